Source: an optimization exercise on an open RTL-to-GDS flow (aim: small area and a short achievable clock period). Production flows keep margins and buffers that such runs may drop.
RTL that was checked went through simulation tests only; none was proved equivalent to the original.
Runs are listed by start time; runs that overlapped did not see each other's results, and the first one shown may already differ from the original design.
Some runs may be left out. An edit can pass the tests and still lose a function that they never use.
For runs 6 and 8 to 11, only the layout was checked, not whether the RTL still works.
Power is estimated from default activity; no workload was simulated.

==> config.mk <==
export PLATFORM = sky130hd
export DESIGN_NAME = system_crossbar_rr
export DESIGN_NICKNAME = system_crossbar_rr
export VERILOG_FILES = /design/flow/design.v
export SDC_FILE = /design/flow/constraint.sdc
export NUM_CORES = 4
export LEC_CHECK = 0
export CAP_MARGIN = 20
export CORE_AREA = 10 10 550 550
export DIE_AREA = 0 0 560 560
export SLEW_MARGIN = 20
==> constraint.sdc <==
create_clock -name core_clock -period 7.0 [get_ports {clk}]
set_input_delay 1.4000 -clock core_clock [delete_from_list [all_inputs] [get_ports {clk}]]
set_output_delay 1.4000 -clock core_clock [all_outputs]
set_load 0.01 [all_outputs]
==> design.v <==
module system_crossbar_rr #(
  parameter int NUM_MASTERS    = 9,
  parameter int NUM_SLAVES     = 4,
  parameter int ADDR_WIDTH     = 32,
  parameter int DATA_WIDTH     = 32,
  parameter int ID_WIDTH       = 4,
  parameter logic [NUM_SLAVES*ADDR_WIDTH-1:0] SLAVE_BASE =
    {32'h3000_0000, 32'h2000_0000, 32'h1000_0000, 32'h0000_0000},
  parameter logic [NUM_SLAVES*ADDR_WIDTH-1:0] SLAVE_MASK =
    {32'hFFFF_0000, 32'hFFFF_0000, 32'hFFFF_0000, 32'hF000_0000},
  parameter logic [NUM_MASTERS-1:0] HI_PRIO_MASK = 9'h1FE,
  parameter int TIMEOUT_CYCLES = 256
) (
  input  logic                             clk,
  input  logic                             rst,
  input  logic [NUM_MASTERS-1:0]           m_req,
  input  logic [NUM_MASTERS-1:0]           m_we,
  input  logic [NUM_MASTERS*ADDR_WIDTH-1:0] m_addr,
  input  logic [NUM_MASTERS*DATA_WIDTH-1:0] m_wdata,
  input  logic [NUM_MASTERS*ID_WIDTH-1:0]   m_id,
  output logic [NUM_MASTERS-1:0]           m_ack,
  output logic [NUM_MASTERS-1:0]           m_err,
  output logic [NUM_MASTERS*DATA_WIDTH-1:0] m_rdata,
  output logic [NUM_SLAVES-1:0]            s_req,
  output logic [NUM_SLAVES-1:0]            s_we,
  output logic [NUM_SLAVES*ADDR_WIDTH-1:0] s_addr,
  output logic [NUM_SLAVES*DATA_WIDTH-1:0] s_wdata,
  output logic [NUM_SLAVES*ID_WIDTH-1:0]   s_id,
  input  logic [NUM_SLAVES-1:0]            s_ack,
  input  logic [NUM_SLAVES*DATA_WIDTH-1:0] s_rdata
);
  localparam int MW = (NUM_MASTERS > 1) ? $clog2(NUM_MASTERS) : 1;
  localparam int SW = (NUM_SLAVES > 1) ? $clog2(NUM_SLAVES) : 1;
  localparam int CW = $clog2(TIMEOUT_CYCLES);
  localparam logic [CW-1:0] CNT_LAST = CW'(TIMEOUT_CYCLES - 1);
  localparam logic [MW-1:0] MST_LAST = MW'(NUM_MASTERS - 1);
  typedef enum logic [1:0] {ST_IDLE, ST_BUSY, ST_RESP} state_t;
  state_t                           r_state [NUM_SLAVES];
  logic [MW-1:0]                    r_ptr   [NUM_SLAVES];
  logic [MW-1:0]                    r_win   [NUM_SLAVES];
  logic [CW-1:0]                    r_cnt   [NUM_SLAVES];
  logic [NUM_SLAVES-1:0]            r_s_req, r_s_we;
  logic [NUM_SLAVES*ADDR_WIDTH-1:0] r_s_addr;
  logic [NUM_SLAVES*DATA_WIDTH-1:0] r_s_wdata;
  logic [NUM_SLAVES*ID_WIDTH-1:0]   r_s_id;
  logic [NUM_MASTERS-1:0]           r_m_ack, r_m_err, r_dack, r_cool;
  logic [NUM_MASTERS*DATA_WIDTH-1:0] r_m_rdata;
  logic [NUM_MASTERS-1:0]           w_hit;
  logic [SW-1:0]                    w_sel   [NUM_MASTERS];
  logic [NUM_MASTERS-1:0]           w_reqv  [NUM_SLAVES];
  logic [NUM_MASTERS-1:0]           w_elig  [NUM_SLAVES];
  logic [NUM_SLAVES-1:0]            w_gnt, w_done, w_tmo;
  logic [MW-1:0]                    w_gidx  [NUM_SLAVES];
  logic [NUM_MASTERS-1:0]           w_derr, w_ack_nxt, w_err_nxt;
  logic [NUM_MASTERS*DATA_WIDTH-1:0] w_rdata_nxt;
  assign s_req   = r_s_req;
  assign s_we    = r_s_we;
  assign s_addr  = r_s_addr;
  assign s_wdata = r_s_wdata;
  assign s_id    = r_s_id;
  assign m_ack   = r_m_ack;
  assign m_err   = r_m_err;
  assign m_rdata = r_m_rdata;
  always_comb begin
    for (int m = 0; m < NUM_MASTERS; m++) begin
      w_hit[m] = 1'b0;
      w_sel[m] = '0;
      for (int s = NUM_SLAVES - 1; s >= 0; s--) begin
        if ((m_addr[m*ADDR_WIDTH +: ADDR_WIDTH] & SLAVE_MASK[s*ADDR_WIDTH +: ADDR_WIDTH])
            == SLAVE_BASE[s*ADDR_WIDTH +: ADDR_WIDTH]) begin
          w_hit[m] = 1'b1;
          w_sel[m] = SW'(s);
        end
      end
    end
  end
  always_comb begin
    int v_idx;
    v_idx = 0;
    for (int s = 0; s < NUM_SLAVES; s++) begin
      w_reqv[s] = '0;
      w_gnt[s]  = 1'b0;
      w_gidx[s] = '0;
      for (int m = 0; m < NUM_MASTERS; m++)
        w_reqv[s][m] = m_req[m] & w_hit[m] & (w_sel[m] == SW'(s));
      w_elig[s] = (|(w_reqv[s] & HI_PRIO_MASK)) ? (w_reqv[s] & HI_PRIO_MASK)
                                                 : (w_reqv[s] & ~HI_PRIO_MASK);
      for (int k = 0; k < NUM_MASTERS; k++) begin
        v_idx = int'(r_ptr[s]) + k;
        if (v_idx >= NUM_MASTERS) v_idx = v_idx - NUM_MASTERS;
        if (!w_gnt[s] && w_elig[s][v_idx]) begin
          w_gnt[s]  = 1'b1;
          w_gidx[s] = MW'(v_idx);
        end
      end
    end
  end
  always_comb begin
    w_ack_nxt   = '0;
    w_err_nxt   = '0;
    w_rdata_nxt = '0;
    w_done      = '0;
    w_tmo       = '0;
    w_derr      = '0;
    for (int s = 0; s < NUM_SLAVES; s++) begin
      w_done[s] = (r_state[s] == ST_BUSY) && s_ack[s];
      w_tmo[s]  = (r_state[s] == ST_BUSY) && !s_ack[s] && (r_cnt[s] == CNT_LAST);
      for (int m = 0; m < NUM_MASTERS; m++) begin
        if ((w_done[s] || w_tmo[s]) && (r_win[s] == MW'(m))) begin
          w_ack_nxt[m] = 1'b1;
          w_err_nxt[m] = w_tmo[s];
          if (w_done[s])
            w_rdata_nxt[m*DATA_WIDTH +: DATA_WIDTH] = s_rdata[s*DATA_WIDTH +: DATA_WIDTH];
        end
      end
    end
    for (int m = 0; m < NUM_MASTERS; m++) begin
      w_derr[m] = m_req[m] & ~w_hit[m] & ~r_dack[m] & ~r_cool[m];
      if (w_derr[m]) begin
        w_ack_nxt[m] = 1'b1;
        w_err_nxt[m] = 1'b1;
      end
    end
  end
  always_ff @(posedge clk or posedge rst) begin
    if (rst) begin
      for (int s = 0; s < NUM_SLAVES; s++) begin
        r_state[s] <= ST_IDLE;
        r_ptr[s]   <= '0;
        r_win[s]   <= '0;
        r_cnt[s]   <= '0;
      end
      r_s_req   <= '0;
      r_s_we    <= '0;
      r_s_addr  <= '0;
      r_s_wdata <= '0;
      r_s_id    <= '0;
    end else begin
      for (int s = 0; s < NUM_SLAVES; s++) begin
        case (r_state[s])
          ST_IDLE: begin
            if (w_gnt[s]) begin
              r_s_req[s]                             <= 1'b1;
              r_s_we[s]                              <= m_we[w_gidx[s]];
              r_s_addr[s*ADDR_WIDTH +: ADDR_WIDTH]   <= m_addr[w_gidx[s]*ADDR_WIDTH +: ADDR_WIDTH];
              r_s_wdata[s*DATA_WIDTH +: DATA_WIDTH]  <= m_wdata[w_gidx[s]*DATA_WIDTH +: DATA_WIDTH];
              r_s_id[s*ID_WIDTH +: ID_WIDTH]         <= m_id[w_gidx[s]*ID_WIDTH +: ID_WIDTH];
              r_win[s]   <= w_gidx[s];
              r_ptr[s]   <= (w_gidx[s] == MST_LAST) ? '0 : w_gidx[s] + 1'b1;
              r_cnt[s]   <= '0;
              r_state[s] <= ST_BUSY;
            end
          end
          ST_BUSY: begin
            if (w_done[s] || w_tmo[s]) begin
              r_s_req[s] <= 1'b0;
              r_state[s] <= ST_RESP;
            end else begin
              r_cnt[s] <= r_cnt[s] + 1'b1;
            end
          end
          ST_RESP: r_state[s] <= ST_IDLE;
          default: r_state[s] <= ST_IDLE;
        endcase
      end
    end
  end
  always_ff @(posedge clk or posedge rst) begin
    if (rst) begin
      r_m_ack   <= '0;
      r_m_err   <= '0;
      r_m_rdata <= '0;
      r_dack    <= '0;
      r_cool    <= '0;
    end else begin
      r_m_ack   <= w_ack_nxt;
      r_m_err   <= w_err_nxt;
      r_m_rdata <= w_rdata_nxt;
      r_dack    <= w_derr;
      r_cool    <= r_dack;
    end
  end
endmodule
==> run.sh <==
#!/bin/bash
# synth_recipe.tcl (not shown) runs the flow's synth.tcl, then flattens the netlist and writes it again
# the make line also repeats each setting of config.mk as NAME=value (left out here)
make -C /OpenROAD-flow-scripts/flow DESIGN_CONFIG=/design/flow/config.mk WORK_HOME=/design/flow/orfs CLKGATE_MAP_FILE= SYNTH_SCRIPT=/design/flow/synth_recipe.tcl finish
==> reports/metrics.yaml, run 1 <==
outcome:
  status: "finished clean"
clocking:
  h-tree-depth: 3
  clockBufferDepth: 3
  ctsRootBufferMaster: "clkbuf_16"
  cts_tree: "built"
  clk_transition_reported_paths_ns: 0.06
  clk_latency_ns: 0.76
  clock-sinks: 676
  cts_hold_buffers: 0
  ctsResizeCount: 0
  cts_buffers: 86
  cts_setup_buffers: 0
detailed_routing:
  wl_um: 456500
  ant_nets: 0
  vias: 80477
  drt-initial-drc-count: 10699
  drt_pass1_iterations: 7
  viasPerCell: 5.747
  remaining_drc_errors: 0
  wl_per_cell_um: 32.60
cells_and_area:
  fin_nets: 10836
  layout-drive-gt1-share_pct: 12.77
  area_delta_synth_final_pct: 40.20
  fin_cells: 14004
sta:
  report.final.slew_viol_count: 0
  fmax_mhz: 155.4
  whs_ns: 0.3756
  slew_headroom_pct: 22.01
  rsz0062_at_grt: "no"
  post-route-period-util_pct: 91.94
  worst_pin_slew_ns: 1.167
  setup_violations: 0
  final.min_clock_period_ns: 6.435
  clock_skew_ns: 0.07240
  finalHoldViolations: 0
hold_path:
  hold_depth: 0
  holdCritPathClass: "flop to flop"
synthesis:
  syn_inst: 8460
  ys_seq_elements: 676
  synth-edff-count: 0
  ys_warn_count: 9
  syn-cell-area_mm2: 0.06567
  ys_types: 120
  ys_seq_area_share_pct: 25.76
  yosys_most_used_dff: "dfrtp_1"
  ys_async_sr_fraction_pct: 100.0
  syn_avg_cell_area_um2: 7.762
worst_setup_path:
  reg2reg_depth: 19
  slowest_stage: "a211oi_1"
  worst-endpoint-arrival_ns: 7.04
  worstSetupEndpointType: "flop"
  required_ns: 7.61
  path_delay_family: "simple AND/OR/NAND/NOR gates"
  worstPathCellList: "clkdlybuf4s50_1, nor3b_1, nand4_1, o22ai_1, or3_1, nor3_1, o211a_1, or2_1, or3_1, a41o_1, a211oi_1, nor2_4, buf_12, mux2i_1, o211ai_1, buf_4, nand3_1"
  critPathMaxStageDelay_ns: 0.78
  critPathMostFrequentCell: "or3_1"
  path_buf_inv: 3
  cp_num_cells: 17
  crit_type: "input port to flop"
  critPathMaxFanout: 15
  start_kind: "input port"
run:
  drv_cap: 0
floorplanning:
  core_mm2: 0.2906
  fp-row-count: 198
  initial_core_util_pct: 22.60
  die_h_um: 560
  die_w_um: 560
  dieArea_mm2: 0.3136
  ios: 1350
placement:
  dp_cells: 13780
  numPortBuffers: 1349
  post-dp-hpwl_um: 364200
  routabilityCongestion: 1.029
grt:
  antenna_found_initial: 129
  grt_max_degree: 141
  grtUsageTotal_pct: 27.28
  grt_pass1_wl_um: 624900
  grt_pass1_vias: 76064
  gr-total-overflow: 0
[sequential cells by signal, indices dropped and copies added (netlist names)]
name,flops
r_m_err,9
r_cool,9
r_state,8
r_s_addr,128
r_s_req,4
r_m_rdata,288
r_s_wdata,128
r_win,16
r_ptr,16
r_dack,9
r_s_id,16
r_m_ack,9
r_s_we,4
r_cnt,32
[synth_stat cells (67+ instances only)]
master,instances,area (um2)
clkbuf_1,480,1802
mux2_2,67,754.5
inv_1,78,292.8
a22oi_1,187,1404
nand2b_1,84,525.5
ha_1,104,1301
o211ai_1,103,773.2
nand2_1,1167,4380
and2_1,118,738.2
nor2b_1,92,575.6
mux2i_1,895,8959
dfrtp_1,676,16920
o311ai_0,203,1778
a31oi_1,71,444.2
a211oi_1,96,720.7
o21ai_0,729,3649
and3_1,127,794.5
buf_1,94,352.8
xnor2_1,90,788.3
nand3_1,421,2107
a21oi_1,490,2452
nor3_1,211,1056
buf_2,183,915.9
nor2_1,412,1546
nand4_1,114,713.2
[per-stage QoR]
| step | area (um2) | setup TNS (ns) | setup WS [ns] | util (%) |
|---|---|---|---|---|
| 6_report | 92070 | 0 | 0.5645 | 31.68 |
| 5_1_grt | 92010 | 0 | 0.5095 | 31.66 |
| 4_1_cts | 91880 | 0 | 0.8145 | 31.62 |
| 3_5_place_dp | 88970 | 0 | 0.02664 | 30.62 |
| 3_3_place_gp | 88950 | -2.086 | -0.1212 | 30.61 |
| 2_1_floorplan | 65670 | -2464.88 | -3.646 | - |
[cell type report]
class	count	area, um2
Antenna cell	73	182.7
Clock buffer	106	2357
Clock inverter	45	559.3
Fill cell	30760	198500
Inverter	87	330.3
Multi-Input combinational cell	6920	45720
Sequential cell	676	16920
Tap cell	3900	4880
Timing Repair Buffer	2197	21120
[cells in the final DEF (no fill, tap or decap), drive strengths merged, types with 35 or more instances in the layout]
master,instances
or2,42
clkinv,35
a221oi,68
nand2,1167
inv,88
and3,127
or3,35
a22oi,189
nand3,423
dfrtp,676
a21oi,491
nor3,219
xnor2,91
mux2i,895
a31oi,72
o311ai,205
nor2b,92
nor2,416
a21boi,43
buf,848
nor4,67
o21ai,782
o211ai,103
nand4,114
diode,73
o22ai,42
clkbuf,106
a211o,40
ha,104
nand2b,84
a221o,53
a211oi,101
nor3b,35
clkdlybuf4s50,1349
a21o,46
and2,123
mux2,67
[metal layers]
layer  wire length [um]  vias to the layer above  GRT usage (%)
met4              36370                       44          18.16
met1             176500                    38804          33.10
met3              42740                     1283          6.708
met5                295                        -              0
li1                   -                    34928              -
met2             200600                     5418          42.72
[worst paths after layout]
check,from,end,slack (ns)
max,m_req[5],r_s_wdata[70]$_DFFE_PP0P_,0.56
min,r_dack[1]$_DFF_PP0_,r_cool[1]$_DFF_PP0_,0.38
max reg2reg,r_ptr[2][3]$_DFFE_PP0P_,r_s_wdata[70]$_DFFE_PP0P_,0.72
min reg2reg,r_dack[1]$_DFF_PP0_,r_cool[1]$_DFF_PP0_,0.38
max in group asynchronous,rst,r_m_rdata[236]$_DFF_PP0_,4.30
min in group asynchronous,rst,r_s_addr[30]$_DFFE_PP0P_,1.19
[kinds of logic after synthesis]
logic type,after synthesis,synth area share (%)
AOI/OAI and AO/OA,2632,27.03
muxes,972,15.13
DFF,676,25.76
xor gates and xnor gates,124,1.665
buffers and inverters,864,5.409
and+or+nand+nor,3088,23.02
adders and majority gates,104,1.982
Power of run 1 is not shown: default switching activity piles up to over one toggle a cycle in this logic, so the estimate is an artifact.
==> inputs of run 2 (changes only) <==
==> design.v (replaced) <==
module system_crossbar_rr #(
  parameter int NUM_MASTERS    = 9,
  parameter int NUM_SLAVES     = 4,
  parameter int ADDR_WIDTH     = 32,
  parameter int DATA_WIDTH     = 32,
  parameter int ID_WIDTH       = 4,
  parameter logic [NUM_SLAVES*ADDR_WIDTH-1:0] SLAVE_BASE =
    {32'h3000_0000, 32'h2000_0000, 32'h1000_0000, 32'h0000_0000},
  parameter logic [NUM_SLAVES*ADDR_WIDTH-1:0] SLAVE_MASK =
    {32'hFFFF_0000, 32'hFFFF_0000, 32'hFFFF_0000, 32'hF000_0000},
  parameter logic [NUM_MASTERS-1:0] HI_PRIO_MASK = 9'h1FE,
  parameter int TIMEOUT_CYCLES = 256
) (
  input  logic                             clk,
  input  logic                             rst,
  input  logic [NUM_MASTERS-1:0]           m_req,
  input  logic [NUM_MASTERS-1:0]           m_we,
  input  logic [NUM_MASTERS*ADDR_WIDTH-1:0] m_addr,
  input  logic [NUM_MASTERS*DATA_WIDTH-1:0] m_wdata,
  input  logic [NUM_MASTERS*ID_WIDTH-1:0]   m_id,
  output logic [NUM_MASTERS-1:0]           m_ack,
  output logic [NUM_MASTERS-1:0]           m_err,
  output logic [NUM_MASTERS*DATA_WIDTH-1:0] m_rdata,
  output logic [NUM_SLAVES-1:0]            s_req,
  output logic [NUM_SLAVES-1:0]            s_we,
  output logic [NUM_SLAVES*ADDR_WIDTH-1:0] s_addr,
  output logic [NUM_SLAVES*DATA_WIDTH-1:0] s_wdata,
  output logic [NUM_SLAVES*ID_WIDTH-1:0]   s_id,
  input  logic [NUM_SLAVES-1:0]            s_ack,
  input  logic [NUM_SLAVES*DATA_WIDTH-1:0] s_rdata
);
  localparam int NM = NUM_MASTERS;
  localparam int NS = NUM_SLAVES;
  localparam int AW = ADDR_WIDTH;
  localparam int DW = DATA_WIDTH;
  localparam int IW = ID_WIDTH;
  localparam int CW = $clog2(TIMEOUT_CYCLES);
  localparam logic [CW-1:0] CNT_LAST = CW'(TIMEOUT_CYCLES - 1);
  logic [NS-1:0]  r_busy, r_resp, r_terr;
  logic [NS-1:0][NM-1:0] r_win;
  logic [NS-1:0][CW-1:0] r_cnt;
  logic [NS-1:0][DW-1:0] r_rd;
  logic [NM-1:0]  r_dack, r_cool;
  logic [NM-1:0]  w_hit;
  logic [NM-1:0][NS-1:0] w_match;
  logic [NS-1:0][NM-1:0] w_reqv;
  logic [NS-1:0][NM-1:0] w_gnt;
  logic [NS-1:0]  w_start, w_fin, w_tmo;
  logic [NM-1:0]  w_derr;
  logic [NS-1:0][NM-1:0] w_sel;
  function automatic logic [NM-1:0] rr_pick(input logic [NM-1:0] req, input logic [NM-1:0] win);
    logic [NM-1:0] after, res;
    logic seen, found;
    seen = win[NM-1];
    for (int m = 0; m < NM; m++) begin
      after[m] = seen;
      seen = seen | win[m];
    end
    res = '0;
    found = 1'b0;
    for (int m = 0; m < NM; m++)
      if (!found && req[m] && after[m]) begin res[m] = 1'b1; found = 1'b1; end
    for (int m = 0; m < NM; m++)
      if (!found && req[m]) begin res[m] = 1'b1; found = 1'b1; end
    rr_pick = res;
  endfunction
  for (genvar m = 0; m < NM; m++) begin : g_dec
    for (genvar s = 0; s < NS; s++) begin : g_s
      assign w_match[m][s] =
        (m_addr[m*AW +: AW] & SLAVE_MASK[s*AW +: AW]) == SLAVE_BASE[s*AW +: AW];
      if (s == 0) begin : g_first
        assign w_reqv[s][m] = m_req[m] & w_match[m][s];
      end else begin : g_rest
        assign w_reqv[s][m] = m_req[m] & w_match[m][s] & ~(|w_match[m][s-1:0]);
      end
    end
    assign w_hit[m]  = |w_match[m];
    assign w_derr[m] = m_req[m] & ~w_hit[m] & ~r_dack[m] & ~r_cool[m];
  end
  for (genvar s = 0; s < NS; s++) begin : g_arb
    logic [NM-1:0] hi, lo;
    assign hi          = w_reqv[s] & HI_PRIO_MASK;
    assign lo          = w_reqv[s] & ~HI_PRIO_MASK;
    assign w_gnt[s]    = (|hi) ? rr_pick(hi, r_win[s]) : rr_pick(lo, r_win[s]);
    assign w_start[s]  = ~r_busy[s] & ~r_resp[s] & (|w_reqv[s]);
    assign w_fin[s]    = r_busy[s] & (s_ack[s] | (r_cnt[s] == CNT_LAST));
    assign w_tmo[s]    = ~s_ack[s] & (r_cnt[s] == CNT_LAST);
    assign w_sel[s]    = r_resp[s] ? r_win[s] : '0;
  end
  always_ff @(posedge clk or posedge rst) begin
    if (rst) begin
      r_busy <= '0;
      r_resp <= '0;
      r_dack <= '0;
      r_cool <= '0;
      for (int s = 0; s < NS; s++) r_win[s] <= NM'(1) << (NM - 1);
    end else begin
      r_busy <= w_start | (r_busy & ~w_fin);
      r_resp <= w_fin;
      r_dack <= w_derr;
      r_cool <= r_dack;
      for (int s = 0; s < NS; s++)
        if (w_start[s]) r_win[s] <= w_gnt[s];
    end
  end
  always_ff @(posedge clk) begin
    r_terr <= w_tmo;
    for (int s = 0; s < NS; s++) begin
      r_cnt[s] <= r_busy[s] ? r_cnt[s] + 1'b1 : '0;
      r_rd[s]  <= s_rdata[s*DW +: DW];
    end
  end
  logic [NS-1:0][AW-1:0] w_pa;
  logic [NS-1:0][DW-1:0] w_pd;
  logic [NS-1:0][IW-1:0] w_pi;
  logic [NS-1:0]         w_pw;
  always_comb begin
    w_pa = '0;
    w_pd = '0;
    w_pi = '0;
    w_pw = '0;
    for (int s = 0; s < NS; s++)
      for (int m = 0; m < NM; m++) begin
        w_pa[s] = w_pa[s] | ({AW{r_win[s][m]}} & m_addr[m*AW +: AW]);
        w_pd[s] = w_pd[s] | ({DW{r_win[s][m]}} & m_wdata[m*DW +: DW]);
        w_pi[s] = w_pi[s] | ({IW{r_win[s][m]}} & m_id[m*IW +: IW]);
        w_pw[s] = w_pw[s] | (r_win[s][m] & m_we[m]);
      end
  end
  assign s_req = r_busy;
  for (genvar s = 0; s < NS; s++) begin : g_spay
    assign s_addr[s*AW +: AW]  = (w_pa[s] & ~SLAVE_MASK[s*AW +: AW]) | SLAVE_BASE[s*AW +: AW];
    assign s_wdata[s*DW +: DW] = w_pd[s];
    assign s_id[s*IW +: IW]    = w_pi[s];
    assign s_we[s]             = w_pw[s];
  end
  logic [NM-1:0][DW-1:0] w_rd;
  always_comb begin
    m_ack = r_dack;
    m_err = r_dack;
    w_rd  = '0;
    for (int m = 0; m < NM; m++)
      for (int s = 0; s < NS; s++) begin
        m_ack[m] = m_ack[m] | w_sel[s][m];
        m_err[m] = m_err[m] | (w_sel[s][m] & r_terr[s]);
        w_rd[m]  = w_rd[m]  | ({DW{w_sel[s][m]}} & r_rd[s]);
      end
  end
  assign m_rdata = w_rd;
endmodule
==> run 2 against run 1 <==
  * Non-clock buffer count down 783
  * Die area unchanged
  * Core utilization down 17 points
  * Clock skew down 0.058 ns
  * Fmax up 12%
  * First-iteration DRC count up 9.1%
  * Cell count down 40%
  * Routed wire length down 20%
  * Critical path type is now input port to output port
==> reports/metrics.yaml, run 2 <==
outcome:
  status: "finished clean"
worst_setup_path:
  critPathMaxFanout: 2  # -13
  critPathMostFrequentCell: "clkdlybuf4s50_1"
  required_ns: 5.60  # -2.01 ns
  crit_type: "input port to output port"
  start_kind: "input port"
  critPathMaxStageDelay_ns: 1.08  # +0.30 ns
  worst-endpoint-arrival_ns: 4.33  # -2.71 ns
  slowest_stage: "a222oi_1"
  worstPathCellList: "clkdlybuf4s50_1, a222oi_1, nand3_1, clkdlybuf4s50_1"
  worstSetupEndpointType: "output port"
sta:
  fin_setup_tns_ns: 0  # unchanged
  fin_ws_ns: 1.269  # +0.7040 ns
  report.final.slew_viol_count: 0  # unchanged
  clock_skew_ns: 0.01469  # -0.05771 ns
  finalHoldViolations: 0  # unchanged
  post-route-period-util_pct: 81.88  # -10 points
  final.min_clock_period_ns: 5.731  # -0.7040 ns
  slew_headroom_pct: 13.98  # -8.0 points
  rsz0062_at_grt: "no"
  setup_violations: 0  # unchanged
  fmax_mhz: 174.5  # +12%
  worst_pin_slew_ns: 1.289  # +0.1215 ns
power_and_ir_drop:
  seqPwrFrac_pct: 26.4
  pwr-share-clk_pct: 23.9
  p_leak_nw: 14.85
  power_switching_share_pct: 46.78
  p_int_w: 0.003711
  p_total_w: 0.006972
  p_per_area_mw_per_mm2: 159.2
  ir_worst_vdd_v: 0.0002728
  switchingPower_w: 0.003261
  pwr-share-comb_pct: 49.7
synthesis:
  synth_xor_area_share_pct: 0.5508  # -1.1 points
  yosys_most_used_dff: "dfxtp_1"
  synth_comb_area_leader: "compound AO/OA/AOI/OAI gates"
  synthSimpleGateAreaFrac_pct: 18.52  # -4.5 points
  synth_top_area_cell: "a22oi_1"
  synth.mux.area_fraction_pct: 0.08853  # -15 points
  syn_inst: 3438  # -59%
  ys_async_sr_fraction_pct: 27.43  # -73 points
  syn-cell-area_mm2: 0.02544  # -61%
  ys_seq_area_share_pct: 19.02  # -6.7 points
  synth_compound_area_share_pct: 52.11  # +25 points
  yosysMostFrequentCell: "a22oi_1"
  ys_types: 80  # -33%
  synth_area_leaders: "a22oi_1 24%, dfxtp_1 13%, a222oi_1 8.8%"
  ys_warn_count: 1  # -8
  synth-edff-count: 0  # unchanged
  ys_seq_elements: 226  # -67%
  netlist_top_cells_count: "812 x a22oi_1, 428 x clkbuf_1, 382 x nand2_1"
  syn_avg_cell_area_um2: 7.400  # -4.7%
  netlist.area_leader.share_pct: 23.96  # -1.8 points
  synthAdderAreaFrac_pct: 0.1967  # -1.8 points
cells_and_area:
  regMostFlops: "r_rd"
  largest_register_ffs: 128  # -56%
  fin_nets: 5127  # -53%
  layout-drive-gt1-share_pct: 6.528  # -6.2 points
  mostFrequentLayoutCell: "clkdlybuf4s50_1"
  reg.largest.list: "r_rd: 128 flops, r_win: 36 flops, r_cnt: 32 flops"
  post-route-util_pct: 15.07  # -17 points
  fillCellCount: 33151  # +7.8%
  final_cell_mix: "1,297 x clkdlybuf4s50_1, 812 x a22oi_1, 382 x nand2_1, 272 x nand3_1, 226 x a22o_1"
  area_delta_synth_final_pct: 72.15
detailed_routing:
  viasPerCell: 5.081  # -12%
  remaining_drc_errors: 0  # unchanged
  wl_per_cell_um: 43.40  # +33%
  drt-initial-drc-count: 11672  # +9.1%
  drt_pass1_iterations: 17  # +10
  ant_nets: 0  # unchanged
  vias: 42983  # -47%
  wl_um: 367200  # -20%
grt:
  grt_pass1_wl_um: 455000  # -27%
  gr-total-overflow: 0  # unchanged
  grtUsageTotal_pct: 21.69  # -5.6 points
  grt_pass1_vias: 38593  # -49%
  grt_max_degree: 63  # -55%
  antenna_found_initial: 303  # +130%
clocking:
  clk_transition_reported_paths_ns: 0.06  # about the same
  ctsRootBufferMaster: "clkbuf_16"
  cts_tree: "built"
  clockBufferDepth: 3  # unchanged
  h-tree-depth: 1  # -2
  cts_setup_buffers: 0  # unchanged
  cts_hold_buffers: 0  # unchanged
  clock-sinks: 226  # -67%
  cts_buffers: 30  # -65%
  clk_latency_ns: 0.61  # -0.15 ns
  ctsResizeCount: 0  # unchanged
placement:
  numPortBuffers: 1297  # -3.9%
  dp_slack_ns: 1.480  # +1.454 ns
  post-dp-hpwl_um: 291300  # -20%
  routabilityCongestion: 1.028  # about the same
hold_path:
  holdCritPathClass: "flop to flop"
floorplanning:
  core_mm2: 0.2906  # unchanged
  die_w_um: 560  # unchanged
  die_h_um: 560  # unchanged
  fp-row-count: 198  # unchanged
  dieArea_mm2: 0.3136  # unchanged
  initial_core_util_pct: 8.755  # -14 points
  ios: 1350  # unchanged
run:
  drv_cap: 0  # unchanged
run 2: changes by cell type in the layout (fill, tap and decap cells not counted), sizes merged, moves of 618 or more:
cell,change
o21ai,-741
a22oi,+623
buf,-731
mux2i,-895
dfrtp,-618
nand2,-785
run 2: worst paths after layout:
path | from | to | slack (ns) | cells after the start
max in group asynchronous | rst | r_win[30]$_DFFE_PP0P_ | 4.71 | 3
min in group asynchronous | rst | r_win[13]$_DFFE_PP0P_ | 1.56 | 3
hold reg to reg | r_cnt[8]$_SDFF_PN0_ | r_cnt[8]$_SDFF_PN0_ | 0.45 | 1
hold / removal | r_cnt[8]$_SDFF_PN0_ | r_cnt[8]$_SDFF_PN0_ | 0.45 | 1
setup reg to reg | r_win[9]$_DFFE_PP0P_ | r_win[13]$_DFFE_PP0P_ | 3.85 | 9
setup / recovery | m_addr[178] | s_addr[18] | 1.27 | 4
run 2: power by group through the flow:
stage          Sequential, W  Clock (W)  Combinational, W
2_1_floorplan        0.00141          0           0.00119
3_3_place_gp         0.00184          0           0.00339
3_5_place_dp         0.00183          0           0.00340
4_1_cts              0.00181    0.00170           0.00341
5_1_grt              0.00181    0.00174           0.00359
6_report             0.00184    0.00166           0.00347
run 2: per-layer routing:
layer	wire, um	GRT usage [%]	up-vias
met2	153200	32.66	4951
met1	118900	22.25	20160
met5	1235	0.01524	-
li1	-	-	16196
met3	60610	13.42	1550
met4	33160	14.88	126
run 2: critical path: cells and delay by family:
family,cells,cell delay [ns]
buf+inv,2,1.19
compound gates,1,1.08
simple gates,1,0.64
run 2: layout make-up:
class	instances	area, um2	share of cell area (%)
Sequential cell	226	4975	11.36
Antenna cell	179	447.9	1.023
Timing Repair Buffer	1414	13870	31.67
Clock buffer	40	913.4	2.086
Tap cell	3900	4880	11.14
Inverter	15	56.30	0.1286
Multi-Input combinational cell	2672	18520	42.28
Clock inverter	14	135.1	0.3085
run 2: per-stage QoR:
stage,area (um2),hold WS (ns),instances
2_1_floorplan,25630,0.3959,3488
3_3_place_gp,42230,0.4167,8221
3_5_place_dp,42290,0.4274,8226
4_1_cts,43340,0.4371,8280
5_1_grt,43560,0.4620,8364
6_report,43800,0.4453,8460
run 2: logic make-up (layout without fill, tap and decap cells):
logic type	Yosys count	count (layout)
xor gates and xnor gates	16	16
AOI/OAI and AO/OA	1631	1631
other	2	231
adders and majority gates	4	4
muxes	2	2
DFF	226	226
and+or+nand+nor	967	967
buffers and inverters	590	1483
==> inputs of run 3 (changes only) <==
==> flow/run.sh (new file) <==
#!/bin/bash
# The standard layout, with the smallest buffer as the port buffer on every input and output.
set -euo pipefail
export BUFFER_PORTS_ARGS="-buffer_cell sky130_fd_sc_hd__buf_1"
bash standard.sh > standard_flow.log 2>&1
==> standard.sh (new file) <==
#!/bin/bash
# synth_recipe.tcl (not shown) runs the flow's synth.tcl, then flattens the netlist and writes it again
# the make line also repeats each setting of config.mk as NAME=value (left out here)
make -C /OpenROAD-flow-scripts/flow DESIGN_CONFIG=/design/flow/config.mk WORK_HOME=/design/flow/orfs CLKGATE_MAP_FILE= SYNTH_SCRIPT=/design/flow/synth_recipe.tcl "${@:-finish}"
--- a/config.mk
+++ b/config.mk
@@ -6,6 +6,7 @@
 export NUM_CORES = 4
 export LEC_CHECK = 0
 export CAP_MARGIN = 20
-export CORE_AREA = 10 10 550 550
-export DIE_AREA = 0 0 560 560
+export CORE_AREA = 5 5 355 355
+export DIE_AREA = 0 0 360 360
+export PLACE_DENSITY = 0.45
 export SLEW_MARGIN = 20
removed: run.sh
==> run 3 against run 2 <==
  * The run now fails in I/O pin placement
  * Synthesized cell count stayed put
  * Area after synthesis unchanged
==> reports/metrics.yaml, run 3 <==
outcome:
  status: "stopped before the end"
  failing_step: "I/O pin placement"
  error: "[ERROR PPL-0024] Number of IO pins (1350) exceeds maximum number of available positions (1300). Increase the die perimeter from 1440.00um to 1836.00um."
floorplanning:
  fp-row-count: 128  # -35%
  die_h_um: 360  # -36%
  die_w_um: 360  # -36%
  initial_core_util_pct: 20.90  # +12 points
synthesis:
  syn-cell-area_mm2: 0.02544  # unchanged
  synth_top_area_cell: "a22oi_1"
  netlist_top_cells_count: "812 x a22oi_1, 428 x clkbuf_1, 382 x nand2_1"
  synth-edff-count: 0  # unchanged
  syn_inst: 3438  # unchanged
  netlist.area_leader.share_pct: 23.96  # unchanged
  ys_warn_count: 1  # unchanged
  synth_area_leaders: "a22oi_1 24%, dfxtp_1 13%, a222oi_1 8.8%"
  syn_avg_cell_area_um2: 7.400  # unchanged
  yosysMostFrequentCell: "a22oi_1"
  yosys_most_used_dff: "dfxtp_1"
  ys_seq_elements: 226  # unchanged
  ys_seq_area_share_pct: 19.02  # unchanged
  ys_types: 80  # unchanged
  ys_async_sr_fraction_pct: 27.43  # unchanged
-- run 3: logic make-up after synthesis --
| kind of cell | share of synthesized area (%) |
|---|---|
| AO/OA/AOI/OAI | 52.11 |
| adder cells (fa/ha/maj) | 0.1967 |
| multiplexers | 0.08852 |
| other | 0.02952 |
| AND/OR/NAND/NOR | 18.52 |
| XOR/XNOR | 0.5508 |
| buffers and inverters | 9.477 |
| flip-flops | 19.02 |
==> inputs of run 4 (changes only) <==
--- a/config.mk
+++ b/config.mk
@@ -6,7 +6,10 @@
 export NUM_CORES = 4
 export LEC_CHECK = 0
 export CAP_MARGIN = 20
-export CORE_AREA = 5 5 355 355
-export DIE_AREA = 0 0 360 360
-export PLACE_DENSITY = 0.45
+export CELL_PAD_IN_SITES_DETAIL_PLACEMENT = 1
+export CELL_PAD_IN_SITES_GLOBAL_PLACEMENT = 2
+export CORE_AREA = 10 10 550 550
+export DIE_AREA = 0 0 560 560
+export PLACE_DENSITY = 0.35
+export SETUP_SLACK_MARGIN = 2.0
 export SLEW_MARGIN = 20
==> run 4 against run 3 <==
  * Now clean on timing, DRC and antenna
  * Area after synthesis did not move
  * Synthesized cell count stayed put
==> reports/metrics.yaml, run 4 <==
sta:
  final.min_clock_period_ns: 4.943
  report.final.slew_viol_count: 0
  finalHoldViolations: 0
  clock_skew_ns: 0.01530
  fmax_mhz: 202.3
  setup_violations: 0
  fin_setup_tns_ns: 0
  slew_headroom_pct: 21.88
  worst_pin_slew_ns: 1.162
  rsz0062_at_grt: "no"
  post-route-period-util_pct: 70.61
synthesis:
  synth_top_area_cell: "a22oi_1"
  netlist.area_leader.share_pct: 23.96  # unchanged
  ys_async_sr_fraction_pct: 27.43  # unchanged
  synth-edff-count: 0  # unchanged
  ys_warn_count: 1  # unchanged
  yosysMostFrequentCell: "a22oi_1"
  syn-cell-area_mm2: 0.02544  # unchanged
  netlist_top_cells_count: "812 x a22oi_1, 428 x clkbuf_1, 382 x nand2_1"
  synth_area_leaders: "a22oi_1 24%, dfxtp_1 13%, a222oi_1 8.8%"
  syn_avg_cell_area_um2: 7.400  # unchanged
  ys_seq_elements: 226  # unchanged
  yosys_most_used_dff: "dfxtp_1"
  ys_seq_area_share_pct: 19.02  # unchanged
  syn_inst: 3438  # unchanged
  ys_types: 80  # unchanged
detailed_routing:
  ant_nets: 0
  wl_per_cell_um: 44.38
  drt_pass1_iterations: 13
  dr_wl_met3_um: 35100
  dr.max_layer_used: "met5"
  remaining_drc_errors: 0
  met1Wirelength_um: 145000
  drt-initial-drc-count: 6230
  wl_um: 373500
  vias: 41015
  viasPerCell: 4.873
  wl_met2_um: 172600
grt:
  antenna_found_initial: 214
  grt_pass1_wl_um: 470400
  grt_pass1_vias: 40045
  grtUsageTotal_pct: 22.23
  gr-total-overflow: 0
  grt_max_degree: 59
power_and_ir_drop:
  switchingPower_w: 0.003535
  p_per_area_mw_per_mm2: 191.4
  pwr-share-comb_pct: 44.3
  p_leak_nw: 11.78
  power_switching_share_pct: 51.25
  seqPwrFrac_pct: 25.7
  ir_worst_vdd_v: 0.0001448
  p_int_w: 0.003362
  pwr-share-clk_pct: 30.0
worst_setup_path:
  r2r_slack_ns: 3.43
  critPathMaxStageDelay_ns: 0.85
  crit_type: "flop to output port"
  path_buf_inv: 2
  worst-endpoint-arrival_ns: 3.54
  worstPathCellList: "buf_4, a22oi_1, nand3_1, buf_1"
  reg2reg_from: "r_win[18]$_DFFE_PP0P_"
  required_ns: 5.60
  slowest_stage: "dfrtp_4"
  r2r-end: "r_win[21]$_DFFE_PP0P_"
  path_delay_family: "buffers and inverters"
  critPathMaxFanout: 36
  start_kind: "flop"
  reg2reg_depth: 9
  cp_num_cells: 4
  worstSetupEndpointType: "output port"
floorplanning:
  initial_core_util_pct: 8.755  # -12 points
  dieArea_mm2: 0.3136
  ios: 1350
  die_w_um: 560  # +56%
  die_h_um: 560  # +56%
  fp-row-count: 198  # +55%
  core_mm2: 0.2906
cells_and_area:
  reg.largest.list: "r_rd: 128 flops, r_win: 36 flops, r_cnt: 32 flops"
  layout-drive-gt1-share_pct: 7.269
  mostFrequentLayoutCell: "buf_1"
  post-route-util_pct: 12.40
  final_cell_mix: "1,293 x buf_1, 812 x a22oi_1, 382 x nand2_1, 272 x nand3_1, 226 x a22o_1"
  regMostFlops: "r_rd"
  fillCellCount: 35265
  design_area_mm2: 0.03603
  area_delta_synth_final_pct: 41.61
  largest_register_ffs: 128
  fin_nets: 5155
  fin_cells: 8416
clocking:
  clock-sinks: 226
  cts_tree: "built"
  ctsRootBufferMaster: "clkbuf_16"
  clk_transition_reported_paths_ns: 0.05
  cts_buffers: 39
  clk_latency_ns: 0.61
  cts_setup_buffers: 0
  h-tree-depth: 2
  clockBufferDepth: 3
run:
  drv_cap: 0
placement:
  post-dp-hpwl_um: 290100
  routabilityCongestion: 0.9003
  place_area_mm2: 0.03447
  numPortBuffers: 1297
  dp_cells: 8246
hold_path:
  hold_depth: 1
  min_from: "r_cnt[0]$_SDFF_PN0_"
  whs_endpoint: "r_cnt[0]$_SDFF_PN0_"
  holdCritPathClass: "flop to flop"
outcome:
  status: "finished clean"
run 4: cell counts after synthesis:
No cell type changed its count.
run 4: metal layers:
metal / GRT usage (%) / vias to the layer above
li1: - / 16150
met1: 26.40 / 21293
met2: 36.63 / 2861
met3: 6.905 / 621
met4: 9.981 / 90
met5: 0 / -
run 4: cell families (layout without fill, tap and decap cells):
kind of cell               count (synthesis)  in the layout  share of synthesized area, %
adders and majority gates                  4              4                        0.1967
and+or+nand+nor                          967            967                         18.52
other                                      2            152                       0.02952
buffers and inverters                    590           1518                         9.477
muxes                                      2              2                       0.08852
DFF                                      226            226                         19.02
AOI/OAI and AO/OA                       1631           1631                         52.11
xor gates and xnor gates                  16             16                        0.5508
run 4: through the flow:
| stage | hold WS, ns | power (W) | setup WS, ns |
|---|---|---|---|
| 6_report | 0.4484 | 0.006897 | 2.057 |
| 2_1_floorplan | 0.3959 | 0.002602 | 3.646 |
| 3_3_place_gp | 0.4365 | 0.004754 | 1.281 |
| 3_5_place_dp | 0.4399 | 0.004823 | 1.949 |
| 4_1_cts | 0.4495 | 0.006963 | 2.002 |
| 5_1_grt | 0.4694 | 0.007085 | 2.022 |
run 4: timing repair:
item / 4_1_cts / 5_1_grt
resized for setup: 5 / 4
hold buffers: 0 / 0
setup endpoints to repair: 29 / 2
run 4: power groups by stage:
stage	clock network (W)	logic (W)	registers, W
6_report	0.00207	0.00305	0.00178
5_1_grt	0.00219	0.00312	0.00178
4_1_cts	0.00216	0.00303	0.00178
3_5_place_dp	0	0.00302	0.00180
3_3_place_gp	0	0.00295	0.00181
2_1_floorplan	0	0.00119	0.00141
run 4: worst max-delay path by stage:
stage | start | to | slack, ns
after detailed placement | m_addr[91] | r_win[31]$_DFFE_PP0P_ | 1.95
after global routing | r_win[17]$_DFFE_PP1P_ | m_rdata[283] | 2.02
final | r_win[27]$_DFFE_PP0P_ | s_we[3] | 2.06
after CTS | r_win[27]$_DFFE_PP0P_ | s_we[3] | 2.00
after floorplan | m_addr[96] | s_addr[0] | 3.65
after global placement | m_addr[214] | s_addr[22] | 1.28
run 4: layout make-up:
cell class,instances,area [um2],share of cell area (%)
inverters,15,56.30,0.1563
clock inverters,13,186.4,0.5175
multi-input cells,2672,18600,51.64
diodes,100,250.2,0.6946
flip-flops and latches,226,4975,13.81
repair buffers,1433,5962,16.55
well taps,3900,4880,13.54
clock buffers,57,1114,3.091
==> inputs of run 5 (changes only) <==
--- a/config.mk
+++ b/config.mk
@@ -11,5 +11,5 @@
 export CORE_AREA = 10 10 550 550
 export DIE_AREA = 0 0 560 560
 export PLACE_DENSITY = 0.35
-export SETUP_SLACK_MARGIN = 2.0
+export SETUP_SLACK_MARGIN = 3.5
 export SLEW_MARGIN = 20
==> run 5 against run 4 <==
  * Count of clock-buffer cells in the layout unchanged
  * Flip-flop and latch count is the same
  * Critical path type is now input port to output port
  * Sequential share of layout area is 5.2 points lower
  * Hold slack barely moved
  * Register-to-register slack better by 0.17 ns
  * Via count grew 12%
  * First-iteration DRC count is 6.3% higher
==> reports/metrics.yaml, run 5 <==
synthesis:
  netlist_top_cells_count: "812 x a22oi_1, 428 x clkbuf_1, 382 x nand2_1"
  syn-cell-area_mm2: 0.02544  # unchanged
  netlist.area_leader.share_pct: 23.96  # unchanged
  ys_async_sr_fraction_pct: 27.43  # unchanged
  synth_area_leaders: "a22oi_1 24%, dfxtp_1 13%, a222oi_1 8.8%"
  yosysMostFrequentCell: "a22oi_1"
  yosys_most_used_dff: "dfxtp_1"
  syn_inst: 3438  # unchanged
  synth_top_area_cell: "a22oi_1"
  synth-edff-count: 0  # unchanged
  ys_warn_count: 1  # unchanged
  ys_seq_elements: 226  # unchanged
  ys_types: 80  # unchanged
  syn_avg_cell_area_um2: 7.400  # unchanged
  ys_seq_area_share_pct: 19.02  # unchanged
worst_setup_path:
  reg2reg_from: "r_win[17]$_DFFE_PP1P_"
  reg2reg_depth: 13  # +4
  worst-endpoint-arrival_ns: 2.77  # -0.77 ns
  required_ns: 5.60  # about the same
  r2r_slack_ns: 3.60  # +0.17 ns
  r2r-end: "r_win[13]$_DFFE_PP0P_"
  worstSetupEndpointType: "output port"
  start_kind: "input port"
  crit_type: "input port to output port"
  critPathMaxFanout: 3  # -92%
detailed_routing:
  wl_per_cell_um: 48.59  # +9.5%
  drt_pass1_iterations: 14  # +1
  wl_um: 441400  # +18%
  vias: 45884  # +12%
  drt-initial-drc-count: 6620  # +6.3%
  remaining_drc_errors: 0  # unchanged
  ant_nets: 0  # unchanged
  viasPerCell: 5.051  # +3.6%
power_and_ir_drop:
  pwr-share-comb_pct: 56.0  # +12 points
  switchingPower_w: 0.004151  # +17%
  p_int_w: 0.004302  # +28%
  power_switching_share_pct: 49.11  # -2.1 points
  p_leak_nw: 21.99  # +87%
  ir_worst_vdd_v: 0.0001487  # +2.7%
  pwr-share-clk_pct: 24.7  # -5.3 points
  seqPwrFrac_pct: 19.4  # -6.3 points
  p_per_area_mw_per_mm2: 146.5  # -23%
run:
  drv_cap: 0  # unchanged
sta:
  report.final.slew_viol_count: 0  # unchanged
  post-route-period-util_pct: 59.59  # -11 points
  clock_skew_ns: 0.01917  # +0.003867 ns
  rsz0062_at_grt: "yes"
  worst_pin_slew_ns: 1.157  # -0.005609 ns
  fin_setup_tns_ns: 0  # unchanged
  final.min_clock_period_ns: 4.171  # -0.7715 ns
  fmax_mhz: 239.7  # +18%
  setup_violations: 0  # unchanged
  finalHoldViolations: 0  # unchanged
  slew_headroom_pct: 22.89  # +1.0 points
grt:
  grt_pass1_vias: 44681  # +12%
  grt_max_degree: 53  # -10%
  gr-total-overflow: 0  # unchanged
  grt_pass1_wl_um: 537900  # +14%
  grtUsageTotal_pct: 25.76  # +3.5 points
  antenna_found_initial: 179  # -16%
floorplanning:
  ios: 1350  # unchanged
  dieArea_mm2: 0.3136  # unchanged
  core_mm2: 0.2906  # unchanged
  fp-row-count: 198  # unchanged
  die_w_um: 560  # unchanged
  die_h_um: 560  # unchanged
  initial_core_util_pct: 8.755  # unchanged
cells_and_area:
  area_delta_synth_final_pct: 126.8
  layout-drive-gt1-share_pct: 50.46  # +43 points
  final_cell_mix: "666 x buf_6, 639 x buf_1, 438 x a22oi_2, 374 x a22oi_1, 286 x nand2_1"
  reg.largest.list: "r_rd: 128 flops, r_win: 36 flops, r_cnt: 32 flops"
  post-route-util_pct: 19.85  # +7.5 points
  largest_register_ffs: 128  # unchanged
  mostFrequentLayoutCell: "buf_6"
  fin_nets: 5842  # +13%
  regMostFlops: "r_rd"
clocking:
  cts_hold_buffers: 0  # unchanged
  cts_tree: "built"
  clk_latency_ns: 0.63  # +0.02 ns
  clock-sinks: 226  # unchanged
  clockBufferDepth: 3  # unchanged
  h-tree-depth: 2  # unchanged
  clk_transition_reported_paths_ns: 0.05  # about the same
  cts_buffers: 39  # unchanged
  ctsRootBufferMaster: "clkbuf_16"
outcome:
  status: "finished clean"
hold_path:
  hold_depth: 1  # unchanged
  holdCritPathClass: "flop to flop"
  min_from: "r_cnt[0]$_SDFF_PN0_"
  whs_endpoint: "r_cnt[0]$_SDFF_PN0_"
placement:
  routabilityCongestion: 0.9003  # unchanged
  numPortBuffers: 1297  # unchanged
  post-dp-hpwl_um: 290100  # unchanged
==> run 5: timing repair <==
action,4_1_cts,5_1_grt
gates cloned,98,28
endpoints found under the setup margin,560,563
pin swaps,850,636
setup buffers,460,101
resized for setup,2739,696
==> run 5: critical path, stage by stage <==
cell and delay (ns):
buf_6 0.10, a22o_1 0.25, a221oi_4 0.54, buf_6 0.21, nand3_4 0.07, buf_6 0.17
==> run 5: worst max-delay path by stage <==
stage                     cells after the start  slack, ns                     to                  from
final                                         6       2.83             s_addr[19]           m_addr[115]
after global routing                          6       2.89             s_addr[19]  r_win[3]$_DFFE_PP0P_
after CTS                                     6       2.84             s_addr[19]  r_win[3]$_DFFE_PP0P_
after detailed placement                      8       1.95  r_win[31]$_DFFE_PP0P_            m_addr[91]
after global placement                        5       1.28             s_addr[22]           m_addr[214]
after floorplan                               3       3.65              s_addr[0]            m_addr[96]
==> run 5: routing by layer <==
metal	GRT usage, %	wire length (um)	up-vias
met5	0	567	-
met4	14.17	33570	88
met3	8.355	43120	963
met2	41.33	194900	3500
met1	30.29	169300	23682
li1	-	-	17651
==> run 5: layout make-up <==
class / count / area [um2]
Clock inverter: 13 / 186.4
Timing Repair Buffer: 2116 / 22140
Inverter: 15 / 56.30
Tap cell: 3900 / 4880
Clock buffer: 57 / 1114
Fill cell: 33525 / 232900
Multi-Input combinational cell: 2676 / 24130
Sequential cell: 226 / 4987
Antenna cell: 81 / 202.7
==> run 5: cells by family after synthesis <==
| family | synth area share [%] |
|---|---|
| buffers and inverters | 9.477 |
| XOR/XNOR | 0.5508 |
| multiplexers | 0.08852 |
| other | 0.02952 |
| AND/OR/NAND/NOR | 18.52 |
| flip-flops | 19.02 |
| adder cells (fa/ha/maj) | 0.1967 |
| AO/OA/AOI/OAI | 52.11 |
==> run 5: power groups by stage <==
stage | Clock (W) | Combinational (W) | Sequential [W]
final | 0.00209 | 0.00473 | 0.00164
after global placement | 0 | 0.00295 | 0.00181
after CTS | 0.00216 | 0.00438 | 0.00162
after global routing | 0.00220 | 0.00474 | 0.00164
after floorplan | 0 | 0.00119 | 0.00141
after detailed placement | 0 | 0.00302 | 0.00180
==> run 5: metrics by stage <==
stage	power [W]	worst slack, ns	cells	area, um2	hold slack [ns]
6_report	0.008453	2.829	9084	57690	0.4486
5_1_grt	0.008571	2.886	9042	57590	0.4706
4_1_cts	0.008155	2.842	8874	53070	0.4495
3_5_place_dp	0.004823	1.949	8246	34470	0.4399
3_3_place_gp	0.004754	1.281	8231	34250	0.4365
2_1_floorplan	0.002602	3.646	3488	25630	0.3959
==> inputs of run 6 (changes only) <==
--- a/design.v
+++ b/design.v
@@ -38,6 +38,8 @@
   localparam logic [CW-1:0] CNT_LAST = CW'(TIMEOUT_CYCLES - 1);
   logic [NS-1:0]  r_busy, r_resp, r_terr;
   logic [NS-1:0][NM-1:0] r_win;
+  logic [NS-1:0][NM-1:0] r_wind;
+  logic [NS-1:0][NM-1:0] r_sel;
   logic [NS-1:0][CW-1:0] r_cnt;
   logic [NS-1:0][DW-1:0] r_rd;
   logic [NM-1:0]  r_dack, r_cool;
@@ -47,7 +49,6 @@
   logic [NS-1:0][NM-1:0] w_gnt;
   logic [NS-1:0]  w_start, w_fin, w_tmo;
   logic [NM-1:0]  w_derr;
-  logic [NS-1:0][NM-1:0] w_sel;
   function automatic logic [NM-1:0] rr_pick(input logic [NM-1:0] req, input logic [NM-1:0] win);
     logic [NM-1:0] after, res;
     logic seen, found;
@@ -85,7 +86,6 @@
     assign w_start[s]  = ~r_busy[s] & ~r_resp[s] & (|w_reqv[s]);
     assign w_fin[s]    = r_busy[s] & (s_ack[s] | (r_cnt[s] == CNT_LAST));
     assign w_tmo[s]    = ~s_ack[s] & (r_cnt[s] == CNT_LAST);
-    assign w_sel[s]    = r_resp[s] ? r_win[s] : '0;
   end
   always_ff @(posedge clk or posedge rst) begin
     if (rst) begin
@@ -93,14 +93,17 @@
       r_resp <= '0;
       r_dack <= '0;
       r_cool <= '0;
+      r_sel  <= '0;
       for (int s = 0; s < NS; s++) r_win[s] <= NM'(1) << (NM - 1);
     end else begin
       r_busy <= w_start | (r_busy & ~w_fin);
       r_resp <= w_fin;
       r_dack <= w_derr;
       r_cool <= r_dack;
-      for (int s = 0; s < NS; s++)
+      for (int s = 0; s < NS; s++) begin
         if (w_start[s]) r_win[s] <= w_gnt[s];
+        r_sel[s] <= w_fin[s] ? r_win[s] : '0;
+      end
     end
   end
   always_ff @(posedge clk) begin
@@ -108,6 +111,7 @@
     for (int s = 0; s < NS; s++) begin
       r_cnt[s] <= r_busy[s] ? r_cnt[s] + 1'b1 : '0;
       r_rd[s]  <= s_rdata[s*DW +: DW];
+      if (~r_busy[s] & ~r_resp[s]) r_wind[s] <= w_gnt[s];
     end
   end
   logic [NS-1:0][AW-1:0] w_pa;
@@ -122,7 +126,7 @@
     for (int s = 0; s < NS; s++)
       for (int m = 0; m < NM; m++) begin
         w_pa[s] = w_pa[s] | ({AW{r_win[s][m]}} & m_addr[m*AW +: AW]);
-        w_pd[s] = w_pd[s] | ({DW{r_win[s][m]}} & m_wdata[m*DW +: DW]);
+        w_pd[s] = w_pd[s] | ({DW{r_wind[s][m]}} & m_wdata[m*DW +: DW]);
         w_pi[s] = w_pi[s] | ({IW{r_win[s][m]}} & m_id[m*IW +: IW]);
         w_pw[s] = w_pw[s] | (r_win[s][m] & m_we[m]);
       end
@@ -141,9 +145,9 @@
     w_rd  = '0;
     for (int m = 0; m < NM; m++)
       for (int s = 0; s < NS; s++) begin
-        m_ack[m] = m_ack[m] | w_sel[s][m];
-        m_err[m] = m_err[m] | (w_sel[s][m] & r_terr[s]);
-        w_rd[m]  = w_rd[m]  | ({DW{w_sel[s][m]}} & r_rd[s]);
+        m_ack[m] = m_ack[m] | r_sel[s][m];
+        m_err[m] = m_err[m] | (r_sel[s][m] & r_terr[s]);
+        w_rd[m]  = w_rd[m]  | ({DW{r_sel[s][m]}} & r_rd[s]);
       end
   end
   assign m_rdata = w_rd;
==> flow/run.sh (replaced) <==
#!/bin/bash
# The standard layout, with two changes: every input and output port gets the smallest buffer
# as its port buffer, and the ports are placed on the die edge in the bit-sliced order that
# flow/io.tcl gives (generated by gen/make_io.py), sourced right after the floorplan.
set -euo pipefail
export BUFFER_PORTS_ARGS="-buffer_cell sky130_fd_sc_hd__buf_1"
export IO_CONSTRAINTS="$PWD/flow/io.tcl"
bash standard.sh > standard_flow.log 2>&1
==> flow/io.tcl (new file) <==
# Place the ports on the die edge in bit-sliced order, so that each data bit's inputs and
# outputs sit next to each other. Sourced by the floorplan step (IO_CONSTRAINTS).
set nm 9
set ns 4
set w 32
set iw 4
proc bits {name n w b} {
  set r {}
  for {set i 0} {$i < $n} {incr i} { lappend r "${name}\[[expr {$i * $w + $b}]\]" }
  return $r
}
set order {clk rst}
foreach n {m_req m_ack m_err} { lappend order {*}[bits $n $nm 1 0] }
foreach n {s_req s_ack} { lappend order {*}[bits $n $ns 1 0] }
lappend order {*}[bits m_we $nm 1 0] {*}[bits s_we $ns 1 0]
for {set b [expr {$w - 1}]} {$b >= 16} {incr b -1} {
  lappend order {*}[bits m_addr $nm $w $b] {*}[bits s_addr $ns $w $b]
}
for {set i 0} {$i < $iw} {incr i} {
  lappend order {*}[bits m_id $nm $iw $i] {*}[bits s_id $ns $iw $i]
}
for {set b 15} {$b >= 0} {incr b -1} {
  lappend order {*}[bits m_addr $nm $w $b] {*}[bits s_addr $ns $w $b]
  lappend order {*}[bits m_wdata $nm $w $b] {*}[bits s_wdata $ns $w $b]
}
for {set b 16} {$b < $w} {incr b} {
  lappend order {*}[bits m_wdata $nm $w $b] {*}[bits s_wdata $ns $w $b]
}
for {set b 0} {$b < $w} {incr b} {
  lappend order {*}[bits s_rdata $ns $w $b] {*}[bits m_rdata $nm $w $b]
}

# Walk the edge clockwise from the bottom-left corner, keeping clear of the corners.
set die [ord::get_die_area]
set dx [lindex $die 2]
set dy [lindex $die 3]
set mg 12.0
set lx [expr {$dx - 2 * $mg}]
set ly [expr {$dy - 2 * $mg}]
set per [expr {2 * ($lx + $ly)}]
set n [llength $order]
set i 0
foreach p $order {
  set t [expr {($i + 0.5) / $n * $per}]
  if {$t < $ly} {
    place_pin -pin_name $p -layer met3 -location [list 0 [expr {$mg + $t}]] -force_to_die_boundary
  } elseif {$t < $ly + $lx} {
    place_pin -pin_name $p -layer met2 -location [list [expr {$mg + $t - $ly}] $dy] -force_to_die_boundary
  } elseif {$t < 2 * $ly + $lx} {
    place_pin -pin_name $p -layer met3 -location [list $dx [expr {$dy - $mg - ($t - $ly - $lx)}]] -force_to_die_boundary
  } else {
    place_pin -pin_name $p -layer met2 -location [list [expr {$dx - $mg - ($t - 2 * $ly - $lx)}] 0] -force_to_die_boundary
  }
  incr i
}
==> config.mk (replaced) <==
export PLATFORM = sky130hd
export DESIGN_NAME = system_crossbar_rr
export DESIGN_NICKNAME = system_crossbar_rr
export VERILOG_FILES = /design/flow/design.v
export SDC_FILE = /design/flow/constraint.sdc
export NUM_CORES = 4
export LEC_CHECK = 0
export CAP_MARGIN = 20
export CORE_AREA = 10 10 490 490
export DIE_AREA = 0 0 500 500
export PLACE_DENSITY = 0.35
export SETUP_SLACK_MARGIN = 2.5
export SLEW_MARGIN = 20
==> run 6 against run 5 <==
  * Register-to-register slack better by 0.17 ns
  * Fmax is 3.0% lower
  * Still clean
  * Clock power hardly changed
  * Largest cell class unchanged
  * Sequential share of layout area is 10 points higher
  * Count of clock-buffer cells in the layout is 10 lower
  * Hold slack worse by 0.0070 ns
==> reports/metrics.yaml, run 6 <==
sta:
  post-route-period-util_pct: 61.44  # +1.8 points
  fin_setup_tns_ns: 0  # unchanged
  fmax_mhz: 232.5  # -3.0%
  final.min_clock_period_ns: 4.301  # +0.1293 ns
  report.final.slew_viol_count: 0  # unchanged
  worst_pin_slew_ns: 1.329  # +0.1724 ns
  finalHoldViolations: 0  # unchanged
  whs_ns: 0.4416  # -0.007016 ns
  clock_skew_ns: 0.04919  # +0.03002 ns
  rsz0062_at_grt: "no"
  setup_violations: 0  # unchanged
  slew_headroom_pct: 11.40  # -11 points
  fin_ws_ns: 2.699  # -0.1293 ns
grt:
  antenna_found_initial: 14  # -92%
  use_met2_pct: 27.65  # -14 points
  met3_usage_pct: 6.799  # -1.6 points
  busiest_layer: "met2"
  grt_pass1_vias: 41711  # -6.6%
  grt_pass1_wl_um: 319900  # -41%
  grtUsageTotal_pct: 17.36  # -8.4 points
  met1_usage_pct: 20.30  # -10 points
  grt_max_degree: 55  # +3.8%
  gr-total-overflow: 0  # unchanged
clocking:
  cts_buffers: 36  # -7.7%
  cts_hold_buffers: 0  # unchanged
  cts_tree: "built"
  h-tree-depth: 2  # unchanged
  clockBufferDepth: 3  # unchanged
  ctsRootBufferMaster: "clkbuf_16"
  ctsResizeCount: 0  # -100%
  clock-sinks: 298  # +32%
  cts_setup_buffers: 0  # -100%
  clk_transition_reported_paths_ns: 0.06  # about the same
  clk_latency_ns: 0.61  # -0.02 ns
floorplanning:
  die_h_um: 500  # -11%
  dieArea_mm2: 0.2500  # -20%
  die_w_um: 500  # -11%
  initial_core_util_pct: 12.15  # +3.4 points
  fp-row-count: 176  # -11%
  core_mm2: 0.2297  # -21%
  ios: 1350  # unchanged
detailed_routing:
  vias: 41402  # -9.8%
  drt_pass1_iterations: 14  # unchanged
  wl_per_cell_um: 31.74  # -35%
  ant_nets: 0  # unchanged
  remaining_drc_errors: 0  # unchanged
  drt-initial-drc-count: 8912  # +35%
  wl_um: 239000  # -46%
  viasPerCell: 5.499  # +8.9%
cells_and_area:
  fin_cells: 7529  # -17%
  area_delta_synth_final_pct: 30.96
  final_cell_mix: "1,297 x buf_1, 807 x a22oi_1, 390 x nand2_1, 262 x nand3_1, 235 x a22o_1"
  largest_register_ffs: 128  # unchanged
  mostFrequentLayoutCell: "buf_1"
  regMostFlops: "r_rd"
  layout-drive-gt1-share_pct: 5.759  # -45 points
  fin_nets: 5237  # -10%
placement:
  dp_slack_ns: 2.424  # +0.4753 ns
  post-dp-hpwl_um: 171700  # -41%
  dp_cells: 7456  # -9.6%
  routabilityCongestion: 0.9155  # +1.7%
  numPortBuffers: 1297  # unchanged
synthesis:
  synth_top_area_cell: "a22oi_1"
  yosysMostFrequentCell: "a22oi_1"
  ys_async_sr_fraction_pct: 32.89  # +5.5 points
  syn-cell-area_mm2: 0.02790  # +9.7%
  ys_types: 90  # +13%
  synth-edff-count: 36  # +36
  ys_seq_elements: 298  # +32%
  netlist_top_cells_count: "807 x a22oi_1, 469 x clkbuf_1, 390 x nand2_1"
  ys_warn_count: 1  # unchanged
  syn_inst: 3562  # +3.6%
  syn_avg_cell_area_um2: 7.833  # +5.9%
  yosys_most_used_dff: "dfxtp_1"
  synth_area_leaders: "a22oi_1 22%, dfxtp_1 12%, dfrtp_1 8.4%"
  netlist.area_leader.share_pct: 21.71  # -2.2 points
  ys_seq_area_share_pct: 24.45  # +5.4 points
power_and_ir_drop:
  p_leak_nw: 12.64  # -43%
  power_switching_share_pct: 39.59  # -9.5 points
  pwr-share-comb_pct: 30.3  # -26 points
  ir_worst_vdd_v: 0.0001304  # -12%
  pwr-share-clk_pct: 35.5  # +11 points
  p_total_w: 0.005823  # -31%
  seqPwrFrac_pct: 34.1  # +15 points
  p_int_w: 0.003518  # -18%
  switchingPower_w: 0.002305  # -44%
  p_per_area_mw_per_mm2: 159.4  # +8.8%
hold_path:
  holdCritPathClass: "flop to flop"
  hold_depth: 0  # -1
worst_setup_path:
  start_kind: "flop"
  crit_type: "flop to output port"
  worstSetupEndpointType: "output port"
  reg2reg_depth: 8  # -5
  worst-endpoint-arrival_ns: 2.90  # +0.13 ns
  critPathMaxFanout: 30  # +27
  required_ns: 5.60  # about the same
outcome:
  status: "finished clean"
run:
  drv_cap: 0  # unchanged
[run 6: cell types whose count changed in the layout (fill, tap and decap cells not counted), moves of 118 or more]
cell      before   now
a221oi_1       1   226
a221oi_2     184     0
a22oi_1      374   807
a22oi_2      438     2
buf_1        639  1297
buf_12       234     2
buf_16       123     0
buf_4        222    87
buf_6        666     0
nand3_1      144   262
[run 6: power by group through the flow]
stage	Clock [W]	Combinational (W)	Sequential (W)
4_1_cts	0.00213	0.00170	0.00198
6_report	0.00207	0.00177	0.00199
3_3_place_gp	0	0.00169	0.00201
5_1_grt	0.00219	0.00183	0.00200
3_5_place_dp	0	0.00170	0.00201
2_1_floorplan	0	0.000879	0.00188
[run 6: per-layer routing]
metal  vias to the layer above  part of all wire [%]  wire (um)
li1                      16485                     -          -
met1                     20159                    37      87860
met2                      3977                    45     107500
met3                       763                    13      31220
met4                        18                   5.0      12060
met5                         -                  0.13        313
[run 6: area by class of cell]
type	instances	area (um2)
inverters	17	66.31
fillers	26472	193100
clock buffers	47	1003
diodes	6	15.01
multi-input cells	2730	18920
well taps	3026	3786
clock inverters	19	262.8
repair buffers	1386	5562
flip-flops and latches	298	6924
[run 6: metrics by stage]
stage / util, % / area (um2)
after CTS: 15.88 / 36470
after detailed placement: 15.33 / 35200
after global routing: 15.90 / 36530
after global placement: 15.32 / 35200
after floorplan: - / 28090
final: 15.91 / 36540
[run 6: kinds of logic after synthesis]
kind of cell / Yosys count / share of synthesized area [%]
DFF: 298 / 24.45
other: 2 / 0.02692
AOI/OAI and AO/OA: 1669 / 48.80
xor gates and xnor gates: 16 / 0.5022
adders and majority gates: 4 / 0.1794
buffers and inverters: 584 / 8.587
muxes: 8 / 0.3229
and+or+nand+nor: 981 / 17.13
[run 6: path summary, 6_finish.rpt]
kind                                        from                     to  slack, ns
max in group asynchronous                    rst    r_sel[17]$_DFF_PP0_       4.80
min in group asynchronous                    rst    r_dack[1]$_DFF_PP0_       1.00
min reg2reg                  r_dack[4]$_DFF_PP0_    r_cool[4]$_DFF_PP0_       0.44
max                          r_wind[5]$_DFFE_PP_            s_wdata[19]       2.70
min                          r_dack[4]$_DFF_PP0_    r_cool[4]$_DFF_PP0_       0.44
max reg2reg                r_win[27]$_DFFE_PP0P_  r_win[29]$_DFFE_PP0P_       3.77
[run 6: critical path: stages (launching register included)]
cell and delay, ns:
edfxtp_1 0.79, buf_4 0.67, a222oi_1 0.28, nand3_1 0.18, buf_1 0.20
==> inputs of run 7 (changes only) <==
==> design.v: back to that of run 2 <==
--- a/config.mk
+++ b/config.mk
@@ -9,5 +9,5 @@
 export CORE_AREA = 10 10 490 490
 export DIE_AREA = 0 0 500 500
 export PLACE_DENSITY = 0.35
-export SETUP_SLACK_MARGIN = 2.5
+export SETUP_SLACK_MARGIN = 2.0
 export SLEW_MARGIN = 20
==> run 7 against run 6 <==
  * Area after synthesis decreased by 8.8%
  * Final area down 7.7%
  * Still clean
  * Routed wire length down 13%
  * Via count is 6.3% lower
  * Hold slack worse by 0.0087 ns
  * Flip-flop and latch count down 72
==> reports/metrics.yaml, run 7 <==
synthesis:
  syn-cell-area_mm2: 0.02544  # -8.8%
  ys_seq_area_share_pct: 19.02  # -5.4 points
  ys_warn_count: 1  # unchanged
  syn_inst: 3438  # -3.5%
  ys_seq_elements: 226  # -24%
  syn_avg_cell_area_um2: 7.400  # -5.5%
  synth_top_area_cell: "a22oi_1"
  netlist_top_cells_count: "812 x a22oi_1, 428 x clkbuf_1, 382 x nand2_1"
  yosysMostFrequentCell: "a22oi_1"
  ys_types: 80  # -11%
  synth-edff-count: 0  # -100%
  synth_area_leaders: "a22oi_1 24%, dfxtp_1 13%, a222oi_1 8.8%"
  netlist.area_leader.share_pct: 23.96  # +2.2 points
  ys_async_sr_fraction_pct: 27.43  # -5.5 points
  yosys_most_used_dff: "dfxtp_1"
floorplanning:
  ios: 1350  # unchanged
  die_h_um: 500  # unchanged
  dieArea_mm2: 0.2500  # unchanged
  core_mm2: 0.2297  # unchanged
  die_w_um: 500  # unchanged
  initial_core_util_pct: 11.08  # -1.1 points
  fp-row-count: 176  # unchanged
sta:
  slew_headroom_pct: 15.66  # +4.3 points
  post-route-period-util_pct: 68.52  # +7.1 points
  setup_violations: 0  # unchanged
  fin_ws_ns: 2.204  # -0.4953 ns
  clock_skew_ns: 0.01271  # -0.03648 ns
  finalHoldViolations: 0  # unchanged
  whs_ns: 0.4330  # -0.008667 ns
  rsz0062_at_grt: "no"
  worst_pin_slew_ns: 1.265  # -0.06396 ns
  fin_setup_tns_ns: 0  # unchanged
  final.min_clock_period_ns: 4.796  # +0.4953 ns
  report.final.slew_viol_count: 0  # unchanged
  fmax_mhz: 208.5  # -10%
detailed_routing:
  drt_pass1_iterations: 13  # -1
  ant_nets: 0  # unchanged
  wl_per_cell_um: 28.14  # -11%
  viasPerCell: 5.265  # -4.3%
  remaining_drc_errors: 0  # unchanged
  vias: 38804  # -6.3%
  wl_um: 207400  # -13%
  drt-initial-drc-count: 7188  # -19%
cells_and_area:
  final-seq-area_mm2: 0.004975  # -28%
  fillCellCount: 26685  # +0.80%
  post-route-util_pct: 14.68  # -1.2 points
  final_cell_mix: "1,297 x buf_1, 812 x a22oi_1, 382 x nand2_1, 272 x nand3_1, 226 x a22o_1"
  largest_register_ffs: 128  # unchanged
  multi_input_comb_area_mm2: 0.01843  # -2.6%
  fin_cells: 7370  # -2.1%
  mostFrequentLayoutCell: "buf_1"
  layout-drive-gt1-share_pct: 5.258  # -0.50 points
  reg.largest.list: "r_rd: 128 flops, r_win: 36 flops, r_cnt: 32 flops"
  fin_nets: 5084  # -2.9%
  regMostFlops: "r_rd"
  area_delta_synth_final_pct: 32.57
power_and_ir_drop:
  ir_worst_vdd_v: 0.0001934  # +48%
  p_per_area_mw_per_mm2: 154.5  # -3.1%
  p_leak_nw: 11.26  # -11%
grt:
  grtUsageTotal_pct: 15.01  # -2.4 points
  antenna_found_initial: 13  # -1
  grt_pass1_vias: 39501  # -5.3%
  grt_max_degree: 71  # +29%
  gr-total-overflow: 0  # unchanged
  grt_pass1_wl_um: 286100  # -11%
worst_setup_path:
  critPathMaxFanout: 34  # +13%
  cp_num_cells: 4  # unchanged
  path_delay_family: "simple AND/OR/NAND/NOR gates"
  slowest_stage: "and2_2"
  critPathMaxStageDelay_ns: 1.07  # +0.28 ns
  required_ns: 5.60  # about the same
  worst-endpoint-arrival_ns: 3.40  # +0.50 ns
  start_kind: "flop"
  worstSetupEndpointType: "output port"
  path_buf_inv: 1  # -1
  reg2reg_depth: 9  # +1
  worstPathCellList: "and2_2, a22oi_1, nand2_1, buf_1"
  crit_type: "flop to output port"
placement:
  numPortBuffers: 1297  # unchanged
  dp_cells: 7310  # -2.0%
  routabilityCongestion: 0.9156  # about the same
  dp_slack_ns: 2.535  # +0.1114 ns
  post-dp-hpwl_um: 152900  # -11%
clocking:
  clk_transition_reported_paths_ns: 0.06  # about the same
  clockBufferDepth: 3  # unchanged
  cts_setup_buffers: 0  # unchanged
  h-tree-depth: 1  # -1
  cts_buffers: 28  # -22%
  ctsResizeCount: 0  # unchanged
  clk_latency_ns: 0.64  # +0.03 ns
  cts_tree: "built"
  ctsRootBufferMaster: "clkbuf_16"
  cts_hold_buffers: 0  # unchanged
  clock-sinks: 226  # -24%
outcome:
  status: "finished clean"
run:
  drv_cap: 0  # unchanged
hold_path:
  hold_depth: 0  # unchanged
  holdCritPathClass: "flop to flop"
run 7: cell type report:
type,count,share of cell area [%]
multi-input combinational,2672,54.64
timing repair buffer,1373,16.37
sequential,226,14.75
tap,3026,11.23
clock buffer,32,2.341
clock inverter,18,0.4452
inverter,15,0.1669
antenna,8,0.05936
run 7: logic make-up (layout without fill, tap and decap cells):
kind of cell / Yosys count / count (layout) / synth area share [%]
buf+inv: 590 / 1438 / 9.477
simple gates: 967 / 967 / 18.52
flops: 226 / 226 / 19.02
fa+ha+maj: 4 / 4 / 0.1967
compound gates: 1631 / 1631 / 52.11
xor+xnor: 16 / 16 / 0.5508
mux: 2 / 2 / 0.08852
other cells: 2 / 60 / 0.02952
run 7: stage by stage:
stage	power, W	instance area (um2)
2_1_floorplan	0.002602	25630
5_1_grt	0.005447	33710
4_1_cts	0.005221	33650
3_3_place_gp	0.003674	32690
6_report	0.005210	33730
3_5_place_dp	0.003674	32710
run 7: report_power, final:
group | internal, W | switching (W) | total, W
logic | 0.000685 | 0.00134 | 0.00202
clock network | 0.000823 | 0.000700 | 0.00152
registers | 0.00137 | 0.000297 | 0.00166
run 7: path summary, 6_finish.rpt:
kind / startpoint / endpoint / slack, ns
worst max-delay path: r_win[17]$_DFFE_PP1P_ / m_rdata[264] / 2.20
worst min-delay path: r_dack[1]$_DFF_PP0_ / r_cool[1]$_DFF_PP0_ / 0.43
max in group asynchronous: rst / r_win[28]$_DFFE_PP0P_ / 5.33
min in group asynchronous: rst / r_dack[6]$_DFF_PP0_ / 0.95
worst max register to register: r_win[28]$_DFFE_PP0P_ / r_win[34]$_DFFE_PP0P_ / 3.97
worst min register to register: r_dack[1]$_DFF_PP0_ / r_cool[1]$_DFF_PP0_ / 0.43
run 7: metal layers:
metal	vias to the layer above	share of wire, %	global-route usage, %
met5	-	0	0
met4	0	4.5	6.371
met1	18766	38	18.18
li1	15894	-	-
met3	615	10	3.240
met2	3529	47	25.56
==> inputs of run 8 (changes only) <==
==> design.v: back to that of run 6 <==
--- a/config.mk
+++ b/config.mk
@@ -9,5 +9,5 @@
 export CORE_AREA = 10 10 490 490
 export DIE_AREA = 0 0 500 500
 export PLACE_DENSITY = 0.35
-export SETUP_SLACK_MARGIN = 2.0
+export SETUP_SLACK_MARGIN = 3.0
 export SLEW_MARGIN = 20
==> run 8 against run 7 <==
  * Still clean on timing, DRC and antenna
  * Combinational power fell by 12%
  * Cell count rose by 2.2%
  * Die area did not move
  * Critical path type unchanged
==> reports/metrics.yaml, run 8 <==
synthesis:
  synth-edff-count: 36  # +36
  ys_seq_area_share_pct: 24.45  # +5.4 points
  synth_top_area_cell: "a22oi_1"
  ys_types: 90  # +13%
  ys_seq_elements: 298  # +32%
  synth_compound_area_share_pct: 48.80  # -3.3 points
  synth.mux.area_fraction_pct: 0.3229  # +0.23 points
  yosysMostFrequentCell: "a22oi_1"
  synthAdderAreaFrac_pct: 0.1794  # -0.017 points
  synth_xor_area_share_pct: 0.5022  # -0.049 points
  synth_area_leaders: "a22oi_1 22%, dfxtp_1 12%, dfrtp_1 8.4%"
  synthSimpleGateAreaFrac_pct: 17.13  # -1.4 points
  syn-cell-area_mm2: 0.02790  # +9.7%
  synth_comb_area_leader: "compound AO/OA/AOI/OAI gates"
  syn_inst: 3562  # +3.6%
  ys_async_sr_fraction_pct: 32.89  # +5.5 points
  netlist_top_cells_count: "807 x a22oi_1, 469 x clkbuf_1, 390 x nand2_1"
  yosys_most_used_dff: "dfxtp_1"
  ys_warn_count: 1  # unchanged
  syn_avg_cell_area_um2: 7.833  # +5.9%
  netlist.area_leader.share_pct: 21.71  # -2.2 points
run:
  drv_cap: 0  # unchanged
grt:
  grtUsageTotal_pct: 17.36  # +2.3 points
  antenna_found_initial: 13  # unchanged
  grt_pass1_wl_um: 319800  # +12%
  grt_max_degree: 55  # -23%
  grt_pass1_vias: 41711  # +5.6%
  gr-total-overflow: 0  # unchanged
detailed_routing:
  remaining_drc_errors: 0  # unchanged
  vias: 41388  # +6.7%
  viasPerCell: 5.495  # +4.4%
  wl_per_cell_um: 31.76  # +13%
  drt-initial-drc-count: 8799  # +22%
  wl_um: 239200  # +15%
  drt_pass1_iterations: 15  # +2
  ant_nets: 0  # unchanged
sta:
  report.final.slew_viol_count: 0  # unchanged
  finalHoldViolations: 0  # unchanged
  fin_setup_tns_ns: 0  # unchanged
  worst_pin_slew_ns: 1.296  # +0.03049 ns
  fmax_mhz: 246.2  # +18%
  setup_violations: 0  # unchanged
  post-route-period-util_pct: 58.03  # -10 points
  clock_skew_ns: 0.04744  # +0.03473 ns
  final.min_clock_period_ns: 4.062  # -0.7342 ns
  rsz0062_at_grt: "no"
  slew_headroom_pct: 13.63  # -2.0 points
clocking:
  ctsRootBufferMaster: "clkbuf_16"
  h-tree-depth: 2  # +1
  clock-sinks: 298  # +32%
  clk_transition_reported_paths_ns: 0.07  # about the same
  cts_hold_buffers: 0  # unchanged
  cts_tree: "built"
  clockBufferDepth: 3  # unchanged
  cts_buffers: 36  # +29%
  clk_latency_ns: 0.61  # -0.03 ns
power_and_ir_drop:
  p_per_area_mw_per_mm2: 159.2  # +3.1%
  ir_worst_vdd_v: 0.0001314  # -32%
  p_leak_nw: 12.66  # +12%
floorplanning:
  initial_core_util_pct: 12.15  # +1.1 points
  ios: 1350  # unchanged
  die_h_um: 500  # unchanged
  dieArea_mm2: 0.2500  # unchanged
  die_w_um: 500  # unchanged
  core_mm2: 0.2297  # unchanged
  fp-row-count: 176  # unchanged
worst_setup_path:
  required_ns: 5.60  # about the same
  worst-endpoint-arrival_ns: 2.66  # -0.74 ns
  crit_type: "flop to output port"
  worstSetupEndpointType: "output port"
  critPathMaxFanout: 25  # -26%
  r2r_slack_ns: 3.77  # -0.20 ns
  start_kind: "flop"
outcome:
  status: "finished clean"
cells_and_area:
  fin_nets: 5240  # +3.1%
  layout-drive-gt1-share_pct: 5.822  # +0.56 points
  mostFrequentLayoutCell: "buf_1"
  regMostFlops: "r_rd"
  largest_register_ffs: 128  # unchanged
  design_area_mm2: 0.03657  # +8.4%
  final_cell_mix: "1,297 x buf_1, 807 x a22oi_1, 390 x nand2_1, 262 x nand3_1, 235 x a22o_1"
  area_delta_synth_final_pct: 31.06
hold_path:
  holdCritPathClass: "flop to flop"
placement:
  place_area_mm2: 0.03520  # +7.6%
  post-dp-hpwl_um: 171700  # +12%
  routabilityCongestion: 0.9155  # about the same
  numPortBuffers: 1297  # unchanged
[run 8: path summary, 6_finish.rpt]
path                                        from                     to  cells past startpoint
min in group asynchronous                    rst    r_dack[1]$_DFF_PP0_                      2
setup reg to reg           r_win[27]$_DFFE_PP0P_  r_win[29]$_DFFE_PP0P_                      8
hold / removal               r_dack[1]$_DFF_PP0_    r_cool[1]$_DFF_PP0_                      0
setup / recovery            r_win[7]$_DFFE_PP0P_              s_addr[1]                      4
hold reg to reg              r_dack[1]$_DFF_PP0_    r_cool[1]$_DFF_PP0_                      0
max in group asynchronous                    rst    r_sel[25]$_DFF_PP0_                      3
[run 8: stage by stage]
step | hold slack (ns) | std cells | setup slack, ns | total power [W] | util (%)
after floorplan | 0.3962 | 3612 | 3.045 | 0.002758 | -
after global placement | 0.4273 | 7456 | 2.425 | 0.003706 | 15.32
after detailed placement | 0.4350 | 7456 | 2.424 | 0.003711 | 15.33
after CTS | 0.4472 | 7524 | 2.993 | 0.005809 | 15.89
after global routing | 0.4700 | 7527 | 3.007 | 0.006014 | 15.92
final | 0.4413 | 7532 | 2.938 | 0.005823 | 15.92
[run 8: repair_timing]
action	CTS	global route
pin swaps	0	0
setup endpoints to repair	32	1
resized for setup	2	0
setup buffers	2	1
[run 8: power by group]
part           switching, W  leakage [nW]  internal [W]
Clock              0.000884         0.623       0.00118
Sequential         0.000166          3.01       0.00182
Combinational       0.00125          9.02      0.000524
Total               0.00230          12.7       0.00352
[run 8: cell type report]
| type | count | area (um2) |
|---|---|---|
| clock buffers | 47 | 1003 |
| diodes | 6 | 15.01 |
| fillers | 26474 | 193100 |
| multi-input cells | 2730 | 18920 |
| well taps | 3026 | 3786 |
| inverters | 17 | 66.31 |
| flip-flops and latches | 298 | 6924 |
| clock inverters | 19 | 262.8 |
| repair buffers | 1389 | 5592 |
[run 8: layer usage]
layer  vias to the layer above  share of wire, %  GRT usage [%]
met5                         -              0.10         0.6470
met4                        16               5.2          8.313
met3                       776                13          6.781
met2                      3988                45          27.64
met1                     20122                37          20.32
li1                      16486                 -              -
[run 8: cell families (layout without fill, tap and decap cells)]
kind of cell               Yosys count  count (layout)
DFF                                298             298
other                                2              58
adders and majority gates            4               4
muxes                                8               8
and+or+nand+nor                    981             981
buffers and inverters              584            1472
AOI/OAI and AO/OA                 1669            1669
xor gates and xnor gates            16              16
[run 8: critical path, cell delays in order (launching register included)]
cell,delay (ns)
dfrtp_2,0.93
buf_4,0.48
a222oi_1,0.16
nand3_1,0.20
buf_1,0.18
==> inputs of run 9 (changes only) <==
--- a/design.v
+++ b/design.v
@@ -111,7 +111,7 @@
     for (int s = 0; s < NS; s++) begin
       r_cnt[s] <= r_busy[s] ? r_cnt[s] + 1'b1 : '0;
       r_rd[s]  <= s_rdata[s*DW +: DW];
-      if (~r_busy[s] & ~r_resp[s]) r_wind[s] <= w_gnt[s];
+      r_wind[s] <= (~r_busy[s] & ~r_resp[s]) ? w_gnt[s] : r_win[s];
     end
   end
   logic [NS-1:0][AW-1:0] w_pa;
==> run 9 against run 8 <==
  * Still clean on timing, DRC and antenna
  * First-iteration DRC count is 1.1% lower
  * Sequential share of layout area shrank 0.74 points
  * Setup slack improved by 0.13 ns
  * Critical path depth up 1
  * Die area unchanged
  * Non-clock buffer count decreased by 7
  * Global-route usage about the same
  * Core utilization is 0.13 points lower
  * Sequential power is essentially flat
  * Clock power hardly changed
  * Area after synthesis shrank 0.69%
  * Critical endpoint is now s_we[1]
==> reports/metrics.yaml, run 9 <==
cells_and_area:
  fin_nets: 5289  # +0.94%
  mostFrequentLayoutCell: "buf_1"
  regMostFlops: "r_rd"
  final_cell_mix: "1,297 x buf_1, 807 x a22oi_1, 430 x nand2_1, 265 x nand3_1, 233 x a222oi_1"
  design_area_mm2: 0.03627  # -0.81%
  largest_register_ffs: 128  # unchanged
  area_delta_synth_final_pct: 30.90
  layout-drive-gt1-share_pct: 6.087  # +0.26 points
synthesis:
  netlist_top_cells_count: "807 x a22oi_1, 462 x clkbuf_1, 430 x nand2_1"
  ys_seq_elements: 298  # unchanged
  yosys_most_used_dff: "dfxtp_1"
  yosysMostFrequentCell: "a22oi_1"
  synth_area_leaders: "a22oi_1 22%, dfxtp_1 14%, dfrtp_1 8.5%"
  synth_top_area_cell: "a22oi_1"
  ys_seq_area_share_pct: 23.32  # -1.1 points
  syn_avg_cell_area_um2: 7.640  # -2.5%
  ys_types: 76  # -16%
  ys_async_sr_fraction_pct: 32.89  # unchanged
  syn-cell-area_mm2: 0.02771  # -0.69%
  synth-edff-count: 0  # -100%
  netlist.area_leader.share_pct: 21.86  # +0.15 points
  syn_inst: 3627  # +1.8%
  ys_warn_count: 1  # unchanged
sta:
  report.final.slew_viol_count: 0  # unchanged
  whs_ns: 0.4342  # -0.007145 ns
  setup_violations: 0  # unchanged
  rsz0062_at_grt: "no"
  post-route-period-util_pct: 56.23  # -1.8 points
  fmax_mhz: 254.0  # +3.2%
  worst_pin_slew_ns: 1.273  # -0.02248 ns
  slew_headroom_pct: 15.13  # +1.5 points
  finalHoldViolations: 0  # unchanged
  clock_skew_ns: 0.06706  # +0.01962 ns
  fin_ws_ns: 3.064  # +0.1257 ns
  final.min_clock_period_ns: 3.936  # -0.1257 ns
  fin_setup_tns_ns: 0  # unchanged
placement:
  routabilityCongestion: 0.9137  # -0.20%
  numPortBuffers: 1297  # unchanged
  post-dp-hpwl_um: 172100  # +0.22%
  dp_slack_ns: 2.436  # +0.01249 ns
  place_area_mm2: 0.03494  # -0.73%
hold_path:
  holdCritPathClass: "flop to flop"
  min_from: "r_dack[3]$_DFF_PP0_"
worst_setup_path:
  worst-endpoint-arrival_ns: 2.54  # -0.12 ns
  worstSetupEndpointType: "output port"
  start_kind: "flop"
  crit_type: "flop to output port"
  reg2reg_from: "r_win[18]$_DFFE_PP0P_"
  critPathMaxFanout: 22  # -12%
  setup.worst_path.start: "r_win[15]$_DFFE_PP0P_"
  required_ns: 5.60  # about the same
power_and_ir_drop:
  p_leak_nw: 12.70  # +0.36%
  p_total_w: 0.005642  # -3.1%
  p_per_area_mw_per_mm2: 155.5  # -2.3%
  ir_worst_vdd_v: 0.0001573  # +20%
outcome:
  status: "finished clean"
detailed_routing:
  drt_pass1_iterations: 14  # -1
  ant_nets: 0  # unchanged
  wl_um: 238400  # -0.33%
  drt-initial-drc-count: 8701  # -1.1%
  wl_per_cell_um: 31.43  # -1.0%
  viasPerCell: 5.503  # +0.14%
  vias: 41743  # +0.86%
  remaining_drc_errors: 0  # unchanged
floorplanning:
  die_w_um: 500  # unchanged
  fp-row-count: 176  # unchanged
  initial_core_util_pct: 12.06  # -0.084 points
  core_mm2: 0.2297  # unchanged
  dieArea_mm2: 0.2500  # unchanged
  die_h_um: 500  # unchanged
  ios: 1350  # unchanged
clocking:
  clock-sinks: 298  # unchanged
  clk_latency_ns: 0.65  # +0.04 ns
  cts_buffers: 38  # +5.6%
  clockBufferDepth: 3  # unchanged
  ctsRootBufferMaster: "clkbuf_16"
  h-tree-depth: 2  # unchanged
  cts_hold_buffers: 0  # unchanged
  cts_tree: "built"
  clk_transition_reported_paths_ns: 0.06  # about the same
grt:
  grt_pass1_wl_um: 319200  # -0.22%
  grt_pass1_vias: 41749  # +0.091%
  grt_max_degree: 44  # -20%
  gr-total-overflow: 0  # unchanged
  grtUsageTotal_pct: 17.31  # -0.049 points
  antenna_found_initial: 15  # +2
run:
  drv_cap: 0  # unchanged
## run 9: cell count changes after synthesis, moves of 9 or more
cell	change
nand4_1	+14
o21ai_1	-17
a21oi_1	-11
dfxtp_1	+36
nor4_1	+12
o21ai_0	+19
a31oi_1	-9
or4_1	-13
nand2_1	+40
a22o_1	-11
a21o_1	+11
edfxtp_1	-36
buf_1	+17
## run 9: critical path: stages (launching register included)
cell	delay, ns
dfrtp_2	0.98
buf_4	0.38
a22o_1	0.16
a221oi_1	0.05
nand3_1	0.18
buf_1	0.20
## run 9: final timing paths
| check | end | slack (ns) | cells past startpoint |
|---|---|---|---|
| setup / recovery | s_we[1] | 3.06 | 5 |
| hold / removal | r_cool[3]$_DFF_PP0_ | 0.43 | 0 |
| setup reg to reg | r_wind[21]$_DFF_P_ | 3.49 | 8 |
| hold reg to reg | r_cool[3]$_DFF_PP0_ | 0.43 | 0 |
| max in group asynchronous | r_win[32]$_DFFE_PP0P_ | 4.64 | 4 |
| min in group asynchronous | r_dack[0]$_DFF_PP0_ | 0.79 | 2 |
## run 9: layout make-up
| type | count | area (um2) |
|---|---|---|
| Antenna cell | 9 | 22.52 |
| Clock buffer | 51 | 1050 |
| Clock inverter | 19 | 200.2 |
| Fill cell | 26555 | 193400 |
| Inverter | 15 | 57.56 |
| Multi-Input combinational cell | 2786 | 19030 |
| Sequential cell | 298 | 6599 |
| Tap cell | 3026 | 3786 |
| Timing Repair Buffer | 1382 | 5528 |
## run 9: per-layer routing
metal | track usage [%] | vias up | share of wire [%]
met5 | 0.5709 | - | 0.075
met4 | 8.063 | 11 | 5.0
met3 | 6.720 | 728 | 13
met2 | 27.68 | 4018 | 45
met1 | 20.28 | 20336 | 37
li1 | - | 16650 | -
## run 9: metrics by stage
step / instances / util [%]
after global placement: 7505 / 15.21
after CTS: 7575 / 15.76
after floorplan: 3677 / -
final: 7586 / 15.79
after detailed placement: 7505 / 15.21
after global routing: 7577 / 15.78
## run 9: power by group
group | switching (W) | internal, W | total [W]
Sequential | 0.000178 | 0.00178 | 0.00196
Clock | 0.000911 | 0.00114 | 0.00205
Combinational | 0.00112 | 0.000506 | 0.00163
## run 9: cell families after synthesis
family | count (synthesis) | share of synthesized area (%)
xor gates and xnor gates | 16 | 0.5057
AOI/OAI and AO/OA | 1668 | 48.98
DFF | 298 | 23.32
adders and majority gates | 4 | 0.1806
buffers and inverters | 593 | 8.774
muxes | 4 | 0.1445
and+or+nand+nor | 1042 | 18.08
other | 2 | 0.02710
## run 9: timing repair
action,4_1_cts,5_1_grt
setup buffers,0,0
gates resized for setup,3,2
setup endpoints to repair,3,4
gates cloned,0,0
==> inputs of run 10 (changes only) <==
--- a/flow/io.tcl
+++ b/flow/io.tcl
@@ -30,26 +30,38 @@
   lappend order {*}[bits s_rdata $ns $w $b] {*}[bits m_rdata $nm $w $b]
 }
 
-# Walk the edge clockwise from the bottom-left corner, keeping clear of the corners.
+# Walk the edge clockwise from the bottom-left corner, keeping clear of the corners. The left
+# and right edges (met3) take pins two met3 tracks apart; the top and bottom edges (met2) share
+# the rest evenly.
 set die [ord::get_die_area]
 set dx [lindex $die 2]
 set dy [lindex $die 3]
 set mg 12.0
 set lx [expr {$dx - 2 * $mg}]
 set ly [expr {$dy - 2 * $mg}]
-set per [expr {2 * ($lx + $ly)}]
 set n [llength $order]
+set nv [expr {int($ly / 1.4)}]
+set nh [expr {($n - 2 * $nv) / 2}]
+set cnt [list $nv [expr {$n - 2 * $nv - $nh}] $nv $nh]
 set i 0
+set e 0
+set k 0
 foreach p $order {
-  set t [expr {($i + 0.5) / $n * $per}]
-  if {$t < $ly} {
-    place_pin -pin_name $p -layer met3 -location [list 0 [expr {$mg + $t}]] -force_to_die_boundary
-  } elseif {$t < $ly + $lx} {
-    place_pin -pin_name $p -layer met2 -location [list [expr {$mg + $t - $ly}] $dy] -force_to_die_boundary
-  } elseif {$t < 2 * $ly + $lx} {
-    place_pin -pin_name $p -layer met3 -location [list $dx [expr {$dy - $mg - ($t - $ly - $lx)}]] -force_to_die_boundary
+  while {$k >= [lindex $cnt $e]} { incr e; set k 0 }
+  set ne [lindex $cnt $e]
+  if {$e == 0} {
+    set d [expr {($k + 0.5) / $ne * $ly}]
+    place_pin -pin_name $p -layer met3 -location [list 0 [expr {$mg + $d}]] -force_to_die_boundary
+  } elseif {$e == 1} {
+    set d [expr {($k + 0.5) / $ne * $lx}]
+    place_pin -pin_name $p -layer met2 -location [list [expr {$mg + $d}] $dy] -force_to_die_boundary
+  } elseif {$e == 2} {
+    set d [expr {($k + 0.5) / $ne * $ly}]
+    place_pin -pin_name $p -layer met3 -location [list $dx [expr {$dy - $mg - $d}]] -force_to_die_boundary
   } else {
-    place_pin -pin_name $p -layer met2 -location [list [expr {$dx - $mg - ($t - 2 * $ly - $lx)}] 0] -force_to_die_boundary
+    set d [expr {($k + 0.5) / $ne * $lx}]
+    place_pin -pin_name $p -layer met2 -location [list [expr {$dx - $mg - $d}] 0] -force_to_die_boundary
   }
+  incr k
   incr i
 }
--- a/config.mk
+++ b/config.mk
@@ -6,8 +6,8 @@
 export NUM_CORES = 4
 export LEC_CHECK = 0
 export CAP_MARGIN = 20
-export CORE_AREA = 10 10 490 490
-export DIE_AREA = 0 0 500 500
+export CORE_AREA = 10 10 410 410
+export DIE_AREA = 0 0 420 420
 export PLACE_DENSITY = 0.35
 export SETUP_SLACK_MARGIN = 3.0
 export SLEW_MARGIN = 20
==> run 10 against run 9 <==
  * Register-to-register slack better by 0.18 ns
  * Total power is 2.4% higher
  * Area after synthesis stayed put
  * Final area is 2.6% lower
  * Critical path depth is 1 lower
  * Hold slack better by 0.0071 ns
  * Clock power is 6% higher
  * Critical endpoint is now s_wdata[100]
  * Still clean on timing, DRC and antenna
  * Fmax is 1.1% lower
  * Via count hardly changed
  * Non-clock buffer count is 23 higher
  * First-iteration DRC count is 2.0% higher
  * Sequential power hardly changed
  * Largest cell class unchanged
==> reports/metrics.yaml, run 10 <==
outcome:
  status: "finished clean"
grt:
  grt_pass1_vias: 41058  # -1.7%
  antenna_found_initial: 27  # +12
  gr-total-overflow: 0  # unchanged
  grt_max_degree: 53  # +20%
  grt_pass1_wl_um: 320700  # +0.49%
  grtUsageTotal_pct: 24.86  # +7.5 points
synthesis:
  netlist.area_leader.share_pct: 21.86  # unchanged
  netlist_top_cells_count: "807 x a22oi_1, 462 x clkbuf_1, 430 x nand2_1"
  ys_seq_elements: 298  # unchanged
  ys_seq_area_share_pct: 23.32  # unchanged
  synth_top_area_cell: "a22oi_1"
  synth_area_leaders: "a22oi_1 22%, dfxtp_1 14%, dfrtp_1 8.5%"
  ys_async_sr_fraction_pct: 32.89  # unchanged
  yosys_most_used_dff: "dfxtp_1"
  syn_inst: 3627  # unchanged
  ys_types: 76  # unchanged
  syn_avg_cell_area_um2: 7.640  # unchanged
  yosysMostFrequentCell: "a22oi_1"
  synth-edff-count: 0  # unchanged
  syn-cell-area_mm2: 0.02771  # unchanged
  ys_warn_count: 1  # unchanged
cells_and_area:
  fin_nets: 5313  # +0.45%
  area_delta_synth_final_pct: 27.49
  layout-drive-gt1-share_pct: 5.791  # -0.30 points
  fillCellCount: 18136  # -32%
  final_cell_mix: "1,297 x buf_1, 807 x a22oi_1, 430 x nand2_1, 265 x nand3_1, 233 x a222oi_1"
  regMostFlops: "r_rd"
  mostFrequentLayoutCell: "buf_1"
  post-route-util_pct: 22.25  # +6.5 points
  largest_register_ffs: 128  # unchanged
floorplanning:
  ios: 1350  # unchanged
  dieArea_mm2: 0.1764  # -29%
  core_mm2: 0.1587  # -31%
  initial_core_util_pct: 17.46  # +5.4 points
  die_h_um: 420  # -16%
  fp-row-count: 146  # -17%
  die_w_um: 420  # -16%
detailed_routing:
  ant_nets: 0  # unchanged
  drt_pass1_iterations: 12  # -2
  drt-initial-drc-count: 8872  # +2.0%
  viasPerCell: 6.265  # +14%
  vias: 41758  # +0.036%
  wl_um: 239700  # +0.54%
  wl_per_cell_um: 35.97  # +14%
  remaining_drc_errors: 0  # unchanged
power_and_ir_drop:
  p_per_area_mw_per_mm2: 163.5  # +5.1%
  ir_worst_vdd_v: 0.0001525  # -3.0%
  p_leak_nw: 12.94  # +1.9%
clocking:
  cts_setup_buffers: 0  # unchanged
  cts_tree: "built"
  h-tree-depth: 2  # unchanged
  ctsRootBufferMaster: "clkbuf_16"
  clk_transition_reported_paths_ns: 0.07  # about the same
  clock-sinks: 298  # unchanged
  cts_buffers: 39  # +2.6%
  clockBufferDepth: 3  # unchanged
  cts_hold_buffers: 0  # unchanged
  clk_latency_ns: 0.61  # -0.04 ns
hold_path:
  holdCritPathClass: "flop to flop"
  min_from: "r_dack[2]$_DFF_PP0_"
worst_setup_path:
  reg2reg_from: "r_win[19]$_DFFE_PP0P_"
  worstSetupEndpointType: "output port"
  critPathMaxFanout: 32  # +45%
  crit_type: "flop to output port"
  worst-endpoint-arrival_ns: 2.58  # +0.04 ns
  setup.worst_path.start: "r_wind[30]$_DFF_P_"
  required_ns: 5.60  # about the same
  start_kind: "flop"
sta:
  final.min_clock_period_ns: 3.980  # +0.04361 ns
  fmax_mhz: 251.3  # -1.1%
  report.final.slew_viol_count: 0  # unchanged
  worst_pin_slew_ns: 1.281  # +0.007742 ns
  finalHoldViolations: 0  # unchanged
  clock_skew_ns: 0.04337  # -0.02368 ns
  fin_setup_tns_ns: 0  # unchanged
  rsz0062_at_grt: "no"
  setup_violations: 0  # unchanged
  slew_headroom_pct: 14.61  # -0.52 points
  post-route-period-util_pct: 56.86  # +0.62 points
placement:
  routabilityCongestion: 0.9070  # -0.73%
  numPortBuffers: 1297  # unchanged
  post-dp-hpwl_um: 169600  # -1.4%
run:
  drv_cap: 0  # unchanged
## run 10: kinds of logic (layout without fill, tap and decap cells)
kind of cell | Yosys count | count (layout) | synth area share [%]
AOI/OAI and AO/OA | 1668 | 1668 | 48.98
xor gates and xnor gates | 16 | 16 | 0.5057
adders and majority gates | 4 | 4 | 0.1806
buffers and inverters | 593 | 1492 | 8.774
DFF | 298 | 298 | 23.32
muxes | 4 | 4 | 0.1445
other | 2 | 69 | 0.02710
and+or+nand+nor | 1042 | 1042 | 18.08
## run 10: where the power goes
part / total [W] / switching (W) / internal (W)
combinational: 0.00164 / 0.00113 / 0.000508
clock: 0.00217 / 0.000903 / 0.00127
sequential: 0.00197 / 0.000189 / 0.00178
## run 10: per-stage QoR
step	power, W	worst slack (ns)	hold slack (ns)	cells	area (um2)
after floorplan	0.002689	3.045	0.3962	3677	27900
after global placement	0.003590	2.612	0.4205	6575	33870
after detailed placement	0.003575	2.662	0.4269	6575	33890
after CTS	0.005761	3.007	0.4448	6647	35260
after global routing	0.005976	3.007	0.4536	6660	35320
final	0.005776	3.020	0.4413	6665	35330
## run 10: area by class of cell
cell class,instances,area [um2],share of cell area (%)
Sequential cell,298,6550,18.54
Timing Repair Buffer,1405,5699,16.13
Inverter,15,58.81,0.1665
Clock buffer,59,1152,3.262
Clock inverter,13,215.2,0.6092
Tap cell,2072,2592,7.338
Antenna cell,17,42.54,0.1204
Multi-Input combinational cell,2786,19020,53.83
## run 10: routing by layer
metal	GRT usage (%)	up-vias	part of all wire, %
met5	0	-	0.025
met4	12.33	8	5.5
met3	6.451	747	11
met2	40.78	3850	46
met1	29.93	20462	37
li1	-	16691	-
## run 10: worst paths after layout
path,slack [ns],depth (start not counted),endpoint
worst max-delay path,3.02,4,s_wdata[100]
worst min-delay path,0.44,0,r_cool[2]$_DFF_PP0_
worst max register to register,3.67,8,r_win[21]$_DFFE_PP0P_
worst min register to register,0.44,0,r_cool[2]$_DFF_PP0_
max in group asynchronous,4.83,3,r_win[34]$_DFFE_PP0P_
min in group asynchronous,0.89,2,r_cool[6]$_DFF_PP0_
## run 10: what timing repair did
action                                  in CTS  in global routing
gates resized for setup                      1                  3
gates cloned                                 0                  0
endpoints found under the setup margin      16                  2
## run 10: worst max-delay path: stages, from the launching register on
cell	delay [ns]
dfxtp_2	1.05
a22o_1	0.28
a221oi_1	0.05
nand3_1	0.18
buf_1	0.36
==> inputs of run 11 (changes only) <==
--- a/design.v
+++ b/design.v
@@ -38,7 +38,6 @@
   localparam logic [CW-1:0] CNT_LAST = CW'(TIMEOUT_CYCLES - 1);
   logic [NS-1:0]  r_busy, r_resp, r_terr;
   logic [NS-1:0][NM-1:0] r_win;
-  logic [NS-1:0][NM-1:0] r_wind;
   logic [NS-1:0][NM-1:0] r_sel;
   logic [NS-1:0][CW-1:0] r_cnt;
   logic [NS-1:0][DW-1:0] r_rd;
@@ -111,7 +110,6 @@
     for (int s = 0; s < NS; s++) begin
       r_cnt[s] <= r_busy[s] ? r_cnt[s] + 1'b1 : '0;
       r_rd[s]  <= s_rdata[s*DW +: DW];
-      r_wind[s] <= (~r_busy[s] & ~r_resp[s]) ? w_gnt[s] : r_win[s];
     end
   end
   logic [NS-1:0][AW-1:0] w_pa;
@@ -126,7 +124,7 @@
     for (int s = 0; s < NS; s++)
       for (int m = 0; m < NM; m++) begin
         w_pa[s] = w_pa[s] | ({AW{r_win[s][m]}} & m_addr[m*AW +: AW]);
-        w_pd[s] = w_pd[s] | ({DW{r_wind[s][m]}} & m_wdata[m*DW +: DW]);
+        w_pd[s] = w_pd[s] | ({DW{r_win[s][m]}} & m_wdata[m*DW +: DW]);
         w_pi[s] = w_pi[s] | ({IW{r_win[s][m]}} & m_id[m*IW +: IW]);
         w_pw[s] = w_pw[s] | (r_win[s][m] & m_we[m]);
       end
==> flow/io.tcl (replaced) <==
# Place the ports on the die edge in bit-sliced order, so that each data bit's inputs and
# outputs sit next to each other. Sourced by the floorplan step (IO_CONSTRAINTS).
set nm 9
set ns 4
set w 32
set iw 4
proc bits {name n w b} {
  set r {}
  for {set i 0} {$i < $n} {incr i} { lappend r "${name}\[[expr {$i * $w + $b}]\]" }
  return $r
}
set order {clk rst}
foreach n {m_req m_ack m_err} { lappend order {*}[bits $n $nm 1 0] }
foreach n {s_req s_ack} { lappend order {*}[bits $n $ns 1 0] }
lappend order {*}[bits m_we $nm 1 0] {*}[bits s_we $ns 1 0]
for {set b [expr {$w - 1}]} {$b >= 16} {incr b -1} {
  lappend order {*}[bits m_addr $nm $w $b] {*}[bits s_addr $ns $w $b]
}
for {set i 0} {$i < $iw} {incr i} {
  lappend order {*}[bits m_id $nm $iw $i] {*}[bits s_id $ns $iw $i]
}
for {set b 15} {$b >= 0} {incr b -1} {
  lappend order {*}[bits m_addr $nm $w $b] {*}[bits s_addr $ns $w $b]
  lappend order {*}[bits m_wdata $nm $w $b] {*}[bits s_wdata $ns $w $b]
}
for {set b 16} {$b < $w} {incr b} {
  lappend order {*}[bits m_wdata $nm $w $b] {*}[bits s_wdata $ns $w $b]
}
for {set b 0} {$b < $w} {incr b} {
  lappend order {*}[bits s_rdata $ns $w $b] {*}[bits m_rdata $nm $w $b]
}

# Walk the edge clockwise from the bottom-left corner, keeping clear of the corners.
set die [ord::get_die_area]
set dx [lindex $die 2]
set dy [lindex $die 3]
set mg 12.0
set lx [expr {$dx - 2 * $mg}]
set ly [expr {$dy - 2 * $mg}]
set per [expr {2 * ($lx + $ly)}]
set n [llength $order]
set i 0
foreach p $order {
  set t [expr {($i + 0.5) / $n * $per}]
  if {$t < $ly} {
    place_pin -pin_name $p -layer met3 -location [list 0 [expr {$mg + $t}]] -force_to_die_boundary
  } elseif {$t < $ly + $lx} {
    place_pin -pin_name $p -layer met2 -location [list [expr {$mg + $t - $ly}] $dy] -force_to_die_boundary
  } elseif {$t < 2 * $ly + $lx} {
    place_pin -pin_name $p -layer met3 -location [list $dx [expr {$dy - $mg - ($t - $ly - $lx)}]] -force_to_die_boundary
  } else {
    place_pin -pin_name $p -layer met2 -location [list [expr {$dx - $mg - ($t - 2 * $ly - $lx)}] 0] -force_to_die_boundary
  }
  incr i
}
--- a/config.mk
+++ b/config.mk
@@ -6,8 +6,8 @@
 export NUM_CORES = 4
 export LEC_CHECK = 0
 export CAP_MARGIN = 20
-export CORE_AREA = 10 10 410 410
-export DIE_AREA = 0 0 420 420
+export CORE_AREA = 10 10 490 490
+export DIE_AREA = 0 0 500 500
 export PLACE_DENSITY = 0.35
 export SETUP_SLACK_MARGIN = 3.0
 export SLEW_MARGIN = 20
==> run 11 against run 10 <==
  * Cell count up 12%
  * Count of clock-buffer cells in the layout shrank 12
  * Largest cell class unchanged
  * First-iteration DRC count shrank 16%
==> reports/metrics.yaml, run 11 <==
floorplanning:
  core_mm2: 0.2297  # +45%
  initial_core_util_pct: 11.57  # -5.9 points
  ios: 1350  # unchanged
  fp-row-count: 176  # +21%
  die_w_um: 500  # +19%
  die_h_um: 500  # +19%
  dieArea_mm2: 0.2500  # +42%
grt:
  grt_pass1_vias: 40669  # -0.95%
  grtUsageTotal_pct: 15.58  # -9.3 points
  grt_pass1_wl_um: 295100  # -8.0%
  antenna_found_initial: 10  # -63%
  grt_max_degree: 69  # +30%
  gr-total-overflow: 0  # unchanged
cells_and_area:
  area_delta_synth_final_pct: 32.95
  fin_nets: 5164  # -2.8%
  post-route-util_pct: 15.38  # -6.9 points
  mostFrequentLayoutCell: "buf_1"
  layout-drive-gt1-share_pct: 5.180  # -0.61 points
  final_cell_mix: "1,297 x buf_1, 806 x a22oi_1, 392 x nand2_1, 271 x nand3_1, 233 x a222oi_1"
  reg.largest.list: "r_rd: 128 flops, r_sel: 36 flops, r_win: 36 flops"
  regMostFlops: "r_rd"
  largest_register_ffs: 128  # unchanged
sta:
  report.final.slew_viol_count: 0  # unchanged
  post-route-period-util_pct: 57.26  # +0.41 points
  setup_violations: 0  # unchanged
  worst_pin_slew_ns: 1.247  # -0.03389 ns
  finalHoldViolations: 0  # unchanged
  slew_headroom_pct: 16.87  # +2.3 points
  final.min_clock_period_ns: 4.008  # +0.02863 ns
  fmax_mhz: 249.5  # -0.71%
  fin_setup_tns_ns: 0  # unchanged
  rsz0062_at_grt: "no"
  clock_skew_ns: 0.04287  # -0.0005022 ns
power_and_ir_drop:
  p_leak_nw: 11.98  # -7.4%
  ir_worst_vdd_v: 0.0001628  # +6.7%
  p_per_area_mw_per_mm2: 146.4  # -10%
outcome:
  status: "finished clean"
clocking:
  clock-sinks: 262  # -12%
  cts_tree: "built"
  ctsRootBufferMaster: "clkbuf_16"
  h-tree-depth: 2  # unchanged
  cts_buffers: 34  # -13%
  clockBufferDepth: 3  # unchanged
  cts_hold_buffers: 0  # unchanged
  clk_transition_reported_paths_ns: 0.06  # about the same
  clk_latency_ns: 0.57  # -0.04 ns
hold_path:
  holdCritPathClass: "flop to flop"
detailed_routing:
  viasPerCell: 5.349  # -15%
  vias: 39861  # -4.5%
  wl_um: 218000  # -9.1%
  drt_pass1_iterations: 14  # +2
  drt-initial-drc-count: 7414  # -16%
  remaining_drc_errors: 0  # unchanged
  wl_per_cell_um: 29.25  # -19%
  ant_nets: 0  # unchanged
synthesis:
  syn_inst: 3518  # -3.0%
  ys_async_sr_fraction_pct: 37.40  # +4.5 points
  ys_seq_area_share_pct: 21.60  # -1.7 points
  ys_seq_elements: 262  # -12%
  synth_top_area_cell: "a22oi_1"
  ys_types: 74  # -2.6%
  synth_area_leaders: "a22oi_1 23%, dfxtp_1 12%, dfrtp_1 8.9%"
  syn-cell-area_mm2: 0.02657  # -4.1%
  ys_warn_count: 1  # unchanged
  netlist.area_leader.share_pct: 22.77  # +0.91 points
  yosysMostFrequentCell: "a22oi_1"
  yosys_most_used_dff: "dfxtp_1"
  syn_avg_cell_area_um2: 7.553  # -1.1%
  synth-edff-count: 0  # unchanged
  netlist_top_cells_count: "806 x a22oi_1, 442 x clkbuf_1, 392 x nand2_1"
placement:
  numPortBuffers: 1297  # unchanged
  routabilityCongestion: 0.9126  # +0.62%
  post-dp-hpwl_um: 154400  # -9.0%
run:
  drv_cap: 0  # unchanged
worst_setup_path:
  crit_type: "input port to flop"
  start_kind: "input port"
  required_ns: 7.43  # +1.83 ns
  critPathMaxFanout: 11  # -66%
  worstSetupEndpointType: "flop"
  worst-endpoint-arrival_ns: 4.44  # +1.86 ns
[run 11: changes by cell type after synthesis, moves of 7 or more]
cell,change
a211oi_1,-7
a21o_1,-10
a32oi_1,+7
and3_1,+7
buf_1,+29
clkbuf_1,-20
dfxtp_1,-36
nand2_1,-38
nand4_1,-9
nor2_1,-7
o31ai_1,+8
or3_1,-12
[run 11: cell type report]
| cell class | count | area (um2) |
|---|---|---|
| fill | 26520 | 194400 |
| multi-input combinational | 2705 | 18600 |
| sequential | 262 | 5928 |
| timing repair buffer | 1379 | 5832 |
| tap | 3026 | 3786 |
| clock buffer | 47 | 959.7 |
| clock inverter | 14 | 150.1 |
| inverter | 14 | 53.80 |
| antenna | 5 | 12.51 |
[run 11: metrics by stage]
step | power (W) | instance area [um2] | setup WS, ns | hold WS [ns] | instances
after detailed placement | 0.003347 | 33790 | 2.521 | 0.4268 | 7368
after CTS | 0.005169 | 35040 | 2.983 | 0.4393 | 7432
after global placement | 0.003351 | 33770 | 2.526 | 0.4196 | 7367
after floorplan | 0.002494 | 26760 | 3.045 | 0.3962 | 3568
final | 0.005171 | 35330 | 2.992 | 0.4416 | 7452
after global routing | 0.005406 | 35320 | 3.004 | 0.4493 | 7448
[run 11: worst max-delay path, cell delays in order]
cell	delay (ns)
buf_1	0.12
nor4_1	0.96
and4_1	0.67
a22oi_1	0.14
o21ai_0	0.56
o21ai_0	0.24
a32oi_1	0.24
o21ai_0	0.10
[run 11: final timing paths]
path,slack (ns),from,end,cells past startpoint
max in group asynchronous,4.68,rst,r_win[14]$_DFFE_PP0P_,3
worst max register to register,3.46,r_win[28]$_DFFE_PP0P_,r_win[34]$_DFFE_PP0P_,7
worst max-delay path,2.99,m_addr[272],r_win[32]$_DFFE_PP0P_,8
min in group asynchronous,0.89,rst,r_dack[1]$_DFF_PP0_,2
worst min-delay path,0.44,r_dack[1]$_DFF_PP0_,r_cool[1]$_DFF_PP0_,0
worst min register to register,0.44,r_dack[1]$_DFF_PP0_,r_cool[1]$_DFF_PP0_,0
[run 11: cell families (layout without fill, tap and decap cells)]
logic type,after synthesis,after routing,synth area share (%)
AOI/OAI and AO/OA,1655,1655,50.73
and+or+nand+nor,975,975,17.56
buffers and inverters,601,1454,9.239
DFF,262,262,21.60
xor gates and xnor gates,16,16,0.5274
adders and majority gates,4,4,0.1884
muxes,3,3,0.1224
other,2,57,0.02826
[run 11: where the power goes]
part           switching [W]  total, W  leakage (nW)  internal [W]
sequential          0.000228   0.00180          2.57       0.00157
combinational        0.00106   0.00159          8.87      0.000531
clock               0.000777   0.00179         0.538       0.00101
total                0.00206   0.00517          12.0       0.00311
[run 11: repair_timing]
action	in CTS	in global routing
setup endpoints to repair	152	39
pin swaps	0	0
gates resized for setup	20	7
endpoints found under the hold margin	0	0
setup buffers	3	14
[run 11: metal layers]
| layer | routed length (um) | part of all wire, % | vias up | global-route usage, % |
|---|---|---|---|---|
| li1 | - | - | 16212 | - |
| met1 | 80610 | 37 | 19394 | 18.48 |
| met2 | 101700 | 47 | 3590 | 25.96 |
| met3 | 25210 | 12 | 663 | 4.591 |
| met4 | 10500 | 4.8 | 2 | 6.924 |
| met5 | 9 | 0.0041 | - | 0 |
==> inputs of run 12 (changes only) <==
--- a/design.v
+++ b/design.v
@@ -38,6 +38,7 @@
   localparam logic [CW-1:0] CNT_LAST = CW'(TIMEOUT_CYCLES - 1);
   logic [NS-1:0]  r_busy, r_resp, r_terr;
   logic [NS-1:0][NM-1:0] r_win;
+  logic [NS-1:0][NM-1:0] r_wind;
   logic [NS-1:0][NM-1:0] r_sel;
   logic [NS-1:0][CW-1:0] r_cnt;
   logic [NS-1:0][DW-1:0] r_rd;
@@ -93,6 +94,7 @@
       r_dack <= '0;
       r_cool <= '0;
       r_sel  <= '0;
+      r_wind <= '0;
       for (int s = 0; s < NS; s++) r_win[s] <= NM'(1) << (NM - 1);
     end else begin
       r_busy <= w_start | (r_busy & ~w_fin);
@@ -102,6 +104,7 @@
       for (int s = 0; s < NS; s++) begin
         if (w_start[s]) r_win[s] <= w_gnt[s];
         r_sel[s] <= w_fin[s] ? r_win[s] : '0;
+        if (~r_busy[s] & ~r_resp[s]) r_wind[s] <= w_gnt[s];
       end
     end
   end
@@ -124,7 +127,7 @@
     for (int s = 0; s < NS; s++)
       for (int m = 0; m < NM; m++) begin
         w_pa[s] = w_pa[s] | ({AW{r_win[s][m]}} & m_addr[m*AW +: AW]);
-        w_pd[s] = w_pd[s] | ({DW{r_win[s][m]}} & m_wdata[m*DW +: DW]);
+        w_pd[s] = w_pd[s] | ({DW{r_wind[s][m]}} & m_wdata[m*DW +: DW]);
         w_pi[s] = w_pi[s] | ({IW{r_win[s][m]}} & m_id[m*IW +: IW]);
         w_pw[s] = w_pw[s] | (r_win[s][m] & m_we[m]);
       end
--- a/config.mk
+++ b/config.mk
@@ -5,6 +5,7 @@
 export SDC_FILE = /design/flow/constraint.sdc
 export NUM_CORES = 4
 export LEC_CHECK = 0
+export ABC_CLOCK_PERIOD_IN_PS = 2000
 export CAP_MARGIN = 20
 export CORE_AREA = 10 10 490 490
 export DIE_AREA = 0 0 500 500
==> run 12 against run 11 <==
  * Critical path type is now flop to output port
  * Largest cell class unchanged
  * Final area rose by 3.2%
  * Area after synthesis increased by 5.4%
  * Critical path depth shrank 3
  * Still clean on timing, DRC and antenna
  * Non-clock buffer count is 2 higher
  * Clock power rose by 16%
  * Highest routed layer unchanged
  * Routed wire length is 9.5% higher
  * Global-route usage up 1.8 points
  * Via count is 4.9% higher
  * Core utilization rose by 0.49 points
  * Count of clock-buffer cells in the layout stayed put
  * Fmax rose by 2.5%
==> reports/metrics.yaml, run 12 <==
outcome:
  status: "finished clean"
synthesis:
  ys_async_sr_fraction_pct: 44.97  # +7.6 points
  synthSimpleGateAreaFrac_pct: 17.95  # +0.38 points
  synth_comb_area_leader: "compound AO/OA/AOI/OAI gates"
  syn_avg_cell_area_um2: 7.688  # +1.8%
  ys_types: 89  # +20%
  ys_seq_area_share_pct: 23.71  # +2.1 points
  yosys_most_used_dff: "dfxtp_1"
  ys_seq_elements: 298  # +14%
  synth_top_area_cell: "a22oi_1"
  synthAdderAreaFrac_pct: 0.1787  # -0.0097 points
  synth_compound_area_share_pct: 48.48  # -2.2 points
  syn-cell-area_mm2: 0.02801  # +5.4%
  synth_xor_area_share_pct: 0.5004  # -0.027 points
  netlist.area_leader.share_pct: 21.74  # -1.0 points
  synth_area_leaders: "a22oi_1 22%, dfxtp_1 12%, dfrtp_1 12%"
  ys_warn_count: 1  # unchanged
  synth.mux.area_fraction_pct: 0.03574  # -0.087 points
  syn_inst: 3643  # +3.6%
  synth-edff-count: 0  # unchanged
  yosysMostFrequentCell: "a22oi_1"
  netlist_top_cells_count: "811 x a22oi_1, 489 x clkbuf_1, 416 x nand2_1"
grt:
  gr-total-overflow: 0  # unchanged
  grt_max_degree: 55  # -20%
  grtUsageTotal_pct: 17.36  # +1.8 points
  grt_pass1_vias: 42059  # +3.4%
  grt_pass1_wl_um: 320300  # +8.6%
  antenna_found_initial: 8  # -2
cells_and_area:
  fillCellCount: 26508  # -0.045%
  final-seq-area_mm2: 0.006782  # +14%
  fin_cells: 7564  # +1.5%
  fin_nets: 5270  # +2.1%
  final_cell_mix: "1,297 x buf_1, 811 x a22oi_1, 416 x nand2_1, 278 x nand3_1, 234 x a222oi_1"
  area_delta_synth_final_pct: 30.16
  largest_register_ffs: 128  # unchanged
  multi_input_comb_area_mm2: 0.01901  # +2.2%
  layout-drive-gt1-share_pct: 6.113  # +0.93 points
  mostFrequentLayoutCell: "buf_1"
  regMostFlops: "r_rd"
placement:
  post-dp-hpwl_um: 172700  # +12%
  routabilityCongestion: 0.8984  # -1.6%
  dp_cells: 7487  # +1.6%
  numPortBuffers: 1297  # unchanged
detailed_routing:
  dr_wl_met3_um: 30950  # +23%
  drt_pass1_iterations: 15  # +1
  wl_per_cell_um: 31.55  # +7.8%
  ant_nets: 0  # unchanged
  remaining_drc_errors: 0  # unchanged
  dr.max_layer_used: "met5"
  met1Wirelength_um: 88170  # +9.4%
  wl_met2_um: 107800  # +6.1%
  wl_um: 238600  # +9.5%
  vias: 41834  # +4.9%
  viasPerCell: 5.531  # +3.4%
  drt-initial-drc-count: 8391  # +13%
worst_setup_path:
  r2r-end: "r_wind[4]$_DFFE_PP0P_"
  reg2reg_depth: 8  # +1
  worst-endpoint-arrival_ns: 2.51  # -1.93 ns
  setup.worst_path.start: "r_wind[34]$_DFFE_PP0P_"
  r2r_slack_ns: 3.80  # +0.34 ns
  crit_path_end: "s_wdata[122]"
  crit_type: "flop to output port"
  start_kind: "flop"
  required_ns: 5.60  # -1.83 ns
  worstSetupEndpointType: "output port"
  reg2reg_from: "r_win[1]$_DFFE_PP0P_"
  critPathMaxFanout: 14  # +3
clocking:
  clockBufferDepth: 3  # unchanged
  ctsRootBufferMaster: "clkbuf_16"
  clk_transition_reported_paths_ns: 0.06  # about the same
  cts_tree: "built"
  cts_buffers: 37  # +8.8%
  h-tree-depth: 2  # unchanged
  clk_latency_ns: 0.60  # +0.03 ns
  clock-sinks: 298  # +14%
  cts_hold_buffers: 0  # unchanged
  cts_setup_buffers: 0  # -3
floorplanning:
  fp-row-count: 176  # unchanged
  core_mm2: 0.2297  # unchanged
  die_h_um: 500  # unchanged
  dieArea_mm2: 0.2500  # unchanged
  initial_core_util_pct: 12.19  # +0.63 points
  die_w_um: 500  # unchanged
  ios: 1350  # unchanged
sta:
  setup_violations: 0  # unchanged
  slew_headroom_pct: 15.47  # -1.4 points
  final.min_clock_period_ns: 3.910  # -0.09808 ns
  worst_pin_slew_ns: 1.268  # +0.02101 ns
  finalHoldViolations: 0  # unchanged
  fin_setup_tns_ns: 0  # unchanged
  report.final.slew_viol_count: 0  # unchanged
  rsz0062_at_grt: "no"
  post-route-period-util_pct: 55.86  # -1.4 points
  clock_skew_ns: 0.03923  # -0.003644 ns
  fmax_mhz: 255.7  # +2.5%
power_and_ir_drop:
  p_leak_nw: 12.93  # +7.9%
  ir_worst_vdd_v: 0.0001843  # +13%
  p_per_area_mw_per_mm2: 153.4  # +4.8%
hold_path:
  holdCritPathClass: "flop to flop"
run:
  drv_cap: 0  # unchanged
-- run 12: cell count changes after synthesis, sizes merged, moves of 7 or more --
cell    delta
a32oi      -9
nor3      +10
nand2     +23
o31ai     -10
nor4       +7
and4       +7
a21bo      +9
dfrtp     +36
buf       -22
a21o      +18
nand4     +11
nand3      +7
clkbuf    +46
nor2       -7
-- run 12: area by class of cell --
cell class,count,area share (%)
tap,3026,10.39
inverter,14,0.1545
sequential,298,18.60
clock buffer,47,2.725
antenna,7,0.04805
multi-input combinational,2770,52.14
clock inverter,21,0.7620
timing repair buffer,1381,15.18
-- run 12: worst min path at each step --
stage	cells past startpoint	endpoint	slack, ns	startpoint
floorplan	0	r_cool[0]$_DFF_PP0_	0.40	r_dack[0]$_DFF_PP0_
global placement	1	r_cnt[0]$_SDFF_PN0_	0.43	r_cnt[0]$_SDFF_PN0_
detailed placement	0	r_cool[0]$_DFF_PP0_	0.44	r_dack[0]$_DFF_PP0_
CTS	0	r_cool[2]$_DFF_PP0_	0.46	r_dack[2]$_DFF_PP0_
global route	0	r_cool[8]$_DFF_PP0_	0.46	r_dack[8]$_DFF_PP0_
finish	0	r_cool[8]$_DFF_PP0_	0.45	r_dack[8]$_DFF_PP0_
-- run 12: power breakdown --
group	switching, W	internal [W]	total (W)
registers	0.000188	0.00178	0.00197
clock network	0.000901	0.00118	0.00208
logic	0.00106	0.000480	0.00154
total	0.00215	0.00344	0.00559
-- run 12: cell families (layout without fill, tap and decap cells) --
kind of cell / after synthesis / after routing
flops: 298 / 298
xor+xnor: 16 / 16
other cells: 2 / 59
fa+ha+maj: 4 / 4
compound gates: 1664 / 1664
simple gates: 1033 / 1033
mux: 1 / 1
buf+inv: 625 / 1463
-- run 12: worst max-delay path, stage by stage (launching register included) --
cell,delay [ns]
dfrtp_4,0.72
buf_4,0.44
buf_4,0.27
a222oi_1,0.11
nand3_1,0.14
buf_1,0.17
-- run 12: per-stage QoR --
stage	utilization [%]	cell area [um2]	power, W	hold WS (ns)	setup WS [ns]
global placement	15.28	35100	0.003479	0.4294	2.521
floorplan	-	28200	0.002655	0.3962	3.491
CTS	15.84	36390	0.005581	0.4575	3.049
global route	15.87	36440	0.005778	0.4612	3.070
detailed placement	15.28	35100	0.003474	0.4406	2.778
finish	15.87	36450	0.005590	0.4512	3.090
-- run 12: layer usage --
layer / up-vias / GRT usage (%)
li1: 16582 / -
met1: 20320 / 20.47
met2: 4113 / 27.84
met3: 810 / 6.704
met4: 9 / 7.649
met5: - / 0.3806
-- run 12: timing repair --
item | CTS | global route
hold endpoints to repair | 0 | 0
setup endpoints to repair | 20 | 1
gates resized for setup | 4 | 1
==> inputs of run 13 (changes only) <==
--- a/design.v
+++ b/design.v
@@ -38,8 +38,6 @@
   localparam logic [CW-1:0] CNT_LAST = CW'(TIMEOUT_CYCLES - 1);
   logic [NS-1:0]  r_busy, r_resp, r_terr;
   logic [NS-1:0][NM-1:0] r_win;
-  logic [NS-1:0][NM-1:0] r_wind;
-  logic [NS-1:0][NM-1:0] r_sel;
   logic [NS-1:0][CW-1:0] r_cnt;
   logic [NS-1:0][DW-1:0] r_rd;
   logic [NM-1:0]  r_dack, r_cool;
@@ -93,8 +91,6 @@
       r_resp <= '0;
       r_dack <= '0;
       r_cool <= '0;
-      r_sel  <= '0;
-      r_wind <= '0;
       for (int s = 0; s < NS; s++) r_win[s] <= NM'(1) << (NM - 1);
     end else begin
       r_busy <= w_start | (r_busy & ~w_fin);
@@ -103,8 +99,6 @@
       r_cool <= r_dack;
       for (int s = 0; s < NS; s++) begin
         if (w_start[s]) r_win[s] <= w_gnt[s];
-        r_sel[s] <= w_fin[s] ? r_win[s] : '0;
-        if (~r_busy[s] & ~r_resp[s]) r_wind[s] <= w_gnt[s];
       end
     end
   end
@@ -115,10 +109,17 @@
       r_rd[s]  <= s_rdata[s*DW +: DW];
     end
   end
-  logic [NS-1:0][AW-1:0] w_pa;
-  logic [NS-1:0][DW-1:0] w_pd;
-  logic [NS-1:0][IW-1:0] w_pi;
-  logic [NS-1:0]         w_pw;
+  logic [NS*NM-1:0] w_winf, w_self;
+  logic [NS*DW-1:0] w_rdf;
+  logic [NS*AW-1:0] w_pa;
+  logic [NS*DW-1:0] w_pd;
+  logic [NS*IW-1:0] w_pi;
+  logic [NS-1:0]    w_pw;
+  assign w_winf = r_win;
+  for (genvar s = 0; s < NS; s++) begin : g_sel
+    assign w_self[s*NM +: NM] = r_resp[s] ? r_win[s] : '0;
+  end
+  assign w_rdf  = r_rd;
   always_comb begin
     w_pa = '0;
     w_pd = '0;
@@ -126,30 +127,26 @@
     w_pw = '0;
     for (int s = 0; s < NS; s++)
       for (int m = 0; m < NM; m++) begin
-        w_pa[s] = w_pa[s] | ({AW{r_win[s][m]}} & m_addr[m*AW +: AW]);
-        w_pd[s] = w_pd[s] | ({DW{r_wind[s][m]}} & m_wdata[m*DW +: DW]);
-        w_pi[s] = w_pi[s] | ({IW{r_win[s][m]}} & m_id[m*IW +: IW]);
-        w_pw[s] = w_pw[s] | (r_win[s][m] & m_we[m]);
+        w_pa[s*AW +: AW] = w_pa[s*AW +: AW] | ({AW{w_winf[s*NM+m]}} & m_addr[m*AW +: AW]);
+        w_pd[s*DW +: DW] = w_pd[s*DW +: DW] | ({DW{w_winf[s*NM+m]}} & m_wdata[m*DW +: DW]);
+        w_pi[s*IW +: IW] = w_pi[s*IW +: IW] | ({IW{w_winf[s*NM+m]}} & m_id[m*IW +: IW]);
+        w_pw[s]          = w_pw[s] | (w_winf[s*NM+m] & m_we[m]);
       end
   end
-  assign s_req = r_busy;
-  for (genvar s = 0; s < NS; s++) begin : g_spay
-    assign s_addr[s*AW +: AW]  = (w_pa[s] & ~SLAVE_MASK[s*AW +: AW]) | SLAVE_BASE[s*AW +: AW];
-    assign s_wdata[s*DW +: DW] = w_pd[s];
-    assign s_id[s*IW +: IW]    = w_pi[s];
-    assign s_we[s]             = w_pw[s];
-  end
-  logic [NM-1:0][DW-1:0] w_rd;
+  assign s_req   = r_busy;
+  assign s_addr  = (w_pa & ~SLAVE_MASK) | SLAVE_BASE;
+  assign s_wdata = w_pd;
+  assign s_id    = w_pi;
+  assign s_we    = w_pw;
   always_comb begin
-    m_ack = r_dack;
-    m_err = r_dack;
-    w_rd  = '0;
+    m_ack   = r_dack;
+    m_err   = r_dack;
+    m_rdata = '0;
     for (int m = 0; m < NM; m++)
       for (int s = 0; s < NS; s++) begin
-        m_ack[m] = m_ack[m] | r_sel[s][m];
-        m_err[m] = m_err[m] | (r_sel[s][m] & r_terr[s]);
-        w_rd[m]  = w_rd[m]  | ({DW{r_sel[s][m]}} & r_rd[s]);
+        m_ack[m] = m_ack[m] | w_self[s*NM+m];
+        m_err[m] = m_err[m] | (w_self[s*NM+m] & r_terr[s]);
+        m_rdata[m*DW +: DW] = m_rdata[m*DW +: DW] | ({DW{w_self[s*NM+m]}} & w_rdf[s*DW +: DW]);
       end
   end
-  assign m_rdata = w_rd;
 endmodule
--- a/config.mk
+++ b/config.mk
@@ -5,7 +5,6 @@
 export SDC_FILE = /design/flow/constraint.sdc
 export NUM_CORES = 4
 export LEC_CHECK = 0
-export ABC_CLOCK_PERIOD_IN_PS = 2000
 export CAP_MARGIN = 20
 export CORE_AREA = 10 10 490 490
 export DIE_AREA = 0 0 500 500
==> run 13 against run 12 <==
  * Final area shrank 3.6%
  * Flip-flop and latch count down 72
  * Clock skew down 0.025 ns
  * Sequential share of layout area shrank 4.4 points
  * Critical path type unchanged
  * Still clean on timing, DRC and antenna
  * Synthesized cell count decreased by 4.6%
  * First-iteration DRC count shrank 0.18%
==> reports/metrics.yaml, run 13 <==
power_and_ir_drop:
  seqPwrFrac_pct: 28.8  # -6.4 points
  ir_worst_vdd_v: 0.0001751  # -5.0%
  p_int_w: 0.003093  # -10%
  p_leak_nw: 11.76  # -9.0%
  pwr-share-comb_pct: 43.3  # +16 points
  power_switching_share_pct: 44.82  # +6.3 points
  p_total_w: 0.005605  # +0.27%
  p_per_area_mw_per_mm2: 159.5  # +4.0%
  switchingPower_w: 0.002512  # +17%
  pwr-share-clk_pct: 27.9  # -9.3 points
sta:
  setup_violations: 0  # unchanged
  finalHoldViolations: 0  # unchanged
  post-route-period-util_pct: 57.19  # +1.3 points
  rsz0062_at_grt: "yes"
  final.min_clock_period_ns: 4.003  # +0.09302 ns
  clock_skew_ns: 0.01424  # -0.02499 ns
  fmax_mhz: 249.8  # -2.3%
  slew_headroom_pct: 18.20  # +2.7 points
  worst_pin_slew_ns: 1.216  # -0.05214 ns
  fin_setup_tns_ns: 0  # unchanged
  report.final.slew_viol_count: 0  # unchanged
grt:
  grtUsageTotal_pct: 16.47  # -0.89 points
  grt_pass1_wl_um: 306700  # -4.3%
  gr-total-overflow: 0  # unchanged
  busiest_layer: "met2"
  met1_usage_pct: 20.59  # +0.13 points
  grt_max_degree: 63  # +15%
  met3_usage_pct: 4.381  # -2.3 points
  use_met2_pct: 26.61  # -1.2 points
  grt_pass1_vias: 40547  # -3.6%
  antenna_found_initial: 20  # +12
placement:
  post-dp-hpwl_um: 156400  # -9.5%
  numPortBuffers: 1297  # unchanged
  routabilityCongestion: 0.8995  # +0.12%
  place_area_mm2: 0.03286  # -6.4%
detailed_routing:
  drt-initial-drc-count: 8376  # -0.18%
  drt_pass1_iterations: 12  # -3
  vias: 40256  # -3.8%
  viasPerCell: 5.390  # -2.5%
  wl_um: 232800  # -2.4%
  wl_per_cell_um: 31.17  # -1.2%
  ant_nets: 0  # unchanged
  remaining_drc_errors: 0  # unchanged
worst_setup_path:
  required_ns: 5.60  # about the same
  worst-endpoint-arrival_ns: 2.60  # +0.09 ns
  crit_type: "flop to output port"
  critPathMaxFanout: 20  # +6
  start_kind: "flop"
  reg2reg_depth: 8  # unchanged
  worstSetupEndpointType: "output port"
floorplanning:
  die_h_um: 500  # unchanged
  fp-row-count: 176  # unchanged
  initial_core_util_pct: 11.21  # -0.98 points
  die_w_um: 500  # unchanged
  dieArea_mm2: 0.2500  # unchanged
  ios: 1350  # unchanged
  core_mm2: 0.2297  # unchanged
clocking:
  clock-sinks: 226  # -24%
  cts_hold_buffers: 0  # unchanged
  cts_tree: "built"
  clk_transition_reported_paths_ns: 0.06  # about the same
  h-tree-depth: 1  # -1
  clockBufferDepth: 3  # unchanged
  ctsRootBufferMaster: "clkbuf_16"
  clk_latency_ns: 0.63  # +0.03 ns
  cts_buffers: 27  # -27%
cells_and_area:
  reg.largest.list: "r_rd: 128 flops, r_win: 36 flops, r_cnt: 32 flops"
  regMostFlops: "r_rd"
  design_area_mm2: 0.03513  # -3.6%
  layout-drive-gt1-share_pct: 6.694  # +0.58 points
  largest_register_ffs: 128  # unchanged
  fillCellCount: 26552  # +0.17%
  fin_nets: 5185  # -1.6%
  mostFrequentLayoutCell: "buf_1"
  area_delta_synth_final_pct: 36.43
  final_cell_mix: "1,297 x buf_1, 817 x a22oi_1, 376 x nand2_1, 278 x nand3_1"
synthesis:
  synth-edff-count: 0  # unchanged
  syn_avg_cell_area_um2: 7.408  # -3.6%
  netlist_top_cells_count: "817 x a22oi_1, 433 x clkbuf_1, 376 x nand2_1"
  yosysMostFrequentCell: "a22oi_1"
  ys_seq_area_share_pct: 18.79  # -4.9 points
  synth_area_leaders: "a22oi_1 24%, dfxtp_1 13%, a222oi_1 8.7%"
  synth_top_area_cell: "a22oi_1"
  ys_warn_count: 1  # unchanged
  netlist.area_leader.share_pct: 23.82  # +2.1 points
  ys_seq_elements: 226  # -24%
  ys_async_sr_fraction_pct: 27.43  # -18 points
  syn-cell-area_mm2: 0.02575  # -8.1%
  syn_inst: 3476  # -4.6%
  ys_types: 84  # -5.6%
  yosys_most_used_dff: "dfxtp_1"
run:
  drv_cap: 0  # unchanged
outcome:
  status: "finished clean"
hold_path:
  hold_depth: 1  # +1
  holdCritPathClass: "flop to flop"
## run 13: changes by cell type in the layout (fill, tap and decap cells not counted), moves of 10 or more
cell	delta
o21ai_1	-10
and2_1	-29
buf_4	-30
dfrtp_4	+28
and2_4	+51
dfrtp_2	-96
nand2_1	-40
buf_12	+28
a21o_1	-18
a21oi_1	+12
and2_2	+10
buf_6	+27
## run 13: final cells by class
cell class	count	area (um2)	share of cell area, %
Inverter	14	52.55	0.1496
Antenna cell	6	15.01	0.04274
Tap cell	3026	3786	10.78
Multi-Input combinational cell	2732	18970	54.01
Clock inverter	7	88.84	0.2529
Clock buffer	42	873.3	2.486
Timing Repair Buffer	1416	6362	18.11
Sequential cell	226	4980	14.17
## run 13: routing by layer
layer | routed length, um | vias to the layer above
met4 | 10840 | 4
met1 | 89930 | 19584
li1 | - | 16244
met2 | 104400 | 3792
met3 | 27520 | 632
met5 | 137 | -
## run 13: cell families after synthesis
kind of cell    Yosys count  synth area share (%)
simple gates            980                 18.69
flops                   226                 18.79
fa+ha+maj                 4                0.1944
other cells               2               0.02916
buf+inv                 593                 9.455
compound gates         1652                 52.17
xor+xnor                 16                0.5442
mux                       3                0.1215
## run 13: critical path, cell delays in order (launching register included)
cell and delay (ns):
dfrtp_4 0.74, and2_2 0.72, a22oi_1 0.19, nand2_1 0.15
buf_1 0.17
## run 13: power by group through the flow
stage | combinational [W] | clock (W) | sequential (W)
6_report | 0.00243 | 0.00156 | 0.00162
4_1_cts | 0.00231 | 0.00160 | 0.00162
5_1_grt | 0.00256 | 0.00165 | 0.00161
2_1_floorplan | 0.00127 | 0 | 0.00141
3_3_place_gp | 0.00203 | 0 | 0.00172
3_5_place_dp | 0.00203 | 0 | 0.00172
## run 13: final timing paths
path	to	startpoint	slack, ns
setup / recovery	m_rdata[186]	r_win[14]$_DFFE_PP0P_	3.00
hold / removal	r_dack[6]$_DFF_PP0_	r_cool[6]$_DFF_PP0_	0.41
setup reg to reg	r_win[30]$_DFFE_PP0P_	r_win[27]$_DFFE_PP0P_	3.63
hold reg to reg	r_dack[6]$_DFF_PP0_	r_cool[6]$_DFF_PP0_	0.41
max in group asynchronous	r_win[12]$_DFFE_PP0P_	rst	5.27
min in group asynchronous	r_cool[8]$_DFF_PP0_	rst	1.01
## run 13: what timing repair did
item                       CTS  global route
pin swaps                   18             7
cloned                      18             7
resized for setup           82            23
setup buffers               45            20
setup endpoints to repair  493           308
## run 13: per-stage QoR
| stage | util (%) | cells | hold WS, ns | setup slack, ns |
|---|---|---|---|---|
| final | 15.30 | 7469 | 0.4068 | 2.997 |
| after global routing | 15.29 | 7467 | 0.4099 | 2.996 |
| after CTS | 15.13 | 7436 | 0.4015 | 2.872 |
| after detailed placement | 14.31 | 7324 | 0.3963 | 2.610 |
| after global placement | 14.29 | 7322 | 0.3928 | 2.636 |
| after floorplan | - | 3526 | 0.3826 | 3.619 |
==> inputs of run 14 (changes only) <==
--- a/design.v
+++ b/design.v
@@ -38,6 +38,7 @@
   localparam logic [CW-1:0] CNT_LAST = CW'(TIMEOUT_CYCLES - 1);
   logic [NS-1:0]  r_busy, r_resp, r_terr;
   logic [NS-1:0][NM-1:0] r_win;
+  logic [NS-1:0][NM-1:0] r_sel;
   logic [NS-1:0][CW-1:0] r_cnt;
   logic [NS-1:0][DW-1:0] r_rd;
   logic [NM-1:0]  r_dack, r_cool;
@@ -91,6 +92,7 @@
       r_resp <= '0;
       r_dack <= '0;
       r_cool <= '0;
+      r_sel  <= '0;
       for (int s = 0; s < NS; s++) r_win[s] <= NM'(1) << (NM - 1);
     end else begin
       r_busy <= w_start | (r_busy & ~w_fin);
@@ -99,6 +101,7 @@
       r_cool <= r_dack;
       for (int s = 0; s < NS; s++) begin
         if (w_start[s]) r_win[s] <= w_gnt[s];
+        r_sel[s] <= w_fin[s] ? r_win[s] : '0;
       end
     end
   end
@@ -116,9 +119,7 @@
   logic [NS*IW-1:0] w_pi;
   logic [NS-1:0]    w_pw;
   assign w_winf = r_win;
-  for (genvar s = 0; s < NS; s++) begin : g_sel
-    assign w_self[s*NM +: NM] = r_resp[s] ? r_win[s] : '0;
-  end
+  assign w_self = r_sel;
   assign w_rdf  = r_rd;
   always_comb begin
     w_pa = '0;
--- a/config.mk
+++ b/config.mk
@@ -9,5 +9,5 @@
 export CORE_AREA = 10 10 490 490
 export DIE_AREA = 0 0 500 500
 export PLACE_DENSITY = 0.35
-export SETUP_SLACK_MARGIN = 3.0
+export SETUP_SLACK_MARGIN = 3.3
 export SLEW_MARGIN = 20
==> run 14 against run 13 <==
  * Critical path depth did not move
  * Routed wire length rose by 5.1%
  * Synthesized cell count rose by 1.2%
  * Fmax rose by 5.4%
  * Largest cell class unchanged
  * Non-clock buffer count rose by 81
  * Via count rose by 1.2%
  * Area after synthesis rose by 3.2%
  * First-iteration DRC count fell by 9.3%
  * Global-route usage rose by 1.0 points
  * Sequential share of layout area rose by 1.2 points
==> reports/metrics.yaml, run 14 <==
cells_and_area:
  fillCellCount: 26329  # -0.84%
  layout-drive-gt1-share_pct: 15.09  # +8.4 points
  regMostFlops: "r_rd"
  final_cell_mix: "1,178 x buf_1, 806 x a22oi_1, 392 x nand2_1, 270 x nand3_1, 233 x a222oi_1"
  reg.largest.list: "r_rd: 128 flops, r_sel: 36 flops, r_win: 36 flops"
  largest_register_ffs: 128  # unchanged
  area_delta_synth_final_pct: 46.03
  mostFrequentLayoutCell: "buf_1"
  fin_nets: 5282  # +1.9%
synthesis:
  ys_async_sr_fraction_pct: 37.40  # +10 points
  synth_xor_area_share_pct: 0.5274  # -0.017 points
  ys_warn_count: 1  # unchanged
  syn-cell-area_mm2: 0.02657  # +3.2%
  synth_area_leaders: "a22oi_1 23%, dfxtp_1 12%, dfrtp_1 8.9%"
  ys_seq_elements: 262  # +16%
  synthAdderAreaFrac_pct: 0.1884  # -0.0060 points
  yosys_most_used_dff: "dfxtp_1"
  synth-edff-count: 0  # unchanged
  netlist_top_cells_count: "806 x a22oi_1, 442 x clkbuf_1, 392 x nand2_1"
  synth_top_area_cell: "a22oi_1"
  synthSimpleGateAreaFrac_pct: 17.56  # -1.1 points
  ys_types: 74  # -12%
  yosysMostFrequentCell: "a22oi_1"
  ys_seq_area_share_pct: 21.60  # +2.8 points
  synth_compound_area_share_pct: 50.73  # -1.4 points
  syn_avg_cell_area_um2: 7.553  # +2.0%
  netlist.area_leader.share_pct: 22.77  # -1.0 points
  synth_comb_area_leader: "compound AO/OA/AOI/OAI gates"
  synth.mux.area_fraction_pct: 0.1224  # +0.00096 points
  syn_inst: 3518  # +1.2%
sta:
  slew_headroom_pct: 27.83  # +9.6 points
  report.final.slew_viol_count: 0  # unchanged
  whs_ns: 0.4258  # +0.01898 ns
  setup_violations: 0  # unchanged
  finalHoldViolations: 0  # unchanged
  post-route-period-util_pct: 54.26  # -2.9 points
  fmax_mhz: 263.3  # +5.4%
  fin_setup_tns_ns: 0  # unchanged
  clock_skew_ns: 0.03548  # +0.02125 ns
  final.min_clock_period_ns: 3.798  # -0.2050 ns
  fin_ws_ns: 3.202  # +0.2050 ns
  worst_pin_slew_ns: 1.080  # -0.1355 ns
  rsz0062_at_grt: "yes"
placement:
  numPortBuffers: 1297  # unchanged
  routabilityCongestion: 0.9394  # +4.4%
  dp_slack_ns: 2.544  # -0.06596 ns
  post-dp-hpwl_um: 155100  # -0.83%
detailed_routing:
  viasPerCell: 5.376  # -0.26%
  drt_pass1_iterations: 14  # +2
  wl_per_cell_um: 32.26  # +3.5%
  remaining_drc_errors: 0  # unchanged
  ant_nets: 0  # unchanged
  wl_um: 244600  # +5.1%
  vias: 40759  # +1.2%
  drt-initial-drc-count: 7595  # -9.3%
clocking:
  cts_tree: "built"
  cts_buffers: 34  # +26%
  clockBufferDepth: 3  # unchanged
  h-tree-depth: 2  # +1
  clk_transition_reported_paths_ns: 0.07  # about the same
  cts_hold_buffers: 0  # unchanged
  clk_latency_ns: 0.57  # -0.06 ns
  clock-sinks: 262  # +16%
  ctsRootBufferMaster: "clkbuf_16"
grt:
  grt_pass1_vias: 41248  # +1.7%
  grt_pass1_wl_um: 321300  # +4.8%
  antenna_found_initial: 24  # +20%
  grt_max_degree: 64  # +1.6%
  gr-total-overflow: 0  # unchanged
  grtUsageTotal_pct: 17.47  # +1.0 points
hold_path:
  min_from: "r_dack[0]$_DFF_PP0_"
  whs_endpoint: "r_cool[0]$_DFF_PP0_"
  holdCritPathClass: "flop to flop"
  hold_depth: 0  # -1
floorplanning:
  die_w_um: 500  # unchanged
  fp-row-count: 176  # unchanged
  core_mm2: 0.2297  # unchanged
  initial_core_util_pct: 11.57  # +0.36 points
  ios: 1350  # unchanged
  dieArea_mm2: 0.2500  # unchanged
  die_h_um: 500  # unchanged
power_and_ir_drop:
  switchingPower_w: 0.002219  # -12%
  p_per_area_mw_per_mm2: 144.1  # -9.7%
  p_int_w: 0.003374  # +9.1%
  pwr-share-comb_pct: 34.4  # -8.9 points
  p_leak_nw: 13.86  # +18%
  seqPwrFrac_pct: 30.9  # +2.1 points
  ir_worst_vdd_v: 0.0001575  # -10%
  pwr-share-clk_pct: 34.7  # +6.8 points
  power_switching_share_pct: 39.68  # -5.1 points
worst_setup_path:
  worstSetupEndpointType: "output port"
  r2r-end: "r_win[6]$_DFFE_PP0P_"
  reg2reg_depth: 9  # +1
  crit_type: "flop to output port"
  required_ns: 5.60  # about the same
  r2r_slack_ns: 3.73  # +0.10 ns
  start_kind: "flop"
  critPathMaxFanout: 62  # +210%
  worst-endpoint-arrival_ns: 2.40  # -0.20 ns
  reg2reg_from: "r_win[0]$_DFFE_PP0P_"
run:
  drv_cap: 0  # unchanged
outcome:
  status: "finished clean"
==> run 14: changes by cell type in the layout (fill, tap and decap cells not counted), sizes merged, moves of 9 or more <==
cell / before / now
a21oi: 36 / 27
a22oi: 817 / 806
and2: 93 / 64
and4: 13 / 4
buf: 1416 / 1426
clkbuf: 42 / 116
dfrtp: 58 / 94
diode: 6 / 16
nand2: 376 / 393
==> run 14: power by group through the flow <==
| stage | clock [W] | combinational, W | sequential (W) |
|---|---|---|---|
| 3_5_place_dp | 0 | 0.00153 | 0.00184 |
| 3_3_place_gp | 0 | 0.00153 | 0.00184 |
| 6_report | 0.00194 | 0.00192 | 0.00173 |
| 4_1_cts | 0.00199 | 0.00179 | 0.00173 |
| 2_1_floorplan | 0 | 0.000881 | 0.00161 |
| 5_1_grt | 0.00206 | 0.00202 | 0.00174 |
==> run 14: layer usage <==
metal | global-route usage [%] | share of wire [%]
met5 | 0 | 0.0053
met4 | 7.674 | 4.5
met1 | 20.80 | 38
met3 | 5.407 | 11
met2 | 28.82 | 47
==> run 14: area by class of cell <==
type,count,area (um2),share of cell area [%]
clock inverter,17,246.5,0.6353
tap,3026,3786,9.758
antenna,16,40.04,0.1032
clock buffer,45,962.2,2.480
inverter,14,56.30,0.1451
timing repair buffer,1497,7795,20.09
multi-input combinational,2705,19950,51.43
sequential,262,5961,15.36
==> run 14: timing repair <==
action / in CTS / in global routing
hold endpoints to repair: 0 / 0
gates resized for setup: 153 / 316
setup buffers: 83 / 20
gates cloned: 9 / 9
endpoints found under the setup margin: 269 / 239
pin swaps: 31 / 90
==> run 14: how the worst max path moves through the flow <==
| stage | slack, ns | cells after the start | to | start |
|---|---|---|---|---|
| finish | 3.20 | 4 | s_addr[2] | r_win[1]$_DFFE_PP0P_ |
| global route | 3.21 | 7 | s_we[0] | r_win[3]$_DFFE_PP0P_ |
| CTS | 3.20 | 6 | s_wdata[22] | r_win[3]$_DFFE_PP0P_ |
| detailed placement | 2.54 | 8 | r_win[20]$_DFFE_PP0P_ | m_addr[176] |
| global placement | 2.53 | 8 | r_win[32]$_DFFE_PP0P_ | m_addr[272] |
| floorplan | 3.48 | 8 | r_win[21]$_DFFE_PP0P_ | m_addr[49] |
==> run 14: critical path, cell delays in order (launching register included) <==
cell,delay [ns]
dfrtp_4,0.52
buf_16,0.23
a221oi_2,0.44
nand3_1,0.15
buf_2,0.18
==> run 14: kinds of logic after synthesis <==
group / Yosys count
DFF: 262
AOI/OAI and AO/OA: 1655
muxes: 3
buffers and inverters: 601
other: 2
xor gates and xnor gates: 16
adders and majority gates: 4
and+or+nand+nor: 975
==> run 14: through the flow <==
stage,cell area [um2],total power [W],util [%],std cells
3_3_place_gp,33910,0.003368,14.76,7383
3_5_place_dp,33920,0.003365,14.77,7383
5_1_grt,38770,0.005824,16.88,7571
6_report,38800,0.005593,16.89,7582
4_1_cts,37100,0.005513,16.15,7537
2_1_floorplan,26760,0.002494,-,3568
==> inputs of run 15 (changes only) <==
--- a/config.mk
+++ b/config.mk
@@ -8,6 +8,6 @@
 export CAP_MARGIN = 20
 export CORE_AREA = 10 10 490 490
 export DIE_AREA = 0 0 500 500
-export PLACE_DENSITY = 0.35
-export SETUP_SLACK_MARGIN = 3.3
+export PLACE_DENSITY = 0.55
+export SETUP_SLACK_MARGIN = 3.0
 export SLEW_MARGIN = 20
==> run 15 against run 14 <==
  * Cell count shrank 2.0%
  * First-iteration DRC count increased by 21%
  * Setup slack lost 0.22 ns
  * Total power is 12% lower
  * Area after synthesis is the same
  * Sequential power is 5% higher
  * Register-to-register slack better by 0.04 ns
  * Global-route usage down 4.3 points
  * Non-clock buffer count decreased by 128
  * Clock power down 15%
  * Critical endpoint is now s_wdata[95]
  * Largest power group is now registers
  * Highest routed layer unchanged
==> reports/metrics.yaml, run 15 <==
synthesis:
  synth-edff-count: 0  # unchanged
  ys_warn_count: 1  # unchanged
  ys_seq_elements: 262  # unchanged
  yosys_most_used_dff: "dfxtp_1"
  ys_types: 74  # unchanged
  netlist_top_cells_count: "806 x a22oi_1, 442 x clkbuf_1, 392 x nand2_1"
  synth_area_leaders: "a22oi_1 23%, dfxtp_1 12%, dfrtp_1 8.9%"
  ys_async_sr_fraction_pct: 37.40  # unchanged
  synth_top_area_cell: "a22oi_1"
  syn-cell-area_mm2: 0.02657  # unchanged
  syn_avg_cell_area_um2: 7.553  # unchanged
  syn_inst: 3518  # unchanged
  netlist.area_leader.share_pct: 22.77  # unchanged
  yosysMostFrequentCell: "a22oi_1"
  ys_seq_area_share_pct: 21.60  # unchanged
clocking:
  cts_hold_buffers: 0  # unchanged
  clk_latency_ns: 0.61  # +0.04 ns
  clockBufferDepth: 3  # unchanged
  cts_buffers: 25  # -26%
  h-tree-depth: 1  # -1
  clk_transition_reported_paths_ns: 0.07  # about the same
  ctsRootBufferMaster: "clkbuf_16"
  clock-sinks: 262  # unchanged
  cts_tree: "built"
floorplanning:
  dieArea_mm2: 0.2500  # unchanged
  core_mm2: 0.2297  # unchanged
  die_h_um: 500  # unchanged
  ios: 1350  # unchanged
  fp-row-count: 176  # unchanged
  die_w_um: 500  # unchanged
  initial_core_util_pct: 11.57  # unchanged
cells_and_area:
  post-route-util_pct: 15.23  # -1.7 points
  fin_nets: 5145  # -2.6%
  final_cell_mix: "1,297 x buf_1, 806 x a22oi_1, 392 x nand2_1, 271 x nand3_1, 233 x a222oi_1"
  multi_input_comb_area_mm2: 0.01859  # -6.8%
  regMostFlops: "r_rd"
  layout-drive-gt1-share_pct: 4.754  # -10 points
  fillCellCount: 26558  # +0.87%
  fin_cells: 7430  # -2.0%
  area_delta_synth_final_pct: 31.61
  final-seq-area_mm2: 0.005921  # -0.67%
  reg.largest.list: "r_rd: 128 flops, r_sel: 36 flops, r_win: 36 flops"
  mostFrequentLayoutCell: "buf_1"
  largest_register_ffs: 128  # unchanged
worst_setup_path:
  setup.worst_path.start: "r_win[25]$_DFFE_PP0P_"
  crit_path_end: "s_wdata[95]"
  r2r-end: "r_win[34]$_DFFE_PP0P_"
  required_ns: 5.60  # about the same
  worst-endpoint-arrival_ns: 2.62  # +0.22 ns
  start_kind: "flop"
  reg2reg_depth: 7  # -2
  crit_type: "flop to output port"
  critPathMaxFanout: 29  # -53%
  r2r_slack_ns: 3.77  # +0.04 ns
  worstSetupEndpointType: "output port"
  reg2reg_from: "r_win[35]$_DFFE_PP1P_"
grt:
  grt_pass1_vias: 38879  # -5.7%
  antenna_found_initial: 7  # -71%
  gr-total-overflow: 0  # unchanged
  grt_pass1_wl_um: 256000  # -20%
  grt_max_degree: 68  # +6.3%
  grtUsageTotal_pct: 13.20  # -4.3 points
placement:
  numPortBuffers: 1297  # unchanged
  post-dp-hpwl_um: 137900  # -11%
  routabilityCongestion: 0.9311  # -0.88%
  dp_cells: 7361  # -0.30%
outcome:
  status: "finished clean"
power_and_ir_drop:
  p_total_w: 0.004896  # -12%
  p_per_area_mw_per_mm2: 140.0  # -2.9%
  ir_worst_vdd_v: 0.0001553  # -1.4%
  p_leak_nw: 11.83  # -15%
detailed_routing:
  ant_nets: 0  # unchanged
  wl_um: 185800  # -24%
  drt-initial-drc-count: 9221  # +21%
  vias: 39131  # -4.0%
  wl_per_cell_um: 25.00  # -22%
  viasPerCell: 5.267  # -2.0%
  remaining_drc_errors: 0  # unchanged
  drt_pass1_iterations: 17  # +3
run:
  drv_cap: 0  # unchanged
sta:
  clock_skew_ns: 0.02486  # -0.01062 ns
  slew_headroom_pct: 17.24  # -11 points
  fin_setup_tns_ns: 0  # unchanged
  final.min_clock_period_ns: 4.020  # +0.2215 ns
  fmax_mhz: 248.8  # -5.5%
  rsz0062_at_grt: "yes"
  post-route-period-util_pct: 57.43  # +3.2 points
  report.final.slew_viol_count: 0  # unchanged
  whs_ns: 0.4463  # +0.02044 ns
  worst_pin_slew_ns: 1.241  # +0.1612 ns
  finalHoldViolations: 0  # unchanged
  setup_violations: 0  # unchanged
hold_path:
  holdCritPathClass: "flop to flop"
run 15: changes by cell type in the layout (fill, tap and decap cells not counted), moves of 31 or more:
cell      delta
a221oi_2   -204
clkbuf_2    -64
buf_2       -46
buf_12      -31
a221oi_1   +204
buf_1      +119
buf_4       -68
run 15: area by class of cell:
cell class / instances / share of cell area (%)
Antenna cell: 8 / 0.05725
Clock buffer: 32 / 2.007
Clock inverter: 14 / 0.7478
Inverter: 14 / 0.1574
Multi-Input combinational cell: 2705 / 53.16
Sequential cell: 262 / 16.93
Tap cell: 3026 / 10.83
Timing Repair Buffer: 1369 / 16.11
run 15: stage by stage:
| step | area, um2 | setup slack (ns) |
|---|---|---|
| floorplan | 26760 | 3.045 |
| global placement | 33720 | 2.642 |
| detailed placement | 33720 | 2.663 |
| CTS | 34780 | 3.000 |
| global route | 34950 | 2.994 |
| finish | 34970 | 2.980 |
run 15: timing repair:
action                                 4_1_cts  5_1_grt
setup endpoints to repair                  145       80
setup buffers                                2       12
pin swaps                                    0        0
endpoints found under the hold margin        0        0
gates resized for setup                     16        7
cloned                                       0        0
run 15: per-layer routing:
metal | vias to the layer above | track usage (%) | part of all wire, %
met1 | 18228 | 15.51 | 35
met5 | - | 0 | 0.013
li1 | 16160 | - | -
met3 | 705 | 4.862 | 15
met4 | 4 | 6.305 | 5.6
met2 | 4034 | 21.23 | 45
run 15: kinds of logic (layout without fill, tap and decap cells):
group	count (synthesis)	after routing	synth area share, %
DFF	262	262	21.60
adders and majority gates	4	4	0.1884
muxes	3	3	0.1224
other	2	60	0.02826
AOI/OAI and AO/OA	1655	1655	50.73
buffers and inverters	601	1429	9.239
and+or+nand+nor	975	975	17.56
xor gates and xnor gates	16	16	0.5274
run 15: power by group:
group / total, W / switching (W) / internal (W) / leakage, nW
clock network: 0.00164 / 0.000694 / 0.000944 / 0.468
registers: 0.00181 / 0.000241 / 0.00157 / 2.57
logic: 0.00145 / 0.000932 / 0.000518 / 8.79
total: 0.00490 / 0.00187 / 0.00303 / 11.8
run 15: worst max-delay path: stages (launching register included):
cell and delay (ns):
dfrtp_4 0.82, buf_4 0.54, a222oi_1 0.20, nand3_1 0.15, buf_1 0.17
run 15: worst min-delay path by stage:
stage	startpoint	cells after the start	to
after floorplan	r_dack[0]$_DFF_PP0_	0	r_cool[0]$_DFF_PP0_
after global placement	r_dack[3]$_DFF_PP0_	0	r_cool[3]$_DFF_PP0_
after detailed placement	r_dack[0]$_DFF_PP0_	0	r_cool[0]$_DFF_PP0_
after CTS	r_dack[3]$_DFF_PP0_	0	r_cool[3]$_DFF_PP0_
after global routing	r_dack[3]$_DFF_PP0_	0	r_cool[3]$_DFF_PP0_
final	r_dack[3]$_DFF_PP0_	0	r_cool[3]$_DFF_PP0_
==> inputs of run 16 (changes only) <==
--- a/design.v
+++ b/design.v
@@ -38,7 +38,6 @@
   localparam logic [CW-1:0] CNT_LAST = CW'(TIMEOUT_CYCLES - 1);
   logic [NS-1:0]  r_busy, r_resp, r_terr;
   logic [NS-1:0][NM-1:0] r_win;
-  logic [NS-1:0][NM-1:0] r_sel;
   logic [NS-1:0][CW-1:0] r_cnt;
   logic [NS-1:0][DW-1:0] r_rd;
   logic [NM-1:0]  r_dack, r_cool;
@@ -92,7 +91,6 @@
       r_resp <= '0;
       r_dack <= '0;
       r_cool <= '0;
-      r_sel  <= '0;
       for (int s = 0; s < NS; s++) r_win[s] <= NM'(1) << (NM - 1);
     end else begin
       r_busy <= w_start | (r_busy & ~w_fin);
@@ -101,7 +99,6 @@
       r_cool <= r_dack;
       for (int s = 0; s < NS; s++) begin
         if (w_start[s]) r_win[s] <= w_gnt[s];
-        r_sel[s] <= w_fin[s] ? r_win[s] : '0;
       end
     end
   end
@@ -119,7 +116,9 @@
   logic [NS*IW-1:0] w_pi;
   logic [NS-1:0]    w_pw;
   assign w_winf = r_win;
-  assign w_self = r_sel;
+  for (genvar s = 0; s < NS; s++) begin : g_sel
+    assign w_self[s*NM +: NM] = r_resp[s] ? r_win[s] : '0;
+  end
   assign w_rdf  = r_rd;
   always_comb begin
     w_pa = '0;
==> run 16 against run 15 <==
  * Area after synthesis fell by 3.1%
  * Combinational power rose by 43%
  * Critical path depth did not move
==> reports/metrics.yaml, run 16 <==
synthesis:
  synthAdderAreaFrac_pct: 0.1944  # +0.0060 points
  ys_async_sr_fraction_pct: 27.43  # -10 points
  ys_seq_area_share_pct: 18.79  # -2.8 points
  netlist.area_leader.share_pct: 23.82  # +1.0 points
  synth_area_leaders: "a22oi_1 24%, dfxtp_1 13%, a222oi_1 8.7%"
  ys_seq_elements: 226  # -14%
  yosysMostFrequentCell: "a22oi_1"
  ys_warn_count: 1  # unchanged
  syn_inst: 3476  # -1.2%
  synth_top_area_cell: "a22oi_1"
  synth.mux.area_fraction_pct: 0.1215  # -0.00096 points
  syn_avg_cell_area_um2: 7.408  # -1.9%
  synth_xor_area_share_pct: 0.5442  # +0.017 points
  synth-edff-count: 0  # unchanged
  yosys_most_used_dff: "dfxtp_1"
  synthSimpleGateAreaFrac_pct: 18.69  # +1.1 points
  ys_types: 84  # +14%
  syn-cell-area_mm2: 0.02575  # -3.1%
  synth_comb_area_leader: "compound AO/OA/AOI/OAI gates"
  synth_compound_area_share_pct: 52.17  # +1.4 points
  netlist_top_cells_count: "817 x a22oi_1, 433 x clkbuf_1, 376 x nand2_1"
detailed_routing:
  ant_nets: 0  # unchanged
  drt-initial-drc-count: 9066  # -1.7%
  drt_pass1_iterations: 14  # -3
  wl_per_cell_um: 24.91  # -0.37%
  vias: 39085  # -0.12%
  viasPerCell: 5.281  # +0.27%
  wl_um: 184400  # -0.76%
  remaining_drc_errors: 0  # unchanged
floorplanning:
  die_h_um: 500  # unchanged
  initial_core_util_pct: 11.21  # -0.36 points
  fp-row-count: 176  # unchanged
  core_mm2: 0.2297  # unchanged
  die_w_um: 500  # unchanged
  dieArea_mm2: 0.2500  # unchanged
  ios: 1350  # unchanged
sta:
  final.min_clock_period_ns: 4.066  # +0.04657 ns
  clock_skew_ns: 0.01346  # -0.01139 ns
  report.final.slew_viol_count: 0  # unchanged
  rsz0062_at_grt: "yes"
  worst_pin_slew_ns: 1.158  # -0.08303 ns
  fmax_mhz: 245.9  # -1.1%
  setup_violations: 0  # unchanged
  fin_setup_tns_ns: 0  # unchanged
  post-route-period-util_pct: 58.09  # +0.67 points
  finalHoldViolations: 0  # unchanged
  slew_headroom_pct: 22.06  # +4.8 points
grt:
  grt_max_degree: 63  # -7.4%
  grt_pass1_vias: 38483  # -1.0%
  grt_pass1_wl_um: 252000  # -1.5%
  gr-total-overflow: 0  # unchanged
  antenna_found_initial: 10  # +3
  grtUsageTotal_pct: 12.97  # -0.23 points
clocking:
  cts_tree: "built"
  cts_buffers: 24  # -4.0%
  clk_transition_reported_paths_ns: 0.06  # about the same
  h-tree-depth: 1  # unchanged
  cts_hold_buffers: 0  # unchanged
  ctsRootBufferMaster: "clkbuf_16"
  clock-sinks: 226  # -14%
  clk_latency_ns: 0.61  # about the same
  clockBufferDepth: 3  # unchanged
worst_setup_path:
  worstSetupEndpointType: "output port"
  critPathMaxFanout: 20  # -31%
  critPathMaxStageDelay_ns: 0.77  # -0.05 ns
  r2r-end: "r_win[34]$_DFFE_PP0P_"
  reg2reg_depth: 8  # +1
  required_ns: 5.60  # about the same
  slowest_stage: "dfrtp_4"
  worst-endpoint-arrival_ns: 2.67  # +0.05 ns
  r2r_slack_ns: 3.75  # -0.02 ns
  start_kind: "flop"
  reg2reg_from: "r_win[35]$_DFFE_PP1P_"
  worstPathCellList: "and2_2, a22oi_1, nand2_1, buf_1"
  crit_type: "flop to output port"
cells_and_area:
  mostFrequentLayoutCell: "buf_1"
  largest_register_ffs: 128  # unchanged
  area_delta_synth_final_pct: 32.38
  fin_cells: 7401  # -0.39%
  reg.largest.list: "r_rd: 128 flops, r_win: 36 flops, r_cnt: 32 flops"
  fin_nets: 5118  # -0.52%
  final_cell_mix: "1,297 x buf_1, 817 x a22oi_1, 376 x nand2_1, 278 x nand3_1, 226 x a221oi_1"
  post-route-util_pct: 14.84  # -0.38 points
  layout-drive-gt1-share_pct: 5.128  # +0.37 points
  regMostFlops: "r_rd"
hold_path:
  whs_endpoint: "r_dack[6]$_DFF_PP0_"
  min_from: "r_cool[6]$_DFF_PP0_"
  holdCritPathClass: "flop to flop"
  hold_depth: 1  # +1
run:
  drv_cap: 0  # unchanged
placement:
  numPortBuffers: 1297  # unchanged
  dp_cells: 7324  # -0.50%
  post-dp-hpwl_um: 137500  # -0.35%
  routabilityCongestion: 0.9753  # +4.7%
power_and_ir_drop:
  p_leak_nw: 11.26  # -4.8%
  p_per_area_mw_per_mm2: 147.8  # +5.6%
  ir_worst_vdd_v: 0.0002044  # +32%
outcome:
  status: "finished clean"
[run 16: cell count changes after synthesis, moves of 7 or more]
cell      delta
clkbuf_1     -9
a21oi_1     +10
and3_1       -7
nand2_1     -16
dfrtp_1     -36
a22oi_1     +11
nor2_1       -7
nand3_1      +7
and4_1       +9
or4_1        -8
a222oi_1     -8
[run 16: routing by layer]
metal	wire length [um]	up-vias	global-route usage (%)
met5	192	-	0
met4	11260	6	7.010
met3	27160	693	4.857
met2	83070	4070	21.14
met1	62680	18237	14.67
li1	-	16079	-
[run 16: worst max-delay path by stage]
stage	cells past startpoint	start	slack [ns]	end
2_1_floorplan	3	m_addr[113]	3.62	s_addr[17]
3_3_place_gp	7	m_addr[16]	2.68	r_win[20]$_DFFE_PP0P_
3_5_place_dp	7	m_addr[16]	2.69	r_win[20]$_DFFE_PP0P_
4_1_cts	4	r_win[11]$_DFFE_PP0P_	2.96	m_rdata[71]
5_1_grt	4	r_resp[1]$_DFF_PP0_	2.92	m_rdata[195]
6_report	4	r_win[28]$_DFFE_PP0P_	2.93	m_rdata[40]
[run 16: stage by stage]
step	hold WS (ns)	area [um2]	setup slack, ns	total power (W)
6_report	0.3956	34090	2.934	0.005040
5_1_grt	0.4047	34070	2.921	0.005235
4_1_cts	0.3921	33810	2.963	0.004957
3_5_place_dp	0.3945	32870	2.694	0.003617
2_1_floorplan	0.3826	25940	3.619	0.002680
3_3_place_gp	0.3872	32860	2.677	0.003624
[run 16: cell families (layout without fill, tap and decap cells)]
family                   count (synthesis)  count (layout)
adder cells (fa/ha/maj)                  4               4
other                                    2              59
buffers and inverters                  593            1430
multiplexers                             3               3
AO/OA/AOI/OAI                         1652            1652
XOR/XNOR                                16              16
AND/OR/NAND/NOR                        980             985
flip-flops                             226             226
[run 16: area by class of cell]
cell class                 instances  area (um2)
sequential                       226        4976
multi-input combinational       2712       18810
fill                           26499      195600
antenna                            7       17.52
clock inverter                    11       98.84
timing repair buffer            1372        5659
tap                             3026        3786
clock buffer                      33       694.4
inverter                          14       52.55
[run 16: power breakdown]
| part | internal, W | switching [W] | leakage, nW |
|---|---|---|---|
| combinational | 0.000745 | 0.00134 | 8.75 |
| sequential | 0.00137 | 0.000249 | 2.13 |
| clock | 0.000706 | 0.000631 | 0.392 |
| total | 0.00282 | 0.00222 | 11.3 |
[run 16: repair_timing]
| action | 4_1_cts | 5_1_grt |
|---|---|---|
| pin swaps | 4 | 5 |
| setup endpoints to repair | 482 | 200 |
| resized for setup | 56 | 13 |
| setup buffers | 1 | 20 |
| gates cloned | 1 | 4 |
[run 16: critical path, delay by kind of cell (launching register included)]
family / cells / cell delay [ns]
AO/OA/AOI/OAI: 1 / 0.20
buffers and inverters: 1 / 0.19
flip-flops: 1 / 0.77
AND/OR/NAND/NOR: 2 / 0.87
==> inputs of run 17 (changes only) <==
--- a/config.mk
+++ b/config.mk
@@ -8,6 +8,6 @@
 export CAP_MARGIN = 20
 export CORE_AREA = 10 10 490 490
 export DIE_AREA = 0 0 500 500
-export PLACE_DENSITY = 0.55
+export PLACE_DENSITY = 0.7
 export SETUP_SLACK_MARGIN = 3.0
 export SLEW_MARGIN = 20
==> run 17 against run 16 <==
  * Still clean
  * Area after synthesis did not move
  * Sequential power barely moved
  * Register-to-register slack improved by 0.24 ns
  * Sequential share of layout area barely moved
  * Final area rose by 0.15%
  * Clock power fell by 7%
  * First-iteration DRC count rose by 26%
  * Cell count barely moved
  * Core utilization barely moved
  * Non-clock buffer count rose by 1
  * Clock skew fell by 0.00064 ns
  * Largest cell class unchanged
  * Largest power group unchanged
  * Highest routed layer is now met4
==> reports/metrics.yaml, run 17 <==
clocking:
  cts_tree: "built"
  h-tree-depth: 1  # unchanged
  clk_transition_reported_paths_ns: 0.07  # about the same
  ctsRootBufferMaster: "clkbuf_16"
  clk_latency_ns: 0.59  # -0.02 ns
  clock-sinks: 226  # unchanged
  cts_buffers: 22  # -8.3%
  clockBufferDepth: 3  # unchanged
placement:
  routabilityCongestion: 0.9523  # -2.4%
  numPortBuffers: 1297  # unchanged
  dp_cells: 7321  # -0.041%
  post-dp-hpwl_um: 132500  # -3.6%
detailed_routing:
  drt_pass1_iterations: 16  # +2
  remaining_drc_errors: 0  # unchanged
  drt-initial-drc-count: 11453  # +26%
  vias: 40197  # +2.8%
  ant_nets: 0  # unchanged
  wl_um: 188500  # +2.3%
  viasPerCell: 5.428  # +2.8%
  wl_per_cell_um: 25.46  # +2.2%
hold_path:
  whs_endpoint: "r_dack[5]$_DFF_PP0_"
  hold_depth: 1  # unchanged
  holdCritPathClass: "flop to flop"
  min_from: "r_cool[5]$_DFF_PP0_"
synthesis:
  synth-edff-count: 0  # unchanged
  syn-cell-area_mm2: 0.02575  # unchanged
  netlist.area_leader.share_pct: 23.82  # unchanged
  yosys_most_used_dff: "dfxtp_1"
  yosysMostFrequentCell: "a22oi_1"
  ys_types: 84  # unchanged
  ys_warn_count: 1  # unchanged
  synth_area_leaders: "a22oi_1 24%, dfxtp_1 13%, a222oi_1 8.7%"
  syn_avg_cell_area_um2: 7.408  # unchanged
  ys_seq_area_share_pct: 18.79  # unchanged
  ys_seq_elements: 226  # unchanged
  syn_inst: 3476  # unchanged
  ys_async_sr_fraction_pct: 27.43  # unchanged
  netlist_top_cells_count: "817 x a22oi_1, 433 x clkbuf_1, 376 x nand2_1"
  synth_top_area_cell: "a22oi_1"
power_and_ir_drop:
  p_leak_nw: 11.25  # about the same
  ir_worst_vdd_v: 0.0002145  # +4.9%
  p_per_area_mw_per_mm2: 145.7  # -1.4%
  p_total_w: 0.004974  # -1.3%
cells_and_area:
  reg.largest.list: "r_rd: 128 flops, r_win: 36 flops, r_cnt: 32 flops"
  regMostFlops: "r_rd"
  fin_nets: 5123  # +0.098%
  largest_register_ffs: 128  # unchanged
  post-route-util_pct: 14.86  # +0.022 points
  mostFrequentLayoutCell: "buf_1"
  area_delta_synth_final_pct: 32.58
  fin_cells: 7405  # +0.054%
  layout-drive-gt1-share_pct: 5.149  # +0.021 points
  final_cell_mix: "1,297 x buf_1, 817 x a22oi_1, 376 x nand2_1, 278 x nand3_1, 226 x a221oi_1"
floorplanning:
  initial_core_util_pct: 11.21  # unchanged
  core_mm2: 0.2297  # unchanged
  die_h_um: 500  # unchanged
  fp-row-count: 176  # unchanged
  die_w_um: 500  # unchanged
  dieArea_mm2: 0.2500  # unchanged
  ios: 1350  # unchanged
worst_setup_path:
  reg2reg_depth: 7  # -1
  r2r_slack_ns: 3.99  # +0.24 ns
  reg2reg_from: "r_win[27]$_DFFE_PP0P_"
  r2r-end: "r_win[34]$_DFFE_PP0P_"
  crit_type: "flop to output port"
  critPathMaxFanout: 34  # +70%
  worstSetupEndpointType: "output port"
  worst-endpoint-arrival_ns: 2.76  # +0.09 ns
  required_ns: 5.60  # about the same
  start_kind: "flop"
grt:
  grtUsageTotal_pct: 12.80  # -0.18 points
  antenna_found_initial: 10  # unchanged
  grt_pass1_vias: 38978  # +1.3%
  gr-total-overflow: 0  # unchanged
  grt_max_degree: 64  # +1.6%
  grt_pass1_wl_um: 248700  # -1.3%
sta:
  finalHoldViolations: 0  # unchanged
  worst_pin_slew_ns: 1.172  # +0.01342 ns
  rsz0062_at_grt: "yes"
  report.final.slew_viol_count: 0  # unchanged
  post-route-period-util_pct: 59.45  # +1.4 points
  fmax_mhz: 240.3  # -2.3%
  fin_setup_tns_ns: 0  # unchanged
  whs_ns: 0.4079  # +0.01227 ns
  final.min_clock_period_ns: 4.161  # +0.09475 ns
  setup_violations: 0  # unchanged
  slew_headroom_pct: 21.16  # -0.90 points
  clock_skew_ns: 0.01283  # -0.0006389 ns
outcome:
  status: "finished clean"
run:
  drv_cap: 0  # unchanged
## run 17: timing repair
item,CTS,global route
setup endpoints to repair,471,306
pin swaps,5,11
resized for setup,50,37
cloned,1,10
setup buffers,6,19
hold buffers,0,0
## run 17: how the worst max path moves through the flow
stage                                      from               endpoint  cells after the start
after CTS                 r_win[17]$_DFFE_PP1P_           m_rdata[260]                      4
after detailed placement             m_addr[16]  r_win[20]$_DFFE_PP0P_                      7
after floorplan                     m_addr[113]             s_addr[17]                      3
after global placement               m_addr[16]  r_win[20]$_DFFE_PP0P_                      7
final                     r_win[34]$_DFFE_PP0P_           m_rdata[229]                      4
after global routing        r_resp[1]$_DFF_PP0_           m_rdata[196]                      4
## run 17: worst max-delay path: stages, from the launching register on
cell and delay, ns:
dfrtp_4 0.83, and2_4 0.69, a22oi_1 0.21, nand2_1 0.15, buf_1 0.18
## run 17: where the power goes
group	switching [W]	internal (W)	total, W
combinational	0.00136	0.000753	0.00211
sequential	0.000260	0.00137	0.00163
clock	0.000618	0.000620	0.00124
## run 17: stage by stage
| stage | instance area, um2 | worst slack, ns |
|---|---|---|
| after global routing | 34120 | 2.875 |
| after detailed placement | 32840 | 2.560 |
| after CTS | 33730 | 2.872 |
| final | 34140 | 2.839 |
| after global placement | 32840 | 2.552 |
| after floorplan | 25940 | 3.619 |
## run 17: area by class of cell
cell class	count	area [um2]
inverters	14	52.55
multi-input cells	2718	18860
repair buffers	1373	5744
flip-flops and latches	226	4977
fillers	26429	195500
clock inverters	11	93.84
diodes	9	22.52
well taps	3026	3786
clock buffers	28	603.1
## run 17: kinds of logic (layout without fill, tap and decap cells)
group           Yosys count  in the layout  share of synthesized area [%]
compound gates         1652           1652                          52.17
flops                   226            226                          18.79
other cells               2             61                        0.02916
fa+ha+maj                 4              4                         0.1944
simple gates            980            991                          18.69
mux                       3              3                         0.1215
xor+xnor                 16             16                         0.5442
buf+inv                 593           1426                          9.455
## run 17: routing by layer
metal  GRT usage (%)  vias to the layer above  share of wire [%]
met1           13.74                    18430                 33
li1                -                    16102                  -
met5          0.2284                        -                  0
met3           6.018                      948                 17
met4           8.190                        0                7.0
met2           20.20                     4717                 43

==> what the ideal ports hide <==
How much do the figures lean on ideal ports? The routed layouts below were timed once more, with nothing changed but the port constraints. Step 1, drivers: a clkbuf_16 drives clk and a buf_2 each remaining input, both assumed. Step 2 times the ports against the registers' clock, not the clock port: input delays grow and output delays shrink by t, the midpoint of the rising clock arrivals with the driver on. a / b / c = ideal / step 1 / step 2; a / b = the first two.
run	shift t [ns]	setup slack, ns	worst register clock-pin slew, ns	cell pins on the clock port's net
run 1	0.829	0.565 / 0.417 / -0.412	0.07 / 0.07	1
run 2	0.685	1.269 / 1.208 / 1.208	0.07 / 0.07	1
run 4	0.688	2.057 / 1.978 / 1.939	0.07 / 0.07	1
run 5	0.697	2.829 / 2.763 / 2.327	0.07 / 0.07	1
run 6	0.668	2.699 / 2.618 / 2.485	0.07 / 0.07	1
run 7	0.702	2.204 / 2.123 / 2.389	0.07 / 0.07	1
run 8	0.668	2.938 / 2.857 / 2.441	0.07 / 0.07	1
run 9	0.685	3.064 / 2.984 / 2.486	0.10 / 0.10	1
run 10	0.668	3.020 / 2.940 / 2.423	0.07 / 0.07	1
run 11	0.635	2.992 / 2.938 / 2.413	0.07 / 0.07	1
run 12	0.659	3.090 / 3.011 / 2.706	0.07 / 0.07	1
run 13	0.692	2.997 / 2.919 / 2.553	0.07 / 0.07	1
run 14	0.636	3.202 / 3.122 / 2.769	0.07 / 0.07	1
run 15	0.667	2.980 / 2.909 / 2.552	0.08 / 0.08	1
run 16	0.674	2.934 / 2.859 / 2.515	0.07 / 0.07	1
run 17	0.663	2.839 / 2.764 / 2.592	0.08 / 0.08	1
Met with ideal ports but missed after step 2: setup timing in run 1. The setup slack of run 1, which loses most, moves by -0.148 ns with the drivers and by -0.977 ns with both steps.
